Background: an optimization exercise with open tools, aiming at small area, a short achievable clock period and few clock cycles. Do not read the settings as production practice.
At most, simulation tests tie the RTL to the original design; equivalence was not proved.
Order is by start time. A run may have started before the one above it ended, and the first run may already hold edits.
Some runs may be left out. An edit can pass the tests and still lose a function that they never use.
Function not checked in runs 17 and 18: the RTL went through the layout flow alone.

[flow/design.v]
`default_nettype none
package sva_pkg;
    localparam int VOICES      = 16;
    localparam int STACK_DEPTH = 256;
    localparam int VW          = $clog2(VOICES);
    localparam int SW          = $clog2(STACK_DEPTH);
    localparam int KEY_W       = 11;
    localparam int ADDR_W      = 4;
    localparam logic [1:0] OP_NOTE_ON  = 2'd0;
    localparam logic [1:0] OP_NOTE_OFF = 2'd1;
    localparam logic [1:0] OP_ALL_OFF  = 2'd2;
    localparam logic [1:0] OP_FINISHED = 2'd3;
    localparam logic [1:0] REG_MONO  = 2'd0;
    localparam logic [1:0] REG_LIMIT = 2'd1;
    localparam logic [1:0] REG_DUAL  = 2'd2;
    localparam logic ACT_TRIG = 1'b0;
    localparam logic ACT_REL  = 1'b1;
    typedef logic [KEY_W-1:0] t_key;
    typedef struct packed {
        logic [1:0] opcode;
        logic [3:0] channel;
        logic [6:0] note;
        logic [3:0] voice;
    } t_in_item;
    typedef struct packed {
        logic [3:0] voice_index;
        logic       action;
        logic [3:0] key_channel;
        logic [6:0] key_note;
        logic       last;
    } t_out_item;
endpackage
`default_nettype wire
`default_nettype none
import sva_pkg::*;
module sva_stack (
    input  wire logic                      i_clk,
    input  wire logic                      i_we,
    input  wire logic [sva_pkg::SW-1:0]    i_waddr,
    input  wire sva_pkg::t_key             i_wdata,
    input  wire logic [sva_pkg::SW-1:0]    i_raddr,
    output sva_pkg::t_key                  o_rdata
);
    sva_pkg::t_key r_mem [0:STACK_DEPTH-1];
    sva_pkg::t_key r_rdata;
    always_ff @(posedge i_clk) begin
        if (i_we) begin
            r_mem[i_waddr] <= i_wdata;
        end
        r_rdata <= r_mem[i_raddr];
    end
    assign o_rdata = r_rdata;
endmodule
`default_nettype wire
`default_nettype none
import sva_pkg::*;
module synth_voice_allocator (
    input  wire logic                        i_clk,
    input  wire logic                        i_rst_n,
    input  wire logic                        i_in_valid,
    output logic                             o_in_stall,
    input  wire sva_pkg::t_in_item           i_in_data,
    output logic                             o_out_valid,
    input  wire logic                        i_out_stall,
    output sva_pkg::t_out_item               o_out_data,
    input  wire logic                        psel,
    input  wire logic                        penable,
    input  wire logic                        pwrite,
    input  wire logic [sva_pkg::ADDR_W-1:0]  paddr,
    input  wire logic [31:0]                 pwdata,
    output logic [31:0]                      prdata,
    output logic                             pready
);
    typedef sva_pkg::t_key t_key;
    typedef sva_pkg::t_out_item t_out_item;
    typedef enum logic [3:0] {
        S_IDLE, S_HELD, S_FREE, S_OLD, S_REL, S_ALL, S_RD, S_CMP, S_TOP, S_FLUSH
    } t_state;
    t_state          r_state;
    logic            r_mono;
    logic [4:0]      r_limit;
    logic            r_dual;
    logic            r_sounding [0:VOICES-1];
    logic            r_held     [0:VOICES-1];
    t_key            r_vkey     [0:VOICES-1];
    logic [31:0]     r_age      [0:VOICES-1];
    logic [31:0]     r_age_ctr;
    logic [SW:0]     r_stack_cnt;
    t_key            r_key;
    logic [VW:0]     r_scan;
    logic [VW-1:0]   r_best;
    logic [31:0]     r_best_span;
    logic [SW:0]     r_rd;
    logic [SW:0]     r_wr;
    logic            r_pend_valid;
    logic [VW-1:0]   r_pend_v;
    logic            r_pend_act;
    t_key            r_pend_key;
    logic            r_out_valid;
    t_out_item       r_out;
    logic            w_accept;
    logic            w_can_push;
    logic [VW-1:0]   w_idx;
    logic            w_holds;
    logic            w_rel_hit;
    logic            w_push;
    logic [31:0]     w_span;
    logic [VW:0]     w_lim;
    logic [VW:0]     w_clamp;
    t_key            w_in_key;
    logic            w_we;
    logic [SW-1:0]   w_waddr;
    t_key            w_wdata;
    logic [SW-1:0]   w_raddr;
    t_key            w_rdata;
    logic [SW:0]     w_top;
    assign w_in_key   = {i_in_data.channel, i_in_data.note};
    assign w_accept   = i_in_valid && (r_state == S_IDLE);
    assign o_in_stall = (r_state != S_IDLE);
    assign w_can_push = !r_out_valid || !i_out_stall;
    assign w_idx      = r_scan[VW-1:0];
    assign w_holds    = r_held[w_idx] && (r_vkey[w_idx] == r_key);
    assign w_rel_hit  = (r_state == S_REL) ? w_holds : r_sounding[w_idx];
    assign w_span     = r_age_ctr - r_age[w_idx];
    assign w_clamp    = (int'(r_limit) > VOICES) ? (VW+1)'(VOICES) : (VW+1)'(r_limit);
    assign w_lim      = r_dual ? (w_clamp >> 1) : w_clamp;
    assign w_top      = r_wr - 1'b1;
    always_comb begin
        w_push = 1'b0;
        if (r_state == S_FLUSH) begin
            w_push = r_pend_valid && w_can_push;
        end else if ((r_state == S_REL || r_state == S_ALL) && int'(r_scan) != VOICES
                     && w_rel_hit) begin
            w_push = r_pend_valid && w_can_push;
        end
    end
    always_comb begin
        w_we    = 1'b0;
        w_waddr = r_stack_cnt[SW-1:0];
        w_wdata = w_in_key;
        if (r_state == S_CMP) begin
            w_we    = (w_rdata != r_key);
            w_waddr = r_wr[SW-1:0];
            w_wdata = w_rdata;
        end else if (w_accept && r_mono && i_in_data.opcode == OP_NOTE_ON) begin
            w_we = (int'(r_stack_cnt) < STACK_DEPTH);
        end
        w_raddr = (r_rd == r_stack_cnt) ? w_top[SW-1:0] : r_rd[SW-1:0];
    end
    sva_stack u_stack (
        .i_clk   (i_clk),
        .i_we    (w_we),
        .i_waddr (w_waddr),
        .i_wdata (w_wdata),
        .i_raddr (w_raddr),
        .o_rdata (w_rdata)
    );
    always_comb begin
        unique case (paddr[3:2])
            REG_MONO:  prdata = {31'd0, r_mono};
            REG_LIMIT: prdata = {27'd0, r_limit};
            REG_DUAL:  prdata = {31'd0, r_dual};
            default:   prdata = 32'd0;
        endcase
    end
    assign pready = 1'b1;
    assign o_out_valid = r_out_valid;
    assign o_out_data  = r_out;
    always_ff @(posedge i_clk) begin
        if (!i_rst_n) begin
            r_state      <= S_IDLE;
            r_mono       <= 1'b0;
            r_limit      <= 5'd16;
            r_dual       <= 1'b0;
            r_age_ctr    <= 32'd0;
            r_stack_cnt  <= '0;
            r_pend_valid <= 1'b0;
            r_out_valid  <= 1'b0;
            for (int i = 0; i < VOICES; i++) begin
                r_sounding[i] <= 1'b0;
                r_held[i]     <= 1'b0;
                r_vkey[i]     <= '0;
                r_age[i]      <= 32'd0;
            end
        end else begin
            if (psel && penable && pwrite) begin
                unique case (paddr[3:2])
                    REG_MONO:  r_mono  <= pwdata[0];
                    REG_LIMIT: r_limit <= pwdata[4:0];
                    REG_DUAL:  r_dual  <= pwdata[0];
                    default:   ;
                endcase
            end
            if (w_push) begin
                r_out_valid <= 1'b1;
                r_out.voice_index <= r_pend_v;
                r_out.action      <= r_pend_act;
                r_out.key_channel <= r_pend_key[10:7];
                r_out.key_note    <= r_pend_key[6:0];
                r_out.last        <= (r_state == S_FLUSH);
            end else if (!i_out_stall) begin
                r_out_valid <= 1'b0;
            end
            unique case (r_state)
                S_IDLE: begin
                    if (w_accept) begin
                        r_key  <= w_in_key;
                        r_scan <= '0;
                        r_rd   <= '0;
                        r_wr   <= '0;
                        unique case (i_in_data.opcode)
                            OP_NOTE_ON: begin
                                if (r_mono) begin
                                    if (int'(r_stack_cnt) < STACK_DEPTH) begin
                                        r_stack_cnt <= r_stack_cnt + 1'b1;
                                    end
                                    r_sounding[0] <= 1'b1;
                                    r_held[0]     <= 1'b1;
                                    r_vkey[0]     <= w_in_key;
                                    r_age[0]      <= r_age_ctr;
                                    r_age_ctr     <= r_age_ctr + 1'b1;
                                    r_pend_valid  <= 1'b1;
                                    r_pend_v      <= '0;
                                    r_pend_act    <= ACT_TRIG;
                                    r_pend_key    <= w_in_key;
                                    r_state       <= S_FLUSH;
                                end else begin
                                    r_state <= S_HELD;
                                end
                            end
                            OP_NOTE_OFF: r_state <= r_mono ? S_RD : S_REL;
                            OP_ALL_OFF:  r_state <= S_ALL;
                            OP_FINISHED: begin
                                if (int'(i_in_data.voice) < VOICES) begin
                                    r_sounding[VW'(i_in_data.voice)] <= 1'b0;
                                    r_held[VW'(i_in_data.voice)]     <= 1'b0;
                                end
                            end
                            default: ;
                        endcase
                    end
                end
                S_HELD: begin
                    if (int'(r_scan) == VOICES) begin
                        r_scan  <= '0;
                        r_state <= S_FREE;
                    end else if (w_holds) begin
                        r_sounding[w_idx] <= 1'b1;
                        r_age[w_idx]      <= r_age_ctr;
                        r_age_ctr         <= r_age_ctr + 1'b1;
                        r_pend_valid      <= 1'b1;
                        r_pend_v          <= w_idx;
                        r_pend_act        <= ACT_TRIG;
                        r_pend_key        <= r_key;
                        r_state           <= S_FLUSH;
                    end else begin
                        r_scan <= r_scan + 1'b1;
                    end
                end
                S_FREE: begin
                    if (r_scan >= w_lim) begin
                        r_scan  <= '0;
                        r_best  <= '0;
                        r_state <= S_OLD;
                    end else if (!r_sounding[w_idx]) begin
                        r_best  <= w_idx;
                        r_scan  <= w_lim;
                        r_state <= S_OLD;
                    end else begin
                        r_scan <= r_scan + 1'b1;
                    end
                end
                S_OLD: begin
                    if (r_scan >= w_lim) begin
                        r_sounding[r_best] <= 1'b1;
                        r_held[r_best]     <= 1'b1;
                        r_vkey[r_best]     <= r_key;
                        r_age[r_best]      <= r_age_ctr;
                        r_age_ctr          <= r_age_ctr + 1'b1;
                        r_pend_valid       <= 1'b1;
                        r_pend_v           <= r_best;
                        r_pend_act         <= ACT_TRIG;
                        r_pend_key         <= r_key;
                        r_state            <= S_FLUSH;
                    end else begin
                        if (r_scan == '0 || w_span > r_best_span) begin
                            r_best      <= w_idx;
                            r_best_span <= w_span;
                        end
                        r_scan <= r_scan + 1'b1;
                    end
                end
                S_REL, S_ALL: begin
                    if (int'(r_scan) == VOICES) begin
                        if (r_state == S_ALL) begin
                            r_stack_cnt <= '0;
                        end
                        r_state <= S_FLUSH;
                    end else if (w_rel_hit) begin
                        if (!r_pend_valid || w_can_push) begin
                            r_held[w_idx] <= 1'b0;
                            r_pend_valid  <= 1'b1;
                            r_pend_v      <= w_idx;
                            r_pend_act    <= ACT_REL;
                            r_pend_key    <= r_vkey[w_idx];
                            r_scan        <= r_scan + 1'b1;
                        end
                    end else begin
                        r_scan <= r_scan + 1'b1;
                    end
                end
                S_RD: begin
                    if (r_rd == r_stack_cnt) begin
                        r_stack_cnt <= r_wr;
                        if (r_held[0] && r_vkey[0] == r_key) begin
                            if (r_wr != '0) begin
                                r_state <= S_TOP;
                            end else begin
                                r_held[0]    <= 1'b0;
                                r_pend_valid <= 1'b1;
                                r_pend_v     <= '0;
                                r_pend_act   <= ACT_REL;
                                r_pend_key   <= r_vkey[0];
                                r_state      <= S_FLUSH;
                            end
                        end else begin
                            r_state <= S_FLUSH;
                        end
                    end else begin
                        r_state <= S_CMP;
                    end
                end
                S_CMP: begin
                    if (w_rdata != r_key) begin
                        r_wr <= r_wr + 1'b1;
                    end
                    r_rd    <= r_rd + 1'b1;
                    r_state <= S_RD;
                end
                S_TOP: begin
                    r_sounding[0] <= 1'b1;
                    r_held[0]     <= 1'b1;
                    r_vkey[0]     <= w_rdata;
                    r_age[0]      <= r_age_ctr;
                    r_age_ctr     <= r_age_ctr + 1'b1;
                    r_pend_valid  <= 1'b1;
                    r_pend_v      <= '0;
                    r_pend_act    <= ACT_TRIG;
                    r_pend_key    <= w_rdata;
                    r_state       <= S_FLUSH;
                end
                S_FLUSH: begin
                    if (!r_pend_valid) begin
                        r_state <= S_IDLE;
                    end else if (w_can_push) begin
                        r_pend_valid <= 1'b0;
                        r_state      <= S_IDLE;
                    end
                end
                default: r_state <= S_IDLE;
            endcase
        end
    end
endmodule
`default_nettype wire
[flow/run.sh]
#!/bin/bash
# synth_recipe.tcl (not shown) runs the flow's synth.tcl, then flattens the netlist and writes it again
# the make line also repeats each setting of config.mk as NAME=value (left out here)
make -C /OpenROAD-flow-scripts/flow DESIGN_CONFIG=/design/flow/config.mk WORK_HOME=/design/flow/orfs CLKGATE_MAP_FILE= SYNTH_SCRIPT=/design/flow/synth_recipe.tcl finish
[flow/config.mk]
export PLATFORM = sky130hd
export DESIGN_NAME = synth_voice_allocator
export DESIGN_NICKNAME = synth_voice_allocator
export VERILOG_FILES = /design/flow/design.v
export SDC_FILE = /design/flow/constraint.sdc
export NUM_CORES = 4
export LEC_CHECK = 0
export CAP_MARGIN = 20
export CORE_MARGIN = 2
export CORE_UTILIZATION = 40
export SLEW_MARGIN = 20
[flow/constraint.sdc]
create_clock -name core_clock -period 9.0 [get_ports {i_clk}]
set_input_delay 1.8000 -clock core_clock [delete_from_list [all_inputs] [get_ports {i_clk}]]
set_output_delay 1.8000 -clock core_clock [all_outputs]
set_load 0.01 [all_outputs]
==> flow_metrics.py, run 1 <==
metrics = {
    "outcome": {
        "status": "no timing/DRC/antenna violations",
    },
    "cts": {
        "clk_latency_ps": 990,
        "cts_made_buffers": 390,
        "root_buffer": "clkbuf_16",
        "cts_tree": "done",
        "cts_setup_buffers": 0,
        "clockBufferDepth": 4,
        "cts.clk_slew.worst_paths_ps": 60,
        "cts.sinks": 3708,
        "h-tree-depth": 5,
        "hold_buffers": 0,
        "cts_resized": 0,
    },
    "synthesis": {
        "ys_async_sr_fraction_pct": 0,
        "yosys.area.top_type": "edfxtp_1",
        "synth_seq_cells": 3708,
        "postSynthAreaPerCell_um2": 13.4,
        "netlist_instances": 11700,
        "ys_warn_count": 2,
        "synth.most_common_cell": "edfxtp_1",
        "yosys-top-cells-area": "edfxtp_1, nand2_1, mux4_2",
        "synth_ff_type": "edfxtp_1",
        "syn_area_um2": 156000,
        "synth-edff-count": 3607,
        "ys_types": 76,
        "synth_common_cells": "edfxtp_1, nand2_1, nand3_1",
        "ys_seq_area_share_pct": 70.5,
        "netlist.area_leader.share_pct": 69.2,
    },
    "setup_path": {
        "endpoint": "r_best_span[12]$_DFFE_PP_",
        "required_ps": 9740,
        "cpPeakStageDelay_ps": 780,
        "startpoint_type": "register",
        "critPathKind": "reg2reg",
        "path_buf_inv": 4,
        "cp.depth": 30,
        "worst_path_most_repeated_cell": "o21ai_0",
        "reg2reg_depth": 30,
        "path_delay_family": "compound AO/OA/AOI/OAI gates",
        "arrival_ps": 8650,
        "crit_slowest_cell": "dfxtp_4",
        "rrSetupSlack_ps": 1090,
        "path_max_fanout": 27,
        "reg2reg_to": "r_best_span[12]$_DFFE_PP_",
        "crit_path_end_kind": "register",
    },
    "sta": {
        "timing.final.ws_setup_ps": 1090,
        "setup_viol": 0,
        "drv_slew": 0,
        "maxSlewHeadroom_pct": 17.9,
        "fin_crit_sh_pct": 87.8,
        "fmax_mhz": 126,
        "finalClockSkew_ps": 83.4,
        "worst_pin_slew_ps": 1230,
        "finalHoldViolations": 0,
        "rsz0062_at_grt": "false",
        "setup_tns_ps": 0,
        "post-route-min-period_ps": 7910,
    },
    "placement": {
        "globalplace.congestion": 0.920,
        "numPortBuffers": 54,
        "place_ws_ps": 895,
        "dpl.hpwl_um": 292000,
    },
    "routing": {
        "drc_errors": 0,
        "wl_per_cell_um": 28.5,
        "dr.pass1.iters": 9,
        "drtIter0Drc": 14500,
        "finalWirelength_um": 491000,
        "ant_nets": 0,
        "viasPerCell": 5.91,
        "vias": 102000,
    },
    "global_routing": {
        "grt_pass1_vias": 97300,
        "grt_usage_pct": 24.0,
        "antenna_found_initial": 30,
        "grt-ovfl-total": 0,
        "grt_pass1_wl_um": 698000,
        "grt_max_degree": 193,
    },
    "min_path": {
        "hold_class": "reg2reg",
        "whs_path_depth": 0,
    },
    "floorplanning": {
        "die-area_um2": 396000,
        "start_util_pct": 40.2,
        "die_w_um": 629,
        "ios": 112,
        "fp-row-count": 229,
        "coreArea_um2": 389000,
        "die_h_um": 629,
    },
    "job": {
        "maxCapViolCount": 0,
    },
    "layout": {
        "layout-drive-gt1-share_pct": 11.9,
        "finalNetCount": 11800,
        "syn2layout_area_growth_pct": 13.0,
    },
}
[state kept, by name, indices dropped and copies added (netlist names), 5 cells and up, named ones only]
| register | count |
|---|---|
| u_stack.r_mem | 2816 |
| r_age | 512 |
| r_vkey | 176 |
| r_age_ctr | 32 |
| r_best_span | 32 |
| r_out | 17 |
| r_held | 16 |
| r_sounding | 16 |
| r_key | 11 |
| r_pend_key | 11 |
| u_stack.r_rdata | 11 |
| r_rd | 9 |
| r_stack_cnt | 9 |
| r_wr | 9 |
| r_limit | 5 |
| r_scan | 5 |
[metal layers]
| metal | up-vias | share of wire, % | routed length, um | global-route usage (%) |
|---|---|---|---|---|
| met5 | - | 0 | 0 | 0 |
| met2 | 5948 | 45 | 222000 | 37.2 |
| met4 | 0 | 4.3 | 21100 | 9.57 |
| li1 | 43400 | - | - | - |
| met1 | 51400 | 39 | 193000 | 33.1 |
| met3 | 990 | 11 | 54400 | 5.07 |
[layout by cell type (no fill, tap or decap), types with 35 or more instances in the layout]
master           count
clkinv_2            68
clkbuf_1            90
nor4_1              44
nor2_2             154
edfxtp_1          3607
a21oi_1            608
a21o_1              35
and3_1             259
ha_1                80
inv_1               98
clkbuf_16          398
o22ai_1             77
nand2_1           2211
o21ai_0            207
buf_12              47
clkdlybuf4s50_1     53
a31oi_1            109
mux2i_1            329
and2_1             575
xnor2_1             60
nand4_1             72
mux4_2             228
a32oi_1             66
clkinv_1            91
nor2b_1             45
dfxtp_1             97
nor2_1             332
nand3_1            618
nor3_1             120
a22oi_1             42
xor2_1              55
buf_4              321
a211oi_1           166
[worst reg2reg max path, delay by kind of cell (launching register included)]
kind	cells	cell delay, ps
AO/OA/AOI/OAI	17	3810
XOR/XNOR	1	160
adder cells (fa/ha/maj)	2	530
buffers and inverters	4	760
flip-flops	1	780
multiplexers	2	1150
AND/OR/NAND/NOR	4	480
[stage by stage]
stage / cell area [um2] / hold WS [ps] / std cells / utilization [%]
2_1_floorplan: 157000 / 400 / 11700 / -
3_3_place_gp: 164000 / 405 / 16500 / 42.1
3_5_place_dp: 164000 / 407 / 16500 / 42.2
4_1_cts: 176000 / 420 / 17200 / 45.3
5_1_grt: 177000 / 423 / 17200 / 45.4
6_report: 177000 / 417 / 17200 / 45.4
[final cells by class]
class,instances,area [um2]
Tap cell,5197,6500
Antenna cell,15,37.5
Timing Repair Buffer,433,4060
Multi-Input combinational cell,7049,43200
Clock buffer,504,10500
Fill cell,34200,212000
Sequential cell,3708,110000
Inverter,101,379
Clock inverter,205,1720
[worst min-delay path by stage]
stage,start,endpoint,slack [ps]
5_1_grt,r_pend_v[3]$_DFFE_PP_,r_out[16]$_DFFE_PP_,420
3_5_place_dp,r_pend_v[0]$_DFFE_PP_,r_out[13]$_DFFE_PP_,410
3_3_place_gp,r_pend_key[8]$_DFFE_PP_,r_out[9]$_DFFE_PP_,400
4_1_cts,r_pend_v[3]$_DFFE_PP_,r_out[16]$_DFFE_PP_,420
6_report,r_pend_v[3]$_DFFE_PP_,r_out[16]$_DFFE_PP_,420
2_1_floorplan,r_pend_key[9]$_DFFE_PP_,r_out[10]$_DFFE_PP_,400
[cell families after synthesis]
kind of cell             after synthesis  synth area share [%]
other                                  2               0.00480
flip-flops                          3708                  70.5
XOR/XNOR                             115                 0.644
adder cells (fa/ha/maj)               81                 0.653
multiplexers                         583                  5.57
AO/OA/AOI/OAI                       1608                  6.47
buffers and inverters                953                  2.50
AND/OR/NAND/NOR                     4634                  13.6
Testbench counts, summed over its fixed seeds: cycles 64,582.
Power of run 1 is not shown: the default activity estimate is doubtful for this run.
==> inputs of run 2 (changes only) <==
==> flow/design.v (replaced) <==
`default_nettype none
package sva_pkg;
    localparam int VOICES      = 16;
    localparam int STACK_DEPTH = 256;
    localparam int VW          = $clog2(VOICES);
    localparam int SW          = $clog2(STACK_DEPTH);
    localparam int KEY_W       = 11;
    localparam int ADDR_W      = 4;
    localparam logic [1:0] OP_NOTE_ON  = 2'd0;
    localparam logic [1:0] OP_NOTE_OFF = 2'd1;
    localparam logic [1:0] OP_ALL_OFF  = 2'd2;
    localparam logic [1:0] OP_FINISHED = 2'd3;
    localparam logic ACT_TRIG = 1'b0;
    localparam logic ACT_REL  = 1'b1;
endpackage
`default_nettype wire
`default_nettype none
module sva_stack #(
    parameter int N = 253,    
    parameter int W = 49      
) (
    input  wire logic        i_clk,
    input  wire logic        i_rst_n,
    input  wire logic        i_go,       
    input  wire logic        i_push,     
    input  wire logic        i_clear,    
    input  wire logic [10:0] i_key,
    output logic             o_done,     
    output logic             o_empty,    
    output logic      [10:0] o_top       
);
    localparam logic [1:0] S_IDLE = 2'd0;
    localparam logic [1:0] S_WAIT = 2'd1;
    localparam logic [1:0] S_PASS = 2'd2;
    localparam logic [1:0] S_DONE = 2'd3;
    logic [10:0]  r_c [0:3];
    logic [2:0]   r_cc;
    logic [10:0]  r_q [0:N-1];
    logic [7:0]   r_ph;
    logic [7:0]   r_d;
    logic [W-1:0] r_fr;
    logic [5:0]   r_k;
    logic         r_cap;
    logic         r_end;
    logic [8:0]   r_rn;
    logic         r_more;
    logic         r_primed;
    logic         r_spill;
    logic [1:0]   r_st;
    logic [10:0]  r_last;
    logic [3:0]  surv;
    logic [10:0] cp [0:3];
    logic [2:0]  ccp;
    always_comb begin
        int n;
        n = 0;
        for (int i = 0; i < 4; i++) cp[i] = r_c[i];
        for (int i = 0; i < 4; i++) begin
            surv[i] = (3'(i) < r_cc) && (r_c[i] != i_key);
            if (surv[i]) begin
                cp[n] = r_c[i];
                n = n + 1;
            end
        end
        ccp = 3'(n);
    end
    logic [W-2:0] sel, lt;
    logic         pass_on;
    logic [5:0]   kb, kn;
    logic [8:0]   remn;
    logic         capn, endn;
    logic [10:0]  tap;
    always_comb begin
        pass_on = (r_st == S_PASS);
        kb      = pass_on ? r_k : 6'd0;
        remn    = pass_on ? r_rn : {1'b0, r_d};
        for (int j = 0; j < W - 1; j++) begin
            sel[j] = !r_fr[j+1] && (6'(j) >= kb);
            lt[j]  = (9'(j) < remn);
        end
        capn = !(|sel);
        endn = !(|(sel & lt)) && (remn <= 9'(W - 2));
        kn = 6'(W - 2);
        for (int j = W - 2; j >= 0; j--) begin
            if (sel[j]) kn = 6'(j);
        end
        tap = r_q[N-1-int'(r_k)];
    end
    logic        full, at_d, push_now;
    logic [10:0] port;
    assign full  = (r_cc == 3'd4) && (r_d == 8'(N - 1));
    assign at_d  = (r_ph == r_d);
    always_comb begin
        o_done  = 1'b0;
        o_empty = (r_cc == 3'd0) && (r_d == 8'd0);
        o_top   = (r_cc != 3'd0) ? r_c[0] : r_last;
        push_now = 1'b0;
        port    = r_q[N-1];
        case (r_st)
            S_IDLE: begin
                if (i_push) begin
                    push_now = full || (r_cc != 3'd4) || at_d;
                    o_done   = push_now;
                end else begin
                    o_done  = (r_d == 8'd0);
                    o_empty = (ccp == 3'd0);
                    o_top   = cp[0];
                end
                if (i_go && i_push && !full && r_cc == 3'd4 && at_d) port = r_c[3];
            end
            S_WAIT: begin
                if (r_spill && at_d) port = r_c[3];
            end
            S_PASS: port = tap;
            S_DONE: o_done = 1'b1;
            default: ;
        endcase
    end
    always_ff @(posedge i_clk) begin
        r_q[0] <= port;
        for (int i = 1; i < N; i++) r_q[i] <= r_q[i-1];
        r_fr <= {(r_q[N-1-W] == i_key), r_fr[W-1:1]};
        if (!i_rst_n) begin
            r_ph <= '0;
            r_cc <= '0;
            r_d  <= '0;
            r_st <= S_IDLE;
        end else begin
            r_ph <= (r_ph == 8'(N - 1)) ? 8'd0 : r_ph + 8'd1;
            case (r_st)
                S_IDLE: begin
                    if (i_clear) begin
                        r_cc <= '0;
                        r_d  <= '0;
                    end else if (i_go && i_push) begin
                        if (push_now) begin
                            if (!full) begin
                                r_c[0] <= i_key;
                                for (int i = 1; i < 4; i++) r_c[i] <= r_c[i-1];
                                if (r_cc != 3'd4) r_cc <= r_cc + 3'd1;
                                else              r_d  <= r_d + 8'd1;
                            end
                        end else begin
                            r_spill <= 1'b1;
                            r_st    <= S_WAIT;
                        end
                    end else if (i_go) begin
                        for (int i = 0; i < 4; i++) r_c[i] <= cp[i];
                        r_cc <= ccp;
                        if (r_d != 8'd0) begin
                            r_spill  <= 1'b0;
                            r_primed <= 1'b0;
                            r_st     <= S_WAIT;
                        end
                    end
                end
                S_WAIT: begin
                    if (r_spill) begin
                        if (at_d) begin
                            r_c[0] <= i_key;
                            for (int i = 1; i < 4; i++) r_c[i] <= r_c[i-1];
                            r_d  <= r_d + 8'd1;
                            r_st <= S_DONE;
                        end
                    end else begin
                        if (r_ph == 8'(N - W - 1)) r_primed <= 1'b1;
                        if (r_primed && r_ph == 8'(N - 1)) begin
                            r_k    <= kn;
                            r_cap  <= capn;
                            r_end  <= endn;
                            r_rn   <= {1'b0, r_d} - 9'd1;
                            r_more <= 1'b0;
                            r_st   <= S_PASS;
                        end
                    end
                end
                S_PASS: begin
                    if (!r_end) begin
                        r_last <= tap;
                        if (r_cap) r_more <= 1'b1;
                        r_k    <= kn;
                        r_cap  <= capn;
                        r_end  <= endn;
                        r_rn   <= r_rn - 9'd1;
                    end else begin
                        r_d <= r_ph;
                        if (r_more) begin
                            r_st <= S_WAIT;
                        end else begin
                            r_st <= S_DONE;
                        end
                    end
                end
                S_DONE: begin
                    if (i_go) r_st <= S_IDLE;
                end
                default: r_st <= S_IDLE;
            endcase
        end
    end
endmodule
`default_nettype wire
`default_nettype none
module synth_voice_allocator (
    input  wire logic        i_clk,
    input  wire logic        i_rst_n,
    input  wire logic        i_in_valid,
    output logic             o_in_stall,
    input  wire logic [16:0] i_in_data,
    output logic             o_out_valid,
    input  wire logic        i_out_stall,
    output logic      [16:0] o_out_data,
    input  wire logic        psel,
    input  wire logic        penable,
    input  wire logic        pwrite,
    input  wire logic [3:0]  paddr,
    input  wire logic [31:0] pwdata,
    output logic      [31:0] prdata,
    output logic             pready
);
    localparam int K_PON  = 0;    
    localparam int K_POFF = 1;    
    localparam int K_ALL  = 2;    
    localparam int K_FIN  = 3;    
    localparam int K_MON  = 4;    
    localparam int K_MOFF = 5;    
    localparam logic [1:0] ST_FIRST = 2'd0;
    localparam logic [1:0] ST_ALL   = 2'd1;
    function automatic logic [5:0] f_kind(input logic [1:0] op, input logic mono);
        f_kind = '0;
        f_kind[K_PON]  = (op == 2'd0) && !mono;
        f_kind[K_POFF] = (op == 2'd1) && !mono;
        f_kind[K_ALL]  = (op == 2'd2);
        f_kind[K_FIN]  = (op == 2'd3);
        f_kind[K_MON]  = (op == 2'd0) && mono;
        f_kind[K_MOFF] = (op == 2'd1) && mono;
    endfunction
    function automatic logic [3:0] f_enc(input logic [15:0] oh);
        f_enc = '0;
        for (int i = 0; i < 16; i++) begin
            if (oh[i]) f_enc = f_enc | 4'(i);
        end
    endfunction
    function automatic logic [15:0] f_mask(input logic [4:0] limit, input logic dual);
        logic [4:0] l;
        l = (limit > 5'd16) ? 5'd16 : limit;
        if (dual) l = l >> 1;
        for (int i = 0; i < 16; i++) f_mask[i] = (5'(i) < l);
    endfunction
    logic        r_mono;
    logic [4:0]  r_limit;
    logic        r_dual;
    logic [15:0] r_mask;
    logic [31:0] r_prdata;
    logic        r_s_valid;
    logic [16:0] r_s_data;
    logic        r_h_valid;
    logic [16:0] r_h_data;
    logic [5:0]  r_h_kind;
    logic [15:0] r_snd;
    logic [15:0] r_held;
    logic [10:0] r_vkey [0:15];
    logic [15:0] r_old  [0:15];    
    logic [1:0]  r_st;
    logic [3:0]  r_p;
    logic        r_o_valid;
    logic [16:0] r_o_data;
    logic        r_os_valid;
    logic [16:0] r_os_data;
    logic [10:0] hkey;
    logic [3:0]  hvoice;
    logic        proc;
    logic [15:0] m, first_m, free, first_free, lru, alloc, pon_v;
    logic        multi_m;
    logic [15:0] asel, first_a;
    logic        alast;
    logic [10:0] akey;
    logic        s_done, s_empty;
    logic [10:0] s_top;
    assign hkey   = r_h_data[14:4];
    assign hvoice = r_h_data[3:0];
    assign proc   = r_h_valid && !r_os_valid;
    function automatic logic [15:0] f_first(input logic [15:0] v);
        logic seen;
        seen = 1'b0;
        for (int i = 0; i < 16; i++) begin
            f_first[i] = v[i] && !seen;
            seen = seen || v[i];
        end
    endfunction
    function automatic logic f_older(input int i, input int j);
        if (i < j) f_older = r_old[i][j];
        else       f_older = !r_old[j][i];
    endfunction
    always_comb begin
        for (int i = 0; i < 16; i++) m[i] = r_held[i] && (r_vkey[i] == hkey);
        first_m    = f_first(m);
        multi_m    = |(m & ~first_m);
        free       = r_mask & ~r_snd;
        first_free = f_first(free);
        for (int i = 0; i < 16; i++) begin
            lru[i] = r_mask[i];
            for (int j = 0; j < 16; j++) begin
                if (j != i) lru[i] = lru[i] && (!r_mask[j] || f_older(i, j));
            end
        end
        if (|free)          alloc = first_free;
        else if (r_mask[0]) alloc = lru;
        else                alloc = 16'd1;
        pon_v = (|m) ? first_m : alloc;
        for (int i = 0; i < 16; i++) asel[i] = r_snd[i] && ((r_st != ST_ALL) || (4'(i) >= r_p));
        first_a = f_first(asel);
        alast   = !(|(asel & ~first_a));
        akey    = '0;
        for (int i = 0; i < 16; i++) akey = akey | (first_a[i] ? r_vkey[i] : 11'd0);
    end
    logic        c_done, c_cmd, c_act, c_last;
    logic [3:0]  c_cv;
    logic [10:0] c_key;
    logic [15:0] t_v, rl_v;
    logic [10:0] t_key;
    logic        clr_all, fin;
    logic [1:0]  n_st;
    always_comb begin
        c_done = 1'b1; c_cmd = 1'b0; c_act = 1'b0; c_last = 1'b1; c_cv = '0; c_key = hkey;
        t_v = '0; t_key = hkey; rl_v = '0; clr_all = 1'b0; fin = 1'b0;
        n_st = ST_FIRST;
        case (1'b1)
            r_h_kind[K_PON]: begin
                t_v = pon_v; c_cmd = 1'b1; c_cv = f_enc(pon_v);
            end
            r_h_kind[K_POFF]: begin
                if (|m) begin
                    rl_v = first_m; c_cmd = 1'b1; c_cv = f_enc(first_m); c_act = 1'b1;
                    c_last = !multi_m; c_done = !multi_m;
                end
            end
            r_h_kind[K_ALL]: begin
                clr_all = 1'b1;
                if (|asel) begin
                    c_cmd = 1'b1; c_cv = f_enc(first_a); c_act = 1'b1; c_key = akey;
                    c_last = alast; c_done = alast;
                    if (!alast) n_st = ST_ALL;
                end
            end
            r_h_kind[K_FIN]: begin
                fin = 1'b1;
            end
            r_h_kind[K_MON]: begin
                if (s_done) begin
                    t_v = 16'd1; c_cmd = 1'b1;
                end else begin
                    c_done = 1'b0;
                end
            end
            r_h_kind[K_MOFF]: begin
                if (!s_done) begin
                    c_done = 1'b0;
                end else if (m[0]) begin
                    c_cmd = 1'b1;
                    if (!s_empty) begin
                        t_v = 16'd1; t_key = s_top; c_key = s_top;
                    end else begin
                        rl_v = 16'd1; c_act = 1'b1;
                    end
                end
            end
            default: ;
        endcase
    end
    sva_stack u_stack (
        .i_clk   (i_clk),
        .i_rst_n (i_rst_n),
        .i_go    (proc && (r_h_kind[K_MON] || r_h_kind[K_MOFF])),
        .i_push  (r_h_kind[K_MON]),
        .i_clear (proc && r_h_kind[K_ALL]),
        .i_key   (hkey),
        .o_done  (s_done),
        .o_empty (s_empty),
        .o_top   (s_top)
    );
    logic        h_adv, accept, o_free;
    logic [16:0] cmd_data;
    assign h_adv    = !r_h_valid || (proc && c_done);
    assign accept   = i_in_valid && !r_s_valid;
    assign o_free   = !r_o_valid || !i_out_stall;
    assign cmd_data = {c_cv, c_act, c_key, c_last};
    always_ff @(posedge i_clk) begin
        if (!r_s_valid) r_s_data <= i_in_data;
        if (h_adv) begin
            r_h_data <= r_s_valid ? r_s_data : i_in_data;
            r_h_kind <= f_kind(r_s_valid ? r_s_data[16:15] : i_in_data[16:15], r_mono);
        end
        if (psel && !penable) begin
            case (paddr[3:2])
                2'd0:    r_prdata <= {31'd0, r_mono};
                2'd1:    r_prdata <= {27'd0, r_limit};
                2'd2:    r_prdata <= {31'd0, r_dual};
                default: r_prdata <= 32'd0;
            endcase
        end
        if (proc) begin
            if (t_v[0]) r_vkey[0] <= t_key;
            for (int i = 1; i < 16; i++) begin
                if (t_v[i]) r_vkey[i] <= hkey;
            end
            for (int i = 0; i < 16; i++) begin
                for (int j = i + 1; j < 16; j++) begin
                    if (t_v[i])      r_old[i][j] <= 1'b0;
                    else if (t_v[j]) r_old[i][j] <= 1'b1;
                end
            end
            if (n_st == ST_ALL) r_p <= f_enc(first_a) + 4'd1;
        end
        if (o_free) begin
            r_o_data <= r_os_valid ? r_os_data : cmd_data;
        end else if (!r_os_valid) begin
            r_os_data <= cmd_data;
        end
        if (!i_rst_n) begin
            r_mono     <= 1'b0;
            r_limit    <= 5'd16;
            r_dual     <= 1'b0;
            r_mask     <= 16'hFFFF;
            r_s_valid  <= 1'b0;
            r_h_valid  <= 1'b0;
            r_snd      <= '0;
            r_held     <= '0;
            r_st       <= ST_FIRST;
            r_o_valid  <= 1'b0;
            r_os_valid <= 1'b0;
        end else begin
            if (psel && penable && pwrite) begin
                case (paddr[3:2])
                    2'd0:    r_mono  <= pwdata[0];
                    2'd1:    r_limit <= pwdata[4:0];
                    2'd2:    r_dual  <= pwdata[0];
                    default: ;
                endcase
            end
            r_mask <= f_mask(r_limit, r_dual);
            if (h_adv) begin
                r_h_valid <= r_s_valid || accept;
                r_s_valid <= 1'b0;
            end else if (accept) begin
                r_s_valid <= 1'b1;
            end
            if (proc) begin
                r_st <= n_st;
                for (int i = 0; i < 16; i++) begin
                    if (t_v[i]) begin
                        r_snd[i]  <= 1'b1;
                        r_held[i] <= 1'b1;
                    end
                    if (rl_v[i] || clr_all) r_held[i] <= 1'b0;
                    if (fin && hvoice == 4'(i)) begin
                        r_snd[i]  <= 1'b0;
                        r_held[i] <= 1'b0;
                    end
                end
            end
            if (o_free) begin
                r_o_valid  <= r_os_valid || (proc && c_cmd);
                r_os_valid <= 1'b0;
            end else if (proc && c_cmd) begin
                r_os_valid <= 1'b1;
            end
        end
    end
    assign o_in_stall  = r_s_valid;
    assign o_out_valid = r_o_valid;
    assign o_out_data  = r_o_data;
    assign prdata      = r_prdata;
    assign pready      = 1'b1;
endmodule
`default_nettype wire
--- a/flow/config.mk
+++ b/flow/config.mk
@@ -5,7 +5,9 @@
 export SDC_FILE = /design/flow/constraint.sdc
 export NUM_CORES = 4
 export LEC_CHECK = 0
+export ABC_CLOCK_PERIOD_IN_PS = 3000
 export CAP_MARGIN = 20
 export CORE_MARGIN = 2
 export CORE_UTILIZATION = 40
+export SETUP_SLACK_MARGIN = 5
 export SLEW_MARGIN = 20
==> flow_metrics.py, run 2 <==
metrics = {
    "sta": {
        "setup_tns_ps": 0,
        "finalClockSkew_ps": 91.5,
        "maxSlewHeadroom_pct": 20.6,
        "post-route-min-period_ps": 4120,
        "finalHoldViolations": 0,
        "rsz0062_at_grt": "true",
        "worst_pin_slew_ps": 1190,
        "drv_slew": 0,
        "fin_crit_sh_pct": 45.7,
        "fmax_mhz": 243,
        "setup_viol": 0,
    },
    "placement": {
        "numPortBuffers": 54,
        "globalplace.congestion": 0.952,
        "dpl.hpwl_um": 144000,
    },
    "synthesis": {
        "synth-edff-count": 437,
        "netlist_instances": 6509,
        "synth_seq_cells": 3364,
        "yosys-top-cells-area": "dfxtp_1, edfxtp_1, xnor2_1",
        "yosys.area.top_type": "dfxtp_1",
        "synth_ff_type": "dfxtp_1",
        "synth_common_cells": "dfxtp_1, edfxtp_1, nand2_1",
        "ys_types": 96,
        "ys_warn_count": 7,
        "ys_async_sr_fraction_pct": 0,
        "netlist.area_leader.share_pct": 64.0,
        "postSynthAreaPerCell_um2": 14.1,
        "ys_seq_area_share_pct": 78.4,
        "synth.most_common_cell": "dfxtp_1",
        "syn_area_um2": 91500,
    },
    "layout": {
        "layout-drive-gt1-share_pct": 14.1,
        "largest_register_ffs": 2783,
        "finalNetCount": 6943,
        "final_common_cell": "dfxtp_1",
        "top_regs": "u_stack.r_q (2783), r_vkey (176), r_old (120)",
        "layout_common_cells": "dfxtp_1, edfxtp_1, nand2_1",
        "regMostFlops": "u_stack.r_q",
        "nFillCells": 19500,
        "syn2layout_area_growth_pct": 18.9,
        "regArea_um2": 71700,
        "multi_input_area_um2": 19200,
    },
    "setup_path": {
        "reg2reg_depth": 18,
        "critPathKind": "reg2reg",
        "rrSetupSlack_ps": 4880,
        "path_max_fanout": 8,
        "crit_slowest_cell": "edfxtp_1",
        "arrival_ps": 4800,
        "crit_path_end_kind": "register",
        "reg2reg_to": "r_o_data[8]$_DFFE_PP_",
        "reg2reg_from": "r_h_data[5]$_DFFE_PP_",
        "required_ps": 9680,
        "cpPeakStageDelay_ps": 460,
        "path_cells": "buf_6 -> buf_12 -> xor2_2 -> nor4_2 -> nand2_1 -> o22a_1 -> inv_2 -> ha_4 -> xnor2_4 -> inv_2 -> ha_4 -> nand2b_4 -> mux2i_1 -> o2111a_2 -> or3_4 -> clkbuf_16 -> a211o_1 -> a31oi_2",
        "startpoint_type": "register",
    },
    "outcome": {
        "status": "no timing/DRC/antenna violations",
    },
    "min_path": {
        "hold_end": "u_stack.r_q[163][7]$_DFF_P_",
        "whs_path_depth": 0,
        "hp-start": "u_stack.r_q[162][7]$_DFF_P_",
        "hold_class": "reg2reg",
    },
    "global_routing": {
        "grt_pass1_wl_um": 340000,
        "grt_max_degree": 54,
        "grt-ovfl-total": 0,
        "grt_usage_pct": 19.5,
        "grt_pass1_vias": 51700,
        "antenna_found_initial": 6,
    },
    "routing": {
        "wl_per_cell_um": 23.7,
        "ant_nets": 0,
        "viasPerCell": 5.24,
        "drtIter0Drc": 5624,
        "vias": 53000,
        "drc_errors": 0,
        "finalWirelength_um": 240000,
        "dr.pass1.iters": 9,
    },
    "floorplanning": {
        "start_util_pct": 40.2,
        "ios": 112,
        "coreArea_um2": 227000,
        "fp-row-count": 175,
        "die_w_um": 482,
        "die_h_um": 482,
        "die-area_um2": 233000,
    },
    "cts": {
        "clockBufferDepth": 4,
        "cts.clk_slew.worst_paths_ps": 60,
        "root_buffer": "clkbuf_16",
        "cts_tree": "done",
        "clk_latency_ps": 980,
        "cts.sinks": 3364,
        "h-tree-depth": 5,
        "cts_made_buffers": 330,
    },
    "job": {
        "maxCapViolCount": 0,
    },
}
[run 2: cell count changes in the layout (fill, tap and decap cells not counted), moves of 480 or more]
cell,change
edfxtp_1,-3170
nand2_1,-1809
dfxtp_1,+2829
nand3_1,-534
a21oi_1,-480
and2_1,-559
[run 2: how the worst max path moves through the flow]
stage | startpoint | to | slack, ps | cells past startpoint
final | r_h_data[5]$_DFFE_PP_ | r_o_data[8]$_DFFE_PP_ | 4880 | 18
after CTS | r_h_data[6]$_DFFE_PP_ | r_snd[5]$_SDFFE_PN0P_ | 4820 | 11
after detailed placement | r_h_data[14]$_DFFE_PP_ | r_vkey[14][3]$_DFFE_PP_ | 3680 | 11
after global routing | r_h_data[5]$_DFFE_PP_ | r_os_data[4]$_DFFE_PN_ | 4810 | 18
after floorplan | r_h_data[11]$_DFFE_PP_ | r_vkey[0][0]$_DFFE_PP_ | 5000 | 19
after global placement | r_h_data[14]$_DFFE_PP_ | r_vkey[14][4]$_DFFE_PP_ | 3770 | 11
[run 2: layout make-up]
class / instances / area share [%]
flip-flops and latches: 3364 / 65.9
multi-input cells: 2768 / 17.6
clock buffers: 469 / 8.74
well taps: 3009 / 3.46
repair buffers: 292 / 2.78
clock inverters: 98 / 1.07
inverters: 106 / 0.423
repair inverters: 1 / 0.0103
diodes: 4 / 0.00920
[run 2: repair_timing]
action                     in CTS  in global routing
pin swaps                      17                 42
setup endpoints to repair     511                295
setup buffers                  37                 62
resized for setup             122                120
gates cloned                    2                 21
hold buffers                    0                  0
[run 2: cell families (layout without fill, tap and decap cells)]
| logic type | after synthesis | count (layout) | share of synthesized area, % |
|---|---|---|---|
| adder cells (fa/ha/maj) | 24 | 24 | 0.317 |
| other | 2 | 32 | 0.00821 |
| AND/OR/NAND/NOR | 1268 | 1268 | 6.81 |
| flip-flops | 3364 | 3364 | 78.4 |
| AO/OA/AOI/OAI | 1111 | 1114 | 9.11 |
| XOR/XNOR | 261 | 261 | 2.51 |
| buffers and inverters | 406 | 966 | 2.03 |
| multiplexers | 73 | 73 | 0.841 |
[run 2: layer usage]
layer | up-vias | track usage [%] | part of all wire [%]
met5 | - | 0 | 0.092
met2 | 2657 | 29.4 | 43
met1 | 25800 | 26.0 | 41
li1 | 23800 | - | -
met4 | 6 | 9.91 | 5.4
met3 | 703 | 5.08 | 9.7
[run 2: worst max-delay path, delay by kind of cell, from the launching register on]
| family | cells | cell delay (ps) |
|---|---|---|
| and+or+nand+nor | 4 | 920 |
| DFF | 1 | 460 |
| xor gates and xnor gates | 2 | 290 |
| buffers and inverters | 5 | 680 |
| AOI/OAI and AO/OA | 4 | 1080 |
| muxes | 1 | 80 |
| adders and majority gates | 2 | 350 |
[run 2: stage by stage]
stage               instance area (um2)  instances  hold WS [ps]  worst slack, ps  utilization, %
finish                           109000      10100           244             4880            47.8
global route                     109000      10100           254             4810            47.8
CTS                              107000      10000           232             4820            47.1
detailed placement                95600       9417           312             3680            42.0
global placement                  95600       9417           311             3770            42.0
floorplan                         91700       6535           310             5000               -
Testbench counts for the RTL of run 2, summed over its fixed seeds: cycles 3,128.
Power of run 2 is not shown: the default activity estimate is doubtful for this run.
==> inputs of run 3 (changes only) <==
--- a/flow/config.mk
+++ b/flow/config.mk
@@ -5,9 +5,7 @@
 export SDC_FILE = /design/flow/constraint.sdc
 export NUM_CORES = 4
 export LEC_CHECK = 0
-export ABC_CLOCK_PERIOD_IN_PS = 3000
 export CAP_MARGIN = 20
 export CORE_MARGIN = 2
 export CORE_UTILIZATION = 40
-export SETUP_SLACK_MARGIN = 5
 export SLEW_MARGIN = 20
==> flow_metrics.py, run 3 <==
metrics = {
    "placement": {
        "dpl.hpwl_um": 142000,
        "numPortBuffers": 54,
        "globalplace.congestion": 0.959,
    },
    "routing": {
        "wl_per_cell_um": 22.7,
        "vias": 52400,
        "finalWirelength_um": 227000,
        "ant_nets": 0,
        "dr.pass1.iters": 6,
        "drtIter0Drc": 5629,
        "viasPerCell": 5.24,
        "drc_errors": 0,
    },
    "sta": {
        "drv_slew": 0,
        "finalClockSkew_ps": 88.9,
        "worst_pin_slew_ps": 1140,
        "setup_tns_ps": 0,
        "post-route-min-period_ps": 5820,
        "maxSlewHeadroom_pct": 23.9,
        "rsz0062_at_grt": "false",
        "setup_viol": 0,
        "fin_crit_sh_pct": 64.6,
        "fmax_mhz": 172,
        "finalHoldViolations": 0,
    },
    "layout": {
        "syn2layout_area_growth_pct": 16.2,
        "final_common_cell": "dfxtp_1",
        "regMostFlops": "u_stack.r_q",
        "layout-drive-gt1-share_pct": 11.0,
        "nFillCells": 19700,
        "largest_register_ffs": 2783,
        "top_regs": "u_stack.r_q (2783), r_vkey (176), r_old (120)",
        "finalNetCount": 6820,
        "layout_common_cells": "dfxtp_1, edfxtp_1, nand2_1",
    },
    "cts": {
        "clk_latency_ps": 960,
        "hold_buffers": 0,
        "cts_tree": "done",
        "cts.sinks": 3364,
        "cts_setup_buffers": 0,
        "root_buffer": "clkbuf_16",
        "cts_made_buffers": 327,
        "cts.clk_slew.worst_paths_ps": 60,
        "clockBufferDepth": 4,
        "cts_resized": 0,
        "h-tree-depth": 5,
    },
    "setup_path": {
        "arrival_ps": 6320,
        "path_buf_inv": 3,
        "startpoint_type": "register",
        "path_delay_family": "buffers and inverters",
        "path_max_fanout": 21,
        "cpPeakStageDelay_ps": 800,
        "crit_slowest_cell": "edfxtp_1",
        "critPathKind": "reg2reg",
        "required_ps": 9500,
        "path_cells": "buf_4 -> xnor2_1 -> nand4_1 -> nor3_1 -> a21o_1 -> ha_1 -> xnor2_1 -> inv_1 -> ha_1 -> mux2i_1 -> o2111a_1 -> o31a_1 -> nand3b_1 -> inv_1",
        "crit_path_end_kind": "register",
        "rrSetupSlack_ps": 3180,
    },
    "synthesis": {
        "syn_area_um2": 91500,
        "synth_xor_xnor_area_share_pct": 2.51,
        "netlist.area_leader.share_pct": 64.0,
        "synthMuxAreaShare_pct": 0.841,
        "synth-edff-count": 437,
        "ys_types": 96,
        "synth_comb_area_leader": "compound AO/OA/AOI/OAI gates",
        "ys_async_sr_fraction_pct": 0,
        "synth_ff_type": "dfxtp_1",
        "synth_seq_cells": 3364,
        "synthAdderAreaFrac_pct": 0.317,
        "yosys-top-cells-area": "dfxtp_1, edfxtp_1, xnor2_1",
        "netlist_instances": 6509,
        "synth.most_common_cell": "dfxtp_1",
        "synth-simple-area-share_pct": 6.81,
        "synth_compound_area_share_pct": 9.11,
        "synth_common_cells": "dfxtp_1, edfxtp_1, nand2_1",
        "postSynthAreaPerCell_um2": 14.1,
        "ys_seq_area_share_pct": 78.4,
        "ys_warn_count": 7,
        "yosys.area.top_type": "dfxtp_1",
    },
    "floorplanning": {
        "die_w_um": 482,
        "die-area_um2": 233000,
        "fp-row-count": 175,
        "coreArea_um2": 227000,
        "ios": 112,
        "start_util_pct": 40.2,
        "die_h_um": 482,
    },
    "global_routing": {
        "gr-usage-met1_pct": 25.6,
        "grt_pass1_vias": 51000,
        "grt_max_degree": 69,
        "busiest_layer": "met2",
        "grt_usage_pct": 19.1,
        "antenna_found_initial": 10,
        "grt_use_met3_pct": 4.34,
        "grt-ovfl-total": 0,
        "grt_pass1_wl_um": 332000,
        "grt_use_met2_pct": 29.0,
    },
    "min_path": {
        "hold_class": "reg2reg",
    },
    "outcome": {
        "status": "no timing/DRC/antenna violations",
    },
    "job": {
        "maxCapViolCount": 0,
    },
}
==> run 3: cell counts after synthesis <==
Identical to the previous run, type by type.
==> run 3: logic make-up after synthesis <==
logic type / Yosys count
flip-flops: 3364
AND/OR/NAND/NOR: 1268
AO/OA/AOI/OAI: 1111
buffers and inverters: 406
XOR/XNOR: 261
multiplexers: 73
adder cells (fa/ha/maj): 24
other: 2
==> run 3: worst paths after layout <==
path	from	endpoint	cells after the start
worst min register to register	u_stack.r_q[122][9]$_DFF_P_	u_stack.r_q[123][9]$_DFF_P_	0
worst min-delay path	u_stack.r_q[122][9]$_DFF_P_	u_stack.r_q[123][9]$_DFF_P_	0
worst max-delay path	r_h_data[13]$_DFFE_PP_	r_vkey[0][0]$_DFFE_PP_	14
worst max register to register	r_h_data[13]$_DFFE_PP_	r_vkey[0][0]$_DFFE_PP_	14
==> run 3: final cells by class <==
cell class	instances	area [um2]	area share (%)
inverter	106	398	0.374
clock inverter	98	1080	1.02
clock buffer	466	9540	8.98
antenna	12	30.0	0.0283
tap	3009	3760	3.54
sequential	3364	71700	67.5
multi-input combinational	2765	18300	17.2
timing repair buffer	176	1470	1.39
==> run 3: metrics by stage <==
| step | hold WS (ps) | cells | util, % | setup slack (ps) | instance area, um2 |
|---|---|---|---|---|---|
| 2_1_floorplan | 310 | 6535 | - | 4570 | 91600 |
| 3_3_place_gp | 310 | 9419 | 42.0 | 3160 | 95600 |
| 3_5_place_dp | 312 | 9420 | 42.0 | 3230 | 95600 |
| 4_1_cts | 237 | 9984 | 46.7 | 3180 | 106000 |
| 5_1_grt | 247 | 9988 | 46.7 | 2810 | 106000 |
| 6_report | 244 | 9996 | 46.7 | 3180 | 106000 |
==> run 3: routing by layer <==
| metal | vias to the layer above | share of wire, % |
|---|---|---|
| li1 | 23600 | - |
| met1 | 25600 | 42 |
| met2 | 2605 | 44 |
| met3 | 662 | 8.8 |
| met4 | 0 | 5.0 |
| met5 | - | 0 |
Power of run 3 is not shown: the default activity estimate is doubtful for this run.
==> inputs of run 4 (changes only) <==
--- a/flow/config.mk
+++ b/flow/config.mk
@@ -5,7 +5,11 @@
 export SDC_FILE = /design/flow/constraint.sdc
 export NUM_CORES = 4
 export LEC_CHECK = 0
+export ABC_CLOCK_PERIOD_IN_PS = 3000
 export CAP_MARGIN = 20
 export CORE_MARGIN = 2
-export CORE_UTILIZATION = 40
+export CORE_UTILIZATION = 60
+export CTS_CLUSTER_DIAMETER = 100
+export CTS_CLUSTER_SIZE = 26
+export SETUP_SLACK_MARGIN = 5
 export SLEW_MARGIN = 20
==> flow_metrics.py, run 4 <==
metrics = {
    "routing": {
        "wl_per_cell_um": 25.5,
        "drtIter0Drc": 6703,
        "drc_errors": 0,
        "finalWirelength_um": 223000,
        "vias": 51300,
        "dr.pass1.iters": 9,
        "ant_nets": 0,
        "viasPerCell": 5.88,
    },
    "sta": {
        "setup_viol": 0,
        "fin_crit_sh_pct": 45.5,
        "setup_tns_ps": 0,
        "finalClockSkew_ps": 63.7,
        "maxSlewHeadroom_pct": 19.4,
        "post-route-min-period_ps": 4090,
        "rsz0062_at_grt": "true",
        "drv_slew": 0,
        "worst_pin_slew_ps": 1210,
        "finalHoldViolations": 0,
        "fmax_mhz": 244,
    },
    "layout": {
        "final_common_cell": "dfxtp_1",
        "regMostFlops": "u_stack.r_q",
        "top_regs": "u_stack.r_q (2783), r_vkey (176), r_old (120)",
        "layout_common_cells": "dfxtp_1, edfxtp_1, nand2_1",
        "layout-drive-gt1-share_pct": 9.26,
        "largest_register_ffs": 2783,
        "finalNetCount": 6721,
        "syn2layout_area_growth_pct": 9.68,
    },
    "setup_path": {
        "required_ps": 9550,
        "cp.depth": 11,
        "crit_path_end_kind": "register",
        "crit_slowest_cell": "a2111oi_1",
        "startpoint_type": "register",
        "worst_path_most_repeated_cell": "buf_4",
        "reg2reg_depth": 11,
        "path_buf_inv": 2,
        "arrival_ps": 4650,
        "path_max_fanout": 18,
        "critPathKind": "reg2reg",
        "cpPeakStageDelay_ps": 790,
        "path_delay_family": "compound AO/OA/AOI/OAI gates",
        "path_cells": "or4_1 -> a21oi_2 -> buf_4 -> nor3_2 -> buf_4 -> a222oi_1 -> nand4_1 -> a2111oi_1 -> a21oi_1 -> a31oi_2 -> a31oi_4",
    },
    "job": {
        "maxCapViolCount": 0,
    },
    "min_path": {
        "hold_class": "reg2reg",
        "whs_path_depth": 0,
    },
    "placement": {
        "globalplace.congestion": 0.981,
        "dpl.hpwl_um": 141000,
        "numPortBuffers": 54,
    },
    "synthesis": {
        "ys_warn_count": 7,
        "synth-edff-count": 437,
        "yosys-top-cells-area": "dfxtp_1, edfxtp_1, xnor2_1",
        "ys_async_sr_fraction_pct": 0,
        "netlist.area_leader.share_pct": 64.0,
        "synth_seq_cells": 3364,
        "synth_ff_type": "dfxtp_1",
        "yosys.area.top_type": "dfxtp_1",
        "synth.most_common_cell": "dfxtp_1",
        "netlist_instances": 6509,
        "synth_common_cells": "dfxtp_1, edfxtp_1, nand2_1",
        "syn_area_um2": 91500,
        "ys_seq_area_share_pct": 78.4,
        "ys_types": 96,
        "postSynthAreaPerCell_um2": 14.1,
    },
    "outcome": {
        "status": "no timing/DRC/antenna violations",
    },
    "global_routing": {
        "grt_usage_pct": 28.0,
        "grt_pass1_vias": 49100,
        "grt_max_degree": 69,
        "antenna_found_initial": 7,
        "grt_pass1_wl_um": 324000,
        "grt-ovfl-total": 0,
    },
    "cts": {
        "cts_made_buffers": 148,
        "hold_buffers": 0,
        "cts.clk_slew.worst_paths_ps": 110,
        "h-tree-depth": 4,
        "cts.sinks": 3364,
        "root_buffer": "clkbuf_16",
        "cts_tree": "done",
        "clockBufferDepth": 3,
        "clk_latency_ps": 850,
    },
    "floorplanning": {
        "die_h_um": 395,
        "die-area_um2": 156000,
        "fp-row-count": 143,
        "start_util_pct": 60.3,
        "ios": 112,
        "coreArea_um2": 152000,
        "die_w_um": 395,
    },
}
-- run 4: cell count changes in the layout (fill, tap and decap cells not counted), sizes merged --
cell / previous run / this run
inv: 112 / 95
diode: 12 / 2
buf: 122 / 199
clkinvlp: 5 / 12
bufinv: 20 / 0
clkinv: 67 / 21
clkbuf: 466 / 174
bufbuf: 0 / 1
-- run 4: cell families (layout without fill, tap and decap cells) --
kind of cell / count (synthesis) / after routing / synth area share, %
muxes: 73 / 73 / 0.841
buffers and inverters: 406 / 556 / 2.03
other: 2 / 30 / 0.00821
xor gates and xnor gates: 261 / 261 / 2.51
and+or+nand+nor: 1268 / 1268 / 6.81
DFF: 3364 / 3364 / 78.4
adders and majority gates: 24 / 24 / 0.317
AOI/OAI and AO/OA: 1111 / 1111 / 9.11
-- run 4: path summary, 6_finish.rpt --
path	to	slack, ps	start
worst min-delay path	u_stack.r_q[237][10]$_DFF_P_	300	u_stack.r_q[236][10]$_DFF_P_
worst max-delay path	r_os_data[7]$_DFFE_PN_	4910	r_p[1]$_DFFE_PP_
worst min register to register	u_stack.r_q[237][10]$_DFF_P_	300	u_stack.r_q[236][10]$_DFF_P_
worst max register to register	r_os_data[7]$_DFFE_PN_	4910	r_p[1]$_DFFE_PP_
-- run 4: timing repair --
action                                  4_1_cts  5_1_grt
setup buffers                                45       28
pin swaps                                    28       16
gates cloned                                  4        2
endpoints found under the hold margin         0        0
gates resized for setup                     127       61
endpoints found under the setup margin      538      247
-- run 4: cell type report --
type,count,area [um2]
flip-flops and latches,3364,71700
fillers,11100,51400
clock buffers,173,3810
repair inverters,1,8.76
repair buffers,255,2410
diodes,2,5.00
inverters,106,457
clock inverters,21,462
multi-input cells,2765,19000
well taps,2030,2540
-- run 4: routing by layer --
| layer | GRT usage [%] | share of wire [%] |
|---|---|---|
| met5 | 0 | 0.0058 |
| met4 | 9.81 | 3.9 |
| met3 | 6.78 | 10 |
| met2 | 40.5 | 42 |
| met1 | 41.3 | 44 |
-- run 4: through the flow --
step	cell area [um2]	instances	utilization (%)	setup WS, ps	hold WS, ps
2_1_floorplan	91700	6535	-	5000	310
3_3_place_gp	94400	8442	62.2	3460	310
3_5_place_dp	94400	8442	62.2	3440	312
4_1_cts	99800	8685	65.7	4950	291
5_1_grt	100000	8715	66.1	4820	297
6_report	100000	8717	66.2	4910	297
Power of run 4 is not shown: the default activity estimate is doubtful for this run.
==> inputs of run 5 (changes only) <==
--- a/flow/design.v
+++ b/flow/design.v
@@ -224,8 +224,6 @@
     localparam int K_FIN  = 3;    
     localparam int K_MON  = 4;    
     localparam int K_MOFF = 5;    
-    localparam logic [1:0] ST_FIRST = 2'd0;
-    localparam logic [1:0] ST_ALL   = 2'd1;
     function automatic logic [5:0] f_kind(input logic [1:0] op, input logic mono);
         f_kind = '0;
         f_kind[K_PON]  = (op == 2'd0) && !mono;
@@ -241,6 +239,14 @@
             if (oh[i]) f_enc = f_enc | 4'(i);
         end
     endfunction
+    function automatic logic [15:0] f_first(input logic [15:0] v);
+        logic seen;
+        seen = 1'b0;
+        for (int i = 0; i < 16; i++) begin
+            f_first[i] = v[i] && !seen;
+            seen = seen || v[i];
+        end
+    endfunction
     function automatic logic [15:0] f_mask(input logic [4:0] limit, input logic dual);
         logic [4:0] l;
         l = (limit > 5'd16) ? 5'd16 : limit;
@@ -250,123 +256,119 @@
     logic        r_mono;
     logic [4:0]  r_limit;
     logic        r_dual;
-    logic [15:0] r_mask;
     logic [31:0] r_prdata;
     logic        r_s_valid;
     logic [16:0] r_s_data;
     logic        r_h_valid;
     logic [16:0] r_h_data;
     logic [5:0]  r_h_kind;
+    logic [15:0] r_h_mask;    
     logic [15:0] r_snd;
     logic [15:0] r_held;
     logic [10:0] r_vkey [0:15];
     logic [15:0] r_old  [0:15];    
-    logic [1:0]  r_st;
-    logic [3:0]  r_p;
+    logic [15:0] r_eq;
+    logic [15:0] r_pend;
     logic        r_o_valid;
     logic [16:0] r_o_data;
     logic        r_os_valid;
     logic [16:0] r_os_data;
     logic [10:0] hkey;
     logic [3:0]  hvoice;
-    logic        proc;
+    logic        pend_nz, run, proc;
     logic [15:0] m, first_m, free, first_free, lru, alloc, pon_v;
-    logic        multi_m;
-    logic [15:0] asel, first_a;
-    logic        alast;
+    logic [15:0] asrc, first_a;
     logic [10:0] akey;
     logic        s_done, s_empty;
     logic [10:0] s_top;
-    assign hkey   = r_h_data[14:4];
-    assign hvoice = r_h_data[3:0];
-    assign proc   = r_h_valid && !r_os_valid;
-    function automatic logic [15:0] f_first(input logic [15:0] v);
-        logic seen;
-        seen = 1'b0;
-        for (int i = 0; i < 16; i++) begin
-            f_first[i] = v[i] && !seen;
-            seen = seen || v[i];
-        end
-    endfunction
+    assign hkey    = r_h_data[14:4];
+    assign hvoice  = r_h_data[3:0];
+    assign pend_nz = |r_pend;
+    assign run     = !r_os_valid;                  
+    assign proc    = r_h_valid && run && !pend_nz;  
     function automatic logic f_older(input int i, input int j);
         if (i < j) f_older = r_old[i][j];
         else       f_older = !r_old[j][i];
     endfunction
     always_comb begin
-        for (int i = 0; i < 16; i++) m[i] = r_held[i] && (r_vkey[i] == hkey);
+        m          = r_held & r_eq;
         first_m    = f_first(m);
-        multi_m    = |(m & ~first_m);
-        free       = r_mask & ~r_snd;
+        free       = r_h_mask & ~r_snd;
         first_free = f_first(free);
         for (int i = 0; i < 16; i++) begin
-            lru[i] = r_mask[i];
+            lru[i] = r_h_mask[i];
             for (int j = 0; j < 16; j++) begin
-                if (j != i) lru[i] = lru[i] && (!r_mask[j] || f_older(i, j));
+                if (j != i) lru[i] = lru[i] && (!r_h_mask[j] || f_older(i, j));
             end
         end
         if (|free)          alloc = first_free;
-        else if (r_mask[0]) alloc = lru;
+        else if (r_h_mask[0]) alloc = lru;
         else                alloc = 16'd1;
         pon_v = (|m) ? first_m : alloc;
-        for (int i = 0; i < 16; i++) asel[i] = r_snd[i] && ((r_st != ST_ALL) || (4'(i) >= r_p));
-        first_a = f_first(asel);
-        alast   = !(|(asel & ~first_a));
+        asrc    = pend_nz ? r_pend : r_snd;
+        first_a = f_first(asrc);
         akey    = '0;
         for (int i = 0; i < 16; i++) akey = akey | (first_a[i] ? r_vkey[i] : 11'd0);
     end
     logic        c_done, c_cmd, c_act, c_last;
     logic [3:0]  c_cv;
     logic [10:0] c_key;
-    logic [15:0] t_v, rl_v;
-    logic [10:0] t_key;
-    logic        clr_all, fin;
-    logic [1:0]  n_st;
+    logic [15:0] t_v, rl_v, n_pend;
+    logic [10:0] t_key0;
+    logic        clr_all, fin, ld_pend;
     always_comb begin
         c_done = 1'b1; c_cmd = 1'b0; c_act = 1'b0; c_last = 1'b1; c_cv = '0; c_key = hkey;
-        t_v = '0; t_key = hkey; rl_v = '0; clr_all = 1'b0; fin = 1'b0;
-        n_st = ST_FIRST;
-        case (1'b1)
-            r_h_kind[K_PON]: begin
-                t_v = pon_v; c_cmd = 1'b1; c_cv = f_enc(pon_v);
-            end
-            r_h_kind[K_POFF]: begin
-                if (|m) begin
-                    rl_v = first_m; c_cmd = 1'b1; c_cv = f_enc(first_m); c_act = 1'b1;
-                    c_last = !multi_m; c_done = !multi_m;
-                end
-            end
-            r_h_kind[K_ALL]: begin
-                clr_all = 1'b1;
-                if (|asel) begin
-                    c_cmd = 1'b1; c_cv = f_enc(first_a); c_act = 1'b1; c_key = akey;
-                    c_last = alast; c_done = alast;
-                    if (!alast) n_st = ST_ALL;
-                end
-            end
-            r_h_kind[K_FIN]: begin
-                fin = 1'b1;
-            end
-            r_h_kind[K_MON]: begin
-                if (s_done) begin
-                    t_v = 16'd1; c_cmd = 1'b1;
-                end else begin
-                    c_done = 1'b0;
-                end
-            end
-            r_h_kind[K_MOFF]: begin
-                if (!s_done) begin
-                    c_done = 1'b0;
-                end else if (m[0]) begin
-                    c_cmd = 1'b1;
-                    if (!s_empty) begin
-                        t_v = 16'd1; t_key = s_top; c_key = s_top;
+        t_v = '0; t_key0 = hkey; rl_v = '0; clr_all = 1'b0; fin = 1'b0;
+        n_pend = '0; ld_pend = 1'b0;
+        if (pend_nz) begin
+            c_cmd = 1'b1; c_cv = f_enc(first_a); c_act = 1'b1; c_key = akey;
+            n_pend = r_pend & ~first_a; ld_pend = 1'b1;
+            c_last = !(|n_pend);
+        end else begin
+            case (1'b1)
+                r_h_kind[K_PON]: begin
+                    t_v = pon_v; c_cmd = 1'b1; c_cv = f_enc(pon_v);
+                end
+                r_h_kind[K_POFF]: begin
+                    if (|m) begin
+                        rl_v = m; c_cmd = 1'b1; c_cv = f_enc(first_m); c_act = 1'b1;
+                        n_pend = m & ~first_m; ld_pend = 1'b1;
+                        c_last = !(|n_pend);
+                    end
+                end
+                r_h_kind[K_ALL]: begin
+                    clr_all = 1'b1;
+                    if (|r_snd) begin
+                        c_cmd = 1'b1; c_cv = f_enc(first_a); c_act = 1'b1; c_key = akey;
+                        n_pend = r_snd & ~first_a; ld_pend = 1'b1;
+                        c_last = !(|n_pend);
+                    end
+                end
+                r_h_kind[K_FIN]: begin
+                    fin = 1'b1;
+                end
+                r_h_kind[K_MON]: begin
+                    if (s_done) begin
+                        t_v = 16'd1; c_cmd = 1'b1;
                     end else begin
-                        rl_v = 16'd1; c_act = 1'b1;
+                        c_done = 1'b0;
                     end
                 end
-            end
-            default: ;
-        endcase
+                r_h_kind[K_MOFF]: begin
+                    if (!s_done) begin
+                        c_done = 1'b0;
+                    end else if (m[0]) begin
+                        c_cmd = 1'b1;
+                        if (!s_empty) begin
+                            t_v = 16'd1; t_key0 = s_top; c_key = s_top;
+                        end else begin
+                            rl_v = 16'd1; c_act = 1'b1;
+                        end
+                    end
+                end
+                default: ;
+            endcase
+        end
     end
     sva_stack u_stack (
         .i_clk   (i_clk),
@@ -379,17 +381,26 @@
         .o_empty (s_empty),
         .o_top   (s_top)
     );
-    logic        h_adv, accept, o_free;
+    logic        h_adv, accept, o_free, emit;
     logic [16:0] cmd_data;
+    logic [16:0] n_data;
+    logic [10:0] n_key;
+    logic        eq_h, eq_t0;
     assign h_adv    = !r_h_valid || (proc && c_done);
     assign accept   = i_in_valid && !r_s_valid;
     assign o_free   = !r_o_valid || !i_out_stall;
+    assign emit     = run && (pend_nz || r_h_valid) && c_cmd;
     assign cmd_data = {c_cv, c_act, c_key, c_last};
+    assign n_data   = r_s_valid ? r_s_data : i_in_data;
+    assign n_key    = h_adv ? n_data[14:4] : hkey;
+    assign eq_h     = (hkey == n_key);
+    assign eq_t0    = r_h_kind[K_MOFF] ? (s_top == n_key) : eq_h;
     always_ff @(posedge i_clk) begin
         if (!r_s_valid) r_s_data <= i_in_data;
         if (h_adv) begin
-            r_h_data <= r_s_valid ? r_s_data : i_in_data;
-            r_h_kind <= f_kind(r_s_valid ? r_s_data[16:15] : i_in_data[16:15], r_mono);
+            r_h_data <= n_data;
+            r_h_kind <= f_kind(n_data[16:15], r_mono);
+            r_h_mask <= f_mask(r_limit, r_dual);
         end
         if (psel && !penable) begin
             case (paddr[3:2])
@@ -399,8 +410,12 @@
                 default: r_prdata <= 32'd0;
             endcase
         end
+        for (int i = 0; i < 16; i++) begin
+            if (proc && t_v[i]) r_eq[i] <= (i == 0) ? eq_t0 : eq_h;
+            else                r_eq[i] <= (r_vkey[i] == n_key);
+        end
         if (proc) begin
-            if (t_v[0]) r_vkey[0] <= t_key;
+            if (t_v[0]) r_vkey[0] <= t_key0;
             for (int i = 1; i < 16; i++) begin
                 if (t_v[i]) r_vkey[i] <= hkey;
             end
@@ -410,7 +425,6 @@
                     else if (t_v[j]) r_old[i][j] <= 1'b1;
                 end
             end
-            if (n_st == ST_ALL) r_p <= f_enc(first_a) + 4'd1;
         end
         if (o_free) begin
             r_o_data <= r_os_valid ? r_os_data : cmd_data;
@@ -421,12 +435,11 @@
             r_mono     <= 1'b0;
             r_limit    <= 5'd16;
             r_dual     <= 1'b0;
-            r_mask     <= 16'hFFFF;
             r_s_valid  <= 1'b0;
             r_h_valid  <= 1'b0;
             r_snd      <= '0;
             r_held     <= '0;
-            r_st       <= ST_FIRST;
+            r_pend     <= '0;
             r_o_valid  <= 1'b0;
             r_os_valid <= 1'b0;
         end else begin
@@ -438,15 +451,14 @@
                     default: ;
                 endcase
             end
-            r_mask <= f_mask(r_limit, r_dual);
             if (h_adv) begin
                 r_h_valid <= r_s_valid || accept;
                 r_s_valid <= 1'b0;
             end else if (accept) begin
                 r_s_valid <= 1'b1;
             end
+            if (run && ld_pend && (pend_nz || r_h_valid)) r_pend <= n_pend;
             if (proc) begin
-                r_st <= n_st;
                 for (int i = 0; i < 16; i++) begin
                     if (t_v[i]) begin
                         r_snd[i]  <= 1'b1;
@@ -460,9 +472,9 @@
                 end
             end
             if (o_free) begin
-                r_o_valid  <= r_os_valid || (proc && c_cmd);
+                r_o_valid  <= r_os_valid || emit;
                 r_os_valid <= 1'b0;
-            end else if (proc && c_cmd) begin
+            end else if (emit) begin
                 r_os_valid <= 1'b1;
             end
         end
==> flow_metrics.py, run 5 <==
metrics = {
    "outcome": {
        "status": "no timing/DRC/antenna violations",
    },
    "layout": {
        "regArea_um2": 72400,
        "regMostFlops": "u_stack.r_q",
        "nFillCells": 11200,
        "layout-drive-gt1-share_pct": 9.61,
        "syn2layout_area_growth_pct": 10.2,
        "layout_common_cells": "dfxtp_1, nand2_1, edfxtp_1",
        "finalNetCount": 7001,
        "top_regs": "u_stack.r_q (2783), r_vkey (176), r_old (120)",
        "final_common_cell": "dfxtp_1",
        "final_core_util_pct": 66.5,
        "largest_register_ffs": 2783,
        "multi_input_area_um2": 20000,
    },
    "cts": {
        "cts_made_buffers": 149,
        "cts.sinks": 3391,
        "hold_buffers": 0,
        "cts.clk_slew.worst_paths_ps": 110,
        "h-tree-depth": 4,
        "root_buffer": "clkbuf_16",
        "cts_tree": "done",
        "clockBufferDepth": 3,
        "clk_latency_ps": 840,
    },
    "synthesis": {
        "netlist.area_leader.share_pct": 63.6,
        "postSynthAreaPerCell_um2": 13.7,
        "ys_types": 89,
        "netlist_instances": 6768,
        "synth.most_common_cell": "dfxtp_1",
        "synth_seq_cells": 3391,
        "synth_common_cells": "dfxtp_1, nand2_1, edfxtp_1",
        "ys_async_sr_fraction_pct": 0,
        "syn_area_um2": 92700,
        "yosys.area.top_type": "dfxtp_1",
        "yosys-top-cells-area": "dfxtp_1, edfxtp_1, a22oi_1",
        "synth_ff_type": "dfxtp_1",
        "ys_warn_count": 7,
        "ys_seq_area_share_pct": 78.0,
        "synth-edff-count": 447,
    },
    "placement": {
        "place_ws_ps": 3490,
        "globalplace.congestion": 1.02,
        "dpl.hpwl_um": 141000,
        "numPortBuffers": 54,
    },
    "sta": {
        "timing.final.ws_setup_ps": 4870,
        "drv_slew": 0,
        "fin_crit_sh_pct": 45.9,
        "fmax_mhz": 242,
        "setup_tns_ps": 0,
        "post-route-min-period_ps": 4130,
        "worst_pin_slew_ps": 1270,
        "setup_viol": 0,
        "rsz0062_at_grt": "true",
        "finalClockSkew_ps": 75.4,
        "finalHoldViolations": 0,
        "maxSlewHeadroom_pct": 15.2,
    },
    "floorplanning": {
        "coreArea_um2": 154000,
        "start_util_pct": 60.3,
        "die_w_um": 397,
        "die-area_um2": 158000,
        "fp-row-count": 144,
        "ios": 112,
        "die_h_um": 397,
    },
    "job": {
        "maxCapViolCount": 0,
    },
    "global_routing": {
        "grt_max_degree": 59,
        "antenna_found_initial": 6,
        "grt_pass1_wl_um": 328000,
        "grt_use_met3_pct": 6.74,
        "grt-ovfl-total": 0,
        "grt_pass1_vias": 50800,
        "grt_use_met2_pct": 39.8,
        "busiest_layer": "met1",
        "gr-usage-met1_pct": 40.7,
        "grt_usage_pct": 27.9,
    },
    "setup_path": {
        "required_ps": 9740,
        "reg2reg_depth": 16,
        "crit_path_end_kind": "register",
        "arrival_ps": 4880,
        "critPathKind": "reg2reg",
        "startpoint_type": "register",
        "path_max_fanout": 5,
    },
    "min_path": {
        "whs_path_depth": 0,
        "hold_class": "reg2reg",
    },
    "routing": {
        "vias": 53300,
        "drc_errors": 0,
        "ant_nets": 0,
        "finalWirelength_um": 224000,
        "dr.pass1.iters": 8,
        "drtIter0Drc": 6524,
        "wl_per_cell_um": 24.9,
        "viasPerCell": 5.92,
    },
}
run 5: cell types whose count changed in the layout (fill, tap and decap cells not counted), moves of 19 or more:
cell | before | now
nor2_2 | 55 | 30
a22o_1 | 182 | 65
o21ai_0 | 152 | 207
buf_4 | 168 | 191
a221oi_1 | 172 | 80
xor2_1 | 37 | 91
a21oi_1 | 126 | 172
nor2_1 | 174 | 243
a22oi_1 | 81 | 275
o22ai_1 | 38 | 62
xnor2_1 | 220 | 164
nand2_1 | 415 | 480
nand4_1 | 174 | 116
nor4_1 | 26 | 45
run 5: worst paths after layout:
check	from	endpoint	slack, ps
setup / recovery	r_h_data[9]$_DFFE_PN_	r_eq[0]$_DFF_P_	4870
hold / removal	u_stack.r_q[44][7]$_DFF_P_	u_stack.r_q[45][7]$_DFF_P_	300
hold reg to reg	u_stack.r_q[44][7]$_DFF_P_	u_stack.r_q[45][7]$_DFF_P_	300
setup reg to reg	r_h_data[9]$_DFFE_PN_	r_eq[0]$_DFF_P_	4870
run 5: area by class of cell:
cell class	count	area share (%)
tap	2044	2.50
timing repair inverter	1	0.00490
clock inverter	18	0.401
antenna	3	0.00735
multi-input combinational	3001	19.6
clock buffer	176	3.79
timing repair buffer	277	2.47
inverter	101	0.442
sequential	3391	70.8
run 5: timing repair:
| item | CTS | global route |
|---|---|---|
| gates resized for setup | 113 | 122 |
| endpoints found under the setup margin | 439 | 303 |
| cloned | 4 | 4 |
| pin swaps | 12 | 36 |
| setup buffers | 64 | 39 |
run 5: kinds of logic (layout without fill, tap and decap cells):
kind of cell / count (synthesis) / count (layout) / share of synthesized area [%]
compound gates: 1243 / 1245 / 9.44
xor+xnor: 258 / 258 / 2.44
fa+ha+maj: 22 / 22 / 0.289
buf+inv: 406 / 573 / 1.81
flops: 3391 / 3391 / 78.0
mux: 96 / 96 / 1.08
other cells: 2 / 31 / 0.00810
simple gates: 1350 / 1352 / 6.90
run 5: per-layer routing:
layer | part of all wire [%] | wire length [um] | vias to the layer above
met5 | 0 | 0 | -
met4 | 4.5 | 10000 | 0
met3 | 10 | 22700 | 615
met2 | 41 | 93000 | 2901
met1 | 44 | 98600 | 25800
li1 | - | - | 24000
run 5: worst max-delay path, stage by stage (launching register included):
cell and delay [ps]:
edfxtp_1 560, xnor2_1 230, nand4_1 180, o32ai_4 400, buf_6 150, ha_4 210, xnor2_4 150, buf_12 150
ha_4 180, o311a_4 170, o21bai_1 170, a31o_2 250, a31oi_4 210, xor2_1 170, nand2_1 70, or4_4 560
o31ai_4 210
run 5: per-stage QoR:
step	hold WS (ps)	area [um2]	std cells
3_3_place_gp	310	95800	8701
5_1_grt	313	102000	9009
3_5_place_dp	312	95800	8704
4_1_cts	292	101000	8966
2_1_floorplan	310	93000	6794
6_report	299	102000	9012
Testbench counts for the RTL of run 5, summed over its fixed seeds: cycles 3,128.
Power of run 5 is not shown: the default activity estimate is doubtful for this run.
==> inputs of run 6 (changes only) <==
--- a/flow/design.v
+++ b/flow/design.v
@@ -27,7 +27,9 @@
     input  wire logic [10:0] i_key,
     output logic             o_done,     
     output logic             o_empty,    
-    output logic      [10:0] o_top       
+    output logic      [10:0] o_top,      
+    input  wire logic [10:0] i_nkey,     
+    output logic             o_top_eq    
 );
     localparam logic [1:0] S_IDLE = 2'd0;
     localparam logic [1:0] S_WAIT = 2'd1;
@@ -51,18 +53,28 @@
     logic [3:0]  surv;
     logic [10:0] cp [0:3];
     logic [2:0]  ccp;
+    logic [3:0]  first_s, ceq_n;
+    logic [1:0]  pos [0:3];
     always_comb begin
-        int n;
-        n = 0;
-        for (int i = 0; i < 4; i++) cp[i] = r_c[i];
         for (int i = 0; i < 4; i++) begin
-            surv[i] = (3'(i) < r_cc) && (r_c[i] != i_key);
-            if (surv[i]) begin
-                cp[n] = r_c[i];
-                n = n + 1;
+            surv[i]  = (3'(i) < r_cc) && (r_c[i] != i_key);
+            ceq_n[i] = (r_c[i] == i_nkey);
+        end
+        first_s[0] = surv[0];
+        first_s[1] = surv[1] && !surv[0];
+        first_s[2] = surv[2] && !surv[1] && !surv[0];
+        first_s[3] = surv[3] && !surv[2] && !surv[1] && !surv[0];
+        pos[0] = 2'd0;
+        pos[1] = {1'b0, surv[0]};
+        pos[2] = surv[0] && surv[1] ? 2'd2 : {1'b0, surv[0] || surv[1]};
+        pos[3] = 2'(surv[0]) + 2'(surv[1]) + 2'(surv[2]);
+        for (int j = 0; j < 4; j++) begin
+            cp[j] = r_c[j];
+            for (int i = j; i < 4; i++) begin
+                if (surv[i] && pos[i] == 2'(j)) cp[j] = r_c[i];
             end
         end
-        ccp = 3'(n);
+        ccp = 3'(surv[0]) + 3'(surv[1]) + 3'(surv[2]) + 3'(surv[3]);
     end
     logic [W-2:0] sel, lt;
     logic         pass_on;
@@ -94,6 +106,7 @@
         o_done  = 1'b0;
         o_empty = (r_cc == 3'd0) && (r_d == 8'd0);
         o_top   = (r_cc != 3'd0) ? r_c[0] : r_last;
+        o_top_eq = (o_top == i_nkey);
         push_now = 1'b0;
         port    = r_q[N-1];
         case (r_st)
@@ -103,8 +116,10 @@
                     o_done   = push_now;
                 end else begin
                     o_done  = (r_d == 8'd0);
-                    o_empty = (ccp == 3'd0);
-                    o_top   = cp[0];
+                    o_empty = !(|surv);
+                    o_top   = '0;
+                    for (int i = 0; i < 4; i++) o_top = o_top | (first_s[i] ? r_c[i] : 11'd0);
+                    o_top_eq = |(first_s & ceq_n);
                 end
                 if (i_go && i_push && !full && r_cc == 3'd4 && at_d) port = r_c[3];
             end
@@ -281,6 +296,8 @@
     logic [10:0] akey;
     logic        s_done, s_empty;
     logic [10:0] s_top;
+    logic        s_top_eq;
+    logic [10:0] n_key;
     assign hkey    = r_h_data[14:4];
     assign hvoice  = r_h_data[3:0];
     assign pend_nz = |r_pend;
@@ -379,12 +396,13 @@
         .i_key   (hkey),
         .o_done  (s_done),
         .o_empty (s_empty),
-        .o_top   (s_top)
+        .o_top   (s_top),
+        .i_nkey  (n_key),
+        .o_top_eq(s_top_eq)
     );
     logic        h_adv, accept, o_free, emit;
     logic [16:0] cmd_data;
     logic [16:0] n_data;
-    logic [10:0] n_key;
     logic        eq_h, eq_t0;
     assign h_adv    = !r_h_valid || (proc && c_done);
     assign accept   = i_in_valid && !r_s_valid;
@@ -392,9 +410,9 @@
     assign emit     = run && (pend_nz || r_h_valid) && c_cmd;
     assign cmd_data = {c_cv, c_act, c_key, c_last};
     assign n_data   = r_s_valid ? r_s_data : i_in_data;
-    assign n_key    = h_adv ? n_data[14:4] : hkey;
+    assign n_key    = n_data[14:4];
     assign eq_h     = (hkey == n_key);
-    assign eq_t0    = r_h_kind[K_MOFF] ? (s_top == n_key) : eq_h;
+    assign eq_t0    = r_h_kind[K_MOFF] ? s_top_eq : eq_h;
     always_ff @(posedge i_clk) begin
         if (!r_s_valid) r_s_data <= i_in_data;
         if (h_adv) begin
@@ -410,9 +428,11 @@
                 default: r_prdata <= 32'd0;
             endcase
         end
-        for (int i = 0; i < 16; i++) begin
-            if (proc && t_v[i]) r_eq[i] <= (i == 0) ? eq_t0 : eq_h;
-            else                r_eq[i] <= (r_vkey[i] == n_key);
+        if (h_adv) begin
+            for (int i = 0; i < 16; i++) begin
+                if (proc && t_v[i]) r_eq[i] <= (i == 0) ? eq_t0 : eq_h;
+                else                r_eq[i] <= (r_vkey[i] == n_key);
+            end
         end
         if (proc) begin
             if (t_v[0]) r_vkey[0] <= t_key0;
--- a/flow/config.mk
+++ b/flow/config.mk
@@ -5,10 +5,10 @@
 export SDC_FILE = /design/flow/constraint.sdc
 export NUM_CORES = 4
 export LEC_CHECK = 0
-export ABC_CLOCK_PERIOD_IN_PS = 3000
+export ABC_AREA = 1
 export CAP_MARGIN = 20
 export CORE_MARGIN = 2
-export CORE_UTILIZATION = 60
+export CORE_UTILIZATION = 70
 export CTS_CLUSTER_DIAMETER = 100
 export CTS_CLUSTER_SIZE = 26
 export SETUP_SLACK_MARGIN = 5
==> flow_metrics.py, run 6 <==
metrics = {
    "cts": {
        "h-tree-depth": 4,
        "root_buffer": "clkbuf_16",
        "cts.clk_slew.worst_paths_ps": 110,
        "cts.sinks": 3391,
        "cts_made_buffers": 148,
        "clk_latency_ps": 890,
        "hold_buffers": 0,
        "clockBufferDepth": 3,
        "cts_tree": "done",
    },
    "synthesis": {
        "ys_types": 72,
        "postSynthAreaPerCell_um2": 12.2,
        "netlist.area_leader.share_pct": 62.3,
        "synth.most_common_cell": "dfxtp_1",
        "yosys.area.top_type": "dfxtp_1",
        "synth-edff-count": 463,
        "syn_area_um2": 94100,
        "synth_common_cells": "dfxtp_1, nand2_1, inv_1",
        "ys_seq_area_share_pct": 77.1,
        "synth_seq_cells": 3391,
        "netlist_instances": 7710,
        "ys_warn_count": 8,
        "yosys-top-cells-area": "dfxtp_1, edfxtp_1, nand2_1",
        "ys_async_sr_fraction_pct": 0,
        "synth_ff_type": "dfxtp_1",
    },
    "routing": {
        "finalWirelength_um": 302000,
        "drtIter0Drc": 11000,
        "wl_per_cell_um": 30.8,
        "dr.pass1.iters": 10,
        "ant_nets": 0,
        "vias": 63800,
        "drc_errors": 0,
        "viasPerCell": 6.50,
    },
    "sta": {
        "rsz0062_at_grt": "true",
        "fin_crit_sh_pct": 53.8,
        "finalClockSkew_ps": 61.5,
        "setup_viol": 0,
        "finalHoldViolations": 0,
        "post-route-min-period_ps": 4840,
        "drv_slew": 0,
        "setup_tns_ps": 0,
        "worst_pin_slew_ps": 1250,
        "fmax_mhz": 207,
        "maxSlewHeadroom_pct": 16.7,
    },
    "setup_path": {
        "arrival_ps": 5410,
        "rrSetupSlack_ps": 4160,
        "reg2reg_depth": 19,
        "cpPeakStageDelay_ps": 620,
        "cp-startpoint": "r_pend[5]$_SDFFE_PN0P_",
        "critPathKind": "reg2reg",
        "path_max_fanout": 6,
        "required_ps": 9570,
        "path_buf_inv": 3,
        "crit_slowest_cell": "a221oi_4",
        "crit_path_end_kind": "register",
        "reg2reg_from": "r_pend[5]$_SDFFE_PN0P_",
        "path_delay_family": "compound AO/OA/AOI/OAI gates",
        "reg2reg_to": "r_os_data[10]$_DFFE_PN_",
        "path_cells": "or4_4 -> nor2_4 -> nand2_8 -> o21ai_4 -> nor2_4 -> buf_6 -> nand3_4 -> clkinvlp_4 -> buf_6 -> a221oi_4 -> o2111ai_4 -> a21oi_2 -> o221ai_2 -> a221oi_2 -> nand2_1 -> a221oi_4 -> o221ai_2 -> nand2_2 -> a21oi_4",
        "startpoint_type": "register",
    },
    "placement": {
        "globalplace.congestion": 0.984,
        "dpl.hpwl_um": 174000,
        "numPortBuffers": 54,
    },
    "min_path": {
        "whs_path_depth": 0,
        "hold_class": "reg2reg",
        "hp-start": "u_stack.r_q[29][9]$_DFF_P_",
        "hold_end": "u_stack.r_q[30][9]$_DFF_P_",
    },
    "floorplanning": {
        "die_w_um": 371,
        "fp-row-count": 134,
        "die-area_um2": 137000,
        "ios": 112,
        "die_h_um": 371,
        "start_util_pct": 70.5,
        "coreArea_um2": 133000,
    },
    "layout": {
        "layout_common_cells": "dfxtp_1, nand2_1, edfxtp_1",
        "top_regs": "u_stack.r_q (2783), r_vkey (176), r_old (120)",
        "largest_register_ffs": 2783,
        "layout-drive-gt1-share_pct": 11.2,
        "finalNetCount": 8067,
        "regMostFlops": "u_stack.r_q",
        "final_common_cell": "dfxtp_1",
        "syn2layout_area_growth_pct": 11.6,
    },
    "job": {
        "maxCapViolCount": 0,
    },
    "global_routing": {
        "grt_pass1_vias": 62300,
        "antenna_found_initial": 25,
        "grt-ovfl-total": 0,
        "grt_usage_pct": 41.7,
        "grt_max_degree": 57,
        "grt_pass1_wl_um": 415000,
    },
    "outcome": {
        "status": "no timing/DRC/antenna violations",
    },
}
run 6: changes by cell type in the layout (fill, tap and decap cells not counted), sizes merged, moves of 37 or more:
cell and change:
nand4 +97, a22o -37, o21ai +52, nand2 +843
inv +410, a22oi -267, a222oi -52, o211ai +43
nor2b -42, buf +88, mux2i -66, nor2 +150
xnor2 -68, xor2 +46
run 6: cell families (layout without fill, tap and decap cells):
logic type / Yosys count / count (layout) / share of synthesized area, %
XOR/XNOR: 236 / 236 / 2.20
AND/OR/NAND/NOR: 2315 / 2317 / 10.6
other: 2 / 39 / 0.00798
buffers and inverters: 797 / 1094 / 3.32
AO/OA/AOI/OAI: 949 / 949 / 6.52
multiplexers: 1 / 1 / 0.0120
adder cells (fa/ha/maj): 19 / 19 / 0.269
flip-flops: 3391 / 3391 / 77.1
run 6: metal layers:
metal | up-vias | routed length, um | global-route usage [%] | part of all wire, %
met5 | - | 376 | 0.0350 | 0.12
met4 | 30 | 25300 | 24.1 | 8.4
met3 | 1865 | 40600 | 13.3 | 13
met2 | 5741 | 133000 | 64.7 | 44
met1 | 30100 | 102000 | 51.5 | 34
li1 | 26000 | - | - | -
run 6: how the worst max path moves through the flow:
stage                                      endpoint  cells after the start
final                       r_os_data[10]$_DFFE_PN_                     19
after global routing        r_os_data[10]$_DFFE_PN_                     19
after CTS                   u_stack.r_end$_DFFE_PP_                     18
after detailed placement          r_eq[1]$_DFFE_PP_                     18
after global placement            r_eq[1]$_DFFE_PP_                     18
after floorplan           r_old[0][1]$_SDFFCE_PP0P_                     18
run 6: cell type report:
cell class	instances	area, um2
diodes	11	27.5
repair inverters	3	25.0
inverters	528	2200
well taps	1768	2210
clock buffers	181	3850
repair buffers	366	3310
flip-flops and latches	3391	72500
fillers	7160	28500
multi-input cells	3550	20500
clock inverters	16	330
run 6: worst reg2reg max path, cell delays in order, from the launching register on:
cell and delay [ps]:
dfxtp_2 350, or4_4 490, nor2_4 150, nand2_8 90, o21ai_4 180, nor2_4 60, buf_6 130, nand3_4 160
clkinvlp_4 200, buf_6 210, a221oi_4 620, o2111ai_4 330, a21oi_2 330, o221ai_2 160, a221oi_2 240, nand2_1 140
a221oi_4 300, o221ai_2 180, nand2_2 110, a21oi_4 110
run 6: repair_timing:
| action | CTS | global route |
|---|---|---|
| endpoints found under the setup margin | 405 | 379 |
| setup buffers | 112 | 86 |
| pin swaps | 76 | 89 |
| cloned | 4 | 5 |
| gates resized for setup | 297 | 238 |
run 6: stage by stage:
step	std cells	hold WS [ps]	instance area (um2)	utilization, %	setup WS [ps]
after floorplan	7736	310	94200	-	5010
after global placement	9399	310	96700	72.5	3370
after detailed placement	9399	312	96700	72.5	3300
after CTS	9712	317	103000	77.3	4760
after global routing	9806	320	105000	78.7	4210
final	9814	302	105000	78.7	4160
Testbench counts for the RTL of run 6, summed over its fixed seeds: cycles 3,128.
Power of run 6 is not shown: the default activity estimate is doubtful for this run.
==> inputs of run 7 (changes only) <==
--- a/flow/config.mk
+++ b/flow/config.mk
@@ -5,10 +5,10 @@
 export SDC_FILE = /design/flow/constraint.sdc
 export NUM_CORES = 4
 export LEC_CHECK = 0
-export ABC_AREA = 1
+export ABC_CLOCK_PERIOD_IN_PS = 3000
 export CAP_MARGIN = 20
 export CORE_MARGIN = 2
-export CORE_UTILIZATION = 70
+export CORE_UTILIZATION = 60
 export CTS_CLUSTER_DIAMETER = 100
 export CTS_CLUSTER_SIZE = 26
 export SETUP_SLACK_MARGIN = 5
==> flow_metrics.py, run 7 <==
metrics = {
    "floorplanning": {
        "die_h_um": 399,
        "die-area_um2": 159000,
        "start_util_pct": 60.5,
        "coreArea_um2": 154000,
        "die_w_um": 399,
        "ios": 112,
        "fp-row-count": 144,
    },
    "global_routing": {
        "grt_pass1_vias": 51200,
        "antenna_found_initial": 8,
        "grt_pass1_wl_um": 338000,
        "grt_use_met3_pct": 5.81,
        "busiest_layer": "met1",
        "grt-ovfl-total": 0,
        "grt_max_degree": 62,
        "grt_use_met2_pct": 41.4,
        "grt_usage_pct": 28.7,
        "gr-usage-met1_pct": 43.3,
    },
    "synthesis": {
        "synth-edff-count": 463,
        "ys_types": 99,
        "yosys.area.top_type": "dfxtp_1",
        "syn_area_um2": 93400,
        "netlist_instances": 6828,
        "synth_seq_cells": 3391,
        "yosys-top-cells-area": "dfxtp_1, edfxtp_1, a22oi_1",
        "synth_common_cells": "dfxtp_1, edfxtp_1, nand2_1",
        "ys_seq_area_share_pct": 77.6,
        "ys_async_sr_fraction_pct": 0,
        "netlist.area_leader.share_pct": 62.8,
        "ys_warn_count": 8,
        "postSynthAreaPerCell_um2": 13.7,
        "synth_ff_type": "dfxtp_1",
        "synth.most_common_cell": "dfxtp_1",
    },
    "sta": {
        "drv_slew": 0,
        "worst_pin_slew_ps": 1070,
        "fmax_mhz": 251,
        "post-route-min-period_ps": 3980,
        "finalClockSkew_ps": 60.7,
        "finalHoldViolations": 0,
        "timing.final.ws_setup_ps": 5020,
        "fin_crit_sh_pct": 44.2,
        "maxSlewHeadroom_pct": 28.1,
        "setup_viol": 0,
        "setup_tns_ps": 0,
        "rsz0062_at_grt": "false",
    },
    "layout": {
        "largest_register_ffs": 2783,
        "layout_common_cells": "dfxtp_1, edfxtp_1, nand2_1",
        "layout-drive-gt1-share_pct": 7.57,
        "regMostFlops": "u_stack.r_q",
        "fin_area_um2": 102000,
        "syn2layout_area_growth_pct": 8.79,
        "stdcell_count": 9019,
        "nFillCells": 11200,
        "top_regs": "u_stack.r_q (2783), r_vkey (176), r_old (120)",
        "finalNetCount": 7003,
        "final_common_cell": "dfxtp_1",
    },
    "setup_path": {
        "rrSetupSlack_ps": 5050,
        "reg2reg_depth": 9,
        "path_max_fanout": 23,
        "startpoint_type": "input pin",
        "crit_path_end_kind": "register",
        "arrival_ps": 4630,
        "reg2reg_from": "r_snd[4]$_SDFFE_PN0P_",
        "critPathKind": "in2reg",
        "required_ps": 9650,
        "reg2reg_to": "r_vkey[12][4]$_DFFE_PP_",
    },
    "placement": {
        "dpl.hpwl_um": 152000,
        "numPortBuffers": 54,
        "globalplace.congestion": 0.956,
        "dpl-instance-area_um2": 96700,
        "dp.cells": 8786,
        "place_ws_ps": 3840,
    },
    "outcome": {
        "status": "no timing/DRC/antenna violations",
    },
    "cts": {
        "h-tree-depth": 4,
        "cts.sinks": 3391,
        "cts.clk_slew.worst_paths_ps": 110,
        "root_buffer": "clkbuf_16",
        "cts_made_buffers": 149,
        "clk_latency_ps": 840,
        "clockBufferDepth": 3,
        "cts_tree": "done",
    },
    "min_path": {
        "hold_end": "u_stack.r_q[162][5]$_DFF_P_",
        "hold_class": "reg2reg",
        "whs_path_depth": 0,
        "hp-start": "u_stack.r_q[161][5]$_DFF_P_",
    },
    "routing": {
        "drtIter0Drc": 6822,
        "wl_per_cell_um": 25.6,
        "ant_nets": 0,
        "viasPerCell": 5.90,
        "finalWirelength_um": 231000,
        "drc_errors": 0,
        "dr.pass1.iters": 10,
        "vias": 53300,
    },
    "job": {
        "maxCapViolCount": 0,
    },
}
[run 7: cell types whose count changed in the layout (fill, tap and decap cells not counted), sizes merged, moves of 84 or more]
| cell | delta |
|---|---|
| a22oi | +240 |
| buf | -126 |
| inv | -400 |
| nand2 | -871 |
| nand4 | -87 |
| nor2 | -145 |
| nor3 | +84 |
| xnor2 | +88 |
[run 7: stage by stage]
step	hold slack [ps]	util (%)
detailed placement	312	62.6
global route	318	65.8
global placement	309	62.6
floorplan	310	-
finish	303	65.8
CTS	305	65.6
[run 7: worst max-delay path by stage]
| stage | startpoint | to | slack, ps | cells after the start |
|---|---|---|---|---|
| final | i_in_data[6] | r_eq[0]$_DFFE_PP_ | 5020 | 9 |
| after global routing | r_h_mask[12]$_DFFE_PP_ | r_vkey[0][6]$_DFFE_PP_ | 5000 | 9 |
| after CTS | i_in_data[6] | r_eq[5]$_DFFE_PP_ | 5020 | 7 |
| after detailed placement | r_pend[15]$_SDFFE_PN0P_ | r_vkey[10][10]$_DFFE_PP_ | 3840 | 8 |
| after global placement | r_pend[15]$_SDFFE_PN0P_ | r_vkey[10][10]$_DFFE_PP_ | 3880 | 8 |
| after floorplan | r_h_data[7]$_DFFE_PP_ | u_stack.r_c[2][0]$_DFFE_PP_ | 5040 | 11 |
[run 7: repair_timing]
item,in CTS,in global routing
pin swaps,8,2
gates resized for setup,45,27
endpoints found under the setup margin,405,155
hold buffers,0,0
setup buffers,17,12
[run 7: metal layers]
| metal | vias up | wire, um |
|---|---|---|
| li1 | 24000 | - |
| met1 | 26100 | 103000 |
| met2 | 2714 | 97300 |
| met3 | 472 | 22800 |
| met4 | 8 | 8120 |
| met5 | - | 54 |
[run 7: logic make-up after synthesis]
kind of cell,after synthesis,share of synthesized area (%)
multiplexers,84,0.924
flip-flops,3391,77.6
adder cells (fa/ha/maj),22,0.303
XOR/XNOR,323,3.04
other,2,0.00804
AO/OA/AOI/OAI,1151,8.76
AND/OR/NAND/NOR,1432,7.46
buffers and inverters,423,1.87
[run 7: critical path, stage by stage]
cell	delay [ps]
clkdlybuf4s50_1	670
mux2i_4	240
buf_4	470
xnor2_1	110
nor4_1	450
nand3_2	430
inv_1	150
o22ai_1	120
mux2i_1	150
[run 7: final cells by class]
cell class	count	area, um2	area share (%)
Tap cell	2044	2560	2.52
Sequential cell	3391	72500	71.4
Inverter	106	437	0.430
Clock buffer	182	3940	3.87
Multi-Input combinational cell	3040	19900	19.5
Clock inverter	17	367	0.361
Antenna cell	3	7.51	0.00739
Timing Repair Buffer	236	1930	1.90
Power of run 7 is not shown: the default activity estimate is doubtful for this run.
==> inputs of run 8 (changes only) <==
--- a/flow/design.v
+++ b/flow/design.v
@@ -17,7 +17,7 @@
 `default_nettype none
 module sva_stack #(
     parameter int N = 253,    
-    parameter int W = 49      
+    parameter int W = 44      
 ) (
     input  wire logic        i_clk,
     input  wire logic        i_rst_n,
@@ -29,7 +29,9 @@
     output logic             o_empty,    
     output logic      [10:0] o_top,      
     input  wire logic [10:0] i_nkey,     
-    output logic             o_top_eq    
+    output logic             o_top_eq,   
+    output logic             o_push_wait,  
+    output logic             o_rm_wait     
 );
     localparam logic [1:0] S_IDLE = 2'd0;
     localparam logic [1:0] S_WAIT = 2'd1;
@@ -49,7 +51,6 @@
     logic         r_primed;
     logic         r_spill;
     logic [1:0]   r_st;
-    logic [10:0]  r_last;
     logic [3:0]  surv;
     logic [10:0] cp [0:3];
     logic [2:0]  ccp;
@@ -105,7 +106,7 @@
     always_comb begin
         o_done  = 1'b0;
         o_empty = (r_cc == 3'd0) && (r_d == 8'd0);
-        o_top   = (r_cc != 3'd0) ? r_c[0] : r_last;
+        o_top   = (r_cc != 3'd0) ? r_c[0] : r_c[3];
         o_top_eq = (o_top == i_nkey);
         push_now = 1'b0;
         port    = r_q[N-1];
@@ -131,6 +132,32 @@
             default: ;
         endcase
     end
+    logic [2:0] cc_n;
+    logic [7:0] d_n;
+    always_comb begin
+        cc_n = r_cc;
+        d_n  = r_d;
+        case (r_st)
+            S_IDLE: begin
+                if (i_clear) begin
+                    cc_n = '0;
+                    d_n  = '0;
+                end else if (i_go && i_push) begin
+                    if (push_now && !full) begin
+                        if (r_cc != 3'd4) cc_n = r_cc + 3'd1;
+                        else              d_n  = r_d + 8'd1;
+                    end
+                end else if (i_go) begin
+                    cc_n = ccp;
+                end
+            end
+            S_WAIT: if (r_spill && at_d) d_n = r_d + 8'd1;
+            S_PASS: if (r_end) d_n = r_ph;
+            default: ;
+        endcase
+    end
+    assign o_push_wait = (cc_n == 3'd4) && (d_n != 8'(N - 1));
+    assign o_rm_wait   = (d_n != 8'd0);
     always_ff @(posedge i_clk) begin
         r_q[0] <= port;
         for (int i = 1; i < N; i++) r_q[i] <= r_q[i-1];
@@ -142,18 +169,16 @@
             r_st <= S_IDLE;
         end else begin
             r_ph <= (r_ph == 8'(N - 1)) ? 8'd0 : r_ph + 8'd1;
+            r_cc <= cc_n;
+            r_d  <= d_n;
             case (r_st)
                 S_IDLE: begin
                     if (i_clear) begin
-                        r_cc <= '0;
-                        r_d  <= '0;
                     end else if (i_go && i_push) begin
                         if (push_now) begin
                             if (!full) begin
                                 r_c[0] <= i_key;
                                 for (int i = 1; i < 4; i++) r_c[i] <= r_c[i-1];
-                                if (r_cc != 3'd4) r_cc <= r_cc + 3'd1;
-                                else              r_d  <= r_d + 8'd1;
                             end
                         end else begin
                             r_spill <= 1'b1;
@@ -161,7 +186,6 @@
                         end
                     end else if (i_go) begin
                         for (int i = 0; i < 4; i++) r_c[i] <= cp[i];
-                        r_cc <= ccp;
                         if (r_d != 8'd0) begin
                             r_spill  <= 1'b0;
                             r_primed <= 1'b0;
@@ -174,7 +198,6 @@
                         if (at_d) begin
                             r_c[0] <= i_key;
                             for (int i = 1; i < 4; i++) r_c[i] <= r_c[i-1];
-                            r_d  <= r_d + 8'd1;
                             r_st <= S_DONE;
                         end
                     end else begin
@@ -191,14 +214,13 @@
                 end
                 S_PASS: begin
                     if (!r_end) begin
-                        r_last <= tap;
+                        if (r_cc != 3'd4) r_c[3] <= tap;
                         if (r_cap) r_more <= 1'b1;
                         r_k    <= kn;
                         r_cap  <= capn;
                         r_end  <= endn;
                         r_rn   <= r_rn - 9'd1;
                     end else begin
-                        r_d <= r_ph;
                         if (r_more) begin
                             r_st <= S_WAIT;
                         end else begin
@@ -272,8 +294,7 @@
     logic [4:0]  r_limit;
     logic        r_dual;
     logic [31:0] r_prdata;
-    logic        r_s_valid;
-    logic [16:0] r_s_data;
+    logic        r_stall;
     logic        r_h_valid;
     logic [16:0] r_h_data;
     logic [5:0]  r_h_kind;
@@ -296,7 +317,7 @@
     logic [10:0] akey;
     logic        s_done, s_empty;
     logic [10:0] s_top;
-    logic        s_top_eq;
+    logic        s_top_eq, s_push_wait, s_rm_wait;
     logic [10:0] n_key;
     assign hkey    = r_h_data[14:4];
     assign hvoice  = r_h_data[3:0];
@@ -398,26 +419,36 @@
         .o_empty (s_empty),
         .o_top   (s_top),
         .i_nkey  (n_key),
-        .o_top_eq(s_top_eq)
+        .o_top_eq(s_top_eq),
+        .o_push_wait(s_push_wait),
+        .o_rm_wait(s_rm_wait)
     );
     logic        h_adv, accept, o_free, emit;
     logic [16:0] cmd_data;
     logic [16:0] n_data;
     logic        eq_h, eq_t0;
     assign h_adv    = !r_h_valid || (proc && c_done);
-    assign accept   = i_in_valid && !r_s_valid;
+    assign accept   = i_in_valid && !r_stall;
     assign o_free   = !r_o_valid || !i_out_stall;
     assign emit     = run && (pend_nz || r_h_valid) && c_cmd;
     assign cmd_data = {c_cv, c_act, c_key, c_last};
-    assign n_data   = r_s_valid ? r_s_data : i_in_data;
+    assign n_data   = i_in_data;
     assign n_key    = n_data[14:4];
     assign eq_h     = (hkey == n_key);
     assign eq_t0    = r_h_kind[K_MOFF] ? s_top_eq : eq_h;
+    logic [5:0]  n_kind;
+    logic        hv_n, os_n, pend_n, swait_n, stall_n;
+    assign n_kind  = f_kind(n_data[16:15], r_mono);
+    assign hv_n    = h_adv ? accept : r_h_valid;
+    assign os_n    = !o_free && (r_os_valid || emit);
+    assign pend_n  = (run && ld_pend && (pend_nz || r_h_valid)) ? (|n_pend) : pend_nz;
+    assign swait_n = h_adv ? ((n_kind[K_MON] && s_push_wait) || (n_kind[K_MOFF] && s_rm_wait))
+                           : (r_h_kind[K_MON] || r_h_kind[K_MOFF]);
+    assign stall_n = hv_n && (os_n || pend_n || swait_n);
     always_ff @(posedge i_clk) begin
-        if (!r_s_valid) r_s_data <= i_in_data;
         if (h_adv) begin
             r_h_data <= n_data;
-            r_h_kind <= f_kind(n_data[16:15], r_mono);
+            r_h_kind <= n_kind;
             r_h_mask <= f_mask(r_limit, r_dual);
         end
         if (psel && !penable) begin
@@ -455,7 +486,7 @@
             r_mono     <= 1'b0;
             r_limit    <= 5'd16;
             r_dual     <= 1'b0;
-            r_s_valid  <= 1'b0;
+            r_stall    <= 1'b0;
             r_h_valid  <= 1'b0;
             r_snd      <= '0;
             r_held     <= '0;
@@ -471,12 +502,8 @@
                     default: ;
                 endcase
             end
-            if (h_adv) begin
-                r_h_valid <= r_s_valid || accept;
-                r_s_valid <= 1'b0;
-            end else if (accept) begin
-                r_s_valid <= 1'b1;
-            end
+            if (h_adv) r_h_valid <= accept;
+            r_stall <= stall_n;
             if (run && ld_pend && (pend_nz || r_h_valid)) r_pend <= n_pend;
             if (proc) begin
                 for (int i = 0; i < 16; i++) begin
@@ -499,7 +526,7 @@
             end
         end
     end
-    assign o_in_stall  = r_s_valid;
+    assign o_in_stall  = r_stall;
     assign o_out_valid = r_o_valid;
     assign o_out_data  = r_o_data;
     assign prdata      = r_prdata;
==> flow_metrics.py, run 8 <==
metrics = {
    "layout": {
        "top_regs": "u_stack.r_q (2783), r_vkey (176), r_old (120)",
        "final_common_cell": "dfxtp_1",
        "syn2layout_area_growth_pct": 8.73,
        "nFillCells": 11200,
        "final_core_util_pct": 65.7,
        "fin_area_um2": 101000,
        "finalNetCount": 6985,
        "largest_register_ffs": 2783,
        "multi_input_area_um2": 20000,
        "layout-drive-gt1-share_pct": 7.30,
        "regArea_um2": 71800,
        "layout_common_cells": "dfxtp_1, edfxtp_1, nand2_1",
        "regMostFlops": "u_stack.r_q",
    },
    "sta": {
        "fmax_mhz": 249,
        "post-route-min-period_ps": 4020,
        "maxSlewHeadroom_pct": 32.7,
        "setup_viol": 0,
        "drv_slew": 0,
        "fin_crit_sh_pct": 44.6,
        "worst_pin_slew_ps": 985,
        "setup_tns_ps": 0,
        "finalClockSkew_ps": 77.5,
        "finalHoldViolations": 0,
        "rsz0062_at_grt": "true",
    },
    "synthesis": {
        "ys_seq_area_share_pct": 77.2,
        "netlist.area_leader.share_pct": 62.6,
        "ys_types": 95,
        "yosys.area.top_type": "dfxtp_1",
        "synth_seq_cells": 3358,
        "ys_async_sr_fraction_pct": 0,
        "postSynthAreaPerCell_um2": 13.6,
        "ys_warn_count": 8,
        "synth_ff_type": "dfxtp_1",
        "synth_common_cells": "dfxtp_1, edfxtp_1, nand2_1",
        "synth-edff-count": 452,
        "synth.most_common_cell": "dfxtp_1",
        "netlist_instances": 6854,
        "syn_area_um2": 92900,
        "yosys-top-cells-area": "dfxtp_1, edfxtp_1, a22oi_1",
    },
    "setup_path": {
        "worst_path_most_repeated_cell": "buf_4",
        "startpoint_type": "register",
        "required_ps": 9630,
        "cpPeakStageDelay_ps": 600,
        "critPathKind": "reg2reg",
        "crit_path_end_kind": "register",
        "path_cells": "buf_4 -> o211ai_1 -> buf_4 -> mux2i_1 -> buf_4 -> and2_1 -> buf_4 -> a22o_1 -> a221oi_2 -> nand4_1 -> or4_1 -> o21ai_1 -> a22oi_1",
        "crit_slowest_cell": "or4_1",
        "path_max_fanout": 25,
        "reg2reg_depth": 13,
        "arrival_ps": 4650,
    },
    "routing": {
        "drc_errors": 0,
        "finalWirelength_um": 230000,
        "vias": 53500,
        "viasPerCell": 5.95,
        "ant_nets": 0,
        "drtIter0Drc": 6777,
        "wl_per_cell_um": 25.6,
        "dr.pass1.iters": 6,
    },
    "floorplanning": {
        "die_w_um": 398,
        "die-area_um2": 158000,
        "fp-row-count": 144,
        "coreArea_um2": 154000,
        "die_h_um": 398,
        "start_util_pct": 60.4,
        "ios": 112,
    },
    "job": {
        "maxCapViolCount": 0,
    },
    "placement": {
        "dpl-instance-area_um2": 96000,
        "globalplace.congestion": 0.966,
        "numPortBuffers": 54,
        "dpl.hpwl_um": 148000,
    },
    "global_routing": {
        "grt_pass1_vias": 51700,
        "grt_pass1_wl_um": 338000,
        "grt_usage_pct": 28.7,
        "antenna_found_initial": 5,
        "grt_max_degree": 56,
        "grt-ovfl-total": 0,
    },
    "cts": {
        "cts_made_buffers": 148,
        "clockBufferDepth": 3,
        "cts.clk_slew.worst_paths_ps": 100,
        "clk_latency_ps": 850,
        "h-tree-depth": 4,
        "root_buffer": "clkbuf_16",
        "cts.sinks": 3358,
        "cts_tree": "done",
    },
    "outcome": {
        "status": "no timing/DRC/antenna violations",
    },
    "min_path": {
        "hold_class": "reg2reg",
        "whs_path_depth": 0,
    },
}
-- run 8: cell type report --
cell class | instances | share of cell area [%]
Timing Repair inverter | 1 | 0.00495
Sequential cell | 3358 | 71.0
Antenna cell | 1 | 0.00248
Multi-Input combinational cell | 3054 | 19.8
Timing Repair Buffer | 225 | 1.87
Clock inverter | 19 | 0.484
Tap cell | 2044 | 2.53
Inverter | 117 | 0.488
Clock buffer | 174 | 3.79
-- run 8: logic make-up after synthesis --
family / synth area share (%)
xor gates and xnor gates: 3.01
and+or+nand+nor: 7.36
other: 0.00808
adders and majority gates: 0.307
DFF: 77.2
buffers and inverters: 2.04
AOI/OAI and AO/OA: 9.39
muxes: 0.693
-- run 8: repair_timing --
action	CTS	global route
gates resized for setup	81	50
setup buffers	16	18
endpoints found under the hold margin	0	0
endpoints found under the setup margin	357	155
hold buffers	0	0
pin swaps	9	11
cloned	1	1
-- run 8: critical path, delay by kind of cell (launching register included) --
| kind | cells | cell delay, ps |
|---|---|---|
| AO/OA/AOI/OAI | 5 | 1330 |
| AND/OR/NAND/NOR | 3 | 1160 |
| buffers and inverters | 4 | 860 |
| flip-flops | 1 | 330 |
| multiplexers | 1 | 110 |
-- run 8: path summary, 6_finish.rpt --
kind                                      from                         end  slack, ps
setup / recovery  u_stack.r_k[2]$_SDFFCE_PP0P_   u_stack.r_q[0][6]$_DFF_P_       4980
hold / removal      u_stack.r_q[89][5]$_DFF_P_  u_stack.r_q[90][5]$_DFF_P_        290
setup reg to reg  u_stack.r_k[2]$_SDFFCE_PP0P_   u_stack.r_q[0][6]$_DFF_P_       4980
hold reg to reg     u_stack.r_q[89][5]$_DFF_P_  u_stack.r_q[90][5]$_DFF_P_        290
-- run 8: per-stage QoR --
| stage | instances | hold slack, ps | setup WS [ps] |
|---|---|---|---|
| 3_3_place_gp | 8763 | 310 | 4050 |
| 5_1_grt | 8992 | 289 | 4780 |
| 4_1_cts | 8973 | 288 | 5000 |
| 6_report | 8993 | 289 | 4980 |
| 2_1_floorplan | 6880 | 310 | 5020 |
| 3_5_place_dp | 8763 | 312 | 3970 |
-- run 8: layer usage --
layer / share of wire [%] / track usage [%] / vias up / routed length, um
met5: 0.0056 / 0 / - / 13
met4: 3.4 / 9.35 / 2 / 7750
met3: 10 / 6.77 / 507 / 23100
met2: 42 / 41.8 / 2744 / 97000
met1: 45 / 42.5 / 26200 / 103000
li1: - / - / 24100 / -
Testbench counts for the RTL of run 8, summed over its fixed seeds: cycles 3,128.
Power of run 8 is not shown: the default activity estimate is doubtful for this run.
==> inputs of run 9 (changes only) <==
--- a/flow/config.mk
+++ b/flow/config.mk
@@ -5,7 +5,7 @@
 export SDC_FILE = /design/flow/constraint.sdc
 export NUM_CORES = 4
 export LEC_CHECK = 0
-export ABC_CLOCK_PERIOD_IN_PS = 3000
+export ABC_CLOCK_PERIOD_IN_PS = 2000
 export CAP_MARGIN = 20
 export CORE_MARGIN = 2
 export CORE_UTILIZATION = 60
==> flow_metrics.py, run 9 <==
metrics = {
    "outcome": {
        "status": "no timing/DRC/antenna violations",
    },
    "cts": {
        "root_buffer": "clkbuf_16",
        "h-tree-depth": 4,
        "clockBufferDepth": 3,
        "cts_tree": "done",
        "cts_made_buffers": 148,
        "cts.sinks": 3358,
        "cts.clk_slew.worst_paths_ps": 100,
        "clk_latency_ps": 850,
        "hold_buffers": 0,
    },
    "setup_path": {
        "critPathKind": "reg2reg",
        "path_max_fanout": 25,
        "crit_path_end_kind": "register",
        "startpoint_type": "register",
        "arrival_ps": 4650,
        "required_ps": 9630,
    },
    "layout": {
        "top_regs": "u_stack.r_q (2783), r_vkey (176), r_old (120)",
        "regMostFlops": "u_stack.r_q",
        "layout-drive-gt1-share_pct": 7.30,
        "syn2layout_area_growth_pct": 8.73,
        "finalNetCount": 6985,
        "final_common_cell": "dfxtp_1",
        "nFillCells": 11200,
        "largest_register_ffs": 2783,
        "stdcell_count": 8993,
        "layout_common_cells": "dfxtp_1, edfxtp_1, nand2_1",
    },
    "synthesis": {
        "postSynthAreaPerCell_um2": 13.6,
        "ys_async_sr_fraction_pct": 0,
        "synth-edff-count": 452,
        "netlist_instances": 6854,
        "yosys-top-cells-area": "dfxtp_1, edfxtp_1, a22oi_1",
        "synth_seq_cells": 3358,
        "synth.most_common_cell": "dfxtp_1",
        "ys_types": 95,
        "ys_warn_count": 8,
        "synth_common_cells": "dfxtp_1, edfxtp_1, nand2_1",
        "netlist.area_leader.share_pct": 62.6,
        "syn_area_um2": 92900,
        "yosys.area.top_type": "dfxtp_1",
        "synth_ff_type": "dfxtp_1",
        "ys_seq_area_share_pct": 77.2,
    },
    "routing": {
        "wl_per_cell_um": 25.6,
        "dr.pass1.iters": 6,
        "ant_nets": 0,
        "viasPerCell": 5.95,
        "drc_errors": 0,
        "finalWirelength_um": 230000,
        "vias": 53500,
        "drtIter0Drc": 6777,
    },
    "floorplanning": {
        "die-area_um2": 158000,
        "start_util_pct": 60.4,
        "coreArea_um2": 154000,
        "die_h_um": 398,
        "fp-row-count": 144,
        "ios": 112,
        "die_w_um": 398,
    },
    "sta": {
        "finalClockSkew_ps": 77.5,
        "fmax_mhz": 249,
        "maxSlewHeadroom_pct": 32.7,
        "worst_pin_slew_ps": 985,
        "finalHoldViolations": 0,
        "fin_crit_sh_pct": 44.6,
        "post-route-min-period_ps": 4020,
        "drv_slew": 0,
        "setup_tns_ps": 0,
        "setup_viol": 0,
        "rsz0062_at_grt": "true",
    },
    "global_routing": {
        "antenna_found_initial": 5,
        "grt_pass1_wl_um": 338000,
        "grt_usage_pct": 28.7,
        "grt_max_degree": 56,
        "grt-ovfl-total": 0,
        "grt_pass1_vias": 51700,
    },
    "placement": {
        "dp.cells": 8763,
        "globalplace.congestion": 0.966,
        "dpl.hpwl_um": 148000,
        "numPortBuffers": 54,
    },
    "job": {
        "maxCapViolCount": 0,
    },
    "min_path": {
        "hold_class": "reg2reg",
    },
}
-- run 9: cell counts in the layout (fill, tap and decap cells not counted) --
Identical to the previous run, type by type.
-- run 9: timing repair --
item	4_1_cts	5_1_grt
setup buffers	16	18
endpoints found under the setup margin	357	155
pin swaps	9	11
gates cloned	1	1
resized for setup	81	50
-- run 9: path summary, 6_finish.rpt --
path,from,end,slack [ps],cells past startpoint
min reg2reg,u_stack.r_q[89][5]$_DFF_P_,u_stack.r_q[90][5]$_DFF_P_,290,0
min,u_stack.r_q[89][5]$_DFF_P_,u_stack.r_q[90][5]$_DFF_P_,290,0
max,u_stack.r_k[2]$_SDFFCE_PP0P_,u_stack.r_q[0][6]$_DFF_P_,4980,13
max reg2reg,u_stack.r_k[2]$_SDFFCE_PP0P_,u_stack.r_q[0][6]$_DFF_P_,4980,13
-- run 9: layer usage --
layer	track usage, %	part of all wire, %	up-vias
li1	-	-	24100
met1	42.5	45	26200
met2	41.8	42	2744
met3	6.77	10	507
met4	9.35	3.4	2
met5	0	0.0056	-
-- run 9: critical path: stages, from the launching register on --
cell      delay, ps
edfxtp_1        330
buf_4           270
o211ai_1        140
buf_4           180
mux2i_1         110
buf_4           190
and2_1          150
buf_4           220
a22o_1          210
a221oi_2        340
nand4_1         410
or4_1           600
o21ai_1         360
a22oi_1         280
-- run 9: logic make-up (layout without fill, tap and decap cells) --
| group | Yosys count | in the layout | share of synthesized area, % |
|---|---|---|---|
| muxes | 63 | 63 | 0.693 |
| xor gates and xnor gates | 319 | 319 | 3.01 |
| buffers and inverters | 468 | 536 | 2.04 |
| and+or+nand+nor | 1387 | 1387 | 7.36 |
| other | 2 | 29 | 0.00808 |
| adders and majority gates | 22 | 22 | 0.307 |
| AOI/OAI and AO/OA | 1235 | 1235 | 9.39 |
| DFF | 3358 | 3358 | 77.2 |
-- run 9: area by class of cell --
type	instances	area (um2)	area share (%)
Sequential cell	3358	71800	71.0
Multi-Input combinational cell	3054	20000	19.8
Clock buffer	174	3830	3.79
Tap cell	2044	2560	2.53
Timing Repair Buffer	225	1890	1.87
Inverter	117	493	0.488
Clock inverter	19	489	0.484
Timing Repair inverter	1	5.00	0.00495
Antenna cell	1	2.50	0.00248
-- run 9: metrics by stage --
| step | worst slack [ps] | area [um2] | hold WS, ps | util [%] |
|---|---|---|---|---|
| CTS | 5000 | 101000 | 288 | 65.4 |
| floorplan | 5020 | 93000 | 310 | - |
| finish | 4980 | 101000 | 289 | 65.7 |
| detailed placement | 3970 | 96000 | 312 | 62.4 |
| global placement | 4050 | 96000 | 310 | 62.4 |
| global route | 4780 | 101000 | 289 | 65.7 |
Power of run 9 is not shown: the default activity estimate is doubtful for this run.
==> inputs of run 10 (changes only) <==
==> flow/flow/run.sh (new file) <==
#!/bin/bash
set -euo pipefail
bash standard.sh SETUP_SLACK_MARGIN=6.5 finish > flow_make.log 2>&1
==> flow/standard.sh (new file) <==
#!/bin/bash
# synth_recipe.tcl (not shown) runs the flow's synth.tcl, then flattens the netlist and writes it again
# the make line also repeats each setting of config.mk as NAME=value (left out here)
make -C /OpenROAD-flow-scripts/flow DESIGN_CONFIG=/design/flow/config.mk WORK_HOME=/design/flow/orfs CLKGATE_MAP_FILE= SYNTH_SCRIPT=/design/flow/synth_recipe.tcl "${@:-finish}"
--- a/flow/config.mk
+++ b/flow/config.mk
@@ -5,7 +5,7 @@
 export SDC_FILE = /design/flow/constraint.sdc
 export NUM_CORES = 4
 export LEC_CHECK = 0
-export ABC_CLOCK_PERIOD_IN_PS = 2000
+export ABC_CLOCK_PERIOD_IN_PS = 3000
 export CAP_MARGIN = 20
 export CORE_MARGIN = 2
 export CORE_UTILIZATION = 60
removed: flow/run.sh
==> flow_metrics.py, run 10 <==
metrics = {
    "cts": {
        "cts_tree": "done",
        "clockBufferDepth": 3,
        "cts.sinks": 3358,
        "clk_latency_ps": 850,
        "root_buffer": "clkbuf_16",
        "hold_buffers": 0,
        "cts_made_buffers": 148,
        "cts.clk_slew.worst_paths_ps": 110,
        "h-tree-depth": 4,
    },
    "setup_path": {
        "reg2reg_from": "r_h_kind[0]$_DFFE_PN_",
        "crit_path_end_kind": "register",
        "reg2reg_depth": 10,
        "reg2reg_to": "r_stall$_SDFF_PN0_",
        "path_max_fanout": 12,
        "required_ps": 9710,
        "rrSetupSlack_ps": 5300,
        "cp-startpoint": "r_h_kind[0]$_DFFE_PN_",
        "critPathKind": "reg2reg",
        "startpoint_type": "register",
        "arrival_ps": 4410,
    },
    "sta": {
        "finalClockSkew_ps": 60.9,
        "drv_slew": 0,
        "fmax_mhz": 270,
        "maxSlewHeadroom_pct": 34.7,
        "fin_crit_sh_pct": 41.2,
        "rsz0062_at_grt": "true",
        "post-route-min-period_ps": 3700,
        "setup_viol": 0,
        "timing.final.ws_setup_ps": 5300,
        "worst_pin_slew_ps": 978,
        "fin_hold_ws_ps": 285,
        "finalHoldViolations": 0,
        "setup_tns_ps": 0,
    },
    "routing": {
        "ant_nets": 0,
        "vias": 59900,
        "finalWirelength_um": 269000,
        "dr.pass1.iters": 15,
        "wl_per_cell_um": 27.5,
        "viasPerCell": 6.14,
        "drc_errors": 0,
        "drtIter0Drc": 9264,
    },
    "outcome": {
        "status": "no timing/DRC/antenna violations",
    },
    "floorplanning": {
        "start_util_pct": 60.4,
        "fp-row-count": 144,
        "die-area_um2": 158000,
        "die_h_um": 398,
        "coreArea_um2": 154000,
        "die_w_um": 398,
        "ios": 112,
    },
    "layout": {
        "top_regs": "u_stack.r_q (2783), r_vkey (176), r_old (120)",
        "layout-drive-gt1-share_pct": 26.5,
        "final_common_cell": "dfxtp_1",
        "nFillCells": 9509,
        "largest_register_ffs": 2783,
        "layout_common_cells": "dfxtp_1, buf_4, edfxtp_1",
        "syn2layout_area_growth_pct": 24.4,
        "finalNetCount": 7750,
        "regArea_um2": 71800,
        "multi_input_area_um2": 25600,
        "regMostFlops": "u_stack.r_q",
    },
    "min_path": {
        "whs_path_depth": 0,
        "hold_class": "reg2reg",
        "hp-start": "u_stack.r_q[86][9]$_DFF_P_",
        "hold_end": "u_stack.r_q[87][9]$_DFF_P_",
    },
    "placement": {
        "numPortBuffers": 54,
        "dpl.hpwl_um": 147000,
        "place_ws_ps": 4050,
        "globalplace.congestion": 0.968,
    },
    "synthesis": {
        "synth_common_cells": "dfxtp_1, edfxtp_1, nand2_1",
        "ys_warn_count": 8,
        "yosys.area.top_type": "dfxtp_1",
        "ys_seq_area_share_pct": 77.2,
        "netlist.area_leader.share_pct": 62.6,
        "synth-edff-count": 452,
        "syn_area_um2": 92900,
        "netlist_instances": 6854,
        "ys_async_sr_fraction_pct": 0,
        "postSynthAreaPerCell_um2": 13.6,
        "ys_types": 95,
        "synth_seq_cells": 3358,
        "synth.most_common_cell": "dfxtp_1",
        "synth_ff_type": "dfxtp_1",
        "yosys-top-cells-area": "dfxtp_1, edfxtp_1, a22oi_1",
    },
    "global_routing": {
        "antenna_found_initial": 12,
        "grt_usage_pct": 32.1,
        "grt_pass1_wl_um": 374000,
        "grt_pass1_vias": 56500,
        "grt_max_degree": 56,
        "grt-ovfl-total": 0,
    },
    "job": {
        "maxCapViolCount": 0,
    },
}
==> run 10: cell counts after synthesis <==
No cell type changed its count.
==> run 10: logic make-up (layout without fill, tap and decap cells) <==
group                    count (synthesis)  in the layout  share of synthesized area [%]
multiplexers                            63             63                          0.693
XOR/XNOR                               319            319                           3.01
AND/OR/NAND/NOR                       1387           1416                           7.36
other                                    2             32                        0.00808
flip-flops                            3358           3358                           77.2
buffers and inverters                  468           1263                           2.04
adder cells (fa/ha/maj)                 22             22                          0.307
AO/OA/AOI/OAI                         1235           1236                           9.39
==> run 10: layout make-up <==
class,instances,area share [%]
antenna,4,0.00866
clock buffer,168,3.32
clock inverter,17,0.299
inverter,117,0.598
multi-input combinational,3084,22.1
sequential,3358,62.1
tap,2044,2.21
timing repair buffer,949,9.19
timing repair inverter,12,0.128
==> run 10: critical path: stages (launching register included) <==
cell and delay [ps]:
edfxtp_1 960, clkinv_2 550, nand4_1 310, buf_6 160, buf_4 150, or3_1 140, o211ai_1 130, nor4_1 410
nand4_1 270, o31ai_1 350, nand3_1 150
==> run 10: repair_timing <==
action | CTS | global route
pin swaps | 290 | 319
endpoints found under the setup margin | 760 | 730
setup buffers | 542 | 214
gates cloned | 72 | 16
gates resized for setup | 1145 | 545
==> run 10: metrics by stage <==
step | instances | utilization (%) | area, um2
3_3_place_gp | 8719 | 62.8 | 96700
4_1_cts | 9519 | 72.3 | 111000
6_report | 9753 | 75.2 | 116000
2_1_floorplan | 6880 | - | 95100
5_1_grt | 9749 | 75.1 | 116000
3_5_place_dp | 8720 | 62.8 | 96700
==> run 10: routing by layer <==
layer	up-vias	GRT usage, %	part of all wire, %
li1	25700	-	-
met1	29000	46.4	40
met2	4121	45.6	41
met3	1062	9.01	13
met4	14	13.0	5.3
met5	-	0	0.060
==> run 10: worst max-delay path by stage <==
stage | endpoint | slack (ps)
after floorplan | r_stall$_SDFF_PN0_ | 5720
after global placement | r_o_data[14]$_DFFE_PP_ | 4020
after detailed placement | r_o_data[14]$_DFFE_PP_ | 4050
after CTS | r_o_data[1]$_DFFE_PP_ | 5320
after global routing | r_stall$_SDFF_PN0_ | 5270
final | r_stall$_SDFF_PN0_ | 5300
Power of run 10 is not shown: the default activity estimate is doubtful for this run.
==> inputs of run 11 (changes only) <==
==> flow/flow/run.sh (replaced) <==
#!/bin/bash
set -euo pipefail
bash standard.sh SETUP_SLACK_MARGIN=5.5 finish > flow_make.log 2>&1
==> flow_metrics.py, run 11 <==
metrics = {
    "layout": {
        "layout-drive-gt1-share_pct": 11.9,
        "largest_register_ffs": 2783,
        "syn2layout_area_growth_pct": 12.0,
        "top_regs": "u_stack.r_q (2783), r_vkey (176), r_old (120)",
        "finalNetCount": 7148,
        "layout_common_cells": "dfxtp_1, edfxtp_1, nand2_1",
        "regMostFlops": "u_stack.r_q",
        "final_common_cell": "dfxtp_1",
    },
    "sta": {
        "setup_tns_ps": 0,
        "drv_slew": 0,
        "post-route-min-period_ps": 3830,
        "worst_pin_slew_ps": 1150,
        "finalHoldViolations": 0,
        "finalClockSkew_ps": 70.7,
        "setup_viol": 0,
        "rsz0062_at_grt": "true",
        "fmax_mhz": 261,
        "fin_crit_sh_pct": 42.6,
        "maxSlewHeadroom_pct": 22.7,
    },
    "synthesis": {
        "ys_types": 95,
        "netlist_instances": 6854,
        "postSynthAreaPerCell_um2": 13.6,
        "netlist.area_leader.share_pct": 62.6,
        "syn_area_um2": 92900,
        "yosys.area.top_type": "dfxtp_1",
        "ys_warn_count": 8,
        "synth.most_common_cell": "dfxtp_1",
        "synth_ff_type": "dfxtp_1",
        "ys_seq_area_share_pct": 77.2,
        "yosys-top-cells-area": "dfxtp_1, edfxtp_1, a22oi_1",
        "synth_seq_cells": 3358,
        "synth_common_cells": "dfxtp_1, edfxtp_1, nand2_1",
        "ys_async_sr_fraction_pct": 0,
        "synth-edff-count": 452,
    },
    "job": {
        "maxCapViolCount": 0,
    },
    "setup_path": {
        "reg2reg_to": "u_stack.r_q[0][6]$_DFF_P_",
        "cpPeakStageDelay_ps": 640,
        "critPathKind": "reg2reg",
        "arrival_ps": 4460,
        "reg2reg_depth": 12,
        "path_cells": "buf_12 -> o211ai_1 -> mux2i_1 -> buf_4 -> and2_4 -> buf_6 -> a22o_1 -> a221oi_4 -> nand4_1 -> or4_4 -> o21ai_4 -> a22oi_1",
        "crit_path_end_kind": "register",
        "required_ps": 9620,
        "crit_slowest_cell": "or4_4",
        "reg2reg_from": "u_stack.r_k[1]$_SDFFCE_PP0P_",
        "path_max_fanout": 6,
        "startpoint_type": "register",
        "rrSetupSlack_ps": 5170,
    },
    "floorplanning": {
        "fp-row-count": 144,
        "coreArea_um2": 154000,
        "start_util_pct": 60.4,
        "ios": 112,
        "die_h_um": 398,
        "die-area_um2": 158000,
        "die_w_um": 398,
    },
    "routing": {
        "vias": 54500,
        "wl_per_cell_um": 25.8,
        "drtIter0Drc": 7003,
        "finalWirelength_um": 236000,
        "drc_errors": 0,
        "ant_nets": 0,
        "viasPerCell": 5.95,
        "dr.pass1.iters": 7,
    },
    "cts": {
        "h-tree-depth": 4,
        "cts_tree": "done",
        "root_buffer": "clkbuf_16",
        "cts.sinks": 3358,
        "hold_buffers": 0,
        "clk_latency_ps": 830,
        "cts_made_buffers": 149,
        "clockBufferDepth": 3,
        "cts.clk_slew.worst_paths_ps": 100,
    },
    "min_path": {
        "whs_path_depth": 0,
        "hp-start": "u_stack.r_q[234][0]$_DFF_P_",
        "hold_class": "reg2reg",
        "hold_end": "u_stack.r_q[235][0]$_DFF_P_",
    },
    "global_routing": {
        "grt_pass1_vias": 52400,
        "grt_max_degree": 56,
        "gr-usage-met1_pct": 42.4,
        "grt_usage_pct": 29.1,
        "grt_use_met3_pct": 7.56,
        "grt-ovfl-total": 0,
        "antenna_found_initial": 10,
        "grt_pass1_wl_um": 342000,
        "grt_use_met2_pct": 42.0,
        "busiest_layer": "met1",
    },
    "outcome": {
        "status": "no timing/DRC/antenna violations",
    },
    "placement": {
        "globalplace.congestion": 0.958,
        "dpl.hpwl_um": 147000,
        "numPortBuffers": 54,
    },
}
## run 11: metrics by stage
stage	util [%]	setup slack [ps]	instances	hold slack (ps)	area, um2
4_1_cts	66.7	5340	9079	300	103000
2_1_floorplan	-	5500	6880	310	93100
3_5_place_dp	62.3	4000	8755	312	95900
6_report	67.7	5170	9161	309	104000
3_3_place_gp	62.3	3920	8754	310	95900
5_1_grt	67.7	5140	9156	306	104000
## run 11: layout make-up
class,instances,area [um2]
antenna,5,12.5
clock buffer,174,3830
clock inverter,21,460
fill,11100,49800
inverter,117,549
multi-input combinational,3056,21100
sequential,3358,71800
tap,2044,2560
timing repair buffer,383,3760
timing repair inverter,3,17.5
## run 11: worst max path at each step
stage	from	slack, ps	cells after the start	to
after global routing	r_h_data[11]$_DFFE_PN_	5140	16	r_stall$_SDFF_PN0_
after detailed placement	r_h_mask[0]$_DFFE_PN_	4000	7	r_vkey[3][1]$_DFFE_PP_
after global placement	r_h_mask[0]$_DFFE_PN_	3920	7	r_vkey[3][1]$_DFFE_PP_
final	u_stack.r_k[1]$_SDFFCE_PP0P_	5170	12	u_stack.r_q[0][6]$_DFF_P_
after CTS	u_stack.r_k[1]$_SDFFCE_PP0P_	5340	12	u_stack.r_c[3][6]$_DFFE_PP_
after floorplan	r_h_data[4]$_DFFE_PN_	5500	17	r_stall$_SDFF_PN0_
## run 11: cell families (layout without fill, tap and decap cells)
logic type                 Yosys count  in the layout  synth area share, %
DFF                               3358           3358                 77.2
and+or+nand+nor                   1387           1388                 7.36
AOI/OAI and AO/OA                 1235           1235                 9.39
buffers and inverters              468            698                 2.04
xor gates and xnor gates           319            320                 3.01
muxes                               63             63                0.693
adders and majority gates           22             22                0.307
other                                2             33              0.00808
## run 11: critical path, delay by kind of cell (launching register included)
family	cells	cell delay (ps)
flip-flops	1	450
AND/OR/NAND/NOR	3	1220
buffers and inverters	3	480
multiplexers	1	140
AO/OA/AOI/OAI	5	1350
## run 11: timing repair
action | 4_1_cts | 5_1_grt
pin swaps | 75 | 69
gates cloned | 11 | 3
resized for setup | 353 | 169
setup endpoints to repair | 637 | 321
setup buffers | 118 | 74
## run 11: routing by layer
| metal | share of wire (%) | vias to the layer above |
|---|---|---|
| met1 | 44 | 26700 |
| met5 | 0.0055 | - |
| met3 | 11 | 535 |
| li1 | - | 24400 |
| met4 | 4.0 | 2 |
| met2 | 42 | 2884 |
Power of run 11 is not shown: the default activity estimate is doubtful for this run.
==> inputs of run 12 (changes only) <==
--- a/flow/design.v
+++ b/flow/design.v
@@ -17,7 +17,7 @@
 `default_nettype none
 module sva_stack #(
     parameter int N = 253,    
-    parameter int W = 44      
+    parameter int W = 38      
 ) (
     input  wire logic        i_clk,
     input  wire logic        i_rst_n,
==> flow/flow/run.sh (replaced) <==
#!/bin/bash
set -euo pipefail
bash standard.sh SETUP_SLACK_MARGIN=6 finish > flow_make.log 2>&1
==> flow_metrics.py, run 12 <==
metrics = {
    "outcome": {
        "status": "no timing/DRC/antenna violations",
    },
    "cts": {
        "cts_tree": "done",
        "cts_made_buffers": 148,
        "clk_latency_ps": 830,
        "root_buffer": "clkbuf_16",
        "cts.clk_slew.worst_paths_ps": 100,
        "h-tree-depth": 4,
        "clockBufferDepth": 3,
        "cts.sinks": 3352,
    },
    "synthesis": {
        "syn_area_um2": 92300,
        "ys_types": 100,
        "ys_warn_count": 8,
        "postSynthAreaPerCell_um2": 13.7,
        "ys_async_sr_fraction_pct": 0,
        "synth.most_common_cell": "dfxtp_1",
        "synth-edff-count": 452,
        "synth_common_cells": "dfxtp_1, nand2_1, edfxtp_1",
        "netlist_instances": 6761,
        "synth_seq_cells": 3352,
        "yosys-top-cells-area": "dfxtp_1, edfxtp_1, a22oi_1",
        "synth_ff_type": "dfxtp_1",
        "netlist.area_leader.share_pct": 62.9,
        "yosys.area.top_type": "dfxtp_1",
        "ys_seq_area_share_pct": 77.6,
    },
    "setup_path": {
        "path_max_fanout": 5,
        "crit_path_end_kind": "register",
        "required_ps": 9670,
        "crit_slowest_cell": "a222oi_1",
        "cpPeakStageDelay_ps": 830,
        "arrival_ps": 4360,
        "startpoint_type": "register",
        "critPathKind": "reg2reg",
        "path_cells": "buf_4 -> buf_6 -> nand4b_1 -> nor2_4 -> buf_6 -> a222oi_1 -> nand4_1 -> nor3_1 -> nand4_1 -> a2111oi_4 -> nand2b_4 -> a32oi_2",
        "reg2reg_depth": 12,
    },
    "floorplanning": {
        "start_util_pct": 60.6,
        "coreArea_um2": 152000,
        "ios": 112,
        "fp-row-count": 143,
        "die_w_um": 396,
        "die-area_um2": 157000,
        "die_h_um": 396,
    },
    "sta": {
        "setup_viol": 0,
        "finalClockSkew_ps": 55.6,
        "finalHoldViolations": 0,
        "fmax_mhz": 271,
        "timing.final.ws_setup_ps": 5310,
        "setup_tns_ps": 0,
        "drv_slew": 0,
        "maxSlewHeadroom_pct": 34.7,
        "worst_pin_slew_ps": 978,
        "fin_crit_sh_pct": 41.0,
        "post-route-min-period_ps": 3690,
        "rsz0062_at_grt": "true",
    },
    "layout": {
        "largest_register_ffs": 2783,
        "syn2layout_area_growth_pct": 19.1,
        "fin_area_um2": 110000,
        "diodes": 0,
        "final_common_cell": "dfxtp_1",
        "regMostFlops": "u_stack.r_q",
        "top_regs": "u_stack.r_q (2783), r_vkey (176), r_old (120)",
        "layout_common_cells": "dfxtp_1, edfxtp_1, buf_4",
        "layout-drive-gt1-share_pct": 21.7,
        "finalNetCount": 7456,
        "final_core_util_pct": 72.2,
    },
    "routing": {
        "viasPerCell": 6.00,
        "ant_nets": 0,
        "dr.pass1.iters": 8,
        "drtIter0Drc": 7949,
        "vias": 56700,
        "finalWirelength_um": 248000,
        "wl_per_cell_um": 26.2,
        "drc_errors": 0,
    },
    "min_path": {
        "hold_class": "reg2reg",
        "whs_path_depth": 0,
    },
    "global_routing": {
        "grt_usage_pct": 30.2,
        "grt_pass1_vias": 53700,
        "grt-ovfl-total": 0,
        "grt_pass1_wl_um": 352000,
        "antenna_found_initial": 4,
        "grt_max_degree": 67,
    },
    "placement": {
        "place_ws_ps": 4000,
        "dpl-instance-area_um2": 95500,
        "globalplace.congestion": 0.976,
        "dpl.hpwl_um": 144000,
        "numPortBuffers": 54,
    },
    "job": {
        "maxCapViolCount": 0,
    },
}
[run 12: cell types whose count changed after synthesis, sizes merged, moves of 15 or more]
cell	previous run	this run
a21oi	168	132
a221oi	88	108
a22o	44	63
a22oi	333	258
a31oi	52	37
and2	42	24
clkbuf	275	260
nand2	452	502
nand4	105	130
nor4	105	60
xnor2	49	150
xor2	270	171
[run 12: logic make-up after synthesis]
group                    after synthesis  synth area share [%]
XOR/XNOR                             321                  3.05
AND/OR/NAND/NOR                     1388                  7.22
AO/OA/AOI/OAI                       1181                  9.27
flip-flops                          3352                  77.6
other                                  2               0.00814
adder cells (fa/ha/maj)               23                 0.323
multiplexers                          49                 0.542
buffers and inverters                445                  1.97
[run 12: what timing repair did]
item / 4_1_cts / 5_1_grt
gates cloned: 21 / 16
resized for setup: 747 / 500
pin swaps: 209 / 216
hold buffers: 0 / 0
setup buffers: 358 / 196
setup endpoints to repair: 727 / 637
[run 12: path summary, 6_finish.rpt]
check / from / end / slack [ps]
worst min-delay path: u_stack.r_q[187][9]$_DFF_P_ / u_stack.r_q[188][9]$_DFF_P_ / 310
worst max register to register: u_stack.r_k[2]$_SDFFCE_PP0P_ / u_stack.r_q[0][4]$_DFF_P_ / 5310
worst min register to register: u_stack.r_q[187][9]$_DFF_P_ / u_stack.r_q[188][9]$_DFF_P_ / 310
worst max-delay path: u_stack.r_k[2]$_SDFFCE_PP0P_ / u_stack.r_q[0][4]$_DFF_P_ / 5310
[run 12: through the flow]
stage,cells,hold WS (ps)
after floorplan,6787,310
after global placement,8663,309
after detailed placement,8663,312
after CTS,9235,301
after global routing,9448,307
final,9448,309
[run 12: metal layers]
metal  up-vias  part of all wire, %  track usage [%]
met5         -                0.013                0
met4         6                  4.9             12.5
met3       791                   12             7.85
met2      3538                   42             43.5
met1     27500                   41             43.3
li1      24900                    -                -
[run 12: critical path: cells and delay by family, from the launching register on]
kind	cells	cell delay, ps
AO/OA/AOI/OAI	3	1340
buffers and inverters	3	440
flip-flops	1	540
AND/OR/NAND/NOR	6	1180
[run 12: layout make-up]
type | instances | area, um2
Timing Repair inverter | 5 | 47.5
Clock buffer | 174 | 3860
Multi-Input combinational cell | 2998 | 22800
Fill cell | 10100 | 42300
Clock inverter | 19 | 390
Timing Repair Buffer | 766 | 8050
Inverter | 104 | 544
Tap cell | 2030 | 2540
Sequential cell | 3352 | 71700
Testbench counts for the RTL of run 12, summed over its fixed seeds: cycles 3,128.
Power of run 12 is not shown: the default activity estimate is doubtful for this run.
==> inputs of run 13 (changes only) <==
==> flow/run.sh (new file) <==
#!/bin/bash
# synth_recipe.tcl (not shown) runs the flow's synth.tcl, then flattens the netlist and writes it again
# the make line also repeats each setting of config.mk as NAME=value (left out here)
make -C /OpenROAD-flow-scripts/flow DESIGN_CONFIG=/design/flow/config.mk WORK_HOME=/design/flow/orfs CLKGATE_MAP_FILE= SYNTH_SCRIPT=/design/flow/synth_recipe.tcl finish
==> flow/config.mk (replaced) <==
export PLATFORM = sky130hd
export DESIGN_NAME = synth_voice_allocator
export DESIGN_NICKNAME = synth_voice_allocator
export VERILOG_FILES = /design/flow/design.v
export SDC_FILE = /design/flow/constraint.sdc
export NUM_CORES = 4
export LEC_CHECK = 0
export CAP_MARGIN = 20
export CORE_MARGIN = 2
export CORE_UTILIZATION = 60
export CTS_CLUSTER_DIAMETER = 50
export CTS_CLUSTER_SIZE = 36
export SETUP_SLACK_MARGIN = 5
export SLEW_MARGIN = 20
removed: flow/flow/run.sh
removed: flow/standard.sh
==> flow_metrics.py, run 13 <==
metrics = {
    "outcome": {
        "status": "no timing/DRC/antenna violations",
    },
    "global_routing": {
        "grt_usage_pct": 28.4,
        "grt_pass1_vias": 51300,
        "antenna_found_initial": 4,
        "grt_pass1_wl_um": 333000,
        "grt_max_degree": 69,
        "grt-ovfl-total": 0,
    },
    "floorplanning": {
        "die-area_um2": 157000,
        "die_h_um": 396,
        "coreArea_um2": 152000,
        "start_util_pct": 60.6,
        "die_w_um": 396,
        "ios": 112,
        "fp-row-count": 143,
    },
    "layout": {
        "syn2layout_area_growth_pct": 12.0,
        "layout_common_cells": "dfxtp_1, nand2_1, edfxtp_1",
        "finalNetCount": 6963,
        "layout-drive-gt1-share_pct": 10.6,
        "stdcell_count": 9063,
        "top_regs": "u_stack.r_q (2783), r_vkey (176), r_old (120)",
        "final_common_cell": "dfxtp_1",
        "largest_register_ffs": 2783,
        "regMostFlops": "u_stack.r_q",
    },
    "cts": {
        "h-tree-depth": 4,
        "clk_latency_ps": 850,
        "cts.sinks": 3352,
        "cts_tree": "done",
        "root_buffer": "clkbuf_16",
        "cts_made_buffers": 180,
        "clockBufferDepth": 3,
        "cts.clk_slew.worst_paths_ps": 100,
        "hold_buffers": 0,
    },
    "setup_path": {
        "path_max_fanout": 11,
        "rrSetupSlack_ps": 5050,
        "crit_slowest_cell": "a222oi_1",
        "reg2reg_to": "u_stack.r_q[0][9]$_DFF_P_",
        "critPathKind": "reg2reg",
        "reg2reg_depth": 10,
        "arrival_ps": 4630,
        "required_ps": 9680,
        "cpPeakStageDelay_ps": 840,
        "startpoint_type": "register",
        "crit_path_end_kind": "register",
        "path_cells": "and2_2 -> nand3_1 -> nor2_1 -> a222oi_1 -> nand4_1 -> nor2_1 -> nand4_1 -> nor4_4 -> nand2b_1 -> a32oi_1",
        "reg2reg_from": "u_stack.r_k[0]$_SDFFCE_PP0P_",
    },
    "sta": {
        "post-route-min-period_ps": 3950,
        "fin_crit_sh_pct": 43.9,
        "maxSlewHeadroom_pct": 15.2,
        "finalHoldViolations": 0,
        "drv_slew": 0,
        "rsz0062_at_grt": "true",
        "fmax_mhz": 253,
        "finalClockSkew_ps": 57.4,
        "worst_pin_slew_ps": 1270,
        "setup_viol": 0,
        "setup_tns_ps": 0,
    },
    "routing": {
        "wl_per_cell_um": 24.9,
        "drc_errors": 0,
        "viasPerCell": 5.88,
        "finalWirelength_um": 226000,
        "dr.pass1.iters": 7,
        "vias": 53300,
        "drtIter0Drc": 7111,
        "ant_nets": 0,
    },
    "synthesis": {
        "synth_ff_type": "dfxtp_1",
        "synth-edff-count": 452,
        "ys_seq_area_share_pct": 77.6,
        "ys_warn_count": 8,
        "synth_seq_cells": 3352,
        "synth_common_cells": "dfxtp_1, nand2_1, edfxtp_1",
        "ys_types": 100,
        "ys_async_sr_fraction_pct": 0,
        "yosys.area.top_type": "dfxtp_1",
        "yosys-top-cells-area": "dfxtp_1, edfxtp_1, a22oi_1",
        "syn_area_um2": 92300,
        "netlist.area_leader.share_pct": 62.9,
        "postSynthAreaPerCell_um2": 13.7,
        "netlist_instances": 6761,
        "synth.most_common_cell": "dfxtp_1",
    },
    "placement": {
        "dp.cells": 8653,
        "numPortBuffers": 54,
        "globalplace.congestion": 0.947,
        "dpl.hpwl_um": 144000,
    },
    "min_path": {
        "hold_class": "reg2reg",
        "hold_end": "u_stack.r_q[2][6]$_DFF_P_",
        "whs_path_depth": 0,
        "hp-start": "u_stack.r_q[1][6]$_DFF_P_",
    },
    "job": {
        "maxCapViolCount": 0,
    },
}
-- run 13: what timing repair did --
action	in CTS	in global routing
setup buffers	38	38
endpoints found under the setup margin	488	276
pin swaps	18	25
resized for setup	88	78
-- run 13: cell type report --
class,count,area [um2]
diodes,1,2.50
clock buffers,187,4580
clock inverters,145,2290
fillers,10700,48900
inverters,104,469
multi-input cells,2990,19700
flip-flops and latches,3352,71600
well taps,2030,2540
repair buffers,254,2180
-- run 13: stage by stage --
stage	instance area (um2)	hold WS (ps)	setup WS (ps)	utilization [%]
CTS	103000	300	4960	67.4
detailed placement	95100	312	3580	62.5
global placement	95100	310	3580	62.5
global route	103000	284	4980	67.9
floorplan	92400	310	4900	-
finish	103000	294	5050	67.9
-- run 13: worst max-delay path by stage --
stage,from,endpoint,depth (start not counted)
after floorplan,r_pend[8]$_SDFFE_PN0P_,r_stall$_SDFF_PN0_,10
after global placement,r_eq[8]$_DFFE_PN_,r_vkey[13][0]$_DFFE_PP_,8
after detailed placement,r_eq[8]$_DFFE_PN_,r_vkey[13][4]$_DFFE_PP_,8
after CTS,r_h_data[14]$_DFFE_PN_,r_os_data[7]$_DFFE_PN_,15
after global routing,u_stack.r_st[0]$_SDFFE_PN0P_,u_stack.r_end$_DFFE_PP_,13
final,u_stack.r_k[0]$_SDFFCE_PP0P_,u_stack.r_q[0][9]$_DFF_P_,10
-- run 13: kinds of logic after synthesis --
| family | synth area share [%] |
|---|---|
| muxes | 0.542 |
| AOI/OAI and AO/OA | 9.27 |
| other | 0.00814 |
| DFF | 77.6 |
| adders and majority gates | 0.323 |
| buffers and inverters | 1.97 |
| and+or+nand+nor | 7.22 |
| xor gates and xnor gates | 3.05 |
-- run 13: critical path, delay by kind of cell, from the launching register on --
family          cells  cell delay, ps
compound gates      2             950
flops               1             520
simple gates        8            2330
-- run 13: metal layers --
metal | vias to the layer above | track usage (%) | share of wire (%)
met3 | 529 | 7.01 | 11
met1 | 25900 | 41.8 | 44
met5 | - | 0 | 0.012
met4 | 4 | 9.10 | 3.4
met2 | 2848 | 41.2 | 42
li1 | 24000 | - | -
Power of run 13 is not shown: the default activity estimate is doubtful for this run.
==> inputs of run 14 (changes only) <==
--- a/flow/config.mk
+++ b/flow/config.mk
@@ -5,10 +5,11 @@
 export SDC_FILE = /design/flow/constraint.sdc
 export NUM_CORES = 4
 export LEC_CHECK = 0
+export ABC_CLOCK_PERIOD_IN_PS = 3000
 export CAP_MARGIN = 20
 export CORE_MARGIN = 2
 export CORE_UTILIZATION = 60
-export CTS_CLUSTER_DIAMETER = 50
-export CTS_CLUSTER_SIZE = 36
+export CTS_CLUSTER_DIAMETER = 100
+export CTS_CLUSTER_SIZE = 26
 export SETUP_SLACK_MARGIN = 5
 export SLEW_MARGIN = 20
==> flow_metrics.py, run 14 <==
metrics = {
    "outcome": {
        "status": "no timing/DRC/antenna violations",
    },
    "setup_path": {
        "path_max_fanout": 11,
        "arrival_ps": 4630,
        "startpoint_type": "register",
        "critPathKind": "reg2reg",
        "crit_path_end_kind": "register",
        "required_ps": 9650,
    },
    "synthesis": {
        "synth_common_cells": "dfxtp_1, nand2_1, edfxtp_1",
        "netlist_instances": 6761,
        "ys_warn_count": 8,
        "synth-edff-count": 452,
        "ys_async_sr_fraction_pct": 0,
        "syn_area_um2": 92300,
        "yosys-top-cells-area": "dfxtp_1, edfxtp_1, a22oi_1",
        "synth.most_common_cell": "dfxtp_1",
        "synth_seq_cells": 3352,
        "ys_seq_area_share_pct": 77.6,
        "ys_types": 100,
        "synth_ff_type": "dfxtp_1",
        "yosys.area.top_type": "dfxtp_1",
        "postSynthAreaPerCell_um2": 13.7,
        "netlist.area_leader.share_pct": 62.9,
    },
    "sta": {
        "setup_viol": 0,
        "rsz0062_at_grt": "false",
        "finalClockSkew_ps": 91.1,
        "drv_slew": 0,
        "finalHoldViolations": 0,
        "post-route-min-period_ps": 3980,
        "maxSlewHeadroom_pct": 15.3,
        "worst_pin_slew_ps": 1270,
        "fin_crit_sh_pct": 44.2,
        "fin_hold_ws_ps": 304,
        "setup_tns_ps": 0,
        "fmax_mhz": 251,
    },
    "floorplanning": {
        "die-area_um2": 157000,
        "die_w_um": 396,
        "coreArea_um2": 152000,
        "ios": 112,
        "fp-row-count": 143,
        "start_util_pct": 60.6,
        "die_h_um": 396,
    },
    "layout": {
        "syn2layout_area_growth_pct": 9.21,
        "final_common_cell": "dfxtp_1",
        "nFillCells": 11000,
        "multi_input_area_um2": 19600,
        "regMostFlops": "u_stack.r_q",
        "top_regs": "u_stack.r_q (2783), r_vkey (176), r_old (120)",
        "regArea_um2": 71600,
        "layout_common_cells": "dfxtp_1, nand2_1, edfxtp_1",
        "largest_register_ffs": 2783,
        "layout-drive-gt1-share_pct": 8.56,
        "finalNetCount": 6934,
    },
    "cts": {
        "clk_latency_ps": 860,
        "cts_made_buffers": 149,
        "cts_tree": "done",
        "h-tree-depth": 4,
        "clockBufferDepth": 3,
        "cts.clk_slew.worst_paths_ps": 90,
        "cts.sinks": 3352,
        "root_buffer": "clkbuf_16",
    },
    "routing": {
        "ant_nets": 0,
        "vias": 53000,
        "viasPerCell": 5.94,
        "drtIter0Drc": 6834,
        "wl_per_cell_um": 25.1,
        "drc_errors": 0,
        "dr.pass1.iters": 7,
        "finalWirelength_um": 224000,
    },
    "placement": {
        "dpl.hpwl_um": 144000,
        "numPortBuffers": 54,
        "globalplace.congestion": 0.947,
    },
    "global_routing": {
        "antenna_found_initial": 4,
        "grt_pass1_vias": 50800,
        "grt_pass1_wl_um": 330000,
        "grt-ovfl-total": 0,
        "grt_max_degree": 69,
        "grt_usage_pct": 28.1,
    },
    "job": {
        "maxCapViolCount": 0,
    },
    "min_path": {
        "hold_class": "reg2reg",
    },
}
## run 14: cell counts after synthesis
No cell type changed its count.
## run 14: cell type report
type                    count  share of cell area [%]
diodes                      1                 0.00248
multi-input cells        2990                    19.5
clock inverters            19                   0.430
clock buffers             173                    3.83
well taps                2030                    2.52
flip-flops and latches   3352                    71.1
repair buffers            256                    2.19
inverters                 104                   0.466
## run 14: worst max-delay path, cell delays in order (launching register included)
cell	delay (ps)
edfxtp_1	550
buf_4	250
or4b_2	740
nor2_2	1000
a22oi_1	150
nand3_1	170
a2111oi_2	50
nand4_1	190
o41ai_4	110
buf_4	210
a32oi_1	400
## run 14: kinds of logic after synthesis
| kind of cell | after synthesis | share of synthesized area (%) |
|---|---|---|
| xor gates and xnor gates | 321 | 3.05 |
| buffers and inverters | 445 | 1.97 |
| adders and majority gates | 23 | 0.323 |
| and+or+nand+nor | 1388 | 7.22 |
| DFF | 3352 | 77.6 |
| muxes | 49 | 0.542 |
| AOI/OAI and AO/OA | 1181 | 9.27 |
| other | 2 | 0.00814 |
## run 14: through the flow
stage | setup WS, ps | std cells | utilization, % | instance area (um2)
floorplan | 4900 | 6787 | - | 92400
global placement | 3580 | 8652 | 62.5 | 95100
detailed placement | 3580 | 8653 | 62.5 | 95100
CTS | 4700 | 8885 | 65.8 | 100000
global route | 4990 | 8924 | 66.2 | 101000
finish | 5020 | 8925 | 66.2 | 101000
## run 14: routing by layer
metal	wire length [um]	vias to the layer above	track usage [%]
li1	-	23700	-
met1	98400	25900	41.7
met2	94900	2828	40.8
met3	24000	468	6.81
met4	6940	4	8.61
met5	22	-	0
## run 14: final timing paths
kind                           startpoint                    endpoint  slack (ps)  depth (start not counted)
min            u_stack.r_q[21][3]$_DFF_P_  u_stack.r_q[22][3]$_DFF_P_         300                          0
max reg2reg  u_stack.r_k[0]$_SDFFCE_PP0P_   u_stack.r_q[0][3]$_DFF_P_        5020                         10
max          u_stack.r_k[0]$_SDFFCE_PP0P_   u_stack.r_q[0][3]$_DFF_P_        5020                         10
min reg2reg    u_stack.r_q[21][3]$_DFF_P_  u_stack.r_q[22][3]$_DFF_P_         300                          0
## run 14: what timing repair did
action	4_1_cts	5_1_grt
hold buffers	0	0
setup buffers	40	38
endpoints found under the setup margin	487	259
gates resized for setup	90	77
pin swaps	17	23
Power of run 14 is not shown: the default activity estimate is doubtful for this run.
==> inputs of run 15 (changes only) <==
--- a/flow/design.v
+++ b/flow/design.v
@@ -17,7 +17,7 @@
 `default_nettype none
 module sva_stack #(
     parameter int N = 253,    
-    parameter int W = 38      
+    parameter int W = 44      
 ) (
     input  wire logic        i_clk,
     input  wire logic        i_rst_n,
==> flow/flow/run.sh (new file) <==
#!/bin/bash
set -euo pipefail
bash standard.sh SETUP_SLACK_MARGIN=6 finish > flow_make.log 2>&1
==> flow/standard.sh (new file) <==
#!/bin/bash
# synth_recipe.tcl (not shown) runs the flow's synth.tcl, then flattens the netlist and writes it again
# the make line also repeats each setting of config.mk as NAME=value (left out here)
make -C /OpenROAD-flow-scripts/flow DESIGN_CONFIG=/design/flow/config.mk WORK_HOME=/design/flow/orfs CLKGATE_MAP_FILE= SYNTH_SCRIPT=/design/flow/synth_recipe.tcl "${@:-finish}"
removed: flow/run.sh
==> flow_metrics.py, run 15 <==
metrics = {
    "sta": {
        "maxSlewHeadroom_pct": 38.0,
        "fmax_mhz": 281,
        "rsz0062_at_grt": "true",
        "finalClockSkew_ps": 76.5,
        "setup_tns_ps": 0,
        "timing.final.ws_setup_ps": 5450,
        "post-route-min-period_ps": 3550,
        "worst_pin_slew_ps": 926,
        "finalHoldViolations": 0,
        "fin_crit_sh_pct": 39.5,
        "drv_slew": 0,
        "setup_viol": 0,
    },
    "global_routing": {
        "grt_usage_pct": 30.9,
        "grt_pass1_wl_um": 361000,
        "grt-ovfl-total": 0,
        "antenna_found_initial": 14,
        "grt_max_degree": 56,
        "grt_pass1_vias": 54200,
    },
    "cts": {
        "root_buffer": "clkbuf_16",
        "h-tree-depth": 4,
        "hold_buffers": 0,
        "clockBufferDepth": 3,
        "cts.clk_slew.worst_paths_ps": 110,
        "cts.sinks": 3358,
        "cts_made_buffers": 149,
        "cts_tree": "done",
        "clk_latency_ps": 860,
    },
    "min_path": {
        "whs_path_depth": 0,
        "hold_end": "u_stack.r_q[88][5]$_DFF_P_",
        "hold_class": "reg2reg",
        "hp-start": "u_stack.r_q[87][5]$_DFF_P_",
    },
    "synthesis": {
        "ys_warn_count": 8,
        "synth_seq_cells": 3358,
        "yosys.area.top_type": "dfxtp_1",
        "ys_async_sr_fraction_pct": 0,
        "netlist.area_leader.share_pct": 62.6,
        "syn_area_um2": 92900,
        "synth.most_common_cell": "dfxtp_1",
        "netlist_instances": 6854,
        "synth_common_cells": "dfxtp_1, edfxtp_1, nand2_1",
        "postSynthAreaPerCell_um2": 13.6,
        "synth-edff-count": 452,
        "synth_ff_type": "dfxtp_1",
        "ys_seq_area_share_pct": 77.2,
        "yosys-top-cells-area": "dfxtp_1, edfxtp_1, a22oi_1",
        "ys_types": 95,
    },
    "layout": {
        "fin_area_um2": 110000,
        "top_regs": "u_stack.r_q (2783), r_vkey (176), r_old (120)",
        "final_common_cell": "dfxtp_1",
        "layout-drive-gt1-share_pct": 19.6,
        "layout_common_cells": "dfxtp_1, edfxtp_1, buf_4",
        "syn2layout_area_growth_pct": 18.2,
        "finalNetCount": 7465,
        "largest_register_ffs": 2783,
        "nFillCells": 10300,
        "regMostFlops": "u_stack.r_q",
    },
    "setup_path": {
        "reg2reg_to": "r_stall$_SDFF_PN0_",
        "required_ps": 9680,
        "reg2reg_from": "r_pend[11]$_SDFFE_PN0P_",
        "arrival_ps": 4240,
        "crit_path_end_kind": "register",
        "startpoint_type": "register",
        "path_max_fanout": 13,
        "critPathKind": "reg2reg",
        "rrSetupSlack_ps": 5450,
        "reg2reg_depth": 9,
    },
    "job": {
        "maxCapViolCount": 0,
    },
    "placement": {
        "place_ws_ps": 4050,
        "dpl.hpwl_um": 149000,
        "dpl-instance-area_um2": 96100,
        "globalplace.congestion": 0.955,
        "numPortBuffers": 54,
    },
    "routing": {
        "wl_per_cell_um": 26.8,
        "ant_nets": 0,
        "finalWirelength_um": 254000,
        "vias": 57300,
        "viasPerCell": 6.04,
        "drc_errors": 0,
        "drtIter0Drc": 7961,
        "dr.pass1.iters": 8,
    },
    "outcome": {
        "status": "no timing/DRC/antenna violations",
    },
    "floorplanning": {
        "start_util_pct": 60.4,
        "die_w_um": 398,
        "die_h_um": 398,
        "ios": 112,
        "fp-row-count": 144,
        "coreArea_um2": 154000,
        "die-area_um2": 158000,
    },
}
[run 15: cell types whose count changed in the layout (fill, tap and decap cells not counted), sizes merged, moves of 35 or more]
cell | previous run | this run
xor2 | 171 | 270
a22oi | 258 | 333
nor4 | 60 | 105
buf | 203 | 636
xnor2 | 150 | 50
nand2 | 502 | 453
a21oi | 132 | 169
clkdlybuf4s50 | 53 | 18
[run 15: kinds of logic after synthesis]
family,Yosys count,share of synthesized area [%]
xor gates and xnor gates,319,3.01
AOI/OAI and AO/OA,1235,9.39
muxes,63,0.693
buffers and inverters,468,2.04
adders and majority gates,22,0.307
DFF,3358,77.2
other,2,0.00808
and+or+nand+nor,1387,7.36
[run 15: final cells by class]
cell class | instances | area [um2] | area share [%]
well taps | 2044 | 2560 | 2.33
inverters | 117 | 597 | 0.543
clock inverters | 21 | 447 | 0.407
multi-input cells | 3061 | 23000 | 20.9
clock buffers | 176 | 3890 | 3.54
flip-flops and latches | 3358 | 71800 | 65.3
repair buffers | 696 | 7550 | 6.87
repair inverters | 2 | 13.8 | 0.0125
diodes | 2 | 5.00 | 0.00455
[run 15: timing repair]
action / in CTS / in global routing
setup endpoints to repair: 742 / 614
setup buffers: 328 / 169
gates cloned: 30 / 12
pin swaps: 167 / 179
gates resized for setup: 749 / 372
[run 15: critical path, stage by stage, from the launching register on]
cell and delay (ps):
dfxtp_1 410, or4_4 640, a2111o_1 530, nor4b_4 250
buf_6 220, o211ai_1 170, nor4_1 420, nand4_1 310
o31ai_1 360, nand3_1 110
[run 15: routing by layer]
layer / vias to the layer above / GRT usage, % / wire length (um)
met5: - / 0.333 / 176
met3: 729 / 7.43 / 29400
li1: 25100 / - / -
met1: 28000 / 45.0 / 107000
met2: 3492 / 44.6 / 107000
met4: 10 / 12.0 / 11200
[run 15: worst max path at each step]
stage / slack, ps / start / cells past startpoint / to
3_3_place_gp: 4090 / r_pend[11]$_SDFFE_PN0P_ / 11 / r_stall$_SDFF_PN0_
2_1_floorplan: 5720 / r_h_data[7]$_DFFE_PN_ / 17 / r_stall$_SDFF_PN0_
5_1_grt: 5390 / r_pend[14]$_SDFFE_PN0P_ / 10 / r_stall$_SDFF_PN0_
6_report: 5450 / r_pend[11]$_SDFFE_PN0P_ / 9 / r_stall$_SDFF_PN0_
4_1_cts: 5420 / r_h_kind[0]$_DFFE_PN_ / 9 / r_stall$_SDFF_PN0_
3_5_place_dp: 4050 / r_pend[11]$_SDFFE_PN0P_ / 11 / r_stall$_SDFF_PN0_
[run 15: per-stage QoR]
stage	hold slack, ps	utilization (%)	cells
finish	298	71.4	9477
global route	311	71.4	9475
CTS	308	69.3	9294
detailed placement	312	62.5	8739
global placement	310	62.5	8737
floorplan	310	-	6880
Testbench counts for the RTL of run 15, summed over its fixed seeds: cycles 3,128.
Power of run 15 is not shown: the default activity estimate is doubtful for this run.
==> inputs of run 16 (changes only) <==
--- a/flow/config.mk
+++ b/flow/config.mk
@@ -8,7 +8,7 @@
 export ABC_CLOCK_PERIOD_IN_PS = 3000
 export CAP_MARGIN = 20
 export CORE_MARGIN = 2
-export CORE_UTILIZATION = 60
+export CORE_UTILIZATION = 50
 export CTS_CLUSTER_DIAMETER = 100
 export CTS_CLUSTER_SIZE = 26
 export SETUP_SLACK_MARGIN = 5
==> flow_metrics.py, run 16 <==
metrics = {
    "global_routing": {
        "grt_usage_pct": 24.8,
        "grt-ovfl-total": 0,
        "grt_max_degree": 63,
        "antenna_found_initial": 14,
        "grt_pass1_vias": 53700,
        "grt_pass1_wl_um": 354000,
    },
    "placement": {
        "dpl.hpwl_um": 149000,
        "numPortBuffers": 54,
        "globalplace.congestion": 0.939,
    },
    "cts": {
        "root_buffer": "clkbuf_16",
        "cts.clk_slew.worst_paths_ps": 110,
        "cts.sinks": 3358,
        "h-tree-depth": 4,
        "clockBufferDepth": 3,
        "clk_latency_ps": 840,
        "cts_made_buffers": 149,
        "cts_tree": "done",
    },
    "routing": {
        "drc_errors": 0,
        "dr.pass1.iters": 7,
        "finalWirelength_um": 248000,
        "vias": 56500,
        "drtIter0Drc": 7224,
        "viasPerCell": 5.70,
        "wl_per_cell_um": 25.1,
        "ant_nets": 0,
    },
    "sta": {
        "drv_slew": 0,
        "post-route-min-period_ps": 3690,
        "setup_viol": 0,
        "fin_crit_sh_pct": 41.0,
        "fmax_mhz": 271,
        "rsz0062_at_grt": "true",
        "finalHoldViolations": 0,
        "finalClockSkew_ps": 55.9,
        "setup_tns_ps": 0,
        "worst_pin_slew_ps": 823,
        "maxSlewHeadroom_pct": 44.6,
    },
    "synthesis": {
        "netlist_instances": 6854,
        "synth_ff_type": "dfxtp_1",
        "synth_seq_cells": 3358,
        "ys_warn_count": 8,
        "postSynthAreaPerCell_um2": 13.6,
        "synth.most_common_cell": "dfxtp_1",
        "yosys.area.top_type": "dfxtp_1",
        "ys_seq_area_share_pct": 77.2,
        "synth-edff-count": 452,
        "ys_types": 95,
        "yosys-top-cells-area": "dfxtp_1, edfxtp_1, a22oi_1",
        "netlist.area_leader.share_pct": 62.6,
        "synth_common_cells": "dfxtp_1, edfxtp_1, nand2_1",
        "syn_area_um2": 92900,
        "ys_async_sr_fraction_pct": 0,
    },
    "setup_path": {
        "required_ps": 9680,
        "cpPeakStageDelay_ps": 570,
        "path_delay_family": "simple AND/OR/NAND/NOR gates",
        "reg2reg_to": "r_stall$_SDFF_PN0_",
        "reg2reg_depth": 14,
        "cp.depth": 14,
        "path_cells": "or4_4 -> nor3_4 -> buf_6 -> buf_12 -> a31o_4 -> buf_4 -> buf_6 -> nor2b_4 -> buf_6 -> o211ai_1 -> nor4_2 -> nand4_1 -> o31ai_2 -> nand3_1",
        "startpoint_type": "register",
        "endpoint": "r_stall$_SDFF_PN0_",
        "crit_path_end_kind": "register",
        "worst_path_most_repeated_cell": "buf_6",
        "path_max_fanout": 15,
        "path_buf_inv": 5,
        "cp-startpoint": "r_pend[4]$_SDFFE_PN0P_",
        "crit_slowest_cell": "or4_4",
        "critPathKind": "reg2reg",
        "rrSetupSlack_ps": 5310,
        "arrival_ps": 4370,
        "reg2reg_from": "r_pend[4]$_SDFFE_PN0P_",
    },
    "floorplanning": {
        "fp-row-count": 158,
        "die-area_um2": 189000,
        "die_w_um": 435,
        "ios": 112,
        "start_util_pct": 50.2,
        "die_h_um": 435,
        "coreArea_um2": 185000,
    },
    "layout": {
        "syn2layout_area_growth_pct": 18.8,
        "layout-drive-gt1-share_pct": 19.7,
        "regMostFlops": "u_stack.r_q",
        "top_regs": "u_stack.r_q (2783), r_vkey (176), r_old (120)",
        "final_common_cell": "dfxtp_1",
        "finalNetCount": 7460,
        "layout_common_cells": "dfxtp_1, edfxtp_1, buf_4",
        "largest_register_ffs": 2783,
    },
    "job": {
        "maxCapViolCount": 0,
    },
    "min_path": {
        "hp-start": "u_stack.r_q[141][0]$_DFF_P_",
        "hold_class": "reg2reg",
    },
    "outcome": {
        "status": "no timing/DRC/antenna violations",
    },
}
run 16: metal layers:
| metal | up-vias | track usage [%] | wire [um] |
|---|---|---|---|
| met3 | 732 | 5.17 | 24200 |
| met5 | - | 0 | 43 |
| met4 | 4 | 11.2 | 12200 |
| met2 | 3066 | 36.3 | 105000 |
| met1 | 27600 | 35.6 | 107000 |
| li1 | 25100 | - | - |
run 16: how the worst min path moves through the flow:
stage	slack [ps]	depth (start not counted)	to
after floorplan	310	0	u_stack.r_q[100][0]$_DFF_P_
after global placement	310	0	u_stack.r_q[8][2]$_DFF_P_
after detailed placement	310	0	u_stack.r_q[102][7]$_DFF_P_
after CTS	310	0	u_stack.r_q[38][3]$_DFF_P_
after global routing	320	0	u_stack.r_q[139][7]$_DFF_P_
final	310	0	u_stack.r_q[142][0]$_DFF_P_
run 16: timing repair:
item	CTS	global route
setup buffers	312	160
pin swaps	200	187
cloned	22	25
endpoints found under the hold margin	0	0
endpoints found under the setup margin	746	650
hold buffers	0	0
gates resized for setup	777	416
run 16: cell families after synthesis:
kind of cell / Yosys count / share of synthesized area [%]
DFF: 3358 / 77.2
and+or+nand+nor: 1387 / 7.36
AOI/OAI and AO/OA: 1235 / 9.39
buffers and inverters: 468 / 2.04
xor gates and xnor gates: 319 / 3.01
muxes: 63 / 0.693
adders and majority gates: 22 / 0.307
other: 2 / 0.00808
run 16: cell type report:
cell class,instances,area (um2)
repair buffers,686,7530
flip-flops and latches,3358,71800
fillers,14500,74600
repair inverters,4,38.8
clock buffers,169,3910
diodes,6,15.0
well taps,2480,3100
clock inverters,20,318
inverters,117,622
multi-input cells,3064,23100
run 16: metrics by stage:
stage | area (um2) | hold WS, ps | worst slack (ps) | util [%] | std cells
3_5_place_dp | 96600 | 312 | 3930 | 52.2 | 9190
4_1_cts | 107000 | 315 | 5370 | 57.8 | 9713
5_1_grt | 110000 | 322 | 5290 | 59.7 | 9899
6_report | 110000 | 314 | 5310 | 59.7 | 9904
3_3_place_gp | 96600 | 310 | 4000 | 52.2 | 9189
2_1_floorplan | 93800 | 310 | 5720 | - | 6880
Power of run 16 is not shown: the default activity estimate is doubtful for this run.
==> inputs of run 17 (changes only) <==
--- a/flow/design.v
+++ b/flow/design.v
@@ -365,7 +365,7 @@
         end else begin
             case (1'b1)
                 r_h_kind[K_PON]: begin
-                    t_v = pon_v; c_cmd = 1'b1; c_cv = f_enc(pon_v);
+                    t_v = pon_v; c_cmd = 1'b1; c_cv = (|m) ? f_enc(first_m) : f_enc(alloc);
                 end
                 r_h_kind[K_POFF]: begin
                     if (|m) begin
@@ -440,7 +440,7 @@
     logic        hv_n, os_n, pend_n, swait_n, stall_n;
     assign n_kind  = f_kind(n_data[16:15], r_mono);
     assign hv_n    = h_adv ? accept : r_h_valid;
-    assign os_n    = !o_free && (r_os_valid || emit);
+    assign os_n    = !o_free && (r_os_valid || (run && (pend_nz || r_h_valid)));
     assign pend_n  = (run && ld_pend && (pend_nz || r_h_valid)) ? (|n_pend) : pend_nz;
     assign swait_n = h_adv ? ((n_kind[K_MON] && s_push_wait) || (n_kind[K_MOFF] && s_rm_wait))
                            : (r_h_kind[K_MON] || r_h_kind[K_MOFF]);
==> flow/run.sh (new file) <==
#!/bin/bash
# synth_recipe.tcl (not shown) runs the flow's synth.tcl, then flattens the netlist and writes it again
# the make line also repeats each setting of config.mk as NAME=value (left out here)
make -C /OpenROAD-flow-scripts/flow DESIGN_CONFIG=/design/flow/config.mk WORK_HOME=/design/flow/orfs CLKGATE_MAP_FILE= SYNTH_SCRIPT=/design/flow/synth_recipe.tcl finish
--- a/flow/config.mk
+++ b/flow/config.mk
@@ -8,7 +8,7 @@
 export ABC_CLOCK_PERIOD_IN_PS = 3000
 export CAP_MARGIN = 20
 export CORE_MARGIN = 2
-export CORE_UTILIZATION = 50
+export CORE_UTILIZATION = 60
 export CTS_CLUSTER_DIAMETER = 100
 export CTS_CLUSTER_SIZE = 26
 export SETUP_SLACK_MARGIN = 5
removed: flow/flow/run.sh
removed: flow/standard.sh
==> flow_metrics.py, run 17 <==
metrics = {
    "cts": {
        "cts.sinks": 3358,
        "clk_latency_ps": 840,
        "root_buffer": "clkbuf_16",
        "clockBufferDepth": 3,
        "cts.clk_slew.worst_paths_ps": 100,
        "cts_tree": "done",
        "cts_made_buffers": 148,
        "hold_buffers": 0,
        "h-tree-depth": 4,
    },
    "routing": {
        "viasPerCell": 5.88,
        "vias": 53000,
        "dr.pass1.iters": 9,
        "drc_errors": 0,
        "wl_per_cell_um": 24.7,
        "finalWirelength_um": 222000,
        "ant_nets": 0,
        "drtIter0Drc": 6482,
    },
    "global_routing": {
        "grt_pass1_vias": 51200,
        "grt_pass1_wl_um": 329000,
        "grt_max_degree": 56,
        "antenna_found_initial": 9,
        "grt-ovfl-total": 0,
        "grt_usage_pct": 27.8,
    },
    "synthesis": {
        "ys_async_sr_fraction_pct": 0,
        "netlist.area_leader.share_pct": 62.7,
        "ys_seq_area_share_pct": 77.3,
        "synth-edff-count": 452,
        "synth_ff_type": "dfxtp_1",
        "synth_common_cells": "dfxtp_1, nand2_1, edfxtp_1",
        "yosys.area.top_type": "dfxtp_1",
        "postSynthAreaPerCell_um2": 13.6,
        "syn_area_um2": 92800,
        "ys_types": 98,
        "synth_seq_cells": 3358,
        "netlist_instances": 6843,
        "ys_warn_count": 8,
        "synth.most_common_cell": "dfxtp_1",
        "yosys-top-cells-area": "dfxtp_1, edfxtp_1, a22oi_1",
    },
    "layout": {
        "layout_common_cells": "dfxtp_1, nand2_1, edfxtp_1",
        "layout-drive-gt1-share_pct": 7.69,
        "final_common_cell": "dfxtp_1",
        "syn2layout_area_growth_pct": 8.87,
        "diodes": 0,
        "finalNetCount": 6997,
        "largest_register_ffs": 2783,
        "top_regs": "u_stack.r_q (2783), r_vkey (176), r_old (120)",
        "stdcell_count": 9005,
        "regMostFlops": "u_stack.r_q",
    },
    "job": {
        "maxCapViolCount": 0,
    },
    "min_path": {
        "hold_class": "reg2reg",
    },
    "floorplanning": {
        "start_util_pct": 60.3,
        "die_w_um": 397,
        "coreArea_um2": 154000,
        "die_h_um": 397,
        "ios": 112,
        "fp-row-count": 144,
        "die-area_um2": 158000,
    },
    "setup_path": {
        "startpoint_type": "register",
        "path_buf_inv": 3,
        "crit_slowest_cell": "edfxtp_1",
        "cpPeakStageDelay_ps": 570,
        "path_cells": "inv_1 -> o22ai_1 -> or4b_1 -> o41ai_2 -> a31oi_1 -> o21ai_0 -> a32oi_1 -> nand2b_4 -> clkinvlp_4 -> buf_12",
        "required_ps": 9520,
        "critPathKind": "reg2reg",
        "path_max_fanout": 19,
        "crit_path_end_kind": "register",
        "path_delay_family": "compound AO/OA/AOI/OAI gates",
        "arrival_ps": 4500,
    },
    "sta": {
        "fmax_mhz": 251,
        "finalHoldViolations": 0,
        "fin_crit_sh_pct": 44.2,
        "drv_slew": 0,
        "worst_pin_slew_ps": 1100,
        "finalClockSkew_ps": 59.5,
        "setup_tns_ps": 0,
        "maxSlewHeadroom_pct": 25.0,
        "setup_viol": 0,
        "rsz0062_at_grt": "false",
        "post-route-min-period_ps": 3980,
    },
    "outcome": {
        "status": "no timing/DRC/antenna violations",
    },
    "placement": {
        "numPortBuffers": 54,
        "dpl.hpwl_um": 144000,
        "globalplace.congestion": 0.988,
        "dp.cells": 8770,
    },
}
[run 17: cell types whose count changed after synthesis, moves of 17 or more]
cell and delta:
a211oi_1 +17, a22oi_1 -59, xor2_1 -74, a21oi_1 +33, a22o_1 +26, nand3_1 +23, xnor2_1 +77, a32oi_1 +17
nor4_1 -21, o21ai_0 -17
[run 17: kinds of logic (layout without fill, tap and decap cells)]
kind of cell	after synthesis	after routing	synth area share, %
buffers and inverters	465	557	2.02
and+or+nand+nor	1369	1369	7.17
AOI/OAI and AO/OA	1241	1241	9.45
adders and majority gates	23	23	0.318
other	2	28	0.00809
DFF	3358	3358	77.3
muxes	63	63	0.712
xor gates and xnor gates	322	322	3.04
[run 17: worst paths after layout]
kind | from | endpoint | slack, ps | depth (start not counted)
setup / recovery | r_h_mask[11]$_DFFE_PN_ | r_vkey[0][10]$_DFFE_PP_ | 5020 | 10
setup reg to reg | r_h_mask[11]$_DFFE_PN_ | r_vkey[0][10]$_DFFE_PP_ | 5020 | 10
hold reg to reg | u_stack.r_q[43][7]$_DFF_P_ | u_stack.r_q[44][7]$_DFF_P_ | 280 | 0
hold / removal | u_stack.r_q[43][7]$_DFF_P_ | u_stack.r_q[44][7]$_DFF_P_ | 280 | 0
[run 17: metal layers]
| layer | wire length [um] | track usage, % | share of wire, % | vias to the layer above |
|---|---|---|---|---|
| met4 | 6150 | 7.92 | 2.8 | 10 |
| met2 | 94800 | 40.8 | 43 | 2476 |
| met3 | 21700 | 6.26 | 9.7 | 406 |
| met5 | 78 | 0 | 0.035 | - |
| li1 | - | - | - | 24100 |
| met1 | 99800 | 41.3 | 45 | 26000 |
[run 17: layout make-up]
type	instances	area, um2
flip-flops and latches	3358	71800
clock inverters	20	453
multi-input cells	3046	20000
well taps	2044	2560
inverters	121	493
fillers	11300	52800
repair buffers	242	2040
clock buffers	174	3800
[run 17: metrics by stage]
step | hold slack [ps] | area, um2 | setup WS, ps | util, %
after global placement | 309 | 96000 | 4060 | 62.4
after floorplan | 310 | 92900 | 5040 | -
after CTS | 277 | 101000 | 4960 | 65.4
after detailed placement | 312 | 96000 | 4100 | 62.4
after global routing | 285 | 101000 | 4930 | 65.7
final | 284 | 101000 | 5020 | 65.7
[run 17: what timing repair did]
action	in CTS	in global routing
setup buffers	20	21
setup endpoints to repair	285	171
resized for setup	50	51
cloned	0	0
pin swaps	7	9
[run 17: worst reg2reg max path: cells and delay by family, from the launching register on]
kind,cells,cell delay (ps)
AOI/OAI and AO/OA,5,1500
buffers and inverters,3,770
DFF,1,570
and+or+nand+nor,2,880
Power of run 17 is not shown: the default activity estimate is doubtful for this run.
==> inputs of run 18 (changes only) <==
==> flow/flow/run.sh (new file) <==
#!/bin/bash
set -euo pipefail
bash standard.sh SETUP_SLACK_MARGIN=6 finish > flow_make.log 2>&1
==> flow/standard.sh (new file) <==
#!/bin/bash
# synth_recipe.tcl (not shown) runs the flow's synth.tcl, then flattens the netlist and writes it again
# the make line also repeats each setting of config.mk as NAME=value (left out here)
make -C /OpenROAD-flow-scripts/flow DESIGN_CONFIG=/design/flow/config.mk WORK_HOME=/design/flow/orfs CLKGATE_MAP_FILE= SYNTH_SCRIPT=/design/flow/synth_recipe.tcl "${@:-finish}"
removed: flow/run.sh
==> flow_metrics.py, run 18 <==
metrics = {
    "synthesis": {
        "syn_area_um2": 92800,
        "synth_seq_cells": 3358,
        "netlist.area_leader.share_pct": 62.7,
        "postSynthAreaPerCell_um2": 13.6,
        "synth_common_cells": "dfxtp_1, nand2_1, edfxtp_1",
        "ys_types": 98,
        "synth-edff-count": 452,
        "synth_ff_type": "dfxtp_1",
        "synth.most_common_cell": "dfxtp_1",
        "netlist_instances": 6843,
        "yosys-top-cells-area": "dfxtp_1, edfxtp_1, a22oi_1",
        "ys_seq_area_share_pct": 77.3,
        "ys_warn_count": 8,
        "ys_async_sr_fraction_pct": 0,
        "yosys.area.top_type": "dfxtp_1",
    },
    "sta": {
        "finalHoldViolations": 0,
        "maxSlewHeadroom_pct": 30.0,
        "setup_tns_ps": 0,
        "fin_crit_sh_pct": 39.7,
        "post-route-min-period_ps": 3570,
        "rsz0062_at_grt": "true",
        "drv_slew": 0,
        "fmax_mhz": 280,
        "timing.final.ws_setup_ps": 5430,
        "worst_pin_slew_ps": 1050,
        "setup_viol": 0,
        "finalClockSkew_ps": 84.7,
    },
    "setup_path": {
        "reg2reg_from": "r_h_mask[3]$_DFFE_PN_",
        "path_buf_inv": 4,
        "path_delay_family": "compound AO/OA/AOI/OAI gates",
        "reg2reg_to": "r_old[0][15]$_SDFFCE_PP0P_",
        "worst_path_most_repeated_cell": "buf_12",
        "reg2reg_depth": 13,
        "crit_path_end_kind": "register",
        "arrival_ps": 4110,
        "cpPeakStageDelay_ps": 530,
        "path_cells": "buf_12 -> nor2b_4 -> or2_4 -> or4b_4 -> o41ai_4 -> a31oi_2 -> o21ai_2 -> a32oi_2 -> nand2b_4 -> buf_12 -> buf_12 -> buf_16 -> nand2_2",
        "rrSetupSlack_ps": 5430,
        "required_ps": 9540,
        "crit_slowest_cell": "or4b_4",
        "path_max_fanout": 4,
        "critPathKind": "reg2reg",
        "startpoint_type": "register",
    },
    "placement": {
        "globalplace.congestion": 0.988,
        "place_ws_ps": 3440,
        "numPortBuffers": 54,
        "dp.cells": 8758,
        "dpl.hpwl_um": 143000,
    },
    "cts": {
        "root_buffer": "clkbuf_16",
        "cts_tree": "done",
        "hold_buffers": 0,
        "cts.sinks": 3358,
        "h-tree-depth": 4,
        "cts_made_buffers": 149,
        "clk_latency_ps": 860,
        "clockBufferDepth": 3,
        "cts.clk_slew.worst_paths_ps": 100,
    },
    "layout": {
        "syn2layout_area_growth_pct": 17.7,
        "layout_common_cells": "dfxtp_1, edfxtp_1, nand2_1",
        "stdcell_count": 9443,
        "final_common_cell": "dfxtp_1",
        "largest_register_ffs": 2783,
        "layout-drive-gt1-share_pct": 19.6,
        "final_core_util_pct": 71.0,
        "top_regs": "u_stack.r_q (2783), r_vkey (176), r_old (120)",
        "regMostFlops": "u_stack.r_q",
        "finalNetCount": 7429,
    },
    "routing": {
        "dr.pass1.iters": 8,
        "drc_errors": 0,
        "drtIter0Drc": 7276,
        "vias": 56400,
        "viasPerCell": 5.98,
        "finalWirelength_um": 242000,
        "ant_nets": 0,
        "wl_per_cell_um": 25.6,
    },
    "global_routing": {
        "grt_max_degree": 56,
        "antenna_found_initial": 10,
        "grt_pass1_wl_um": 347000,
        "grt-ovfl-total": 0,
        "grt_pass1_vias": 53400,
        "grt_usage_pct": 29.4,
    },
    "floorplanning": {
        "die_w_um": 397,
        "die-area_um2": 158000,
        "fp-row-count": 144,
        "ios": 112,
        "start_util_pct": 60.3,
        "die_h_um": 397,
        "coreArea_um2": 154000,
    },
    "min_path": {
        "hold_end": "u_stack.r_q[65][4]$_DFF_P_",
        "hold_class": "reg2reg",
        "whs_path_depth": 0,
        "hp-start": "u_stack.r_q[64][4]$_DFF_P_",
    },
    "job": {
        "maxCapViolCount": 0,
    },
    "outcome": {
        "status": "no timing/DRC/antenna violations",
    },
}
[run 18: cell counts after synthesis]
No cell type changed its count.
[run 18: kinds of logic after synthesis]
kind of cell,Yosys count,synth area share (%)
flops,3358,77.3
simple gates,1369,7.17
compound gates,1241,9.45
buf+inv,465,2.02
xor+xnor,322,3.04
mux,63,0.712
fa+ha+maj,23,0.318
other cells,2,0.00809
[run 18: per-layer routing]
metal,part of all wire (%),track usage [%],vias up
li1,-,-,25000
met1,42,42.9,27600
met2,42,42.7,3220
met3,11,7.34,658
met4,4.2,10.5,10
met5,0.025,0,-
[run 18: how the worst max path moves through the flow]
stage / from / end / slack (ps) / depth (start not counted)
4_1_cts: r_pend[13]$_SDFFE_PN0P_ / r_o_data[11]$_DFFE_PP_ / 5480 / 11
2_1_floorplan: r_h_data[10]$_DFFE_PN_ / r_stall$_SDFF_PN0_ / 5600 / 17
6_report: r_h_mask[3]$_DFFE_PN_ / r_old[0][15]$_SDFFCE_PP0P_ / 5430 / 13
5_1_grt: r_pend[12]$_SDFFE_PN0P_ / r_o_data[11]$_DFFE_PP_ / 5370 / 13
3_3_place_gp: r_pend[4]$_SDFFE_PN0P_ / r_o_data[11]$_DFFE_PP_ / 3460 / 10
3_5_place_dp: r_pend[4]$_SDFFE_PN0P_ / r_os_data[11]$_DFFE_PN_ / 3440 / 10
[run 18: timing repair]
| action | 4_1_cts | 5_1_grt |
|---|---|---|
| setup endpoints to repair | 732 | 603 |
| gates cloned | 28 | 15 |
| setup buffers | 255 | 186 |
| resized for setup | 771 | 406 |
| pin swaps | 184 | 195 |
[run 18: per-stage QoR]
stage,hold slack [ps],cell area (um2)
after floorplan,310,93400
after global placement,310,96000
after detailed placement,312,96000
after CTS,284,106000
after global routing,292,109000
final,283,109000
[run 18: cell type report]
| cell class | count | area [um2] |
|---|---|---|
| flip-flops and latches | 3358 | 71800 |
| diodes | 4 | 10.0 |
| multi-input cells | 3053 | 23100 |
| well taps | 2044 | 2560 |
| clock inverters | 22 | 442 |
| repair buffers | 657 | 6840 |
| fillers | 10400 | 44600 |
| inverters | 121 | 584 |
| clock buffers | 175 | 3860 |
| repair inverters | 9 | 62.6 |
Power of run 18 is not shown: the default activity estimate is doubtful for this run.

what the ideal ports hide:
How much do the figures lean on ideal ports? The routed layouts below were timed once more, with nothing changed but the port constraints.
Step 1 (the two cells are an assumption about what drives the block):
set clk [get_ports {i_clk}]
set_driving_cell -lib_cell sky130_fd_sc_hd__clkbuf_16 $clk
set_driving_cell -lib_cell sky130_fd_sc_hd__buf_2 [delete_from_list [all_inputs] $clk]
Step 2 also shifts input and output timing later by t, the mid clock arrival at the registers, as if the neighbouring blocks saw the same clock.
a / b / c = no drivers / after step 1 / after step 2; a / b = the first two.
run | t (ns) | setup WS [ns] | clock arrival spread, ns | worst data-port slew with drivers (ns) | pins driven straight from the clock port
run 1 | 1.054 | 1.094 / 1.094 / 1.094 | 0.084 / 0.084 | 0.12 | 1
run 2 | 0.998 | 4.884 / 4.884 / 4.758 | 0.130 / 0.129 | 0.09 | 1
run 3 | 1.002 | 3.182 / 3.182 / 3.182 | 0.101 / 0.101 | 0.12 | 1
run 4 | 0.897 | 4.906 / 4.906 / 4.515 | 0.065 / 0.065 | 0.06 | 1
run 5 | 0.889 | 4.868 / 4.868 / 4.493 | 0.076 / 0.075 | 0.11 | 1
run 6 | 0.936 | 4.160 / 4.160 / 3.686 | 0.076 / 0.076 | 0.17 | 1
run 7 | 0.905 | 5.021 / 5.048 / 4.177 | 0.061 / 0.061 | 0.11 | 1
run 8 | 0.895 | 4.983 / 4.983 / 4.467 | 0.078 / 0.078 | 0.19 | 1
run 9 | 0.895 | 4.983 / 4.983 / 4.467 | 0.078 / 0.078 | 0.19 | 1
run 10 | 0.908 | 5.296 / 5.296 / 4.967 | 0.073 / 0.073 | 0.10 | 1
run 11 | 0.879 | 5.167 / 5.167 / 4.650 | 0.070 / 0.071 | 0.21 | 1
run 12 | 0.901 | 5.312 / 5.312 / 4.720 | 0.064 / 0.064 | 0.13 | 1
run 13 | 0.908 | 5.047 / 5.047 / 4.540 | 0.064 / 0.063 | 0.15 | 1
run 14 | 0.900 | 5.019 / 5.019 / 4.565 | 0.092 / 0.092 | 0.15 | 1
run 15 | 0.912 | 5.446 / 5.446 / 4.961 | 0.077 / 0.077 | 0.21 | 1
run 16 | 0.917 | 5.314 / 5.314 / 4.898 | 0.060 / 0.060 | 0.23 | 1
run 17 | 0.887 | 5.022 / 5.022 / 4.321 | 0.067 / 0.067 | 0.16 | 1
run 18 | 0.898 | 5.425 / 5.425 / 4.958 | 0.092 / 0.092 | 0.16 | 1
After both steps setup and hold are still met in every run listed. For run 7, which loses most, drivers alone change the setup slack by +0.027 ns; drivers and shift together by -0.844 ns.
